From an optimization exercise on the open Yosys and OpenROAD flow, aimed at small area, a short achievable clock period and few clock cycles per item; shortcuts taken in it are not production practice.
At most, simulation tests tie the RTL to the original design; equivalence was not proved.
Order is by start time. A run may have started before the one above it ended, and the first run may already hold edits.
Not every run is shown, and edits may drop behaviour that the tests do not exercise.
No functional check of the RTL was part of runs 4 and 5.

`flow/design.v`:
```
package fxalu_pkg;
  localparam int FRACTION_BITS = 14;
  localparam int WORD_BITS     = 32;
  localparam int INT_BITS      = WORD_BITS - 1 - FRACTION_BITS;
  localparam int DIV_WIDTH     = WORD_BITS + FRACTION_BITS;
  localparam int DIV_STEPS     = 8;
  localparam int DIV_STAGES    = (DIV_WIDTH + DIV_STEPS - 1) / DIV_STEPS;
  typedef enum logic [3:0] {
    OP_TO_FIXED     = 4'd0,
    OP_TO_INT_TRUNC = 4'd1,
    OP_TO_INT_NEAR  = 4'd2,
    OP_ADD          = 4'd3,
    OP_ADD_INT      = 4'd4,
    OP_SUB          = 4'd5,
    OP_SUB_INT      = 4'd6,
    OP_MUL          = 4'd7,
    OP_MUL_INT      = 4'd8,
    OP_DIV          = 4'd9,
    OP_DIV_INT      = 4'd10
  } op_t;
  typedef enum logic [1:0] {
    ST_OK       = 2'd0,
    ST_RANGE    = 2'd1,
    ST_DIV_ZERO = 2'd2
  } status_t;
  typedef struct packed {
    logic                   is_div;
    logic                   qneg;
    logic [WORD_BITS-1:0]   res;
    logic [1:0]             st;
  } side_t;
  localparam int SIDE_BITS = 1 + 1 + WORD_BITS + 2;
endpackage
import fxalu_pkg::*;
module fxalu_div (
  input  logic                   clk,
  input  logic                   rst,
  input  logic                   advance,
  input  logic                   in_valid,
  input  fxalu_pkg::side_t                  in_side,
  input  logic [DIV_WIDTH-1:0]   in_num,
  input  logic [WORD_BITS-1:0]   in_den,
  output logic                   out_valid,
  output fxalu_pkg::side_t                  out_side,
  output logic [DIV_WIDTH-1:0]   out_quot
);
  logic [DIV_STAGES-1:0]                vld;
  logic [DIV_STAGES-1:0][SIDE_BITS-1:0] side;
  logic [DIV_STAGES-1:0][WORD_BITS-1:0] rem;
  logic [DIV_STAGES-1:0][DIV_WIDTH-1:0] quo;
  logic [DIV_STAGES-1:0][WORD_BITS-1:0] den;
  for (genvar k = 0; k < DIV_STAGES; k++) begin : g_stage
    logic                 p_vld;
    logic [SIDE_BITS-1:0] p_side;
    logic [WORD_BITS-1:0] p_rem;
    logic [DIV_WIDTH-1:0] p_quo;
    logic [WORD_BITS-1:0] p_den;
    logic [WORD_BITS-1:0] rem_next;
    logic [DIV_WIDTH-1:0] quo_next;
    if (k == 0) begin : g_first
      assign p_vld  = in_valid;
      assign p_side = in_side;
      assign p_rem  = '0;
      assign p_quo  = in_num;
      assign p_den  = in_den;
    end else begin : g_rest
      assign p_vld  = vld[k-1];
      assign p_side = side[k-1];
      assign p_rem  = rem[k-1];
      assign p_quo  = quo[k-1];
      assign p_den  = den[k-1];
    end
    always_comb begin
      logic [WORD_BITS:0] t;
      rem_next = p_rem;
      quo_next = p_quo;
      for (int j = 0; j < DIV_STEPS; j++) begin
        if (k * DIV_STEPS + j < DIV_WIDTH) begin
          t = {rem_next, quo_next[DIV_WIDTH-1]};
          quo_next = {quo_next[DIV_WIDTH-2:0], 1'b0};
          if (t >= {1'b0, p_den}) begin
            t = t - {1'b0, p_den};
            quo_next[0] = 1'b1;
          end
          rem_next = t[WORD_BITS-1:0];
        end
      end
    end
    always_ff @(posedge clk) begin
      if (rst) begin
        vld[k] <= 1'b0;
      end else if (advance) begin
        vld[k] <= p_vld;
      end
    end
    always_ff @(posedge clk) begin
      if (advance) begin
        side[k] <= p_side;
        rem[k]  <= rem_next;
        quo[k]  <= quo_next;
        den[k]  <= p_den;
      end
    end
  end
  assign out_valid = vld[DIV_STAGES-1];
  assign out_side  = side[DIV_STAGES-1];
  assign out_quot  = quo[DIV_STAGES-1];
endmodule
import fxalu_pkg::*;
module fixed_point_17_14_alu_top (
  input  logic                        clk,
  input  logic                        rst,
  input  logic                        req_valid,
  output logic                        req_stall,
  input  logic [3:0]                  op,
  input  logic signed [WORD_BITS-1:0] operand_a,
  input  logic signed [WORD_BITS-1:0] operand_b,
  output logic                        rsp_valid,
  input  logic                        rsp_stall,
  output logic signed [WORD_BITS-1:0] result,
  output logic [1:0]                  status
);
  localparam int W34 = WORD_BITS + 2;
  localparam logic signed [W34-1:0] HALF  = W34'(1) <<< (FRACTION_BITS - 1);
  localparam logic signed [W34-1:0] ROUND = (W34'(1) <<< FRACTION_BITS) - W34'(1);
  function automatic logic [WORD_BITS:0] to_fixed(logic [WORD_BITS-1:0] v);
    logic bad;
    logic [WORD_BITS-1:0] fx;
    bad = !((&v[WORD_BITS-1:INT_BITS]) || (~|v[WORD_BITS-1:INT_BITS]));
    fx  = bad ? '1 : (v << FRACTION_BITS);
    to_fixed = {bad, fx};
  endfunction
  logic advance;
  logic                          s0_valid;
  logic                          s0_mul;
  logic                          s0_mul_int;
  fxalu_pkg::side_t                         s0_side;
  logic signed [2*WORD_BITS-1:0] s0_prod;
  logic [DIV_WIDTH-1:0]          s0_nmag;
  logic [WORD_BITS-1:0]          s0_dmag;
  fxalu_pkg::side_t                side_c;
  logic [DIV_WIDTH-1:0] nmag_c;
  logic [WORD_BITS-1:0] dmag_c;
  fxalu_pkg::side_t                div_side_in;
  logic                 div_valid;
  fxalu_pkg::side_t                div_side;
  logic [DIV_WIDTH-1:0] div_quot;
  logic [WORD_BITS-1:0] qlo;
  assign advance   = !(rsp_valid && rsp_stall);
  assign req_stall = !advance;
  always_comb begin
    logic [WORD_BITS:0]          fx;
    logic signed [WORD_BITS-1:0] t32;
    logic signed [W34-1:0]       t34;
    logic signed [DIV_WIDTH-1:0] nval;
    fx  = '0;
    t32 = '0;
    t34 = '0;
    side_c.is_div = 1'b0;
    side_c.qneg   = operand_a[WORD_BITS-1] ^ operand_b[WORD_BITS-1];
    side_c.res    = '0;
    side_c.st     = ST_OK;
    case (op)
      OP_TO_FIXED: begin
        fx = to_fixed(operand_a);
        side_c.res = fx[WORD_BITS-1:0];
        side_c.st  = fx[WORD_BITS] ? ST_RANGE : ST_OK;
      end
      OP_TO_INT_TRUNC: begin
        t32 = operand_a + (operand_a[WORD_BITS-1] ? WORD_BITS'(ROUND) : '0);
        side_c.res = t32 >>> FRACTION_BITS;
      end
      OP_TO_INT_NEAR: begin
        t34 = {{2{operand_a[WORD_BITS-1]}}, operand_a};
        if (operand_a > 0) t34 = t34 + HALF;
        else               t34 = t34 - HALF + ROUND;
        side_c.res = WORD_BITS'(t34 >>> FRACTION_BITS);
      end
      OP_ADD: side_c.res = operand_a + operand_b;
      OP_ADD_INT: begin
        fx = to_fixed(operand_b);
        side_c.res = operand_a + fx[WORD_BITS-1:0];
        side_c.st  = fx[WORD_BITS] ? ST_RANGE : ST_OK;
      end
      OP_SUB: side_c.res = operand_a - operand_b;
      OP_SUB_INT: begin
        fx = to_fixed(-operand_b);
        side_c.res = operand_a + fx[WORD_BITS-1:0];
        side_c.st  = fx[WORD_BITS] ? ST_RANGE : ST_OK;
      end
      OP_DIV, OP_DIV_INT: begin
        if (operand_b == '0) side_c.st = ST_DIV_ZERO;
        else                 side_c.is_div = 1'b1;
      end
      default: ;
    endcase
    if (op == OP_DIV) nval = {operand_a, {FRACTION_BITS{1'b0}}};
    else nval = {{FRACTION_BITS{operand_a[WORD_BITS-1]}}, operand_a};
    nmag_c = nval[DIV_WIDTH-1] ? -nval : nval;
    dmag_c = operand_b[WORD_BITS-1] ? -operand_b : operand_b;
  end
  always_ff @(posedge clk) begin
    if (rst) begin
      s0_valid <= 1'b0;
    end else if (advance) begin
      s0_valid <= req_valid;
    end
  end
  always_ff @(posedge clk) begin
    if (advance) begin
      s0_mul     <= (op == OP_MUL);
      s0_mul_int <= (op == OP_MUL_INT);
      s0_side    <= side_c;
      s0_prod    <= operand_a * operand_b;
      s0_nmag    <= nmag_c;
      s0_dmag    <= dmag_c;
    end
  end
  always_comb begin
    div_side_in = s0_side;
    if (s0_mul)     div_side_in.res = s0_prod[FRACTION_BITS+WORD_BITS-1:FRACTION_BITS];
    if (s0_mul_int) div_side_in.res = s0_prod[WORD_BITS-1:0];
  end
  fxalu_div u_div (
    .clk       (clk),
    .rst       (rst),
    .advance   (advance),
    .in_valid  (s0_valid),
    .in_side   (div_side_in),
    .in_num    (s0_nmag),
    .in_den    (s0_dmag),
    .out_valid (div_valid),
    .out_side  (div_side),
    .out_quot  (div_quot)
  );
  assign qlo       = div_quot[WORD_BITS-1:0];
  assign rsp_valid = div_valid;
  assign result    = div_side.is_div ? (div_side.qneg ? -qlo : qlo) : div_side.res;
  assign status    = div_side.st;
endmodule
```
`flow/run.sh`:
```
#!/bin/bash
# synth_recipe.tcl (not shown) runs the flow's synth.tcl, then flattens the netlist and writes it again
# the make line also repeats each setting of config.mk as NAME=value (left out here)
make -C /OpenROAD-flow-scripts/flow DESIGN_CONFIG=/design/flow/config.mk WORK_HOME=/design/flow/orfs CLKGATE_MAP_FILE= SYNTH_SCRIPT=/design/flow/synth_recipe.tcl finish
```
`flow/config.mk`:
```
export PLATFORM = sky130hd
export DESIGN_NAME = fixed_point_17_14_alu_top
export DESIGN_NICKNAME = fixed_point_17_14_alu_top
export VERILOG_FILES = /design/flow/design.v
export SDC_FILE = /design/flow/constraint.sdc
export NUM_CORES = 4
export LEC_CHECK = 0
export CAP_MARGIN = 20
export CORE_MARGIN = 2
export CORE_UTILIZATION = 30
export SETUP_SLACK_MARGIN = 0.5
export SLEW_MARGIN = 20
```
`flow/constraint.sdc`:
```
create_clock -name core_clock -period 28.0 [get_ports {clk}]
set_input_delay 5.6000 -clock core_clock [delete_from_list [all_inputs] [get_ports {clk}]]
set_output_delay 5.6000 -clock core_clock [all_outputs]
set_load 0.01 [all_outputs]
```
==> results.py, run 1 <==
metrics = {
    "route": {
        "drt-initial-drc-count": 11500,
        "ant_nets": 0,
        "post_drt_via_cell_ratio": 5.43,
        "firstDrtPassIters": 6,
        "postRouteWirelength_um": 525000,
        "detail_route.drc_violations": 0,
        "vias": 132000,
        "drt-wirelength-per-cell_um": 21.6,
    },
    "yosys": {
        "ys_seq_area_frac": 0.184,
        "netlist-cell-type-count": 111,
        "synth_ff_type": "edfxtp_1",
        "async_flop_share": 0,
        "count_of_state_elements_after_synthesis": 903,
        "synth-warning-count": 2,
        "post_synth.cell_area_avg_um2": 8.45,
        "syn-instance-count": 17400,
        "synthesis.nets": 20000,
        "synth_edf_count": 896,
        "syn-cell-area_um2": 147000,
    },
    "timing": {
        "final_min_period_over_clock_period": 0.941,
        "fin_worst_skew_ns": 0.108,
        "finalSetupTns_ns": 0,
        "report.final.setup_viol": 0,
        "timing_worst_slew_pin_value_ns": 1.14,
        "grt_setup_unrepaired": "true",
        "hold_violations": 0,
        "max-slew-margin-rel": 0.238,
        "max_freq_ghz": 0.0380,
        "maxSlewViolCount": 0,
        "period_needed_ns": 26.34,
    },
    "floorplan": {
        "die-area_um2": 497000,
        "initial_core_util": 0.301,
        "num_io_pins": 108,
        "row_count": 257,
        "floorplan.die.width_um": 705,
        "core_area_um2": 489000,
        "die_height_um": 705,
    },
    "clock_tree": {
        "clkTransAtPathRegs_ns": 0.07,
        "postCtsHoldBufs": 0,
        "cts_made_buffers": 112,
        "cts_max_path_buffers": 4,
        "clock_insertion_delay_worst_skew_ns": 0.89,
        "htree_levels": 3,
        "clock_sinks": 903,
        "root_buffer": "clkbuf_16",
        "cts_tree": "built",
    },
    "grt": {
        "first_global_vias": 126000,
        "globalRouteOverflowTotal": 0,
        "number_of_antenna_violations_at_the_first_check_in_global_routing": 24,
        "grt_start_max_net_pins": 171,
        "grt.total_usage": 0.202,
        "wire_length_of_the_first_global_routing_pass_um": 782000,
    },
    "layout": {
        "postLayoutCoreUtil": 0.337,
        "multiInputGateArea_um2": 113000,
        "area_growth_from_synthesis_to_final_layout_pct": 11.8,
        "filler_cell_count": 51000,
        "final-seq-area_um2": 27000,
        "nNetsFinal": 20400,
        "finalNonFillerCells": 24300,
        "final_layout_size_suffix_gt1_frac": 0.108,
    },
    "worst_setup_path": {
        "timing.critical_path.mode_cell": "ha_1",
        "arrival_time_reported_for_the_critical_path_endpoint_ns": 26.92,
        "endpoint_kind": "flip-flop",
        "critPathMaxFanout": 19,
        "cp_slowest_cell": "a2111oi_1",
        "setup.worst_path.start_class": "flip-flop",
        "cp_data_required_time_ns": 28.58,
        "critPathKind": "reg -> reg",
        "critical_path.max_stage_delay_ns": 0.70,
    },
    "placement": {
        "detailed_place_hpwl_um": 418000,
        "dp.cells": 24100,
        "place_congestion": 0.962,
        "place.port_buffers": 107,
    },
    "hold_path": {
        "min_path_type": "reg -> reg",
    },
    "run_status": {
        "status": "timing/DRC/antenna clean",
    },
    "flow_run": {
        "max_cap_violations": 0,
    },
}
per-layer routing:
metal | GRT usage | wire length [µm] | up-vias
li1 | - | - | 62300
met1 | 0.273 | 229000 | 64000
met2 | 0.331 | 238000 | 4726
met3 | 0.0265 | 35500 | 943
met4 | 0.0692 | 21900 | 10
met5 | 0 | 69 | -
synthesized netlist by cell type (73+ instances only):
library cell,count,area (µm²)
mux2_2,619,6970
o21a_1,209,1570
and3_1,131,820
edfxtp_1,896,26900
nor2_1,1208,4530
ha_1,1687,21100
nor3_1,316,1580
nand4_1,215,1350
a31oi_1,153,957
a21o_1,605,4540
a21oi_1,1324,6630
a21boi_0,119,893
xnor2_1,920,8060
o31ai_1,98,736
buf_1,94,353
xor2_1,495,4340
inv_1,1687,6330
nand2_1,1726,6480
nand2b_1,218,1360
o21ai_0,968,4840
or3_1,139,870
nand3_1,304,1520
nor2b_1,221,1380
nor4_1,98,613
o21bai_1,190,1430
o211ai_1,73,548
and2_1,305,1910
a211oi_1,104,781
clkbuf_1,403,1510
fa_1,840,16800
mux2i_1,169,1690
cells in the final DEF (no fill, tap or decap), types with 619 or more instances in the layout:
master	instances
nand2_1	1723
inv_1	1681
ha_1	1676
a21oi_1	1291
nor2_1	1199
xnor2_1	920
o21ai_0	899
edfxtp_1	896
fa_1	839
buf_4	642
mux2_2	619
timing repair:
action / CTS / global route
resized for setup: 80 / 291
setup buffers: 21 / 56
pin swaps: 6 / 83
setup endpoints to repair: 132 / 165
gates cloned: 1 / 4
sequential cells by signal, indices dropped and copies added, names as in the netlist, 32 cells and up:
signal,cells
u_div.side,216
u_div.quo,198
u_div.den,160
u_div.rem,160
s0_nmag,46
s0_prod,46
s0_side,36
s0_dmag,32
cell families after synthesis:
family          share of synthesized area
mux                                0.0629
fa+ha+maj                           0.257
compound gates                      0.190
flops                               0.184
simple gates                        0.163
buf+inv                            0.0589
xor+xnor                           0.0841
critical path, delay by kind of cell, from the launching register on:
family | cells | cell delay (ns)
flip-flops | 1 | 0.64
multiplexers | 7 | 2.45
AND/OR/NAND/NOR | 28 | 4.61
buffers and inverters | 12 | 2.19
AO/OA/AOI/OAI | 63 | 13.48
adder cells (fa/ha/maj) | 8 | 2.60
worst paths after layout:
path	startpoint	slack, ns	cells past startpoint	to
worst min-delay path	u_div.quo[26]	0.34	0	u_div.quo[80]
worst max-delay path	u_div.den[26]	1.66	118	u_div.rem[33]
worst min register to register	u_div.quo[26]	0.34	0	u_div.quo[80]
worst max register to register	u_div.den[26]	1.66	118	u_div.rem[33]
through the flow:
step	instance area, µm²	hold slack, ns	setup WS, ns
floorplan	147000	0.400	0.537
global placement	159000	0.401	-1.11
detailed placement	159000	0.405	-1.29
CTS	163000	0.329	0.504
global route	165000	0.335	0.215
finish	165000	0.344	1.66
final cells by class:
type	instances	share of cell area
Timing Repair Buffer	785	0.0379
Multi-Input combinational cell	14300	0.686
Clock inverter	78	0.00599
Sequential cell	903	0.164
Tap cell	6475	0.0492
Antenna cell	10	0.000152
Clock buffer	123	0.0173
Inverter	1705	0.0390
Testbench counts, summed over its fixed seeds: cycles 16,056, items 16,000.
Power of run 1 is not shown: default switching activity piles up to over one toggle a cycle in this logic, so the estimate is an artifact.
==> run 2: changes to the inputs <==
==> flow/design.v (replaced) <==
package fxalu_pkg;
  localparam int FRACTION_BITS = 14;
  localparam int WORD_BITS     = 32;
  localparam int DIV_STEPS     = 4;
  localparam int MUL_BITS      = 8;
  localparam logic [1:0] ST_OK       = 2'd0;
  localparam logic [1:0] ST_RANGE    = 2'd1;
  localparam logic [1:0] ST_DIV_ZERO = 2'd2;
endpackage
import fxalu_pkg::*;
module fxalu_div (
  input  logic [31:0] den,
  input  logic [30:0] rem_i,
  input  logic [33:0] q_i,
  input  logic [5:0]  nd,
  output logic [30:0] rem_o,
  output logic [33:0] q_o
);
  always_comb begin
    logic [30:0] r;
    logic [33:0] q;
    logic [31:0] t;
    logic [32:0] d;
    r = rem_i;
    q = q_i;
    for (int j = 0; j < DIV_STEPS; j++) begin
      t = {r, q[33] & (nd > 6'(j))};
      q = {q[32:0], 1'b0};
      d = {1'b0, t} - {1'b0, den};
      if (!d[32]) begin
        r    = d[30:0];
        q[0] = 1'b1;
      end else begin
        r    = t[30:0];
      end
    end
    rem_o = r;
    q_o   = q;
  end
endmodule
import fxalu_pkg::*;
module fixed_point_17_14_alu_top (
  input  logic                        clk,
  input  logic                        rst,
  input  logic                        req_valid,
  output logic                        req_stall,
  input  logic [3:0]                  op,
  input  logic signed [WORD_BITS-1:0] operand_a,
  input  logic signed [WORD_BITS-1:0] operand_b,
  output logic                        rsp_valid,
  input  logic                        rsp_stall,
  output logic signed [WORD_BITS-1:0] result,
  output logic [1:0]                  status
);
  localparam logic [1:0] PH_IDLE = 2'd0;   
  localparam logic [1:0] PH_MUL  = 2'd1;   
  localparam logic [1:0] PH_DIV  = 2'd2;   
  localparam logic [1:0] PH_FIN  = 2'd3;   
  function automatic logic [5:0] bitlen(logic [31:0] v);
    bitlen = '0;
    for (int i = 0; i < 32; i++)
      if (v[i]) bitlen = 6'(i + 1);
  endfunction
  logic        xv;        
  logic        xfree;     
  logic [3:0]  xop;
  logic [31:0] ra;        
  logic [31:0] rb;        
  logic [1:0]  qx;        
  logic [32:0] racc;      
  logic [1:0]  ph;
  logic [3:0]  cnt;       
  logic [5:0]  nd;        
  logic        qn;        
  logic        o0v, o1v;
  logic [33:0] o0, o1;    
  logic is_mul, is_div, op9, bz, simple, done, push, pop, go;
  assign is_mul = (xop == 4'd7) || (xop == 4'd8);
  assign is_div = (xop == 4'd9) || (xop == 4'd10);
  assign op9    = (xop == 4'd9);
  assign bz     = (rb == '0);
  assign simple = !is_mul && !is_div;
  always_comb begin
    case (ph)
      PH_IDLE: done = xv && (simple || (is_div && bz));
      PH_MUL:  done = xv && (cnt == 4'd1);
      PH_DIV:  done = 1'b0;
      default: done = xv;
    endcase
  end
  assign push = done && !o1v;
  assign pop  = o0v && !rsp_stall;
  assign go   = !(done && o1v);
  logic        sub_int, add_int, bad_b, bad_nb, badsel, inv;
  logic [31:0] add_a, add_b, sum;
  always_comb begin
    bad_b   = !((&rb[31:17]) || (~|rb[31:17]));
    bad_nb  = !((!bad_b && rb != 32'hFFFE_0000) || rb == 32'h0002_0000);
    add_int = (xop == 4'd4);
    sub_int = (xop == 4'd6);
    badsel  = (ph == PH_IDLE) && ((add_int && bad_b) || (sub_int && bad_nb));
    case (ph)
      PH_IDLE: inv = is_div ? rb[31] : ((xop == 4'd5) || sub_int);
      default: inv = qn;
    endcase
    add_a = (ph == PH_IDLE && !is_div) ? ra : 32'd0;
    if (badsel)                add_b = 32'hFFFF_FFFF;
    else if (add_int || sub_int) add_b = (rb << FRACTION_BITS) ^ {32{inv}};
    else                       add_b = rb ^ {32{inv}};
    sum = add_a + add_b + {31'd0, inv & !badsel};
  end
  logic [31:0] sres;
  logic [1:0]  sst;
  always_comb begin
    logic [31:0] ai;
    logic        c1, c2;
    ai = {{FRACTION_BITS{ra[31]}}, ra[31:FRACTION_BITS]};
    c1 = ra[31] && (|ra[FRACTION_BITS-1:0]);
    c2 = (!ra[31] && (|ra)) ? ra[13] : (ra[13] && (|ra[12:0]));
    sres = '0;
    sst  = ST_OK;
    case (xop)
      4'd0: begin
        if ((&ra[31:17]) || (~|ra[31:17])) sres = ra << FRACTION_BITS;
        else begin sres = '1; sst = ST_RANGE; end
      end
      4'd1: sres = ai + {31'd0, c1};
      4'd2: sres = ai + {31'd0, c2};
      4'd3, 4'd5: sres = sum;
      4'd4: begin sres = sum; sst = bad_b  ? ST_RANGE : ST_OK; end
      4'd6: begin sres = sum; sst = bad_nb ? ST_RANGE : ST_OK; end
      4'd9, 4'd10: sst = ST_DIV_ZERO;
      default: ;
    endcase
  end
  logic        mlast;
  logic [40:0] ms;
  assign mlast = (ph == PH_MUL) && (cnt == 4'd1);
  always_comb begin
    logic signed [40:0] acc, pp;
    logic signed [31:0] sa;
    logic signed [8:0]  ch;
    sa  = ra;
    ch  = {mlast & rb[7], rb[7:0]};
    acc = (ph == PH_IDLE) ? 41'sd0 : {{8{racc[32]}}, racc};
    pp  = sa * ch;
    ms  = acc + pp;
  end
  logic [30:0] d_rem0;
  logic [33:0] d_q0;
  logic [5:0]  d_nd0;
  logic [3:0]  d_nit;
  always_comb begin
    logic [31:0] absa;
    logic [5:0]  la, lb;
    logic signed [7:0] lq, sla, slb;
    logic [3:0]  nit, u;
    logic [64:0] w;
    logic [5:0]  nd0;
    absa = ra[31] ? -ra : ra;
    la   = bitlen(ra ^ {32{ra[31]}}) + {5'd0, ra[31]};
    lb   = bitlen(rb ^ {32{rb[31]}});
    sla  = {2'b00, la};
    slb  = {2'b00, lb};
    lq   = sla - slb + (op9 ? 8'sd15 : 8'sd1);
    if (lq <= 0) nit = 4'd0;
    else         nit = 4'((lq + 8'sd3) >>> 2);
    if (!op9 && nit > 4'd8) nit = 4'd8;
    if (op9 && nit > 4'd12) nit = 4'd12;
    u    = (op9 ? 4'd12 : 4'd8) - nit;
    w    = {31'd0, (op9 ? {2'b00, absa} : {absa, 2'b00})} << {u, 2'b00};
    nd0  = op9 ? 6'd34 : 6'd32;
    d_rem0 = w[64:34];
    d_q0   = w[33:0];
    d_nd0  = (nd0 > {u, 2'b00}) ? nd0 - {u, 2'b00} : 6'd0;
    d_nit  = nit;
  end
  logic [30:0] d_rem;
  logic [33:0] d_q;
  fxalu_div u_div (
    .den   (ra),
    .rem_i (racc[30:0]),
    .q_i   ({qx, rb}),
    .nd    (nd),
    .rem_o (d_rem),
    .q_o   (d_q)
  );
  logic [33:0] nres;
  always_comb begin
    case (ph)
      PH_IDLE: nres = {sst, sres};
      PH_MUL:  nres = {ST_OK, (xop == 4'd7) ? {ms[21:0], rb[31:22]} : {ms[7:0], rb[31:8]}};
      default: nres = {ST_OK, sum};
    endcase
  end
  logic [1:0] ph_n;
  logic [3:0] cnt_n;
  always_comb begin
    ph_n  = ph;
    cnt_n = cnt;
    if (xv && go) begin
      case (ph)
        PH_IDLE: begin
          if (is_mul) begin
            ph_n = PH_MUL; cnt_n = 4'd3;
          end else if (is_div && !bz) begin
            ph_n = (d_nit == 4'd0) ? PH_FIN : PH_DIV; cnt_n = d_nit;
          end
        end
        PH_MUL: begin
          cnt_n = cnt - 4'd1;
          if (cnt == 4'd1) ph_n = PH_IDLE;
        end
        PH_DIV: begin
          cnt_n = cnt - 4'd1;
          if (cnt == 4'd1) ph_n = PH_FIN;
        end
        default: ph_n = PH_IDLE;
      endcase
    end
  end
  logic xv_n, o1v_n, done_n, xfree_n;
  always_comb begin
    logic nsimple;
    nsimple = !(op == 4'd7 || op == 4'd8 || op == 4'd9 || op == 4'd10);
    xv_n  = xfree ? req_valid : (xv && !push);
    o1v_n = o0v && !pop && (o1v || push);
    if (xfree) done_n = nsimple;
    else case (ph_n)
      PH_IDLE: done_n = simple;
      PH_MUL:  done_n = (cnt_n == 4'd1);
      PH_DIV:  done_n = 1'b0;
      default: done_n = 1'b1;
    endcase
    xfree_n = !xv_n || (done_n && !o1v_n);
  end
  always_ff @(posedge clk) begin
    if (rst) begin
      xv    <= 1'b0;
      xfree <= 1'b1;
      ph    <= PH_IDLE;
      o0v   <= 1'b0;
      o1v   <= 1'b0;
    end else begin
      xv    <= xv_n;
      xfree <= xfree_n;
      ph    <= xfree ? PH_IDLE : ph_n;
      o1v   <= o1v_n;
      if (!o0v || pop) o0v <= o1v || push;
    end
  end
  always_ff @(posedge clk) begin
    if (!o0v || pop) o0 <= o1v ? o1 : nres;
    if (o0v && !pop && push) o1 <= nres;
  end
  always_ff @(posedge clk) begin
    cnt <= cnt_n;
    if (xfree) begin
      xop <= op;
      ra  <= operand_a;
      rb  <= operand_b;
    end else if (xv && go) begin
      case (ph)
        PH_IDLE: begin
          if (is_mul) begin
            rb   <= {ms[7:0], rb[31:8]};
            racc <= ms[40:8];
          end else if (is_div) begin
            ra   <= sum;
            {qx, rb} <= d_q0;
            racc <= {2'b00, d_rem0};
            nd   <= d_nd0;
            qn   <= ra[31] ^ rb[31];
          end
        end
        PH_MUL: begin
          rb   <= {ms[7:0], rb[31:8]};
          racc <= ms[40:8];
        end
        PH_DIV: begin
          {qx, rb} <= d_q;
          racc <= {2'b00, d_rem};
          nd   <= (nd > 6'd4) ? nd - 6'd4 : 6'd0;
        end
        default: ;
      endcase
    end
  end
  assign req_stall = !xfree;
  assign rsp_valid = o0v;
  assign result    = o0[31:0];
  assign status    = o0[33:32];
endmodule
==> run 2 against run 1 <==
Worst hold slack better by 0.21 ns; global-route usage is 4.2 points higher; synthesized cell count is 74% lower; routed wire length is 71% lower; via count is 73% lower; first-iteration DRC count is 60% lower; sequential share of layout area is 2.3 points lower; clock-buffer cell count is 106 lower; die area is 75% lower; setup slack better by 11 ns; flip-flop and latch count is 716 lower; area after synthesis is 76% lower.
==> results.py, run 2 <==
metrics = {
    "run_status": {
        "status": "timing/DRC/antenna clean",
    },
    "worst_setup_path": {
        "critPathKind": "reg -> reg",
        "setup.worst_path.start_class": "flip-flop",
        "setup.worst_path.start": "nd[2]",
        "timing.critical_path.mode_cell": "a21oi_1",
        "timing.reg2reg.worst_path_depth": 55,
        "timing.critical_path.buf_inv": 5,
        "cp_slowest_cell": "o21a_1",
        "rrSetupSlack_ns": 12.51,
        "arrival_time_reported_for_the_critical_path_endpoint_ns": 15.82,
        "critical_path.max_stage_delay_ns": 0.68,
        "crit_family": "compound AO/OA/AOI/OAI gates",
        "reg2reg_from": "nd[2]",
        "cp_data_required_time_ns": 28.34,
        "critPathMaxFanout": 23,
        "regToRegEndpoint": "racc[18]",
        "endpoint_kind": "flip-flop",
    },
    "grt": {
        "first_global_vias": 33000,
        "grt_start_max_net_pins": 72,
        "number_of_antenna_violations_at_the_first_check_in_global_routing": 6,
        "wire_length_of_the_first_global_routing_pass_um": 222000,
        "grt.total_usage": 0.244,
        "globalRouteOverflowTotal": 0,
    },
    "hold_path": {
        "min_path_cells": 2,
        "holdPathEnd": "cnt[3]",
        "min_path_type": "reg -> reg",
        "hold_path_startpoint": "cnt[3]",
    },
    "timing": {
        "final_min_period_over_clock_period": 0.553,
        "grt_setup_unrepaired": "false",
        "fin_worst_skew_ns": 0.0235,
        "report.final.setup_viol": 0,
        "maxSlewViolCount": 0,
        "hold_violations": 0,
        "finalSetupTns_ns": 0,
        "max_freq_ghz": 0.0646,
        "max-slew-margin-rel": 0.184,
        "timing_worst_slew_pin_value_ns": 1.22,
        "period_needed_ns": 15.49,
    },
    "clock_tree": {
        "cts_max_path_buffers": 2,
        "htree_levels": 4,
        "clock_insertion_delay_worst_skew_ns": 0.52,
        "root_buffer": "clkbuf_16",
        "clkTransAtPathRegs_ns": 0.08,
        "clock_sinks": 187,
        "cts_made_buffers": 17,
        "cts_resized": 0,
        "post_cts_buffers": 0,
        "postCtsHoldBufs": 0,
        "cts_tree": "built",
    },
    "yosys": {
        "async_flop_share": 0,
        "synth.top_cells.by_area": "fa_1 15%, edfxtp_1 15%, ha_1 9.8%, nand2_1 5.7%, a21oi_1 4.8%",
        "post_synth_most_frequent_cells": "547 x nand2_1, 345 x a21oi_1, 340 x inv_1, 327 x o21ai_0, 300 x nor2_1",
        "most_frequent_cell_after_synthesis": "nand2_1",
        "fraction_of_synthesized_cell_area_taken_by_the_top_area_cell_type": 0.154,
        "synth_ff_type": "edfxtp_1",
        "syn-instance-count": 4467,
        "synth_edf_count": 177,
        "post_synth.cell_area_avg_um2": 8.00,
        "ys_seq_area_frac": 0.154,
        "syn-cell-area_um2": 35700,
        "netlist-cell-type-count": 99,
        "synth-warning-count": 2,
        "synthesis.nets": 5093,
        "synth_top_cell_by_area": "fa_1",
        "count_of_state_elements_after_synthesis": 187,
    },
    "layout": {
        "largestRegisters": "o0: 34 flops, o1: 34 flops, racc: 33 flops",
        "finalNonFillerCells": 5974,
        "nNetsFinal": 5046,
        "layout.cells.most_common_list": "547 x nand2_1, 344 x a21oi_1, 340 x inv_1",
        "postLayoutCellArea_um2": 39200,
        "layout.cells.most_common": "nand2_1",
        "final_layout_size_suffix_gt1_frac": 0.0695,
        "area_growth_from_synthesis_to_final_layout_pct": 9.74,
    },
    "floorplan": {
        "floorplan.die.width_um": 349,
        "num_io_pins": 108,
        "die_height_um": 349,
        "die-area_um2": 122000,
        "initial_core_util": 0.303,
        "row_count": 126,
        "core_area_um2": 118000,
    },
    "route": {
        "detail_route.drc_violations": 0,
        "drt-initial-drc-count": 4569,
        "vias": 35400,
        "firstDrtPassIters": 9,
        "postRouteWirelength_um": 152000,
        "drt-wirelength-per-cell_um": 25.5,
        "post_drt_via_cell_ratio": 5.92,
        "ant_nets": 0,
    },
    "placement": {
        "place_congestion": 1.02,
        "detailed_place_hpwl_um": 118000,
        "placed_instance_area_um2": 38500,
        "dp.cells": 5936,
        "place.port_buffers": 107,
    },
    "flow_run": {
        "max_cap_violations": 0,
    },
}
[run 2: changes by cell type after synthesis, moves of 527 or more]
cell	delta
nor2_1	-908
xnor2_1	-755
ha_1	-1408
o21ai_0	-641
nand2_1	-1179
fa_1	-565
inv_1	-1347
a21oi_1	-979
edfxtp_1	-719
mux2_2	-527
[run 2: final cells by class]
cell class                 count  area (µm²)
clock buffer                  17         425
sequential                   187        5520
antenna                        5        12.5
timing repair buffer         218        1900
clock inverter                15         224
fill                       12400       78900
multi-input combinational   3638       27900
inverter                     358        1350
tap                         1536        1920
[run 2: worst reg2reg max path, delay by kind of cell (launching register included)]
kind	cells	cell delay, ns
AO/OA/AOI/OAI	34	8.51
flip-flops	1	0.44
multiplexers	2	0.83
buffers and inverters	5	0.97
AND/OR/NAND/NOR	8	2.65
adder cells (fa/ha/maj)	6	1.90
[run 2: worst max path at each step]
stage          slack, ns       end  depth (start not counted)
6_report           12.51  racc[18]                         55
2_1_floorplan      15.49  racc[19]                         59
3_5_place_dp       12.76  racc[18]                         55
4_1_cts            12.70  racc[18]                         55
5_1_grt            11.48  racc[18]                         55
3_3_place_gp       13.03  racc[18]                         55
[run 2: logic make-up (layout without fill, tap and decap cells)]
group	count (synthesis)	after routing	share of synthesized area
simple gates	1380	1380	0.179
compound gates	1287	1287	0.233
buf+inv	642	608	0.0690
fa+ha+maj	555	555	0.252
xor+xnor	245	245	0.0605
flops	187	187	0.154
mux	171	171	0.0518
other cells	0	5	0
[run 2: per-layer routing]
metal,global-route usage,vias to the layer above,wire length [µm]
met5,0.00680,-,143
met3,0.0567,412,17700
met4,0.116,6,8680
met1,0.331,17200,61900
met2,0.364,2092,64000
li1,-,15700,-
[run 2: through the flow]
stage	setup slack [ns]	utilization	hold WS, ns
final	12.51	0.332	0.550
after global routing	11.48	0.332	0.568
after CTS	12.70	0.332	0.549
after detailed placement	12.76	0.326	0.534
after global placement	13.03	0.326	0.526
after floorplan	15.49	-	0.484
Testbench counts for the RTL of run 2, summed over its fixed seeds: cycles 36,085, items 16,000.
Power of run 2 is not shown: the default activity estimate is doubtful for this run.
==> run 3: changes to the inputs <==
--- a/flow/design.v
+++ b/flow/design.v
@@ -1,8 +1,7 @@
 package fxalu_pkg;
   localparam int FRACTION_BITS = 14;
   localparam int WORD_BITS     = 32;
-  localparam int DIV_STEPS     = 4;
-  localparam int MUL_BITS      = 8;
+  localparam int DIV_STEPS     = 2;
   localparam logic [1:0] ST_OK       = 2'd0;
   localparam logic [1:0] ST_RANGE    = 2'd1;
   localparam logic [1:0] ST_DIV_ZERO = 2'd2;
@@ -11,21 +10,21 @@
 module fxalu_div (
   input  logic [31:0] den,
   input  logic [30:0] rem_i,
-  input  logic [33:0] q_i,
+  input  logic [31:0] q_i,
   input  logic [5:0]  nd,
   output logic [30:0] rem_o,
-  output logic [33:0] q_o
+  output logic [31:0] q_o
 );
   always_comb begin
     logic [30:0] r;
-    logic [33:0] q;
+    logic [31:0] q;
     logic [31:0] t;
     logic [32:0] d;
     r = rem_i;
     q = q_i;
     for (int j = 0; j < DIV_STEPS; j++) begin
-      t = {r, q[33] & (nd > 6'(j))};
-      q = {q[32:0], 1'b0};
+      t = {r, q[31] & (nd > 6'(j))};
+      q = {q[30:0], 1'b0};
       d = {1'b0, t} - {1'b0, den};
       if (!d[32]) begin
         r    = d[30:0];
@@ -66,10 +65,10 @@
   logic [3:0]  xop;
   logic [31:0] ra;        
   logic [31:0] rb;        
-  logic [1:0]  qx;        
+  logic        bp;        
   logic [32:0] racc;      
   logic [1:0]  ph;
-  logic [3:0]  cnt;       
+  logic [4:0]  cnt;       
   logic [5:0]  nd;        
   logic        qn;        
   logic        o0v, o1v;
@@ -83,7 +82,7 @@
   always_comb begin
     case (ph)
       PH_IDLE: done = xv && (simple || (is_div && bz));
-      PH_MUL:  done = xv && (cnt == 4'd1);
+      PH_MUL:  done = xv && (cnt == 5'd1);
       PH_DIV:  done = 1'b0;
       default: done = xv;
     endcase
@@ -133,54 +132,74 @@
       default: ;
     endcase
   end
-  logic        mlast;
+  localparam logic [40:0] MUL_K = 41'h155_0000_0000;
   logic [40:0] ms;
-  assign mlast = (ph == PH_MUL) && (cnt == 4'd1);
   always_comb begin
-    logic signed [40:0] acc, pp;
-    logic signed [31:0] sa;
-    logic signed [8:0]  ch;
-    sa  = ra;
-    ch  = {mlast & rb[7], rb[7:0]};
-    acc = (ph == PH_IDLE) ? 41'sd0 : {{8{racc[32]}}, racc};
-    pp  = sa * ch;
-    ms  = acc + pp;
+    logic [2:0]  tr;
+    logic        neg;
+    logic [33:0] mag, pp;
+    logic [32:0] acc;
+    logic [40:0] row [0:5];
+    logic [40:0] s1, c1, s2, c2, s3, c3, s4, c4;
+    acc    = (ph == PH_IDLE) ? 33'd0 : racc;
+    row[0] = {8'd0, ~acc[32], acc[31:0]};
+    row[5] = MUL_K;
+    for (int i = 0; i < 4; i++) begin
+      tr  = {rb[2*i+1], rb[2*i], (i == 0) ? ((ph == PH_IDLE) ? 1'b0 : bp) : rb[2*i-1]};
+      neg = tr[2] && !(tr[1] && tr[0]);
+      case (tr)
+        3'b001, 3'b010, 3'b101, 3'b110: mag = {{2{ra[31]}}, ra};
+        3'b011, 3'b100:                 mag = {ra[31], ra, 1'b0};
+        default:                        mag = '0;
+      endcase
+      pp       = mag ^ {34{neg}};
+      row[i+1] = {7'd0, ~pp[33], pp[32:0]} << (2 * i);
+      row[5][2*i] = neg;
+    end
+    s1 = row[0] ^ row[1] ^ row[2];
+    c1 = ((row[0] & row[1]) | (row[0] & row[2]) | (row[1] & row[2])) << 1;
+    s2 = row[3] ^ row[4] ^ row[5];
+    c2 = ((row[3] & row[4]) | (row[3] & row[5]) | (row[4] & row[5])) << 1;
+    s3 = s1 ^ c1 ^ s2;
+    c3 = ((s1 & c1) | (s1 & s2) | (c1 & s2)) << 1;
+    s4 = s3 ^ c3 ^ c2;
+    c4 = ((s3 & c3) | (s3 & c2) | (c3 & c2)) << 1;
+    ms = s4 + c4;
   end
   logic [30:0] d_rem0;
-  logic [33:0] d_q0;
+  logic [31:0] d_q0;
   logic [5:0]  d_nd0;
-  logic [3:0]  d_nit;
+  logic [4:0]  d_nit;
   always_comb begin
     logic [31:0] absa;
     logic [5:0]  la, lb;
     logic signed [7:0] lq, sla, slb;
-    logic [3:0]  nit, u;
-    logic [64:0] w;
-    logic [5:0]  nd0;
+    logic [4:0]  nit;
+    logic [5:0]  sh;
+    logic [62:0] w;
     absa = ra[31] ? -ra : ra;
     la   = bitlen(ra ^ {32{ra[31]}}) + {5'd0, ra[31]};
     lb   = bitlen(rb ^ {32{rb[31]}});
     sla  = {2'b00, la};
     slb  = {2'b00, lb};
     lq   = sla - slb + (op9 ? 8'sd15 : 8'sd1);
-    if (lq <= 0) nit = 4'd0;
-    else         nit = 4'((lq + 8'sd3) >>> 2);
-    if (!op9 && nit > 4'd8) nit = 4'd8;
-    if (op9 && nit > 4'd12) nit = 4'd12;
-    u    = (op9 ? 4'd12 : 4'd8) - nit;
-    w    = {31'd0, (op9 ? {2'b00, absa} : {absa, 2'b00})} << {u, 2'b00};
-    nd0  = op9 ? 6'd34 : 6'd32;
-    d_rem0 = w[64:34];
-    d_q0   = w[33:0];
-    d_nd0  = (nd0 > {u, 2'b00}) ? nd0 - {u, 2'b00} : 6'd0;
+    if (lq <= 0) nit = 5'd0;
+    else         nit = 5'((lq + 8'sd1) >>> 1);
+    if (!op9 && nit > 5'd16) nit = 5'd16;
+    if (op9 && nit > 5'd23)  nit = 5'd23;
+    sh   = (op9 ? 6'd46 : 6'd32) - {nit, 1'b0};
+    w    = {31'd0, absa} << sh;
+    d_rem0 = w[62:32];
+    d_q0   = w[31:0];
+    d_nd0  = (sh < 6'd32) ? 6'd32 - sh : 6'd0;
     d_nit  = nit;
   end
   logic [30:0] d_rem;
-  logic [33:0] d_q;
+  logic [31:0] d_q;
   fxalu_div u_div (
     .den   (ra),
     .rem_i (racc[30:0]),
-    .q_i   ({qx, rb}),
+    .q_i   (rb),
     .nd    (nd),
     .rem_o (d_rem),
     .q_o   (d_q)
@@ -194,7 +213,7 @@
     endcase
   end
   logic [1:0] ph_n;
-  logic [3:0] cnt_n;
+  logic [4:0] cnt_n;
   always_comb begin
     ph_n  = ph;
     cnt_n = cnt;
@@ -202,18 +221,18 @@
       case (ph)
         PH_IDLE: begin
           if (is_mul) begin
-            ph_n = PH_MUL; cnt_n = 4'd3;
+            ph_n = PH_MUL; cnt_n = 5'd3;
           end else if (is_div && !bz) begin
-            ph_n = (d_nit == 4'd0) ? PH_FIN : PH_DIV; cnt_n = d_nit;
+            ph_n = (d_nit == 5'd0) ? PH_FIN : PH_DIV; cnt_n = d_nit;
           end
         end
         PH_MUL: begin
-          cnt_n = cnt - 4'd1;
-          if (cnt == 4'd1) ph_n = PH_IDLE;
+          cnt_n = cnt - 5'd1;
+          if (cnt == 5'd1) ph_n = PH_IDLE;
         end
         PH_DIV: begin
-          cnt_n = cnt - 4'd1;
-          if (cnt == 4'd1) ph_n = PH_FIN;
+          cnt_n = cnt - 5'd1;
+          if (cnt == 5'd1) ph_n = PH_FIN;
         end
         default: ph_n = PH_IDLE;
       endcase
@@ -228,7 +247,7 @@
     if (xfree) done_n = nsimple;
     else case (ph_n)
       PH_IDLE: done_n = simple;
-      PH_MUL:  done_n = (cnt_n == 4'd1);
+      PH_MUL:  done_n = (cnt_n == 5'd1);
       PH_DIV:  done_n = 1'b0;
       default: done_n = 1'b1;
     endcase
@@ -265,9 +284,10 @@
           if (is_mul) begin
             rb   <= {ms[7:0], rb[31:8]};
             racc <= ms[40:8];
+            bp   <= rb[7];
           end else if (is_div) begin
             ra   <= sum;
-            {qx, rb} <= d_q0;
+            rb   <= d_q0;
             racc <= {2'b00, d_rem0};
             nd   <= d_nd0;
             qn   <= ra[31] ^ rb[31];
@@ -276,11 +296,12 @@
         PH_MUL: begin
           rb   <= {ms[7:0], rb[31:8]};
           racc <= ms[40:8];
+          bp   <= rb[7];
         end
         PH_DIV: begin
-          {qx, rb} <= d_q;
+          rb   <= d_q;
           racc <= {2'b00, d_rem};
-          nd   <= (nd > 6'd4) ? nd - 6'd4 : 6'd0;
+          nd   <= (nd > 6'd2) ? nd - 6'd2 : 6'd0;
         end
         default: ;
       endcase
==> flow/flow/run.sh (new file) <==
#!/bin/bash
# Layout flow: the standard flow, with repair_timing asked to reach a
# shorter period than the clock (a larger setup slack margin). The SDC, the
# synthesis and every other step are the standard ones.
set -euo pipefail
here=$(pwd)
target=$(cat flow/target_period_ns)
margin=$(python3 -c "print(round($FLOW_PERIOD_NS - $target, 3))")
# standard synthesis, unchanged
bash standard.sh synth > "$here/log_synth.txt" 2>&1
# remaining steps with the larger setup margin
sed -E "s/SETUP_SLACK_MARGIN=[^ ]+/SETUP_SLACK_MARGIN=$margin/" standard.sh > "$here/layout.sh"
bash "$here/layout.sh" > "$here/log_layout.txt" 2>&1
==> flow/flow/target_period_ns (new file) <==
7.0
==> flow/standard.sh (new file) <==
#!/bin/bash
# synth_recipe.tcl (not shown) runs the flow's synth.tcl, then flattens the netlist and writes it again
# the make line also repeats each setting of config.mk as NAME=value (left out here)
make -C /OpenROAD-flow-scripts/flow DESIGN_CONFIG=/design/flow/config.mk WORK_HOME=/design/flow/orfs CLKGATE_MAP_FILE= SYNTH_SCRIPT=/design/flow/synth_recipe.tcl "${@:-finish}"
removed: flow/run.sh
==> run 3 against run 2 <==
Flip-flop and latch count unchanged; critical path depth down 16; register-to-register slack better by 7.1 ns; largest cell class unchanged; core utilization up 5.0 points; synthesized cell count down 14%; routed wire length down 2.5%; critical path type unchanged; critical endpoint is now rb[25]; sequential share of layout area up 0.62 points; design area down 4.3%; final cell count down 11%; setup slack better by 7.1 ns; clock skew up 0.012 ns.
==> results.py, run 3 <==
metrics = {
    "run_status": {
        "status": "timing/DRC/antenna clean",
    },
    "timing": {
        "timing_worst_slew_pin_value_ns": 1.32,
        "period_needed_ns": 8.36,
        "finalSetupTns_ns": 0,
        "max-slew-margin-rel": 0.111,
        "post-route-worst-setup-slack_ns": 19.64,
        "grt_setup_unrepaired": "true",
        "fin_worst_skew_ns": 0.0357,
        "hold_violations": 0,
        "maxSlewViolCount": 0,
        "max_freq_ghz": 0.120,
        "final_min_period_over_clock_period": 0.299,
        "report.final.setup_viol": 0,
    },
    "hold_path": {
        "min_path_type": "reg -> reg",
    },
    "route": {
        "drt-wirelength-per-cell_um": 28.0,
        "postRouteWirelength_um": 149000,
        "drt-initial-drc-count": 4247,
        "post_drt_via_cell_ratio": 6.15,
        "detail_route.drc_violations": 0,
        "ant_nets": 0,
        "vias": 32700,
        "firstDrtPassIters": 7,
    },
    "yosys": {
        "synth_simple_gate_area_share": 0.170,
        "syn-instance-count": 3821,
        "synth_compound_area_frac": 0.262,
        "synth_ff_type": "edfxtp_1",
        "synth_edf_count": 176,
        "synthXorXnorAreaFrac": 0.0995,
        "fraction_of_synthesized_cell_area_taken_by_the_top_area_cell_type": 0.178,
        "synthesis.nets": 4211,
        "netlist-cell-type-count": 104,
        "post_synth_most_frequent_cells": "428 x nand2_1, 308 x nor2_1, 290 x o21ai_0, 253 x a21oi_1, 239 x inv_1",
        "synth_comb_area_leader": "compound AO/OA/AOI/OAI gates",
        "synth.top_cells.by_area": "edfxtp_1 18%, ha_1 9.1%, fa_1 6.9%, xnor2_1 6.9%, nand2_1 5.4%",
        "muxShareOfSynthArea": 0.0551,
        "synth-warning-count": 3,
        "ys_seq_area_frac": 0.185,
        "async_flop_share": 0,
        "post_synth.cell_area_avg_um2": 7.78,
        "count_of_state_elements_after_synthesis": 187,
        "most_frequent_cell_after_synthesis": "nand2_1",
        "syn-cell-area_um2": 29700,
        "synth_top_cell_by_area": "edfxtp_1",
        "synth_fa_ha_area_frac": 0.160,
    },
    "worst_setup_path": {
        "critical_path.max_stage_delay_ns": 0.56,
        "cp_slowest_cell": "fa_2",
        "timing.critical_path.mode_cell": "a21oi_2",
        "cp_data_required_time_ns": 28.23,
        "critPathKind": "reg -> reg",
        "setup.worst_path.start_class": "flip-flop",
        "endpoint_kind": "flip-flop",
        "arrival_time_reported_for_the_critical_path_endpoint_ns": 8.59,
        "critPathMaxFanout": 5,
    },
    "floorplan": {
        "die-area_um2": 102000,
        "row_count": 115,
        "core_area_um2": 98300,
        "initial_core_util": 0.302,
        "die_height_um": 319,
        "num_io_pins": 108,
        "floorplan.die.width_um": 319,
    },
    "layout": {
        "filler_cell_count": 10000,
        "finalNonFillerCells": 5309,
        "largestRegisters": "o0: 34 flops, o1: 34 flops, racc: 33 flops",
        "postLayoutCellArea_um2": 37500,
        "area_growth_from_synthesis_to_final_layout_pct": 26.2,
        "final_layout_size_suffix_gt1_frac": 0.194,
        "nNetsFinal": 4394,
        "layout.cells.most_common": "nand2_1",
        "layout.cells.most_common_list": "400 x nand2_1, 277 x nor2_1, 252 x buf_4",
    },
    "clock_tree": {
        "clock_insertion_delay_worst_skew_ns": 0.53,
        "root_buffer": "clkbuf_16",
        "htree_levels": 4,
        "clock_sinks": 187,
        "clkTransAtPathRegs_ns": 0.11,
        "cts_made_buffers": 17,
        "cts_tree": "built",
        "postCtsHoldBufs": 0,
        "cts_max_path_buffers": 2,
    },
    "grt": {
        "globalRouteOverflowTotal": 0,
        "grt.total_usage": 0.280,
        "wire_length_of_the_first_global_routing_pass_um": 211000,
        "number_of_antenna_violations_at_the_first_check_in_global_routing": 12,
        "grt_start_max_net_pins": 62,
        "first_global_vias": 30400,
    },
    "placement": {
        "dp.cells": 5029,
        "place_congestion": 1.02,
        "placed_instance_area_um2": 32500,
        "place.port_buffers": 107,
        "post-place-ws_ns": 17.98,
        "detailed_place_hpwl_um": 106000,
    },
    "flow_run": {
        "max_cap_violations": 0,
    },
}
==> run 3: timing repair <==
| item | CTS | global route |
|---|---|---|
| setup buffers | 116 | 104 |
| endpoints found under the setup margin | 120 | 99 |
| cloned | 15 | 7 |
| pin swaps | 90 | 104 |
| gates resized for setup | 302 | 196 |
==> run 3: final timing paths <==
check | from | endpoint | slack [ns] | cells past startpoint
setup / recovery | ra[31] | rb[25] | 19.64 | 39
hold / removal | o1[13] | o0[13] | 0.54 | 1
setup reg to reg | ra[31] | rb[25] | 19.64 | 39
hold reg to reg | o1[13] | o0[13] | 0.54 | 1
==> run 3: through the flow <==
step                      utilization  hold WS, ns
after floorplan                     -        0.424
final                           0.382        0.537
after global placement          0.330        0.524
after global routing            0.382        0.554
after CTS                       0.363        0.538
after detailed placement        0.330        0.516
==> run 3: cell type report <==
cell class / instances / area, µm² / area share
diodes: 5 / 12.5 / 0.000333
multi-input cells: 3101 / 24200 / 0.645
repair buffers: 441 / 4460 / 0.119
well taps: 1287 / 1610 / 0.0429
inverters: 254 / 1050 / 0.0281
clock buffers: 17 / 425 / 0.0113
clock inverters: 15 / 231 / 0.00617
flip-flops and latches: 187 / 5510 / 0.147
repair inverters: 2 / 15.0 / 0.000400
==> run 3: logic make-up (layout without fill, tap and decap cells) <==
logic type | after synthesis | after routing
xor+xnor | 335 | 335
mux | 149 | 149
buf+inv | 535 | 729
other cells | 0 | 5
flops | 187 | 187
simple gates | 1120 | 1122
compound gates | 1177 | 1177
fa+ha+maj | 318 | 318
==> run 3: routing by layer <==
layer | global-route usage | wire [µm]
met1 | 0.366 | 58200
met2 | 0.414 | 62300
met3 | 0.0667 | 16600
met4 | 0.173 | 11400
met5 | 0.00378 | 122
==> run 3: worst max-delay path: cells and delay by family, from the launching register on <==
kind                       cells  cell delay [ns]
xor gates and xnor gates       2             0.49
AOI/OAI and AO/OA             18             3.13
adders and majority gates      4             1.74
and+or+nand+nor                7             0.86
DFF                            1             0.46
buffers and inverters          6             0.74
muxes                          2             0.63
Testbench counts for the RTL of run 3, summed over its fixed seeds: cycles 43,451, items 16,000.
Power of run 3 is left out: the tool's default activity adds up to more than one toggle a clock period on the data nets, which glitch-free logic cannot reach.
==> run 4: changes to the inputs <==
--- a/flow/design.v
+++ b/flow/design.v
@@ -11,7 +11,7 @@
   input  logic [31:0] den,
   input  logic [30:0] rem_i,
   input  logic [31:0] q_i,
-  input  logic [5:0]  nd,
+  input  logic [DIV_STEPS-1:0] dmask,
   output logic [30:0] rem_o,
   output logic [31:0] q_o
 );
@@ -23,7 +23,7 @@
     r = rem_i;
     q = q_i;
     for (int j = 0; j < DIV_STEPS; j++) begin
-      t = {r, q[31] & (nd > 6'(j))};
+      t = {r, q[31] & dmask[j]};
       q = {q[30:0], 1'b0};
       d = {1'b0, t} - {1'b0, den};
       if (!d[32]) begin
@@ -60,12 +60,24 @@
     for (int i = 0; i < 32; i++)
       if (v[i]) bitlen = 6'(i + 1);
   endfunction
+  function automatic logic [11:0] booth4(logic [7:0] v, logic lo);
+    logic [2:0] tr;
+    logic [3:0] n, o, t;
+    for (int i = 0; i < 4; i++) begin
+      tr   = {v[2*i+1], v[2*i], (i == 0) ? lo : v[2*i-1]};
+      n[i] = tr[2] && !(tr[1] && tr[0]);
+      o[i] = tr[1] ^ tr[0];
+      t[i] = (tr == 3'b011) || (tr == 3'b100);
+    end
+    booth4 = {n, t, o};
+  endfunction
   logic        xv;        
   logic        xfree;     
   logic [3:0]  xop;
   logic [31:0] ra;        
   logic [31:0] rb;        
-  logic        bp;        
+  logic [3:0]  bneg, bone, btwo;   
+  logic [1:0]  dmask;     
   logic [32:0] racc;      
   logic [1:0]  ph;
   logic [4:0]  cnt;       
@@ -135,7 +147,6 @@
   localparam logic [40:0] MUL_K = 41'h155_0000_0000;
   logic [40:0] ms;
   always_comb begin
-    logic [2:0]  tr;
     logic        neg;
     logic [33:0] mag, pp;
     logic [32:0] acc;
@@ -145,14 +156,9 @@
     row[0] = {8'd0, ~acc[32], acc[31:0]};
     row[5] = MUL_K;
     for (int i = 0; i < 4; i++) begin
-      tr  = {rb[2*i+1], rb[2*i], (i == 0) ? ((ph == PH_IDLE) ? 1'b0 : bp) : rb[2*i-1]};
-      neg = tr[2] && !(tr[1] && tr[0]);
-      case (tr)
-        3'b001, 3'b010, 3'b101, 3'b110: mag = {{2{ra[31]}}, ra};
-        3'b011, 3'b100:                 mag = {ra[31], ra, 1'b0};
-        default:                        mag = '0;
-      endcase
-      pp       = mag ^ {34{neg}};
+      neg = bneg[i];
+      mag = ({{2{ra[31]}}, ra} & {34{bone[i]}}) | ({ra[31], ra, 1'b0} & {34{btwo[i]}});
+      pp  = mag ^ {34{neg}};
       row[i+1] = {7'd0, ~pp[33], pp[32:0]} << (2 * i);
       row[5][2*i] = neg;
     end
@@ -200,7 +206,7 @@
     .den   (ra),
     .rem_i (racc[30:0]),
     .q_i   (rb),
-    .nd    (nd),
+    .dmask (dmask),
     .rem_o (d_rem),
     .q_o   (d_q)
   );
@@ -272,40 +278,42 @@
     if (!o0v || pop) o0 <= o1v ? o1 : nres;
     if (o0v && !pop && push) o1 <= nres;
   end
+  logic ld_in, ld_mul, ld_prep, ld_div;
+  assign ld_in   = xfree;
+  assign ld_mul  = !xfree && xv && go && (ph == PH_MUL || (ph == PH_IDLE && is_mul));
+  assign ld_prep = !xfree && xv && go && ph == PH_IDLE && is_div;
+  assign ld_div  = !xfree && xv && go && ph == PH_DIV;
+  logic [5:0] nd_n;
+  always_comb begin
+    if (ld_prep) nd_n = d_nd0;
+    else         nd_n = (nd > 6'd2) ? nd - 6'd2 : 6'd0;
+  end
   always_ff @(posedge clk) begin
     cnt <= cnt_n;
-    if (xfree) begin
+    if (ld_in) begin
       xop <= op;
       ra  <= operand_a;
-      rb  <= operand_b;
-    end else if (xv && go) begin
-      case (ph)
-        PH_IDLE: begin
-          if (is_mul) begin
-            rb   <= {ms[7:0], rb[31:8]};
-            racc <= ms[40:8];
-            bp   <= rb[7];
-          end else if (is_div) begin
-            ra   <= sum;
-            rb   <= d_q0;
-            racc <= {2'b00, d_rem0};
-            nd   <= d_nd0;
-            qn   <= ra[31] ^ rb[31];
-          end
-        end
-        PH_MUL: begin
-          rb   <= {ms[7:0], rb[31:8]};
-          racc <= ms[40:8];
-          bp   <= rb[7];
-        end
-        PH_DIV: begin
-          rb   <= d_q;
-          racc <= {2'b00, d_rem};
-          nd   <= (nd > 6'd2) ? nd - 6'd2 : 6'd0;
-        end
-        default: ;
-      endcase
+    end else if (ld_prep) begin
+      ra  <= sum;
+    end
+    if (ld_in || ld_mul || ld_prep || ld_div)
+      rb <= ({32{ld_in}}   & operand_b)
+          | ({32{ld_prep}} & d_q0)
+          | ({32{ld_mul}}  & {ms[7:0], rb[31:8]})
+          | ({32{ld_div}}  & d_q);
+    if (ld_mul || ld_prep || ld_div)
+      racc <= ({33{ld_prep}} & {2'b00, d_rem0})
+            | ({33{ld_mul}}  & ms[40:8])
+            | ({33{ld_div}}  & {2'b00, d_rem});
+    if (ld_in)
+      {bneg, btwo, bone} <= booth4(operand_b[7:0], 1'b0);
+    else if (ld_mul)
+      {bneg, btwo, bone} <= booth4(rb[15:8], rb[7]);
+    if (ld_prep || ld_div) begin
+      nd    <= nd_n;
+      dmask <= {nd_n > 6'd1, nd_n > 6'd0};
     end
+    if (ld_prep) qn <= ra[31] ^ rb[31];
   end
   assign req_stall = !xfree;
   assign rsp_valid = o0v;
==> run 4 against run 3 <==
Highest routed layer unchanged; core utilization increased by 0.92 points; worst hold slack lost 0.0064 ns; register-to-register slack improved by 0.28 ns; still clean on timing, DRC and antenna.
==> results.py, run 4 <==
metrics = {
    "yosys": {
        "synth.top_cells.by_area": "edfxtp_1 19%, ha_1 9.5%, fa_1 7.0%, xnor2_1 6.2%, nand2_1 4.9%",
        "count_of_state_elements_after_synthesis": 201,
        "syn-instance-count": 3635,
        "ys_seq_area_frac": 0.202,
        "netlist-cell-type-count": 102,
        "post_synth_most_frequent_cells": "381 x nand2_1, 255 x o21ai_0, 245 x inv_1, 224 x a21oi_1, 222 x ha_1",
        "synth_top_cell_by_area": "edfxtp_1",
        "synth_ff_type": "edfxtp_1",
        "syn-cell-area_um2": 29300,
        "synth_edf_count": 190,
        "synth-warning-count": 3,
        "post_synth.cell_area_avg_um2": 8.07,
        "fraction_of_synthesized_cell_area_taken_by_the_top_area_cell_type": 0.194,
        "async_flop_share": 0,
        "synthesis.nets": 4032,
        "most_frequent_cell_after_synthesis": "nand2_1",
    },
    "grt": {
        "grt.total_usage": 0.285,
        "number_of_antenna_violations_at_the_first_check_in_global_routing": 8,
        "wire_length_of_the_first_global_routing_pass_um": 211000,
        "globalRouteOverflowTotal": 0,
        "grt_start_max_net_pins": 54,
        "first_global_vias": 30000,
    },
    "floorplan": {
        "die-area_um2": 100000,
        "floorplan.die.width_um": 317,
        "core_area_um2": 96900,
        "num_io_pins": 108,
        "die_height_um": 317,
        "row_count": 114,
        "initial_core_util": 0.303,
    },
    "flow_run": {
        "max_cap_violations": 0,
    },
    "layout": {
        "antenna_cells": 0,
        "layout.cells.most_common": "nand2_1",
        "largestRegisters": "o0: 34 flops, o1: 34 flops, racc: 33 flops",
        "nNetsFinal": 4284,
        "final_layout_size_suffix_gt1_frac": 0.209,
        "layout.cells.most_common_list": "357 x nand2_1, 253 x buf_4, 234 x inv_1",
        "area_growth_from_synthesis_to_final_layout_pct": 29.0,
    },
    "clock_tree": {
        "cts_made_buffers": 27,
        "clock_insertion_delay_worst_skew_ns": 0.60,
        "htree_levels": 1,
        "clock_sinks": 201,
        "cts_max_path_buffers": 3,
        "cts_tree": "built",
        "postCtsHoldBufs": 0,
        "clkTransAtPathRegs_ns": 0.07,
        "root_buffer": "clkbuf_16",
    },
    "placement": {
        "detailed_place_hpwl_um": 106000,
        "place.port_buffers": 107,
        "place_congestion": 1.04,
    },
    "run_status": {
        "status": "timing/DRC/antenna clean",
    },
    "hold_path": {
        "min_path_type": "reg -> reg",
        "holdPathEnd": "cnt[4]",
        "hold_path_startpoint": "cnt[4]",
        "min_path_cells": 2,
    },
    "route": {
        "postRouteWirelength_um": 150000,
        "firstDrtPassIters": 12,
        "vias": 32200,
        "drt-initial-drc-count": 5417,
        "post_drt_via_cell_ratio": 6.22,
        "drt-wirelength-per-cell_um": 29.0,
        "ant_nets": 0,
        "detail_route.drc_violations": 0,
    },
    "worst_setup_path": {
        "arrival_time_reported_for_the_critical_path_endpoint_ns": 8.41,
        "setup.worst_path.start_class": "flip-flop",
        "critPathKind": "reg -> reg",
        "endpoint_kind": "flip-flop",
        "timing.critical_path.buf_inv": 9,
        "timing.reg2reg.worst_path_depth": 38,
        "rrSetupSlack_ns": 19.92,
        "crit_family": "compound AO/OA/AOI/OAI gates",
        "critPathMaxFanout": 8,
        "cp_data_required_time_ns": 28.34,
        "critical_path.max_stage_delay_ns": 0.72,
        "cp_slowest_cell": "mux2i_1",
        "reg2reg_from": "ra[3]",
        "regToRegEndpoint": "racc[7]",
    },
    "timing": {
        "fin_worst_skew_ns": 0.0315,
        "maxSlewViolCount": 0,
        "final_min_period_over_clock_period": 0.289,
        "hold_violations": 0,
        "finalSetupTns_ns": 0,
        "max_freq_ghz": 0.124,
        "grt_setup_unrepaired": "true",
        "max-slew-margin-rel": 0.204,
        "report.final.setup_viol": 0,
        "period_needed_ns": 8.08,
        "timing_worst_slew_pin_value_ns": 1.18,
    },
}
run 4: worst max-delay path by stage:
| stage | from | endpoint | slack (ns) | cells past startpoint |
|---|---|---|---|---|
| global route | ra[31] | racc[7] | 19.67 | 39 |
| floorplan | ra[31] | dmask[0] | 20.48 | 38 |
| finish | ra[3] | racc[7] | 19.92 | 38 |
| global placement | ra[31] | dmask[0] | 18.63 | 37 |
| CTS | ra[1] | dmask[0] | 20.17 | 37 |
| detailed placement | ra[31] | racc[24] | 18.65 | 31 |
run 4: final cells by class:
| cell class | instances | area [µm²] |
|---|---|---|
| Clock buffer | 31 | 691 |
| Clock inverter | 16 | 163 |
| Fill cell | 9678 | 59000 |
| Inverter | 258 | 1050 |
| Multi-Input combinational cell | 2913 | 23500 |
| Sequential cell | 201 | 5930 |
| Tap cell | 1276 | 1600 |
| Timing Repair Buffer | 484 | 4920 |
| Timing Repair inverter | 2 | 20.0 |
run 4: cells by family (layout without fill, tap and decap cells):
family                   after synthesis  count (layout)  share of synthesized area
adder cells (fa/ha/maj)              325             325                      0.165
multiplexers                         121             121                     0.0457
flip-flops                           201             201                      0.202
buffers and inverters                525             791                     0.0688
AND/OR/NAND/NOR                      996            1000                      0.158
AO/OA/AOI/OAI                       1143            1143                      0.263
XOR/XNOR                             324             324                     0.0975
run 4: routing by layer:
layer	up-vias	routed length (µm)	track usage
met4	8	13300	0.194
met3	694	19800	0.0800
li1	13800	-	-
met2	2359	59800	0.405
met1	15400	57000	0.374
met5	-	123	0.00521
run 4: worst reg2reg max path: cells and delay by family (launching register included):
kind                       cells  cell delay [ns]
muxes                          1             0.73
DFF                            1             0.52
adders and majority gates      3             0.90
AOI/OAI and AO/OA             17             3.17
and+or+nand+nor                5             0.70
xor gates and xnor gates       3             0.50
buffers and inverters          9             1.33
run 4: repair_timing:
| item | 4_1_cts | 5_1_grt |
|---|---|---|
| endpoints found under the setup margin | 145 | 116 |
| cloned | 18 | 2 |
| resized for setup | 416 | 159 |
| setup buffers | 173 | 90 |
| pin swaps | 111 | 102 |
run 4: through the flow:
step,instance area (µm²),cells,hold slack (ns),setup slack [ns],util
finish,37900,5181,0.531,19.92,0.391
global route,37900,5181,0.564,19.67,0.391
CTS,36300,5089,0.495,20.17,0.374
detailed placement,31900,4851,0.481,18.65,0.330
global placement,31900,4851,0.473,18.63,0.330
floorplan,29600,3635,0.456,20.48,-
Power of run 4 is not shown: the default activity estimate is doubtful for this run.
==> run 5: changes to the inputs <==
--- a/flow/design.v
+++ b/flow/design.v
@@ -11,7 +11,7 @@
   input  logic [31:0] den,
   input  logic [30:0] rem_i,
   input  logic [31:0] q_i,
-  input  logic [DIV_STEPS-1:0] dmask,
+  input  logic [DIV_STEPS-1:0] dbit,
   output logic [30:0] rem_o,
   output logic [31:0] q_o
 );
@@ -23,7 +23,7 @@
     r = rem_i;
     q = q_i;
     for (int j = 0; j < DIV_STEPS; j++) begin
-      t = {r, q[31] & dmask[j]};
+      t = {r, dbit[DIV_STEPS-1-j]};
       q = {q[30:0], 1'b0};
       d = {1'b0, t} - {1'b0, den};
       if (!d[32]) begin
@@ -77,7 +77,8 @@
   logic [31:0] ra;        
   logic [31:0] rb;        
   logic [3:0]  bneg, bone, btwo;   
-  logic [1:0]  dmask;     
+  logic [1:0]  dbit;      
+  logic [5:0]  bla, blb;  
   logic [32:0] racc;      
   logic [1:0]  ph;
   logic [4:0]  cnt;       
@@ -184,8 +185,8 @@
     logic [5:0]  sh;
     logic [62:0] w;
     absa = ra[31] ? -ra : ra;
-    la   = bitlen(ra ^ {32{ra[31]}}) + {5'd0, ra[31]};
-    lb   = bitlen(rb ^ {32{rb[31]}});
+    la   = bla + {5'd0, ra[31]};
+    lb   = blb;
     sla  = {2'b00, la};
     slb  = {2'b00, lb};
     lq   = sla - slb + (op9 ? 8'sd15 : 8'sd1);
@@ -206,7 +207,7 @@
     .den   (ra),
     .rem_i (racc[30:0]),
     .q_i   (rb),
-    .dmask (dmask),
+    .dbit  (dbit),
     .rem_o (d_rem),
     .q_o   (d_q)
   );
@@ -293,6 +294,8 @@
     if (ld_in) begin
       xop <= op;
       ra  <= operand_a;
+      bla <= bitlen(operand_a ^ {32{operand_a[31]}});
+      blb <= bitlen(operand_b ^ {32{operand_b[31]}});
     end else if (ld_prep) begin
       ra  <= sum;
     end
@@ -311,7 +314,8 @@
       {bneg, btwo, bone} <= booth4(rb[15:8], rb[7]);
     if (ld_prep || ld_div) begin
       nd    <= nd_n;
-      dmask <= {nd_n > 6'd1, nd_n > 6'd0};
+      if (ld_prep) dbit <= {d_q0[31] & (nd_n > 6'd0), d_q0[30] & (nd_n > 6'd1)};
+      else         dbit <= {rb[29] & (nd_n > 6'd0), rb[28] & (nd_n > 6'd1)};
     end
     if (ld_prep) qn <= ra[31] ^ rb[31];
   end
--- a/flow/config.mk
+++ b/flow/config.mk
@@ -7,6 +7,7 @@
 export LEC_CHECK = 0
 export CAP_MARGIN = 20
 export CORE_MARGIN = 2
-export CORE_UTILIZATION = 30
+export CORE_UTILIZATION = 50
 export SETUP_SLACK_MARGIN = 0.5
 export SLEW_MARGIN = 20
+export TNS_END_PERCENT = 20
==> run 5 against run 4 <==
Still clean on timing, DRC and antenna; core utilization grew 18 points; clock-buffer cell count shrank 1; die area shrank 36%; maximum frequency grew 13%; routed wire length shrank 2.0%; first-iteration DRC count shrank 6.7%; register-to-register slack gained 1.0 ns; design area shrank 7.2%.
==> results.py, run 5 <==
metrics = {
    "worst_setup_path": {
        "regToRegEndpoint": "o0[25]",
        "critPathKind": "reg -> out",
        "worst_path_cell_trace": "clkdlybuf4s50_1",
        "destination_of_the_critical_timing_path": "rsp_valid",
        "cp_data_required_time_ns": 22.40,
        "setup.worst_path.start": "o0v",
        "rrSetupSlack_ns": 20.97,
        "arrival_time_reported_for_the_critical_path_endpoint_ns": 1.58,
        "endpoint_kind": "primary output",
        "critical_path.max_stage_delay_ns": 0.56,
        "reg2reg_from": "ph[0]",
        "cp_slowest_cell": "clkdlybuf4s50_1",
        "setup.worst_path.start_class": "flip-flop",
        "cp.depth": 1,
        "timing.reg2reg.worst_path_depth": 21,
        "crit_family": "buffers and inverters",
        "critPathMaxFanout": 3,
        "timing.critical_path.buf_inv": 1,
    },
    "floorplan": {
        "floorplan.die.width_um": 253,
        "die_height_um": 253,
        "row_count": 91,
        "die-area_um2": 64000,
        "num_io_pins": 108,
        "core_area_um2": 61500,
        "initial_core_util": 0.504,
    },
    "timing": {
        "period_needed_ns": 7.18,
        "fin_worst_skew_ns": 0.0757,
        "final_min_period_over_clock_period": 0.256,
        "final.hold.worst_slack_ns": 0.549,
        "maxSlewViolCount": 0,
        "grt_setup_unrepaired": "true",
        "timing_worst_slew_pin_value_ns": 1.29,
        "max_freq_ghz": 0.139,
        "max-slew-margin-rel": 0.131,
        "report.final.setup_viol": 0,
        "hold_violations": 0,
        "finalSetupTns_ns": 0,
    },
    "grt": {
        "grt_start_max_net_pins": 80,
        "globalRouteOverflowTotal": 0,
        "first_global_vias": 30600,
        "grt.total_usage": 0.437,
        "groute.layer.met3.usage": 0.127,
        "number_of_antenna_violations_at_the_first_check_in_global_routing": 13,
        "global_route.peak_usage_layer": "met2",
        "grtUsageMet2": 0.640,
        "wire_length_of_the_first_global_routing_pass_um": 205000,
        "globalRouteMet1Util": 0.554,
    },
    "route": {
        "drt-wirelength-per-cell_um": 31.2,
        "drt-initial-drc-count": 5052,
        "post_drt_via_cell_ratio": 7.07,
        "postRouteWirelength_um": 147000,
        "vias": 33300,
        "firstDrtPassIters": 13,
        "ant_nets": 0,
        "detail_route.drc_violations": 0,
    },
    "yosys": {
        "synth-warning-count": 3,
        "synthXorXnorAreaFrac": 0.0974,
        "synth_simple_gate_area_share": 0.170,
        "syn-instance-count": 3866,
        "synth_fa_ha_area_frac": 0.155,
        "netlist-cell-type-count": 114,
        "syn-cell-area_um2": 31000,
        "async_flop_share": 0,
        "muxShareOfSynthArea": 0.0497,
        "synth.top_cells.by_area": "edfxtp_1 19%, ha_1 8.8%, fa_1 6.6%, xnor2_1 6.1%, nand2_1 5.1%",
        "most_frequent_cell_after_synthesis": "nand2_1",
        "synth_compound_area_frac": 0.260,
        "count_of_state_elements_after_synthesis": 211,
        "post_synth_most_frequent_cells": "424 x nand2_1, 289 x a21oi_1, 269 x inv_1, 248 x o21ai_0, 238 x nor2_1",
        "synth_comb_area_leader": "compound AO/OA/AOI/OAI gates",
        "synthesis.nets": 4260,
        "synth_ff_type": "edfxtp_1",
        "fraction_of_synthesized_cell_area_taken_by_the_top_area_cell_type": 0.194,
        "ys_seq_area_frac": 0.201,
        "synth_top_cell_by_area": "edfxtp_1",
        "post_synth.cell_area_avg_um2": 8.02,
        "synth_edf_count": 200,
    },
    "layout": {
        "final_layout_size_suffix_gt1_frac": 0.115,
        "layout.cells.most_common": "nand2_1",
        "largestRegisters": "o0: 34 flops, o1: 34 flops, racc: 33 flops",
        "nNetsFinal": 4284,
        "postLayoutCellArea_um2": 35100,
        "layout.cells.most_common_list": "417 x nand2_1, 276 x a21oi_1, 256 x inv_1",
        "area_growth_from_synthesis_to_final_layout_pct": 13.2,
    },
    "placement": {
        "placed_instance_area_um2": 32700,
        "place.port_buffers": 107,
        "place_congestion": 1.06,
        "detailed_place_hpwl_um": 108000,
    },
    "clock_tree": {
        "clock_insertion_delay_worst_skew_ns": 0.65,
        "postCtsHoldBufs": 0,
        "cts_made_buffers": 28,
        "clkTransAtPathRegs_ns": 0.07,
        "root_buffer": "clkbuf_16",
        "clock_sinks": 211,
        "cts_max_path_buffers": 3,
        "cts_tree": "built",
        "htree_levels": 1,
    },
    "flow_run": {
        "max_cap_violations": 0,
    },
    "run_status": {
        "status": "timing/DRC/antenna clean",
    },
    "hold_path": {
        "min_path_type": "reg -> reg",
    },
}
[run 5: changes by cell type in the layout (fill, tap and decap cells not counted), moves of 34 or more]
cell / before / now
a21oi_1: 201 / 276
mux2i_1: 40 / 77
dlygate4sd2_1: 35 / 1
buf_4: 253 / 121
nor2_1: 176 / 228
buf_6: 58 / 7
nand2_1: 357 / 417
[run 5: cell type report]
class,instances,area [µm²]
sequential,211,6230
fill,5645,26400
antenna,7,17.5
timing repair buffer,250,2400
inverter,273,1070
multi-input combinational,3126,23400
clock inverter,21,263
tap,790,988
clock buffer,30,708
[run 5: through the flow]
| step | instances | setup slack, ns | utilization |
|---|---|---|---|
| final | 4708 | 20.82 | 0.571 |
| after floorplan | 3866 | 20.55 | - |
| after global placement | 4584 | 19.74 | 0.532 |
| after global routing | 4701 | 20.73 | 0.571 |
| after CTS | 4659 | 20.77 | 0.556 |
| after detailed placement | 4585 | 19.70 | 0.532 |
[run 5: per-layer routing]
metal  part of all wire  up-vias
met4              0.083       10
met2               0.41     2607
li1                   -    14200
met3               0.14      628
met5            0.00045        -
met1               0.37    15900
[run 5: how the worst min path moves through the flow]
stage	end	from	cells after the start	slack, ns
2_1_floorplan	cnt[1]	cnt[1]	2	0.51
3_3_place_gp	o0[17]	o1[17]	1	0.53
3_5_place_dp	o0[24]	o1[24]	1	0.54
4_1_cts	o0[24]	o1[24]	1	0.55
5_1_grt	o0[27]	o1[27]	1	0.57
6_report	o0[24]	o1[24]	1	0.55
[run 5: cells by family after synthesis]
| family | count (synthesis) |
|---|---|
| AND/OR/NAND/NOR | 1124 |
| AO/OA/AOI/OAI | 1200 |
| XOR/XNOR | 333 |
| adder cells (fa/ha/maj) | 322 |
| multiplexers | 143 |
| flip-flops | 211 |
| buffers and inverters | 533 |
[run 5: worst register-to-register path, stage by stage, from the launching register on]
cell     delay (ns)
dfxtp_1        0.41
inv_1          0.13
ha_1           0.27
inv_4          0.33
buf_4          0.50
nand2_1        0.15
fa_1           0.52
inv_1          0.06
fa_1           0.44
ha_1           0.29
ha_1           0.33
a21oi_1        0.30
nor4_1         0.11
nor2_1         0.36
a21oi_1        0.15
o21a_1         0.22
o21a_1         0.17
o31ai_1        0.94
o21ai_0        0.17
a21oi_1        0.33
o21ai_0        0.26
mux2_2         0.36
[run 5: repair_timing]
action / 4_1_cts / 5_1_grt
resized for setup: 102 / 159
cloned: 3 / 6
setup buffers: 20 / 35
pin swaps: 8 / 45
hold endpoints to repair: 0 / 0
setup endpoints to repair: 112 / 128
Power of run 5 is not shown: the default activity estimate is doubtful for this run.
==> run 6: changes to the inputs <==
--- a/flow/design.v
+++ b/flow/design.v
@@ -55,10 +55,10 @@
   localparam logic [1:0] PH_MUL  = 2'd1;   
   localparam logic [1:0] PH_DIV  = 2'd2;   
   localparam logic [1:0] PH_FIN  = 2'd3;   
-  function automatic logic [5:0] bitlen(logic [31:0] v);
-    bitlen = '0;
-    for (int i = 0; i < 32; i++)
-      if (v[i]) bitlen = 6'(i + 1);
+  function automatic logic [5:0] sbitlen(logic [31:0] v);
+    sbitlen = '0;
+    for (int i = 0; i < 31; i++)
+      if (v[i] ^ v[i+1]) sbitlen = 6'(i + 1);
   endfunction
   function automatic logic [11:0] booth4(logic [7:0] v, logic lo);
     logic [2:0] tr;
@@ -82,11 +82,11 @@
   logic [32:0] racc;      
   logic [1:0]  ph;
   logic [4:0]  cnt;       
-  logic [5:0]  nd;        
   logic        qn;        
   logic        o0v, o1v;
   logic [33:0] o0, o1;    
   logic is_mul, is_div, op9, bz, simple, done, push, pop, go;
+  logic ld_in, ld_mul, ld_prep, ld_div, qn_n;
   assign is_mul = (xop == 4'd7) || (xop == 4'd8);
   assign is_div = (xop == 4'd9) || (xop == 4'd10);
   assign op9    = (xop == 4'd9);
@@ -96,7 +96,7 @@
     case (ph)
       PH_IDLE: done = xv && (simple || (is_div && bz));
       PH_MUL:  done = xv && (cnt == 5'd1);
-      PH_DIV:  done = 1'b0;
+      PH_DIV:  done = xv && (cnt == 5'd1);
       default: done = xv;
     endcase
   end
@@ -136,8 +136,7 @@
         if ((&ra[31:17]) || (~|ra[31:17])) sres = ra << FRACTION_BITS;
         else begin sres = '1; sst = ST_RANGE; end
       end
-      4'd1: sres = ai + {31'd0, c1};
-      4'd2: sres = ai + {31'd0, c2};
+      4'd1, 4'd2: sres = ai + {31'd0, xop[0] ? c1 : c2};
       4'd3, 4'd5: sres = sum;
       4'd4: begin sres = sum; sst = bad_b  ? ST_RANGE : ST_OK; end
       4'd6: begin sres = sum; sst = bad_nb ? ST_RANGE : ST_OK; end
@@ -175,7 +174,6 @@
   end
   logic [30:0] d_rem0;
   logic [31:0] d_q0;
-  logic [5:0]  d_nd0;
   logic [4:0]  d_nit;
   always_comb begin
     logic [31:0] absa;
@@ -198,7 +196,6 @@
     w    = {31'd0, absa} << sh;
     d_rem0 = w[62:32];
     d_q0   = w[31:0];
-    d_nd0  = (sh < 6'd32) ? 6'd32 - sh : 6'd0;
     d_nit  = nit;
   end
   logic [30:0] d_rem;
@@ -216,6 +213,8 @@
     case (ph)
       PH_IDLE: nres = {sst, sres};
       PH_MUL:  nres = {ST_OK, (xop == 4'd7) ? {ms[21:0], rb[31:22]} : {ms[7:0], rb[31:8]}};
+      PH_DIV:  nres = {ST_OK, !qn ? d_q : {(d_q[1:0] == 2'b00) ? sum[29:0] : ~rb[29:0],
+                                          d_q[1] ^ d_q[0], d_q[0]}};
       default: nres = {ST_OK, sum};
     endcase
   end
@@ -239,7 +238,7 @@
         end
         PH_DIV: begin
           cnt_n = cnt - 5'd1;
-          if (cnt == 5'd1) ph_n = PH_FIN;
+          if (cnt == 5'd1) ph_n = PH_IDLE;
         end
         default: ph_n = PH_IDLE;
       endcase
@@ -255,7 +254,7 @@
     else case (ph_n)
       PH_IDLE: done_n = simple;
       PH_MUL:  done_n = (cnt_n == 5'd1);
-      PH_DIV:  done_n = 1'b0;
+      PH_DIV:  done_n = (cnt_n == 5'd1);
       default: done_n = 1'b1;
     endcase
     xfree_n = !xv_n || (done_n && !o1v_n);
@@ -279,23 +278,20 @@
     if (!o0v || pop) o0 <= o1v ? o1 : nres;
     if (o0v && !pop && push) o1 <= nres;
   end
-  logic ld_in, ld_mul, ld_prep, ld_div;
+  assign qn_n    = ld_prep ? (ra[31] ^ rb[31]) : qn;
   assign ld_in   = xfree;
   assign ld_mul  = !xfree && xv && go && (ph == PH_MUL || (ph == PH_IDLE && is_mul));
   assign ld_prep = !xfree && xv && go && ph == PH_IDLE && is_div;
   assign ld_div  = !xfree && xv && go && ph == PH_DIV;
-  logic [5:0] nd_n;
-  always_comb begin
-    if (ld_prep) nd_n = d_nd0;
-    else         nd_n = (nd > 6'd2) ? nd - 6'd2 : 6'd0;
-  end
+  logic dvalid_n;
+  assign dvalid_n = !op9 || (cnt_n > 5'd7);
   always_ff @(posedge clk) begin
     cnt <= cnt_n;
     if (ld_in) begin
       xop <= op;
       ra  <= operand_a;
-      bla <= bitlen(operand_a ^ {32{operand_a[31]}});
-      blb <= bitlen(operand_b ^ {32{operand_b[31]}});
+      bla <= sbitlen(operand_a);
+      blb <= sbitlen(operand_b);
     end else if (ld_prep) begin
       ra  <= sum;
     end
@@ -313,11 +309,10 @@
     else if (ld_mul)
       {bneg, btwo, bone} <= booth4(rb[15:8], rb[7]);
     if (ld_prep || ld_div) begin
-      nd    <= nd_n;
-      if (ld_prep) dbit <= {d_q0[31] & (nd_n > 6'd0), d_q0[30] & (nd_n > 6'd1)};
-      else         dbit <= {rb[29] & (nd_n > 6'd0), rb[28] & (nd_n > 6'd1)};
+      if (ld_prep) dbit <= d_q0[31:30] & {2{dvalid_n}};
+      else         dbit <= rb[29:28] & {2{dvalid_n}};
     end
-    if (ld_prep) qn <= ra[31] ^ rb[31];
+    if (ld_prep) qn <= qn_n;
   end
   assign req_stall = !xfree;
   assign rsp_valid = o0v;
==> run 6 against run 5 <==
Area after synthesis decreased by 2.2%; via count decreased by 3.2%; flip-flop and latch count decreased by 6; core utilization increased by 0.49 points; register-to-register slack got worse by 0.02 ns; die area decreased by 2.2%; first-iteration DRC count about the same; highest routed layer unchanged; still clean; largest cell class unchanged; setup slack got worse by 0.011 ns; synthesized cell count decreased by 4.1%.
==> results.py, run 6 <==
metrics = {
    "run_status": {
        "status": "timing/DRC/antenna clean",
    },
    "timing": {
        "max-slew-margin-rel": 0.150,
        "maxSlewViolCount": 0,
        "timing_worst_slew_pin_value_ns": 1.27,
        "finalSetupTns_ns": 0,
        "fin_worst_skew_ns": 0.0162,
        "final.hold.worst_slack_ns": 0.528,
        "hold_violations": 0,
        "period_needed_ns": 7.19,
        "max_freq_ghz": 0.139,
        "final_min_period_over_clock_period": 0.257,
        "report.final.setup_viol": 0,
        "grt_setup_unrepaired": "true",
    },
    "yosys": {
        "ys_seq_area_frac": 0.199,
        "post_synth_most_frequent_cells": "387 x nand2_1, 275 x inv_1, 249 x xnor2_1, 234 x a21oi_1, 226 x clkbuf_1",
        "synth_top_cell_by_area": "edfxtp_1",
        "count_of_state_elements_after_synthesis": 205,
        "synth_ff_type": "edfxtp_1",
        "async_flop_share": 0,
        "most_frequent_cell_after_synthesis": "nand2_1",
        "synth.top_cells.by_area": "edfxtp_1 19%, ha_1 8.9%, xnor2_1 7.2%, fa_1 6.8%, nand2_1 4.8%",
        "post_synth.cell_area_avg_um2": 8.18,
        "synth_edf_count": 194,
        "fraction_of_synthesized_cell_area_taken_by_the_top_area_cell_type": 0.192,
        "synthesis.nets": 4099,
        "synth-warning-count": 3,
        "syn-cell-area_um2": 30300,
        "syn-instance-count": 3708,
        "netlist-cell-type-count": 97,
    },
    "layout": {
        "layout.cells.most_common_list": "382 x nand2_1, 250 x inv_1, 242 x xnor2_1",
        "layout.cells.most_common": "nand2_1",
        "final_layout_size_suffix_gt1_frac": 0.139,
        "postLayoutCoreUtil": 0.576,
        "area_growth_from_synthesis_to_final_layout_pct": 14.2,
        "filler_cell_count": 5537,
        "nNetsFinal": 4123,
        "largestRegisters": "o0: 34 flops, o1: 34 flops, racc: 33 flops",
    },
    "worst_setup_path": {
        "endpoint_kind": "primary output",
        "arrival_time_reported_for_the_critical_path_endpoint_ns": 1.59,
        "timing.critical_path.buf_inv": 1,
        "critPathKind": "reg -> out",
        "critPathMaxFanout": 1,
        "setup.worst_path.start_class": "flip-flop",
        "crit_family": "buffers and inverters",
        "cp_data_required_time_ns": 22.40,
        "worst_path_cell_trace": "clkdlybuf4s50_1",
        "critical_path.max_stage_delay_ns": 0.57,
        "cp_slowest_cell": "clkdlybuf4s50_1",
    },
    "grt": {
        "wire_length_of_the_first_global_routing_pass_um": 208000,
        "globalRouteOverflowTotal": 0,
        "number_of_antenna_violations_at_the_first_check_in_global_routing": 12,
        "grt.total_usage": 0.447,
        "first_global_vias": 30200,
        "grt_start_max_net_pins": 72,
    },
    "route": {
        "vias": 32200,
        "route.layer.met1.wl_um": 51600,
        "detailroute.wirelength.met2_um": 60200,
        "drt-wirelength-per-cell_um": 32.0,
        "post_drt_via_cell_ratio": 7.10,
        "maxUsedRoutingLayer": "met5",
        "detail_route.drc_violations": 0,
        "dr_wl_met3_um": 19300,
        "ant_nets": 0,
        "drt-initial-drc-count": 5050,
        "firstDrtPassIters": 10,
        "postRouteWirelength_um": 145000,
    },
    "clock_tree": {
        "root_buffer": "clkbuf_16",
        "cts_tree": "built",
        "clock_insertion_delay_worst_skew_ns": 0.63,
        "clkTransAtPathRegs_ns": 0.06,
        "htree_levels": 1,
        "cts_made_buffers": 29,
        "cts_max_path_buffers": 3,
        "clock_sinks": 205,
    },
    "floorplan": {
        "die-area_um2": 62700,
        "die_height_um": 250,
        "row_count": 90,
        "floorplan.die.width_um": 250,
        "num_io_pins": 108,
        "core_area_um2": 60100,
        "initial_core_util": 0.504,
    },
    "hold_path": {
        "min_path_type": "reg -> reg",
    },
    "placement": {
        "detailed_place_hpwl_um": 108000,
        "place_congestion": 1.11,
        "place.port_buffers": 107,
    },
    "flow_run": {
        "max_cap_violations": 0,
    },
}
==> run 6: final timing paths <==
kind,startpoint,end,cells past startpoint,slack [ns]
min reg2reg,cnt[1],cnt[1],2,0.53
max,o0[28],result[28],1,20.81
max reg2reg,ra[31],racc[21],23,20.95
min,cnt[1],cnt[1],2,0.53
==> run 6: area by class of cell <==
class,instances,area (µm²),share of cell area
multi-input combinational,2951,23000,0.665
clock buffer,37,850,0.0245
antenna,3,7.51,0.000217
timing repair buffer,266,2470,0.0712
sequential,205,6050,0.175
tap,782,978,0.0282
inverter,279,1100,0.0319
clock inverter,17,164,0.00473
==> run 6: routing by layer <==
metal | track usage | vias to the layer above
met5 | 0.00154 | -
met4 | 0.314 | 14
met3 | 0.125 | 684
met2 | 0.667 | 2599
met1 | 0.559 | 15300
li1 | - | 13600
==> run 6: stage by stage <==
stage,cells,setup WS [ns],cell area [µm²]
floorplan,3708,20.56,30400
global placement,4398,19.05,32000
detailed placement,4398,18.95,32000
CTS,4484,20.80,33500
global route,4538,20.75,34600
finish,4540,20.81,34600
==> run 6: kinds of logic after synthesis <==
kind of cell / after synthesis / share of synthesized area
AO/OA/AOI/OAI: 1120 / 0.250
AND/OR/NAND/NOR: 1002 / 0.155
buffers and inverters: 553 / 0.0703
XOR/XNOR: 341 / 0.0985
adder cells (fa/ha/maj): 319 / 0.157
flip-flops: 205 / 0.199
multiplexers: 168 / 0.0693
==> run 6: repair_timing <==
item                                    CTS  global route
pin swaps                                13            59
hold buffers                              0             0
endpoints found under the hold margin     0             0
gates resized for setup                 103           185
endpoints found under the setup margin  186           191
cloned                                    0             4
setup buffers                            32            49
Testbench counts for the RTL of run 6, summed over its fixed seeds: cycles 41,357, items 16,000.
Power of run 6 is not shown: the default activity estimate is doubtful for this run.
==> run 7: changes to the inputs <==
--- a/flow/config.mk
+++ b/flow/config.mk
@@ -5,9 +5,9 @@
 export SDC_FILE = /design/flow/constraint.sdc
 export NUM_CORES = 4
 export LEC_CHECK = 0
-export CAP_MARGIN = 20
+export CAP_MARGIN = 10
 export CORE_MARGIN = 2
 export CORE_UTILIZATION = 50
 export SETUP_SLACK_MARGIN = 0.5
-export SLEW_MARGIN = 20
-export TNS_END_PERCENT = 20
+export SLEW_MARGIN = 10
+export TNS_END_PERCENT = 5
==> run 7 against run 6 <==
Flip-flop and latch count unchanged; critical path depth unchanged; maximum frequency decreased by 0.51%; core utilization decreased by 0.60 points; clock skew increased by 0.037 ns; sequential share of layout area increased by 0.18 points; final cell count decreased by 0.24%; critical path type unchanged.
==> results.py, run 7 <==
metrics = {
    "worst_setup_path": {
        "destination_of_the_critical_timing_path": "result[28]",
        "critical_path.max_stage_delay_ns": 0.57,
        "arrival_time_reported_for_the_critical_path_endpoint_ns": 1.63,
        "cp_slowest_cell": "clkdlybuf4s50_1",
        "critPathKind": "reg -> out",
        "timing.reg2reg.worst_path_depth": 20,
        "setup.worst_path.start": "o0[28]",
        "regToRegEndpoint": "racc[27]",
        "endpoint_kind": "primary output",
        "crit_family": "buffers and inverters",
        "cp.depth": 1,
        "setup.worst_path.start_class": "flip-flop",
        "rrSetupSlack_ns": 20.85,
        "cp_data_required_time_ns": 22.40,
        "timing.critical_path.buf_inv": 1,
        "reg2reg_from": "ph[0]",
        "critPathMaxFanout": 1,
        "worst_path_cell_trace": "clkdlybuf4s50_1",
    },
    "route": {
        "drt-initial-drc-count": 5091,
        "detail_route.drc_violations": 0,
        "drt-wirelength-per-cell_um": 32.1,
        "postRouteWirelength_um": 145000,
        "post_drt_via_cell_ratio": 7.16,
        "ant_nets": 0,
        "firstDrtPassIters": 10,
        "vias": 32400,
    },
    "yosys": {
        "synth_top_cell_by_area": "edfxtp_1",
        "synthesis.nets": 4099,
        "syn-instance-count": 3708,
        "synth.top_cells.by_area": "edfxtp_1 19%, ha_1 8.9%, xnor2_1 7.2%, fa_1 6.8%, nand2_1 4.8%",
        "fraction_of_synthesized_cell_area_taken_by_the_top_area_cell_type": 0.192,
        "async_flop_share": 0,
        "synth_simple_gate_area_share": 0.155,
        "synth_edf_count": 194,
        "most_frequent_cell_after_synthesis": "nand2_1",
        "synthXorXnorAreaFrac": 0.0985,
        "syn-cell-area_um2": 30300,
        "synth-warning-count": 3,
        "synth_ff_type": "edfxtp_1",
        "synth_comb_area_leader": "compound AO/OA/AOI/OAI gates",
        "netlist-cell-type-count": 97,
        "synth_compound_area_frac": 0.250,
        "count_of_state_elements_after_synthesis": 205,
        "post_synth_most_frequent_cells": "387 x nand2_1, 275 x inv_1, 249 x xnor2_1, 234 x a21oi_1, 226 x clkbuf_1",
        "muxShareOfSynthArea": 0.0693,
        "synth_fa_ha_area_frac": 0.157,
        "post_synth.cell_area_avg_um2": 8.18,
        "ys_seq_area_frac": 0.199,
    },
    "clock_tree": {
        "cts_tree": "built",
        "htree_levels": 1,
        "clock_insertion_delay_worst_skew_ns": 0.66,
        "clkTransAtPathRegs_ns": 0.06,
        "postCtsHoldBufs": 0,
        "cts_max_path_buffers": 3,
        "cts_made_buffers": 30,
        "root_buffer": "clkbuf_16",
        "clock_sinks": 205,
    },
    "timing": {
        "hold_violations": 0,
        "max-slew-margin-rel": 0.146,
        "final.hold.worst_slack_ns": 0.531,
        "maxSlewViolCount": 0,
        "final_min_period_over_clock_period": 0.258,
        "period_needed_ns": 7.23,
        "grt_setup_unrepaired": "true",
        "fin_worst_skew_ns": 0.0527,
        "report.final.setup_viol": 0,
        "max_freq_ghz": 0.138,
        "timing_worst_slew_pin_value_ns": 1.28,
        "finalSetupTns_ns": 0,
    },
    "hold_path": {
        "min_path_type": "reg -> reg",
    },
    "placement": {
        "place.port_buffers": 107,
        "detailed_place_hpwl_um": 108000,
        "place_congestion": 1.11,
        "dp.cells": 4398,
    },
    "grt": {
        "grt_start_max_net_pins": 72,
        "first_global_vias": 30200,
        "grt.total_usage": 0.449,
        "wire_length_of_the_first_global_routing_pass_um": 208000,
        "number_of_antenna_violations_at_the_first_check_in_global_routing": 13,
        "globalRouteOverflowTotal": 0,
    },
    "run_status": {
        "status": "timing/DRC/antenna clean",
    },
    "floorplan": {
        "num_io_pins": 108,
        "initial_core_util": 0.504,
        "die_height_um": 250,
        "die-area_um2": 62700,
        "core_area_um2": 60100,
        "floorplan.die.width_um": 250,
        "row_count": 90,
    },
    "flow_run": {
        "max_cap_violations": 0,
    },
    "layout": {
        "multiInputGateArea_um2": 22800,
        "final_layout_size_suffix_gt1_frac": 0.127,
        "area_growth_from_synthesis_to_final_layout_pct": 13.0,
        "layout.cells.most_common": "nand2_1",
        "final-seq-area_um2": 6050,
        "filler_cell_count": 5542,
        "largestRegisters": "o0: 34 flops, o1: 34 flops, racc: 33 flops",
        "finalNonFillerCells": 4529,
        "nNetsFinal": 4105,
        "layout.cells.most_common_list": "382 x nand2_1, 251 x inv_1, 245 x xnor2_1",
    },
}
==> run 7: cell families after synthesis <==
group / after synthesis
AO/OA/AOI/OAI: 1120
flip-flops: 205
AND/OR/NAND/NOR: 1002
multiplexers: 168
buffers and inverters: 553
adder cells (fa/ha/maj): 319
XOR/XNOR: 341
==> run 7: through the flow <==
stage / instance area (µm²) / utilization / setup slack, ns
finish: 34300 / 0.570 / 20.77
global route: 34300 / 0.570 / 20.75
CTS: 33500 / 0.558 / 20.80
detailed placement: 32000 / 0.532 / 18.95
global placement: 32000 / 0.532 / 19.05
floorplan: 30400 / - / 20.56
==> run 7: per-layer routing <==
metal,GRT usage,wire [µm]
met2,0.662,59700
met5,0,81
met1,0.568,52900
met4,0.328,14200
met3,0.118,18400
==> run 7: cell type report <==
cell class	instances	share of cell area
Multi-Input combinational cell	2951	0.666
Sequential cell	205	0.177
Timing Repair Buffer	247	0.0659
Inverter	279	0.0321
Tap cell	782	0.0285
Clock buffer	31	0.0220
Clock inverter	25	0.00774
Antenna cell	9	0.000657
==> run 7: worst min path at each step <==
stage / depth (start not counted) / start / slack (ns) / end
floorplan: 2 / xv / 0.49 / xv
finish: 2 / cnt[1] / 0.53 / cnt[1]
detailed placement: 2 / o1[33] / 0.52 / o0[33]
global route: 2 / cnt[1] / 0.55 / cnt[1]
CTS: 2 / cnt[1] / 0.53 / cnt[1]
global placement: 2 / cnt[1] / 0.51 / cnt[1]
==> run 7: what timing repair did <==
| action | CTS | global route |
|---|---|---|
| gates cloned | 0 | 2 |
| gates resized for setup | 107 | 126 |
| pin swaps | 11 | 39 |
| endpoints found under the setup margin | 190 | 193 |
| setup buffers | 33 | 31 |
Power of run 7 is not shown: the default activity estimate is doubtful for this run.
==> run 8: changes to the inputs <==
==> flow/flow/run.sh (replaced) <==
#!/bin/bash
# Layout flow: the standard flow, with two changes to how the layout is
# made: repair_timing is asked to reach a shorter period than the clock (a
# larger setup slack margin), and the port buffers that buffer_ports inserts
# on every input and output are plain buf_4 cells. The SDC, the synthesis and
# every other step are the standard ones.
set -euo pipefail
here=$(pwd)
target=$(cat flow/target_period_ns)
margin=$(python3 -c "print(round($FLOW_PERIOD_NS - $target, 3))")
# standard synthesis, unchanged
bash standard.sh synth > "$here/log_synth.txt" 2>&1
# remaining steps
sed -E "s/SETUP_SLACK_MARGIN=[^ ]+/SETUP_SLACK_MARGIN=$margin BUFFER_PORTS_ARGS=\"-buffer_cell sky130_fd_sc_hd__buf_4\"/" standard.sh > "$here/layout.sh"
bash "$here/layout.sh" > "$here/log_layout.txt" 2>&1
--- a/flow/config.mk
+++ b/flow/config.mk
@@ -5,9 +5,9 @@
 export SDC_FILE = /design/flow/constraint.sdc
 export NUM_CORES = 4
 export LEC_CHECK = 0
-export CAP_MARGIN = 10
+export CAP_MARGIN = 20
 export CORE_MARGIN = 2
 export CORE_UTILIZATION = 50
 export SETUP_SLACK_MARGIN = 0.5
-export SLEW_MARGIN = 10
-export TNS_END_PERCENT = 5
+export SLEW_MARGIN = 20
+export TNS_END_PERCENT = 20
==> run 8 against run 7 <==
Still clean; design area decreased by 1.6%; flip-flop and latch count unchanged; global-route usage shrank 0.21 points; routed wire length shrank 1.0%; critical path depth up 12; setup slack improved by 0.018 ns; first-iteration DRC count rose by 0.39%; register-to-register slack better by 0.06 ns; final cell count decreased by 0.60%; via count down 1.7%; core utilization down 0.91 points; clock-buffer cell count shrank 2.
==> results.py, run 8 <==
metrics = {
    "layout": {
        "nNetsFinal": 4086,
        "final_layout_size_suffix_gt1_frac": 0.145,
        "layout.cells.most_common": "nand2_1",
        "layout.cells.most_common_list": "382 x nand2_1, 262 x inv_1, 242 x xnor2_1",
        "largestRegisters": "o0: 34 flops, o1: 34 flops, racc: 33 flops",
        "finalNonFillerCells": 4502,
        "area_growth_from_synthesis_to_final_layout_pct": 11.2,
        "postLayoutCellArea_um2": 33700,
    },
    "yosys": {
        "ys_seq_area_frac": 0.199,
        "synth_ff_type": "edfxtp_1",
        "synth.top_cells.by_area": "edfxtp_1 19%, ha_1 8.9%, xnor2_1 7.2%, fa_1 6.8%, nand2_1 4.8%",
        "synth_edf_count": 194,
        "syn-cell-area_um2": 30300,
        "count_of_state_elements_after_synthesis": 205,
        "synth_top_cell_by_area": "edfxtp_1",
        "syn-instance-count": 3708,
        "async_flop_share": 0,
        "most_frequent_cell_after_synthesis": "nand2_1",
        "synthesis.nets": 4099,
        "fraction_of_synthesized_cell_area_taken_by_the_top_area_cell_type": 0.192,
        "post_synth.cell_area_avg_um2": 8.18,
        "synth-warning-count": 3,
        "post_synth_most_frequent_cells": "387 x nand2_1, 275 x inv_1, 249 x xnor2_1, 234 x a21oi_1, 226 x clkbuf_1",
        "netlist-cell-type-count": 97,
    },
    "floorplan": {
        "floorplan.die.width_um": 250,
        "initial_core_util": 0.504,
        "die_height_um": 250,
        "num_io_pins": 108,
        "die-area_um2": 62700,
        "row_count": 90,
        "core_area_um2": 60100,
    },
    "timing": {
        "hold_violations": 0,
        "period_needed_ns": 7.21,
        "finalSetupTns_ns": 0,
        "max_freq_ghz": 0.139,
        "report.final.setup_viol": 0,
        "maxSlewViolCount": 0,
        "final.hold.worst_slack_ns": 0.528,
        "max-slew-margin-rel": 0.167,
        "fin_worst_skew_ns": 0.0189,
        "timing_worst_slew_pin_value_ns": 1.24,
        "grt_setup_unrepaired": "true",
        "final_min_period_over_clock_period": 0.257,
    },
    "grt": {
        "number_of_antenna_violations_at_the_first_check_in_global_routing": 15,
        "grt_start_max_net_pins": 63,
        "first_global_vias": 30100,
        "grt.total_usage": 0.447,
        "wire_length_of_the_first_global_routing_pass_um": 208000,
        "globalRouteOverflowTotal": 0,
    },
    "placement": {
        "placed_instance_area_um2": 31700,
        "place.port_buffers": 107,
        "place_congestion": 1.09,
        "detailed_place_hpwl_um": 109000,
        "dp.cells": 4390,
    },
    "worst_setup_path": {
        "worst_path_cell_trace": "buf_6, inv_1, ha_4, nor3_2, nor2_2, buf_4, nand2_1, a31oi_2, o32ai_2, a22oi_2, o22ai_1, a22oi_1, o21ai_2",
        "cp_slowest_cell": "ha_4",
        "cp_data_required_time_ns": 28.30,
        "critPathKind": "in -> reg",
        "setup.worst_path.start_class": "input pin",
        "crit_family": "compound AO/OA/AOI/OAI gates",
        "arrival_time_reported_for_the_critical_path_endpoint_ns": 7.51,
        "critPathMaxFanout": 6,
        "timing.critical_path.buf_inv": 3,
        "critical_path.max_stage_delay_ns": 0.30,
        "endpoint_kind": "flip-flop",
    },
    "route": {
        "firstDrtPassIters": 10,
        "drt-initial-drc-count": 5111,
        "post_drt_via_cell_ratio": 7.08,
        "detail_route.drc_violations": 0,
        "ant_nets": 0,
        "postRouteWirelength_um": 144000,
        "drt-wirelength-per-cell_um": 31.9,
        "vias": 31900,
    },
    "clock_tree": {
        "clock_sinks": 205,
        "cts_made_buffers": 27,
        "cts_tree": "built",
        "root_buffer": "clkbuf_16",
        "clkTransAtPathRegs_ns": 0.06,
        "postCtsHoldBufs": 0,
        "htree_levels": 1,
        "cts_max_path_buffers": 3,
        "clock_insertion_delay_worst_skew_ns": 0.59,
    },
    "run_status": {
        "status": "timing/DRC/antenna clean",
    },
    "hold_path": {
        "min_path_type": "reg -> reg",
    },
    "flow_run": {
        "max_cap_violations": 0,
    },
}
==> run 8: cells by family after synthesis <==
kind of cell,after synthesis,synth area share
DFF,205,0.199
AOI/OAI and AO/OA,1120,0.250
buffers and inverters,553,0.0703
muxes,168,0.0693
adders and majority gates,319,0.157
and+or+nand+nor,1002,0.155
xor gates and xnor gates,341,0.0985
==> run 8: final cells by class <==
class,count,area [µm²]
clock inverters,20,158
well taps,782,978
multi-input cells,2951,22900
clock buffers,29,683
repair buffers,230,1910
repair inverters,1,5.00
inverters,279,1080
flip-flops and latches,205,6050
fillers,5520,26400
diodes,5,12.5
==> run 8: timing repair <==
action	in CTS	in global routing
pin swaps	20	13
setup buffers	45	8
gates resized for setup	81	75
cloned	3	0
endpoints found under the setup margin	123	132
==> run 8: worst reg2reg max path, cell delays in order (launching register included) <==
cell	delay, ns
edfxtp_1	0.48
clkinvlp_4	0.27
ha_2	0.39
a2111oi_0	0.55
inv_1	0.16
o2111a_1	0.36
o21ai_1	0.34
o21ai_0	0.25
a31oi_1	0.29
xnor2_1	0.20
mux2_2	0.31
ha_1	0.34
a21o_1	0.20
a21o_1	0.23
a31oi_2	0.25
o31ai_4	0.12
buf_12	0.15
clkinvlp_4	0.09
ha_4	0.20
buf_12	0.18
clkinvlp_4	0.20
nand3_1	0.13
o21ai_0	0.09
a222oi_1	0.36
o21ai_0	0.20
o2bb2ai_1	0.21
mux2_2	0.29
==> run 8: routing by layer <==
metal,part of all wire,global-route usage,wire length [µm],vias up
met1,0.36,0.548,51500,15200
met4,0.091,0.302,13000,22
li1,-,-,-,13600
met3,0.13,0.133,18300,652
met2,0.42,0.680,60800,2443
met5,0.00086,0,123,-
==> run 8: stage by stage <==
stage	util	setup WS, ns
after floorplan	-	20.56
after global placement	0.527	19.02
after detailed placement	0.527	18.71
after CTS	0.553	20.78
after global routing	0.561	20.71
final	0.561	20.79
==> run 8: final timing paths <==
path / to / cells after the start / from / slack [ns]
worst min register to register: cnt[1] / 2 / cnt[1] / 0.53
worst min-delay path: cnt[1] / 2 / cnt[1] / 0.53
worst max-delay path: blb[1] / 13 / operand_b[3] / 20.79
worst max register to register: o0[13] / 26 / ra[8] / 20.91
Power of run 8 is not shown: the default activity estimate is doubtful for this run.
==> run 9: changes to the inputs <==
--- a/flow/design.v
+++ b/flow/design.v
@@ -84,13 +84,15 @@
   logic [4:0]  cnt;       
   logic        qn;        
   logic        o0v, o1v;
+  logic        rstall, o0nv;
   logic [33:0] o0, o1;    
   logic is_mul, is_div, op9, bz, simple, done, push, pop, go;
   logic ld_in, ld_mul, ld_prep, ld_div, qn_n;
-  assign is_mul = (xop == 4'd7) || (xop == 4'd8);
-  assign is_div = (xop == 4'd9) || (xop == 4'd10);
-  assign op9    = (xop == 4'd9);
-  assign bz     = (rb == '0);
+  logic x_mul, x_div, x_op9, x_bz, x_badb, x_badnb;
+  assign is_mul = x_mul;
+  assign is_div = x_div;
+  assign op9    = x_op9;
+  assign bz     = x_bz;
   assign simple = !is_mul && !is_div;
   always_comb begin
     case (ph)
@@ -106,8 +108,8 @@
   logic        sub_int, add_int, bad_b, bad_nb, badsel, inv;
   logic [31:0] add_a, add_b, sum;
   always_comb begin
-    bad_b   = !((&rb[31:17]) || (~|rb[31:17]));
-    bad_nb  = !((!bad_b && rb != 32'hFFFE_0000) || rb == 32'h0002_0000);
+    bad_b   = x_badb;
+    bad_nb  = x_badnb;
     add_int = (xop == 4'd4);
     sub_int = (xop == 4'd6);
     badsel  = (ph == PH_IDLE) && ((add_int && bad_b) || (sub_int && bad_nb));
@@ -263,15 +265,21 @@
     if (rst) begin
       xv    <= 1'b0;
       xfree <= 1'b1;
+      rstall <= 1'b0;
+      o0nv  <= 1'b1;
       ph    <= PH_IDLE;
       o0v   <= 1'b0;
       o1v   <= 1'b0;
     end else begin
       xv    <= xv_n;
       xfree <= xfree_n;
+      rstall <= !xfree_n;
       ph    <= xfree ? PH_IDLE : ph_n;
       o1v   <= o1v_n;
-      if (!o0v || pop) o0v <= o1v || push;
+      if (!o0v || pop) begin
+        o0v  <= o1v || push;
+        o0nv <= !(o1v || push);
+      end
     end
   end
   always_ff @(posedge clk) begin
@@ -288,7 +296,14 @@
   always_ff @(posedge clk) begin
     cnt <= cnt_n;
     if (ld_in) begin
-      xop <= op;
+      xop    <= op;
+      x_mul  <= (op == 4'd7) || (op == 4'd8);
+      x_div  <= (op == 4'd9) || (op == 4'd10);
+      x_op9  <= (op == 4'd9);
+      x_bz   <= (operand_b == '0);
+      x_badb <= !((&operand_b[31:17]) || (~|operand_b[31:17]));
+      x_badnb <= !((((&operand_b[31:17]) || (~|operand_b[31:17])) && operand_b != 32'hFFFE_0000)
+                   || operand_b == 32'h0002_0000);
       ra  <= operand_a;
       bla <= sbitlen(operand_a);
       blb <= sbitlen(operand_b);
@@ -314,8 +329,8 @@
     end
     if (ld_prep) qn <= qn_n;
   end
-  assign req_stall = !xfree;
-  assign rsp_valid = o0v;
+  assign req_stall = rstall;
+  assign rsp_valid = !o0nv;
   assign result    = o0[31:0];
   assign status    = o0[33:32];
 endmodule
==> run 9 against run 8 <==
Still clean on timing, DRC and antenna; non-clock buffer count up 30; synthesized cell count increased by 2.9%; via count rose by 3.7%; setup slack lost 0.18 ns; worst hold slack lost 0.046 ns; final cell count is 3.8% higher; clock skew up 0.026 ns.
==> results.py, run 9 <==
metrics = {
    "clock_tree": {
        "clock_insertion_delay_worst_skew_ns": 0.64,
        "clkTransAtPathRegs_ns": 0.06,
        "clock_sinks": 213,
        "root_buffer": "clkbuf_16",
        "htree_levels": 1,
        "cts_tree": "built",
        "cts_made_buffers": 28,
        "postCtsHoldBufs": 0,
        "cts_max_path_buffers": 3,
    },
    "timing": {
        "max_freq_ghz": 0.135,
        "max-slew-margin-rel": 0.185,
        "timing_worst_slew_pin_value_ns": 1.21,
        "report.final.setup_viol": 0,
        "fin_worst_skew_ns": 0.0447,
        "final_min_period_over_clock_period": 0.264,
        "period_needed_ns": 7.39,
        "finalSetupTns_ns": 0,
        "maxSlewViolCount": 0,
        "hold_violations": 0,
        "grt_setup_unrepaired": "true",
    },
    "yosys": {
        "post_synth.cell_area_avg_um2": 8.13,
        "synth.top_cells.by_area": "edfxtp_1 19%, ha_1 10%, xnor2_1 6.9%, fa_1 6.6%, nand2_1 4.3%",
        "synth_edf_count": 200,
        "synthesis.nets": 4243,
        "synth_top_cell_by_area": "edfxtp_1",
        "async_flop_share": 0,
        "netlist-cell-type-count": 102,
        "synth-warning-count": 3,
        "synth_ff_type": "edfxtp_1",
        "count_of_state_elements_after_synthesis": 213,
        "syn-cell-area_um2": 31000,
        "syn-instance-count": 3814,
        "ys_seq_area_frac": 0.202,
        "most_frequent_cell_after_synthesis": "nand2_1",
        "fraction_of_synthesized_cell_area_taken_by_the_top_area_cell_type": 0.194,
        "post_synth_most_frequent_cells": "352 x nand2_1, 293 x inv_1, 261 x o21ai_0, 254 x ha_1, 246 x xnor2_1",
    },
    "layout": {
        "largestRegisters": "o0: 34 flops, o1: 34 flops, racc: 33 flops",
        "area_growth_from_synthesis_to_final_layout_pct": 12.1,
        "nNetsFinal": 4281,
        "layout.cells.most_common": "nand2_1",
        "final_layout_size_suffix_gt1_frac": 0.131,
        "layout.cells.most_common_list": "341 x nand2_1, 285 x inv_1, 250 x o21ai_0",
    },
    "worst_setup_path": {
        "crit_family": "compound AO/OA/AOI/OAI gates",
        "critPathMaxFanout": 3,
        "setup.worst_path.start_class": "input pin",
        "critPathKind": "in -> reg",
        "worst_path_cell_trace": "buf_4, inv_1, ha_4, nand2b_1, a21oi_1, nor2_1, o21bai_1, a21oi_1, o21bai_1, a21oi_1, o21bai_1, a221oi_2, o21bai_1, a211o_1, a221o_1",
        "timing.critical_path.buf_inv": 2,
        "arrival_time_reported_for_the_critical_path_endpoint_ns": 7.76,
        "endpoint_kind": "flip-flop",
        "critical_path.max_stage_delay_ns": 0.32,
        "cp_slowest_cell": "a221o_1",
        "timing.critical_path.mode_cell": "o21bai_1",
        "cp_data_required_time_ns": 28.36,
    },
    "grt": {
        "grt_start_max_net_pins": 74,
        "grt.total_usage": 0.455,
        "number_of_antenna_violations_at_the_first_check_in_global_routing": 12,
        "globalRouteOverflowTotal": 0,
        "first_global_vias": 31000,
        "wire_length_of_the_first_global_routing_pass_um": 212000,
    },
    "route": {
        "detail_route.drc_violations": 0,
        "firstDrtPassIters": 12,
        "vias": 33000,
        "postRouteWirelength_um": 151000,
        "drt-wirelength-per-cell_um": 32.3,
        "post_drt_via_cell_ratio": 7.07,
        "drt-initial-drc-count": 5132,
        "ant_nets": 0,
    },
    "floorplan": {
        "die_height_um": 253,
        "initial_core_util": 0.504,
        "num_io_pins": 108,
        "floorplan.die.width_um": 253,
        "die-area_um2": 64000,
        "row_count": 91,
        "core_area_um2": 61500,
    },
    "placement": {
        "place_congestion": 1.11,
        "place.port_buffers": 107,
        "detailed_place_hpwl_um": 115000,
    },
    "run_status": {
        "status": "timing/DRC/antenna clean",
    },
    "hold_path": {
        "min_path_type": "reg -> reg",
    },
    "flow_run": {
        "max_cap_violations": 0,
    },
}
-- run 9: cell count changes after synthesis, moves of 16 or more --
cell / delta
o21ai_0: +57
mux2_2: -23
mux4_2: -22
nand2b_1: +25
nor3_1: +20
ha_1: +38
nand2_1: -35
a21oi_1: -16
mux2i_1: +18
clkbuf_1: -16
inv_1: +18
-- run 9: area by class of cell --
cell class | count | area, µm²
inverter | 298 | 1130
tap | 790 | 988
antenna | 8 | 20.0
clock inverter | 19 | 201
clock buffer | 32 | 716
fill | 5633 | 26700
multi-input combinational | 3051 | 23300
timing repair buffer | 260 | 2170
sequential | 213 | 6270
-- run 9: cell families (layout without fill, tap and decap cells) --
group / Yosys count / count (layout) / share of synthesized area
AO/OA/AOI/OAI: 1207 / 1207 / 0.265
XOR/XNOR: 336 / 336 / 0.0956
adder cells (fa/ha/maj): 357 / 357 / 0.169
buffers and inverters: 552 / 609 / 0.0677
flip-flops: 213 / 213 / 0.202
multiplexers: 141 / 142 / 0.0485
other: 0 / 8 / 0
AND/OR/NAND/NOR: 1008 / 1009 / 0.153
-- run 9: timing repair --
| action | in CTS | in global routing |
|---|---|---|
| setup buffers | 48 | 28 |
| gates resized for setup | 48 | 87 |
| gates cloned | 5 | 1 |
| endpoints found under the setup margin | 133 | 136 |
| pin swaps | 15 | 27 |
-- run 9: worst paths after layout --
check,from,endpoint,slack [ns],cells after the start
worst min register to register,o0nv,o0nv,0.48,2
worst max register to register,ra[25],o0[10],20.72,29
worst min-delay path,o0nv,o0nv,0.48,2
worst max-delay path,operand_b[2],blb[0],20.61,15
-- run 9: per-stage QoR --
stage                     cells  setup WS, ns  instance area, µm²  utilization  hold slack (ns)
after floorplan            3814         20.32               31000            -            0.498
after global placement     4529         18.26               32500        0.528            0.468
after detailed placement   4530         18.11               32500        0.528            0.474
after CTS                  4634         20.53               34100        0.555            0.485
after global routing       4664         20.41               34700        0.565            0.525
final                      4671         20.61               34800        0.565            0.482
-- run 9: worst register-to-register path, delay by kind of cell, from the launching register on --
kind | cells | cell delay, ns
adder cells (fa/ha/maj) | 3 | 1.06
flip-flops | 1 | 0.64
AO/OA/AOI/OAI | 11 | 2.46
multiplexers | 1 | 0.34
buffers and inverters | 9 | 1.67
AND/OR/NAND/NOR | 5 | 0.87
-- run 9: layer usage --
| layer | vias up | wire, µm | global-route usage |
|---|---|---|---|
| met2 | 2436 | 62200 | 0.672 |
| met4 | 12 | 14800 | 0.359 |
| li1 | 14100 | - | - |
| met1 | 15900 | 54500 | 0.552 |
| met3 | 638 | 19100 | 0.135 |
| met5 | - | 63 | 0 |
Testbench counts for the RTL of run 9, summed over its fixed seeds: cycles 41,357, items 16,000.
Power of run 9 is not shown: the default activity estimate is doubtful for this run.
==> run 10: changes to the inputs <==
--- a/flow/design.v
+++ b/flow/design.v
@@ -79,6 +79,7 @@
   logic [3:0]  bneg, bone, btwo;   
   logic [1:0]  dbit;      
   logic [5:0]  bla, blb;  
+  logic        apow;      
   logic [32:0] racc;      
   logic [1:0]  ph;
   logic [4:0]  cnt;       
@@ -185,7 +186,7 @@
     logic [5:0]  sh;
     logic [62:0] w;
     absa = ra[31] ? -ra : ra;
-    la   = bla + {5'd0, ra[31]};
+    la   = bla + {5'd0, apow};
     lb   = blb;
     sla  = {2'b00, la};
     slb  = {2'b00, lb};
@@ -306,6 +307,7 @@
                    || operand_b == 32'h0002_0000);
       ra  <= operand_a;
       bla <= sbitlen(operand_a);
+      apow <= operand_a[31] && ((operand_a[30:0] & ~operand_a[31:1]) == '0);
       blb <= sbitlen(operand_b);
     end else if (ld_prep) begin
       ra  <= sum;
==> run 10 against run 9 <==
Still clean on timing, DRC and antenna; clock skew is 0.020 ns higher; design area rose by 1.4%; non-clock buffer count grew 14; area after synthesis increased by 0.16%; register-to-register slack improved by 0.18 ns; setup slack better by 0.057 ns; synthesized cell count down 1.2%; die area increased by 0.16%; via count shrank 0.62%; flip-flop and latch count rose by 1; largest cell class unchanged.
==> results.py, run 10 <==
metrics = {
    "run_status": {
        "status": "timing/DRC/antenna clean",
    },
    "timing": {
        "max-slew-margin-rel": 0.205,
        "timing_worst_slew_pin_value_ns": 1.18,
        "fin_worst_skew_ns": 0.0646,
        "hold_violations": 0,
        "maxSlewViolCount": 0,
        "max_freq_ghz": 0.136,
        "final_min_period_over_clock_period": 0.262,
        "grt_setup_unrepaired": "true",
        "finalSetupTns_ns": 0,
        "report.final.setup_viol": 0,
        "period_needed_ns": 7.34,
    },
    "flow_run": {
        "max_cap_violations": 0,
    },
    "yosys": {
        "syn-cell-area_um2": 31100,
        "synth_ff_type": "edfxtp_1",
        "count_of_state_elements_after_synthesis": 214,
        "most_frequent_cell_after_synthesis": "nand2_1",
        "ys_seq_area_frac": 0.203,
        "fraction_of_synthesized_cell_area_taken_by_the_top_area_cell_type": 0.194,
        "post_synth.cell_area_avg_um2": 8.24,
        "synth-warning-count": 3,
        "syn-instance-count": 3768,
        "netlist-cell-type-count": 101,
        "synthesis.nets": 4198,
        "async_flop_share": 0,
        "synth.top_cells.by_area": "edfxtp_1 19%, ha_1 10%, xnor2_1 7.1%, fa_1 6.6%, nand2_1 4.2%",
        "post_synth_most_frequent_cells": "345 x nand2_1, 289 x inv_1, 255 x ha_1, 252 x xnor2_1",
        "synth_edf_count": 201,
        "synth_top_cell_by_area": "edfxtp_1",
    },
    "route": {
        "maxUsedRoutingLayer": "met5",
        "drt-initial-drc-count": 4968,
        "postRouteWirelength_um": 149000,
        "ant_nets": 0,
        "detailroute.wirelength.met2_um": 61300,
        "post_drt_via_cell_ratio": 7.01,
        "dr_wl_met3_um": 19500,
        "route.layer.met1.wl_um": 53500,
        "detail_route.drc_violations": 0,
        "drt-wirelength-per-cell_um": 31.7,
        "vias": 32800,
        "firstDrtPassIters": 10,
    },
    "hold_path": {
        "min_path_type": "reg -> reg",
    },
    "layout": {
        "nNetsFinal": 4252,
        "largestRegisters": "o0: 34 flops, o1: 34 flops, racc: 33 flops",
        "area_growth_from_synthesis_to_final_layout_pct": 13.4,
        "finalNonFillerCells": 4685,
        "layout.cells.most_common": "nand2_1",
        "postLayoutCoreUtil": 0.572,
        "postLayoutCellArea_um2": 35200,
        "final_layout_size_suffix_gt1_frac": 0.148,
        "layout.cells.most_common_list": "336 x nand2_1, 277 x inv_1, 251 x xnor2_1, 251 x buf_4, 239 x ha_1",
    },
    "placement": {
        "placed_instance_area_um2": 32700,
        "detailed_place_hpwl_um": 113000,
        "dp.cells": 4533,
        "place.port_buffers": 107,
        "place_congestion": 1.07,
    },
    "floorplan": {
        "floorplan.die.width_um": 253,
        "row_count": 91,
        "core_area_um2": 61600,
        "die_height_um": 253,
        "initial_core_util": 0.504,
        "die-area_um2": 64100,
        "num_io_pins": 108,
    },
    "worst_setup_path": {
        "critPathMaxFanout": 6,
        "critPathKind": "in -> reg",
        "arrival_time_reported_for_the_critical_path_endpoint_ns": 7.71,
        "cp_data_required_time_ns": 28.38,
        "setup.worst_path.start_class": "input pin",
        "endpoint_kind": "flip-flop",
    },
    "clock_tree": {
        "root_buffer": "clkbuf_16",
        "htree_levels": 1,
        "clock_sinks": 214,
        "clkTransAtPathRegs_ns": 0.06,
        "cts_made_buffers": 28,
        "clock_insertion_delay_worst_skew_ns": 0.65,
        "cts_tree": "built",
        "cts_max_path_buffers": 3,
    },
    "grt": {
        "wire_length_of_the_first_global_routing_pass_um": 211000,
        "first_global_vias": 30700,
        "grt_start_max_net_pins": 77,
        "globalRouteOverflowTotal": 0,
        "grt.total_usage": 0.452,
        "number_of_antenna_violations_at_the_first_check_in_global_routing": 5,
    },
}
## run 10: cell type report
cell class              count  area (µm²)
clock inverters            14         138
inverters                 294        1150
well taps                 837        1050
repair buffers            274        2340
multi-input cells        3010       23400
fillers                  5495       26400
flip-flops and latches    214        6300
clock buffers              38         811
diodes                      4        10.0
## run 10: critical path, cell delays in order
cell	delay (ns)
buf_4	0.14
nor2b_1	0.17
o21bai_1	0.09
a21oi_1	0.14
o21bai_1	0.07
a21oi_1	0.15
o21bai_1	0.09
a21oi_1	0.19
or4_1	0.13
a21oi_1	0.05
o31ai_1	0.32
a221oi_2	0.11
o311ai_2	0.45
## run 10: final timing paths
path	from	to	slack, ns	cells after the start
setup / recovery	operand_a[1]	bla[0]	20.66	13
setup reg to reg	ra[28]	o0[3]	20.90	28
hold / removal	o0nv	o0nv	0.52	2
hold reg to reg	o0nv	o0nv	0.52	2
## run 10: what timing repair did
item / CTS / global route
gates cloned: 6 / 1
hold buffers: 0 / 0
setup buffers: 31 / 58
pin swaps: 6 / 45
setup endpoints to repair: 133 / 133
gates resized for setup: 42 / 127
## run 10: cell families after synthesis
group / Yosys count / synth area share
compound gates: 1163 / 0.252
buf+inv: 545 / 0.0669
mux: 151 / 0.0578
simple gates: 993 / 0.154
xor+xnor: 344 / 0.0974
fa+ha+maj: 358 / 0.169
flops: 214 / 0.203
## run 10: routing by layer
metal | vias up | global-route usage
met4 | 4 | 0.339
met1 | 15700 | 0.552
li1 | 14000 | -
met5 | - | 0
met2 | 2560 | 0.662
met3 | 603 | 0.145
## run 10: stage by stage
step | hold slack, ns | setup slack [ns]
CTS | 0.523 | 20.64
global route | 0.560 | 20.60
global placement | 0.466 | 18.75
floorplan | 0.479 | 20.48
detailed placement | 0.517 | 18.63
finish | 0.521 | 20.66
Testbench counts for the RTL of run 10, summed over its fixed seeds: cycles 40,910, items 16,000.
Power of run 10 is not shown: the default activity estimate is doubtful for this run.
==> run 11: changes to the inputs <==
--- a/flow/config.mk
+++ b/flow/config.mk
@@ -5,6 +5,7 @@
 export SDC_FILE = /design/flow/constraint.sdc
 export NUM_CORES = 4
 export LEC_CHECK = 0
+export ABC_AREA = 1
 export CAP_MARGIN = 20
 export CORE_MARGIN = 2
 export CORE_UTILIZATION = 50
==> run 11 against run 10 <==
Non-clock buffer count is 74 lower; sequential share of layout area is 0.90 points higher; clock-buffer cell count is 7 lower; highest routed layer unchanged.
==> results.py, run 11 <==
metrics = {
    "grt": {
        "number_of_antenna_violations_at_the_first_check_in_global_routing": 9,
        "wire_length_of_the_first_global_routing_pass_um": 200000,
        "grt_start_max_net_pins": 58,
        "grt.total_usage": 0.432,
        "globalRouteOverflowTotal": 0,
        "first_global_vias": 29900,
    },
    "route": {
        "ant_nets": 0,
        "vias": 32900,
        "firstDrtPassIters": 7,
        "drt-initial-drc-count": 4260,
        "detail_route.drc_violations": 0,
        "postRouteWirelength_um": 140000,
        "drt-wirelength-per-cell_um": 26.7,
        "post_drt_via_cell_ratio": 6.28,
    },
    "yosys": {
        "async_flop_share": 0,
        "count_of_state_elements_after_synthesis": 214,
        "synth-warning-count": 3,
        "synth_compound_area_frac": 0.191,
        "synth_top_cell_by_area": "edfxtp_1",
        "fraction_of_synthesized_cell_area_taken_by_the_top_area_cell_type": 0.198,
        "synthesis.nets": 4843,
        "synth.top_cells.by_area": "edfxtp_1 20%, nand2_1 12%, ha_1 10%, xor2_1 7.4%, inv_1 6.9%",
        "synth_ff_type": "edfxtp_1",
        "synth_comb_area_leader": "simple AND/OR/NAND/NOR gates",
        "synthXorXnorAreaFrac": 0.0911,
        "synth_simple_gate_area_share": 0.240,
        "syn-cell-area_um2": 30500,
        "post_synth_most_frequent_cells": "952 x nand2_1, 559 x inv_1, 345 x nand3_1, 302 x a21oi_1, 300 x o21ai_0",
        "synth_fa_ha_area_frac": 0.172,
        "synth_edf_count": 201,
        "netlist-cell-type-count": 62,
        "most_frequent_cell_after_synthesis": "nand2_1",
        "syn-instance-count": 4413,
        "post_synth.cell_area_avg_um2": 6.92,
        "ys_seq_area_frac": 0.206,
        "muxShareOfSynthArea": 0.000697,
    },
    "layout": {
        "largestRegisters": "o0: 34 flops, o1: 34 flops, racc: 33 flops",
        "layout.cells.most_common": "nand2_1",
        "postLayoutCellArea_um2": 33500,
        "finalNonFillerCells": 5237,
        "area_growth_from_synthesis_to_final_layout_pct": 9.84,
        "postLayoutCoreUtil": 0.556,
        "final_layout_size_suffix_gt1_frac": 0.0842,
        "filler_cell_count": 6044,
        "nNetsFinal": 4861,
        "layout.cells.most_common_list": "947 x nand2_1, 538 x inv_1, 345 x nand3_1",
    },
    "run_status": {
        "status": "timing/DRC/antenna clean",
    },
    "timing": {
        "period_needed_ns": 7.13,
        "final_min_period_over_clock_period": 0.255,
        "finalSetupTns_ns": 0,
        "report.final.setup_viol": 0,
        "max-slew-margin-rel": 0.210,
        "max_freq_ghz": 0.140,
        "fin_worst_skew_ns": 0.0358,
        "grt_setup_unrepaired": "true",
        "hold_violations": 0,
        "timing_worst_slew_pin_value_ns": 1.18,
        "maxSlewViolCount": 0,
    },
    "placement": {
        "placed_instance_area_um2": 32000,
        "place.port_buffers": 107,
        "detailed_place_hpwl_um": 108000,
        "dp.cells": 5155,
        "place_congestion": 1.07,
    },
    "clock_tree": {
        "cts_max_path_buffers": 3,
        "root_buffer": "clkbuf_16",
        "htree_levels": 1,
        "clkTransAtPathRegs_ns": 0.06,
        "cts_tree": "built",
        "cts_made_buffers": 28,
        "clock_sinks": 214,
        "clock_insertion_delay_worst_skew_ns": 0.61,
    },
    "worst_setup_path": {
        "cp_slowest_cell": "ha_4",
        "endpoint_kind": "flip-flop",
        "worst_path_cell_trace": "buf_6, inv_4, ha_4, o21bai_4, a21oi_2, o21ai_1, nand2_1, nand2_2, a21oi_2, o21ai_1, o211ai_1, nand2_1, nand2_1, nand2_1, nand2_1, nand2_1, nand2_1, nand2_1, nand2_1, a21oi_1, o21ai_1, nand2_1",
        "critical_path.max_stage_delay_ns": 0.20,
        "timing.critical_path.buf_inv": 2,
        "arrival_time_reported_for_the_critical_path_endpoint_ns": 7.49,
        "crit_family": "compound AO/OA/AOI/OAI gates",
        "critPathMaxFanout": 3,
        "timing.critical_path.mode_cell": "nand2_1",
        "setup.worst_path.start_class": "input pin",
        "cp_data_required_time_ns": 28.36,
        "critPathKind": "in -> reg",
    },
    "floorplan": {
        "row_count": 90,
        "initial_core_util": 0.506,
        "die_height_um": 251,
        "core_area_um2": 60400,
        "floorplan.die.width_um": 251,
        "die-area_um2": 63100,
        "num_io_pins": 108,
    },
    "hold_path": {
        "min_path_type": "reg -> reg",
    },
    "flow_run": {
        "max_cap_violations": 0,
    },
}
-- run 11: cell types whose count changed after synthesis, sizes merged, moves of 60 or more --
cell,change
xor2,+169
a21o,-60
xnor2,-196
o22ai,+115
a21oi,+65
o21ai,+82
nand2,+615
a22oi,-147
mux2,-77
nand3,+266
inv,+279
nor2,+85
nor3,-71
-- run 11: cell type report --
type                       instances  area, µm²  share of cell area
multi-input combinational       3408      21500               0.640
sequential                       214       6300               0.188
inverter                         579       2240              0.0668
timing repair buffer             200       1570              0.0468
tap                              782        978              0.0292
clock buffer                      31        743              0.0222
clock inverter                    21        244             0.00728
antenna                            2       5.00            0.000149
-- run 11: timing repair --
action                                  in CTS  in global routing
setup buffers                                9                 19
hold buffers                                 0                  0
pin swaps                                    1                 20
resized for setup                           15                 67
endpoints found under the setup margin     126                128
-- run 11: kinds of logic after synthesis --
logic type	Yosys count
buffers and inverters	791
flip-flops	214
multiplexers	2
adder cells (fa/ha/maj)	358
AO/OA/AOI/OAI	1006
XOR/XNOR	316
AND/OR/NAND/NOR	1726
-- run 11: through the flow --
step / hold WS (ns) / worst slack, ns
after detailed placement: 0.477 / 20.10
after floorplan: 0.476 / 20.60
after global routing: 0.538 / 20.67
after global placement: 0.469 / 20.13
final: 0.484 / 20.87
after CTS: 0.487 / 20.82
-- run 11: final timing paths --
kind                            endpoint  slack (ns)         start  cells past startpoint
worst max register to register  racc[30]       20.99       bneg[0]                     20
worst max-delay path              blb[0]       20.87  operand_b[2]                     22
worst min register to register      o0nv        0.48          o0nv                      2
worst min-delay path                o0nv        0.48          o0nv                      2
-- run 11: per-layer routing --
| metal | vias up | share of wire | track usage |
|---|---|---|---|
| li1 | 14900 | - | - |
| met1 | 15300 | 0.41 | 0.599 |
| met2 | 2161 | 0.39 | 0.593 |
| met5 | - | 0.00060 | 0 |
| met4 | 14 | 0.060 | 0.208 |
| met3 | 452 | 0.15 | 0.153 |
-- run 11: tightest hold or removal path, stage by stage, from the launching register on --
cell     delay, ns
dfxtp_1       0.30
inv_1         0.06
o21ai_0       0.08
Power of run 11 is not shown: the default activity estimate is doubtful for this run.
==> run 12: changes to the inputs <==
--- a/flow/config.mk
+++ b/flow/config.mk
@@ -6,9 +6,9 @@
 export NUM_CORES = 4
 export LEC_CHECK = 0
 export ABC_AREA = 1
-export CAP_MARGIN = 20
+export CAP_MARGIN = 10
 export CORE_MARGIN = 2
-export CORE_UTILIZATION = 50
+export CORE_UTILIZATION = 60
 export SETUP_SLACK_MARGIN = 0.5
-export SLEW_MARGIN = 20
-export TNS_END_PERCENT = 20
+export SLEW_MARGIN = 10
+export TNS_END_PERCENT = 5
==> run 12 against run 11 <==
Largest cell class unchanged; non-clock buffer count down 5; clock-buffer cell count down 1; first-iteration DRC count up 40%.
==> results.py, run 12 <==
metrics = {
    "yosys": {
        "ys_seq_area_frac": 0.206,
        "synth_fa_ha_area_frac": 0.172,
        "post_synth_most_frequent_cells": "952 x nand2_1, 559 x inv_1, 345 x nand3_1, 302 x a21oi_1, 300 x o21ai_0",
        "syn-cell-area_um2": 30500,
        "synth.top_cells.by_area": "edfxtp_1 20%, nand2_1 12%, ha_1 10%, xor2_1 7.4%, inv_1 6.9%",
        "fraction_of_synthesized_cell_area_taken_by_the_top_area_cell_type": 0.198,
        "synth_simple_gate_area_share": 0.240,
        "synthXorXnorAreaFrac": 0.0911,
        "synthesis.nets": 4843,
        "count_of_state_elements_after_synthesis": 214,
        "muxShareOfSynthArea": 0.000697,
        "syn-instance-count": 4413,
        "synth_ff_type": "edfxtp_1",
        "most_frequent_cell_after_synthesis": "nand2_1",
        "post_synth.cell_area_avg_um2": 6.92,
        "synth_compound_area_frac": 0.191,
        "synth-warning-count": 3,
        "synth_comb_area_leader": "simple AND/OR/NAND/NOR gates",
        "netlist-cell-type-count": 62,
        "async_flop_share": 0,
        "synth_edf_count": 201,
        "synth_top_cell_by_area": "edfxtp_1",
    },
    "floorplan": {
        "initial_core_util": 0.609,
        "num_io_pins": 108,
        "row_count": 82,
        "floorplan.die.width_um": 230,
        "core_area_um2": 50200,
        "die-area_um2": 52700,
        "die_height_um": 230,
    },
    "layout": {
        "largestRegisters": "o0: 34 flops, o1: 34 flops, racc: 33 flops",
        "final_layout_size_suffix_gt1_frac": 0.0800,
        "layout.cells.most_common_list": "951 x nand2_1, 542 x inv_1, 345 x nand3_1",
        "area_growth_from_synthesis_to_final_layout_pct": 8.97,
        "filler_cell_count": 4609,
        "layout.cells.most_common": "nand2_1",
        "nNetsFinal": 4859,
    },
    "timing": {
        "finalSetupTns_ns": 0,
        "max-slew-margin-rel": 0.161,
        "hold_violations": 0,
        "final.hold.worst_slack_ns": 0.486,
        "max_freq_ghz": 0.141,
        "timing_worst_slew_pin_value_ns": 1.26,
        "maxSlewViolCount": 0,
        "report.final.setup_viol": 0,
        "final_min_period_over_clock_period": 0.254,
        "grt_setup_unrepaired": "true",
        "fin_worst_skew_ns": 0.0518,
        "period_needed_ns": 7.11,
    },
    "hold_path": {
        "min_path_type": "reg -> reg",
    },
    "grt": {
        "number_of_antenna_violations_at_the_first_check_in_global_routing": 9,
        "globalRouteOverflowTotal": 0,
        "first_global_vias": 30700,
        "wire_length_of_the_first_global_routing_pass_um": 195000,
        "grt.total_usage": 0.497,
        "grt_start_max_net_pins": 59,
    },
    "clock_tree": {
        "clkTransAtPathRegs_ns": 0.06,
        "cts_tree": "built",
        "root_buffer": "clkbuf_16",
        "htree_levels": 1,
        "clock_insertion_delay_worst_skew_ns": 0.63,
        "postCtsHoldBufs": 0,
        "cts_max_path_buffers": 3,
        "clock_sinks": 214,
        "cts_made_buffers": 26,
    },
    "route": {
        "firstDrtPassIters": 7,
        "drt-initial-drc-count": 5972,
        "ant_nets": 0,
        "detail_route.drc_violations": 0,
        "drt-wirelength-per-cell_um": 26.4,
        "post_drt_via_cell_ratio": 6.63,
        "vias": 34000,
        "postRouteWirelength_um": 135000,
    },
    "worst_setup_path": {
        "cp_slowest_cell": "ha_4",
        "endpoint_kind": "flip-flop",
        "setup.worst_path.start_class": "input pin",
        "worst_path_cell_trace": "buf_8, inv_6, ha_4, o21bai_1, a21oi_1, o21ai_1, nand2_1, nand2_1, a21oi_2, o21ai_1, o211ai_1, nand2_1, nand2_1, nand2_1, nand2_1, nand2_1, nand2_1, nand2_1, nand2_1, a21oi_1, o21ai_1, nand2_1",
        "timing.critical_path.mode_cell": "nand2_1",
        "cp_data_required_time_ns": 28.37,
        "critPathKind": "in -> reg",
        "arrival_time_reported_for_the_critical_path_endpoint_ns": 7.48,
        "critPathMaxFanout": 4,
        "critical_path.max_stage_delay_ns": 0.19,
    },
    "flow_run": {
        "max_cap_violations": 0,
    },
    "placement": {
        "place_congestion": 1.16,
        "detailed_place_hpwl_um": 102000,
        "place.port_buffers": 107,
    },
    "run_status": {
        "status": "timing/DRC/antenna clean",
    },
}
## run 12: cell counts after synthesis
Identical to the previous run, type by type.
## run 12: what timing repair did
| item | CTS | global route |
|---|---|---|
| endpoints found under the setup margin | 68 | 157 |
| pin swaps | 6 | 1 |
| gates cloned | 2 | 3 |
| hold endpoints to repair | 0 | 0 |
| setup buffers | 11 | 12 |
| resized for setup | 36 | 41 |
## run 12: path summary, 6_finish.rpt
check	cells after the start	slack, ns	startpoint	end
min	2	0.49	o0nv	o0nv
max reg2reg	30	21.00	ra[15]	racc[19]
max	22	20.89	operand_b[3]	blb[0]
min reg2reg	2	0.49	o0nv	o0nv
## run 12: routing by layer
layer / share of wire / track usage / up-vias / wire length (µm)
li1: - / - / 14900 / -
met1: 0.37 / 0.652 / 15700 / 49600
met2: 0.39 / 0.676 / 2849 / 52300
met3: 0.18 / 0.237 / 569 / 24700
met4: 0.063 / 0.246 / 6 / 8510
met5: 0.00027 / 0 / - / 37
## run 12: area by class of cell
class | instances | area, µm² | area share
Timing Repair inverter | 4 | 27.5 | 0.000827
Clock inverter | 18 | 209 | 0.00628
Antenna cell | 8 | 20.0 | 0.000602
Multi-Input combinational cell | 3409 | 21400 | 0.644
Tap cell | 672 | 841 | 0.0253
Timing Repair Buffer | 195 | 1540 | 0.0461
Clock buffer | 30 | 686 | 0.0206
Inverter | 579 | 2230 | 0.0671
Sequential cell | 214 | 6300 | 0.189
## run 12: per-stage QoR
step / std cells / cell area, µm² / util / worst slack [ns]
after detailed placement: 5045 / 31900 / 0.635 / 20.15
after floorplan: 4413 / 30500 / - / 20.60
after global routing: 5121 / 33200 / 0.663 / 20.72
after global placement: 5045 / 31900 / 0.635 / 20.13
after CTS: 5106 / 33000 / 0.657 / 20.92
final: 5129 / 33300 / 0.663 / 20.89
## run 12: kinds of logic (layout without fill, tap and decap cells)
kind of cell	Yosys count	after routing
AND/OR/NAND/NOR	1726	1727
AO/OA/AOI/OAI	1006	1006
buffers and inverters	791	826
adder cells (fa/ha/maj)	358	358
XOR/XNOR	316	316
flip-flops	214	214
multiplexers	2	2
other	0	8
## run 12: critical path: cells and delay by family
kind            cells  cell delay, ns
compound gates      8            0.88
fa+ha+maj           1            0.19
buf+inv             2            0.19
simple gates       11            0.59
Power of run 12 is not shown: the default activity estimate is doubtful for this run.
==> run 13: changes to the inputs <==
--- a/flow/design.v
+++ b/flow/design.v
@@ -85,15 +85,13 @@
   logic [4:0]  cnt;       
   logic        qn;        
   logic        o0v, o1v;
-  logic        rstall, o0nv;
   logic [33:0] o0, o1;    
   logic is_mul, is_div, op9, bz, simple, done, push, pop, go;
   logic ld_in, ld_mul, ld_prep, ld_div, qn_n;
-  logic x_mul, x_div, x_op9, x_bz, x_badb, x_badnb;
-  assign is_mul = x_mul;
-  assign is_div = x_div;
-  assign op9    = x_op9;
-  assign bz     = x_bz;
+  assign is_mul = (xop == 4'd7) || (xop == 4'd8);
+  assign is_div = (xop == 4'd9) || (xop == 4'd10);
+  assign op9    = (xop == 4'd9);
+  assign bz     = (rb == '0);
   assign simple = !is_mul && !is_div;
   always_comb begin
     case (ph)
@@ -109,8 +107,8 @@
   logic        sub_int, add_int, bad_b, bad_nb, badsel, inv;
   logic [31:0] add_a, add_b, sum;
   always_comb begin
-    bad_b   = x_badb;
-    bad_nb  = x_badnb;
+    bad_b   = !((&rb[31:17]) || (~|rb[31:17]));
+    bad_nb  = !((!bad_b && rb != 32'hFFFE_0000) || rb == 32'h0002_0000);
     add_int = (xop == 4'd4);
     sub_int = (xop == 4'd6);
     badsel  = (ph == PH_IDLE) && ((add_int && bad_b) || (sub_int && bad_nb));
@@ -266,21 +264,15 @@
     if (rst) begin
       xv    <= 1'b0;
       xfree <= 1'b1;
-      rstall <= 1'b0;
-      o0nv  <= 1'b1;
       ph    <= PH_IDLE;
       o0v   <= 1'b0;
       o1v   <= 1'b0;
     end else begin
       xv    <= xv_n;
       xfree <= xfree_n;
-      rstall <= !xfree_n;
       ph    <= xfree ? PH_IDLE : ph_n;
       o1v   <= o1v_n;
-      if (!o0v || pop) begin
-        o0v  <= o1v || push;
-        o0nv <= !(o1v || push);
-      end
+      if (!o0v || pop) o0v <= o1v || push;
     end
   end
   always_ff @(posedge clk) begin
@@ -297,14 +289,7 @@
   always_ff @(posedge clk) begin
     cnt <= cnt_n;
     if (ld_in) begin
-      xop    <= op;
-      x_mul  <= (op == 4'd7) || (op == 4'd8);
-      x_div  <= (op == 4'd9) || (op == 4'd10);
-      x_op9  <= (op == 4'd9);
-      x_bz   <= (operand_b == '0);
-      x_badb <= !((&operand_b[31:17]) || (~|operand_b[31:17]));
-      x_badnb <= !((((&operand_b[31:17]) || (~|operand_b[31:17])) && operand_b != 32'hFFFE_0000)
-                   || operand_b == 32'h0002_0000);
+      xop <= op;
       ra  <= operand_a;
       bla <= sbitlen(operand_a);
       apow <= operand_a[31] && ((operand_a[30:0] & ~operand_a[31:1]) == '0);
@@ -331,8 +316,8 @@
     end
     if (ld_prep) qn <= qn_n;
   end
-  assign req_stall = rstall;
-  assign rsp_valid = !o0nv;
+  assign req_stall = !xfree;
+  assign rsp_valid = o0v;
   assign result    = o0[31:0];
   assign status    = o0[33:32];
 endmodule
--- a/flow/config.mk
+++ b/flow/config.mk
@@ -6,9 +6,9 @@
 export NUM_CORES = 4
 export LEC_CHECK = 0
 export ABC_AREA = 1
-export CAP_MARGIN = 10
+export CAP_MARGIN = 20
 export CORE_MARGIN = 2
-export CORE_UTILIZATION = 60
+export CORE_UTILIZATION = 50
 export SETUP_SLACK_MARGIN = 0.5
-export SLEW_MARGIN = 10
-export TNS_END_PERCENT = 5
+export SLEW_MARGIN = 20
+export TNS_END_PERCENT = 20
==> run 13 against run 12 <==
Via count is 0.88% lower; first-iteration DRC count is 13% lower; final cell count is 2.3% higher; critical path depth is 10 higher; die area is 18% higher; core utilization is 10 points lower; clock skew is 0.026 ns higher; critical path type unchanged; highest routed layer unchanged.
==> results.py, run 13 <==
metrics = {
    "timing": {
        "maxSlewViolCount": 0,
        "period_needed_ns": 7.13,
        "timing_worst_slew_pin_value_ns": 1.24,
        "finalSetupTns_ns": 0,
        "final_min_period_over_clock_period": 0.255,
        "max_freq_ghz": 0.140,
        "max-slew-margin-rel": 0.170,
        "report.final.setup_viol": 0,
        "hold_violations": 0,
        "grt_setup_unrepaired": "true",
        "fin_worst_skew_ns": 0.0777,
    },
    "worst_setup_path": {
        "critPathKind": "in -> reg",
        "critPathMaxFanout": 5,
        "critical_path.max_stage_delay_ns": 0.24,
        "reg2reg_from": "ra[20]",
        "timing.reg2reg.worst_path_depth": 31,
        "regToRegEndpoint": "o0[14]",
        "cp_data_required_time_ns": 28.49,
        "cp_slowest_cell": "xnor2_1",
        "arrival_time_reported_for_the_critical_path_endpoint_ns": 7.62,
        "rrSetupSlack_ns": 21.19,
        "timing.critical_path.mode_cell": "nand2_1",
        "endpoint_kind": "flip-flop",
        "setup.worst_path.start_class": "input pin",
    },
    "clock_tree": {
        "clkTransAtPathRegs_ns": 0.06,
        "cts_max_path_buffers": 3,
        "postCtsHoldBufs": 0,
        "root_buffer": "clkbuf_16",
        "cts_made_buffers": 28,
        "htree_levels": 1,
        "clock_sinks": 206,
        "clock_insertion_delay_worst_skew_ns": 0.63,
        "cts_tree": "built",
    },
    "layout": {
        "layout.cells.most_common": "nand2_1",
        "largestRegisters": "o0: 34 flops, o1: 34 flops, racc: 33 flops",
        "nNetsFinal": 4840,
        "layout.cells.most_common_list": "951 x nand2_1, 505 x inv_1, 365 x nand3_1",
        "area_growth_from_synthesis_to_final_layout_pct": 10.5,
        "final_layout_size_suffix_gt1_frac": 0.0880,
    },
    "route": {
        "vias": 33700,
        "drt-wirelength-per-cell_um": 27.0,
        "detail_route.drc_violations": 0,
        "drt-initial-drc-count": 5220,
        "post_drt_via_cell_ratio": 6.43,
        "ant_nets": 0,
        "firstDrtPassIters": 8,
        "postRouteWirelength_um": 142000,
    },
    "hold_path": {
        "min_path_type": "reg -> reg",
        "hold_path_startpoint": "o1[8]",
        "holdPathEnd": "o0[8]",
        "min_path_cells": 2,
    },
    "yosys": {
        "syn-cell-area_um2": 30100,
        "synth-warning-count": 3,
        "post_synth.cell_area_avg_um2": 6.83,
        "count_of_state_elements_after_synthesis": 206,
        "post_synth_most_frequent_cells": "953 x nand2_1, 524 x inv_1, 367 x nand3_1, 321 x o21ai_0, 320 x a21oi_1",
        "ys_seq_area_frac": 0.202,
        "synth_ff_type": "edfxtp_1",
        "fraction_of_synthesized_cell_area_taken_by_the_top_area_cell_type": 0.194,
        "synth_top_cell_by_area": "edfxtp_1",
        "most_frequent_cell_after_synthesis": "nand2_1",
        "synth.top_cells.by_area": "edfxtp_1 19%, nand2_1 12%, ha_1 9.0%, xor2_1 6.9%, fa_1 6.8%",
        "synthesis.nets": 4802,
        "async_flop_share": 0,
        "syn-instance-count": 4410,
        "netlist-cell-type-count": 65,
        "synth_edf_count": 195,
    },
    "floorplan": {
        "floorplan.die.width_um": 249,
        "core_area_um2": 59200,
        "initial_core_util": 0.509,
        "die-area_um2": 62200,
        "num_io_pins": 108,
        "row_count": 89,
        "die_height_um": 249,
    },
    "grt": {
        "grt.total_usage": 0.438,
        "number_of_antenna_violations_at_the_first_check_in_global_routing": 11,
        "globalRouteOverflowTotal": 0,
        "grt_start_max_net_pins": 61,
        "wire_length_of_the_first_global_routing_pass_um": 202000,
        "first_global_vias": 30300,
    },
    "placement": {
        "place.port_buffers": 107,
        "place_congestion": 1.13,
        "detailed_place_hpwl_um": 107000,
    },
    "run_status": {
        "status": "timing/DRC/antenna clean",
    },
    "flow_run": {
        "max_cap_violations": 0,
    },
}
-- run 13: changes by cell type in the layout (fill, tap and decap cells not counted), moves of 20 or more --
cell     delta
nand3_1    +20
nor2_1     +30
buf_4      +21
inv_1      -37
xnor2_1    +28
o21ai_0    +21
ha_1       -41
-- run 13: kinds of logic (layout without fill, tap and decap cells) --
group | count (synthesis) | in the layout | share of synthesized area
xor gates and xnor gates | 324 | 324 | 0.0942
buffers and inverters | 758 | 812 | 0.0972
other | 0 | 5 | 0
adders and majority gates | 320 | 320 | 0.159
AOI/OAI and AO/OA | 1000 | 1000 | 0.191
DFF | 206 | 206 | 0.202
muxes | 7 | 7 | 0.00237
and+or+nand+nor | 1795 | 1798 | 0.255
-- run 13: worst max-delay path: cells and delay by family --
kind	cells	cell delay, ns
buffers and inverters	1	0.14
and+or+nand+nor	30	1.66
xor gates and xnor gates	1	0.24
-- run 13: cell type report --
type	instances	area [µm²]
Timing Repair inverter	1	5.00
Clock buffer	34	723
Inverter	545	2130
Sequential cell	206	6080
Fill cell	5939	26000
Timing Repair Buffer	217	1740
Tap cell	773	967
Multi-Input combinational cell	3449	21400
Antenna cell	5	12.5
Clock inverter	15	215
-- run 13: metal layers --
| layer | routed length (µm) | GRT usage |
|---|---|---|
| met1 | 57100 | 0.611 |
| met2 | 54700 | 0.601 |
| met3 | 22800 | 0.173 |
| met4 | 7240 | 0.166 |
| met5 | 34 | 0 |
-- run 13: through the flow --
| stage | area [µm²] | std cells | util | setup WS (ns) | hold WS [ns] |
|---|---|---|---|---|---|
| floorplan | 30200 | 4410 | - | 20.57 | 0.495 |
| global placement | 31700 | 5152 | 0.535 | 20.09 | 0.500 |
| detailed placement | 31700 | 5152 | 0.535 | 20.08 | 0.503 |
| CTS | 32800 | 5213 | 0.554 | 20.89 | 0.518 |
| global route | 33300 | 5240 | 0.562 | 20.61 | 0.542 |
| finish | 33300 | 5245 | 0.562 | 20.87 | 0.518 |
-- run 13: repair_timing --
action / CTS / global route
pin swaps: 2 / 14
setup endpoints to repair: 92 / 127
hold endpoints to repair: 0 / 0
gates cloned: 1 / 4
setup buffers: 11 / 23
resized for setup: 25 / 57
-- run 13: worst max path at each step --
stage / from / end / slack (ns) / depth (start not counted)
floorplan: operand_b[1] / blb[0] / 20.57 / 27
global placement: operand_b[1] / blb[0] / 20.09 / 28
detailed placement: ra[0] / o0[15] / 20.08 / 44
CTS: operand_b[1] / blb[0] / 20.89 / 27
global route: operand_a[2] / bla[0] / 20.61 / 32
finish: operand_a[2] / bla[0] / 20.87 / 32
Testbench counts for the RTL of run 13, summed over its fixed seeds: cycles 40,910, items 16,000.
Power of run 13 is not shown: the default activity estimate is doubtful for this run.
==> run 14: changes to the inputs <==
--- a/flow/config.mk
+++ b/flow/config.mk
@@ -6,9 +6,9 @@
 export NUM_CORES = 4
 export LEC_CHECK = 0
 export ABC_AREA = 1
-export CAP_MARGIN = 20
+export CAP_MARGIN = 10
 export CORE_MARGIN = 2
-export CORE_UTILIZATION = 50
+export CORE_UTILIZATION = 60
 export SETUP_SLACK_MARGIN = 0.5
-export SLEW_MARGIN = 20
-export TNS_END_PERCENT = 20
+export SLEW_MARGIN = 10
+export TNS_END_PERCENT = 5
==> run 14 against run 13 <==
Synthesized cell count did not move; sequential share of layout area rose by 0.20 points; final cell count is 2.0% lower; die area down 16%; worst hold slack better by 0.0027 ns; largest cell class unchanged; critical path depth down 4; critical endpoint is now blb[0]; routed wire length shrank 5.1%; highest routed layer unchanged; via count up 0.96%; clock-buffer cell count decreased by 7; non-clock buffer count fell by 2; maximum frequency rose by 0.36%.
==> results.py, run 14 <==
metrics = {
    "timing": {
        "report.final.setup_viol": 0,
        "max-slew-margin-rel": 0.267,
        "timing_worst_slew_pin_value_ns": 1.10,
        "maxSlewViolCount": 0,
        "finalSetupTns_ns": 0,
        "grt_setup_unrepaired": "true",
        "hold_violations": 0,
        "final_min_period_over_clock_period": 0.254,
        "period_needed_ns": 7.10,
        "max_freq_ghz": 0.141,
        "fin_worst_skew_ns": 0.0361,
    },
    "yosys": {
        "synth.top_cells.by_area": "edfxtp_1 19%, nand2_1 12%, ha_1 9.0%, xor2_1 6.9%, fa_1 6.8%",
        "netlist-cell-type-count": 65,
        "syn-cell-area_um2": 30100,
        "ys_seq_area_frac": 0.202,
        "fraction_of_synthesized_cell_area_taken_by_the_top_area_cell_type": 0.194,
        "synth_ff_type": "edfxtp_1",
        "async_flop_share": 0,
        "most_frequent_cell_after_synthesis": "nand2_1",
        "syn-instance-count": 4410,
        "synth_top_cell_by_area": "edfxtp_1",
        "synthesis.nets": 4802,
        "count_of_state_elements_after_synthesis": 206,
        "synth_edf_count": 195,
        "synth-warning-count": 3,
        "post_synth_most_frequent_cells": "953 x nand2_1, 524 x inv_1, 367 x nand3_1, 321 x o21ai_0, 320 x a21oi_1",
        "post_synth.cell_area_avg_um2": 6.83,
    },
    "layout": {
        "layout.cells.most_common_list": "950 x nand2_1, 499 x inv_1, 366 x nand3_1",
        "layout.cells.most_common": "nand2_1",
        "nNetsFinal": 4834,
        "final_layout_size_suffix_gt1_frac": 0.0863,
        "largestRegisters": "o0: 34 flops, o1: 34 flops, racc: 33 flops",
        "area_growth_from_synthesis_to_final_layout_pct": 9.31,
    },
    "flow_run": {
        "max_cap_violations": 0,
    },
    "placement": {
        "detailed_place_hpwl_um": 100000,
        "place.port_buffers": 107,
        "place_congestion": 1.15,
    },
    "route": {
        "detail_route.drc_violations": 0,
        "maxUsedRoutingLayer": "met5",
        "vias": 34000,
        "post_drt_via_cell_ratio": 6.62,
        "dr_wl_met3_um": 23900,
        "route.layer.met1.wl_um": 50400,
        "detailroute.wirelength.met2_um": 50800,
        "postRouteWirelength_um": 135000,
        "firstDrtPassIters": 12,
        "ant_nets": 0,
        "drt-initial-drc-count": 6151,
        "drt-wirelength-per-cell_um": 26.2,
    },
    "clock_tree": {
        "cts_max_path_buffers": 3,
        "clock_sinks": 206,
        "cts_made_buffers": 25,
        "root_buffer": "clkbuf_16",
        "cts_tree": "built",
        "htree_levels": 1,
        "clkTransAtPathRegs_ns": 0.06,
        "clock_insertion_delay_worst_skew_ns": 0.60,
    },
    "floorplan": {
        "floorplan.die.width_um": 228,
        "die-area_um2": 52000,
        "initial_core_util": 0.604,
        "core_area_um2": 49900,
        "die_height_um": 228,
        "row_count": 82,
        "num_io_pins": 108,
    },
    "hold_path": {
        "min_path_type": "reg -> reg",
    },
    "grt": {
        "number_of_antenna_violations_at_the_first_check_in_global_routing": 8,
        "globalRouteOverflowTotal": 0,
        "grt_start_max_net_pins": 106,
        "grt.total_usage": 0.497,
        "wire_length_of_the_first_global_routing_pass_um": 194000,
        "first_global_vias": 30600,
    },
    "worst_setup_path": {
        "critical_path.max_stage_delay_ns": 0.26,
        "timing.critical_path.mode_cell": "nand2_1",
        "critPathMaxFanout": 5,
        "timing.critical_path.buf_inv": 3,
        "cp_slowest_cell": "ha_4",
        "setup.worst_path.start_class": "input pin",
        "arrival_time_reported_for_the_critical_path_endpoint_ns": 7.42,
        "cp_data_required_time_ns": 28.32,
        "critPathKind": "in -> reg",
        "endpoint_kind": "flip-flop",
        "crit_family": "simple AND/OR/NAND/NOR gates",
    },
    "run_status": {
        "status": "timing/DRC/antenna clean",
    },
}
-- run 14: changes by cell type in the layout (fill, tap and decap cells not counted), sizes merged --
cell,previous run,this run
inv,525,522
nand4,45,44
nand2,962,961
buf,214,215
bufinv,4,2
diode,5,8
clkbuf,37,27
clkinvlp,17,20
clkinv,15,21
-- run 14: worst paths after layout --
kind	cells past startpoint	from	end	slack, ns
worst max register to register	29	rb[7]	o0[16]	21.04
worst min-delay path	2	o1[0]	o0[0]	0.52
worst max-delay path	28	operand_b[3]	blb[0]	20.90
worst min register to register	2	o1[0]	o0[0]	0.52
-- run 14: final cells by class --
| class | instances | area (µm²) |
|---|---|---|
| multi-input combinational | 3447 | 21300 |
| timing repair inverter | 2 | 12.5 |
| timing repair buffer | 215 | 1720 |
| sequential | 206 | 6080 |
| antenna | 8 | 20.0 |
| fill | 4608 | 16900 |
| tap | 672 | 841 |
| inverter | 545 | 2120 |
| clock inverter | 18 | 164 |
| clock buffer | 27 | 633 |
-- run 14: worst reg2reg max path, delay by kind of cell, from the launching register on --
kind | cells | cell delay, ns
adders and majority gates | 1 | 0.49
buffers and inverters | 3 | 0.85
and+or+nand+nor | 13 | 1.99
xor gates and xnor gates | 1 | 0.17
DFF | 1 | 0.65
AOI/OAI and AO/OA | 11 | 2.58
-- run 14: metal layers --
metal  track usage  vias to the layer above
li1              -                    15000
met3         0.211                      557
met1         0.672                    15600
met5             0                        -
met4         0.273                        4
met2         0.661                     2852
-- run 14: cell families (layout without fill, tap and decap cells) --
family / count (synthesis) / after routing / synth area share
other: 0 / 8 / 0
xor gates and xnor gates: 324 / 324 / 0.0942
buffers and inverters: 758 / 807 / 0.0972
and+or+nand+nor: 1795 / 1796 / 0.255
DFF: 206 / 206 / 0.202
AOI/OAI and AO/OA: 1000 / 1000 / 0.191
adders and majority gates: 320 / 320 / 0.159
muxes: 7 / 7 / 0.00237
-- run 14: through the flow --
| stage | utilization | hold slack [ns] | cells | worst slack (ns) | area, µm² |
|---|---|---|---|---|---|
| 6_report | 0.660 | 0.521 | 5140 | 20.90 | 32900 |
| 5_1_grt | 0.660 | 0.546 | 5133 | 20.61 | 32900 |
| 4_1_cts | 0.651 | 0.520 | 5097 | 20.93 | 32400 |
| 3_5_place_dp | 0.632 | 0.504 | 5046 | 20.20 | 31500 |
| 3_3_place_gp | 0.632 | 0.498 | 5046 | 20.17 | 31500 |
| 2_1_floorplan | - | 0.495 | 4410 | 20.57 | 30200 |
-- run 14: what timing repair did --
item,4_1_cts,5_1_grt
pin swaps,8,7
setup endpoints to repair,86,131
hold buffers,0,0
gates resized for setup,25,53
setup buffers,5,33
gates cloned,1,2
Power of run 14 is not shown: the default activity estimate is doubtful for this run.
==> run 15: changes to the inputs <==
==> flow/flow/target_period_ns (replaced) <==
6.5
--- a/flow/config.mk
+++ b/flow/config.mk
@@ -6,9 +6,9 @@
 export NUM_CORES = 4
 export LEC_CHECK = 0
 export ABC_AREA = 1
-export CAP_MARGIN = 10
+export CAP_MARGIN = 20
 export CORE_MARGIN = 2
-export CORE_UTILIZATION = 60
+export CORE_UTILIZATION = 50
 export SETUP_SLACK_MARGIN = 0.5
-export SLEW_MARGIN = 10
-export TNS_END_PERCENT = 5
+export SLEW_MARGIN = 20
+export TNS_END_PERCENT = 20
==> run 15 against run 14 <==
Global-route usage shrank 5.1 points; routed wire length grew 8.3%; via count grew 0.17%; maximum frequency shrank 0.97%; critical path depth is the same; setup slack lost 0.070 ns; sequential share of layout area shrank 0.63 points; final cell count grew 3.1%; die area grew 20%; area after synthesis is the same.
==> results.py, run 15 <==
metrics = {
    "run_status": {
        "status": "timing/DRC/antenna clean",
    },
    "yosys": {
        "post_synth.cell_area_avg_um2": 6.83,
        "synthesis.nets": 4802,
        "count_of_state_elements_after_synthesis": 206,
        "most_frequent_cell_after_synthesis": "nand2_1",
        "synth_edf_count": 195,
        "async_flop_share": 0,
        "synth.top_cells.by_area": "edfxtp_1 19%, nand2_1 12%, ha_1 9.0%, xor2_1 6.9%, fa_1 6.8%",
        "ys_seq_area_frac": 0.202,
        "synth_ff_type": "edfxtp_1",
        "post_synth_most_frequent_cells": "953 x nand2_1, 524 x inv_1, 367 x nand3_1, 321 x o21ai_0, 320 x a21oi_1",
        "synth-warning-count": 3,
        "netlist-cell-type-count": 65,
        "syn-cell-area_um2": 30100,
        "fraction_of_synthesized_cell_area_taken_by_the_top_area_cell_type": 0.194,
        "syn-instance-count": 4410,
        "synth_top_cell_by_area": "edfxtp_1",
    },
    "layout": {
        "largestRegisters": "o0: 34 flops, o1: 34 flops, racc: 33 flops",
        "layout.cells.most_common_list": "938 x nand2_1, 492 x inv_1, 362 x nand3_1",
        "filler_cell_count": 5773,
        "nNetsFinal": 4893,
        "area_growth_from_synthesis_to_final_layout_pct": 13.2,
        "final_layout_size_suffix_gt1_frac": 0.113,
        "layout.cells.most_common": "nand2_1",
    },
    "timing": {
        "max_freq_ghz": 0.139,
        "grt_setup_unrepaired": "true",
        "max-slew-margin-rel": 0.184,
        "report.final.setup_viol": 0,
        "finalSetupTns_ns": 0,
        "period_needed_ns": 7.17,
        "hold_violations": 0,
        "maxSlewViolCount": 0,
        "final_min_period_over_clock_period": 0.256,
        "fin_worst_skew_ns": 0.0303,
        "timing_worst_slew_pin_value_ns": 1.22,
    },
    "worst_setup_path": {
        "timing.critical_path.buf_inv": 2,
        "timing.critical_path.mode_cell": "nand2_1",
        "critPathMaxFanout": 4,
        "destination_of_the_critical_timing_path": "blb[0]",
        "cp_slowest_cell": "ha_4",
        "timing.reg2reg.worst_path_depth": 28,
        "rrSetupSlack_ns": 21.46,
        "cp_data_required_time_ns": 28.33,
        "setup.worst_path.start_class": "input pin",
        "critPathKind": "in -> reg",
        "regToRegEndpoint": "dbit[1]",
        "cp.depth": 28,
        "reg2reg_from": "bla[0]",
        "crit_family": "simple AND/OR/NAND/NOR gates",
        "setup.worst_path.start": "operand_b[1]",
        "critical_path.max_stage_delay_ns": 0.25,
        "endpoint_kind": "flip-flop",
        "arrival_time_reported_for_the_critical_path_endpoint_ns": 7.50,
    },
    "route": {
        "firstDrtPassIters": 9,
        "vias": 34100,
        "post_drt_via_cell_ratio": 6.44,
        "postRouteWirelength_um": 146000,
        "detail_route.drc_violations": 0,
        "ant_nets": 0,
        "drt-initial-drc-count": 5163,
        "drt-wirelength-per-cell_um": 27.5,
    },
    "placement": {
        "detailed_place_hpwl_um": 109000,
        "place.port_buffers": 107,
        "place_congestion": 1.12,
    },
    "clock_tree": {
        "cts_made_buffers": 26,
        "clkTransAtPathRegs_ns": 0.06,
        "cts_tree": "built",
        "clock_insertion_delay_worst_skew_ns": 0.61,
        "cts_max_path_buffers": 3,
        "clock_sinks": 206,
        "root_buffer": "clkbuf_16",
        "htree_levels": 1,
    },
    "flow_run": {
        "max_cap_violations": 0,
    },
    "grt": {
        "wire_length_of_the_first_global_routing_pass_um": 205000,
        "globalRouteOverflowTotal": 0,
        "first_global_vias": 30700,
        "grt_start_max_net_pins": 61,
        "number_of_antenna_violations_at_the_first_check_in_global_routing": 9,
        "grt.total_usage": 0.446,
    },
    "hold_path": {
        "min_path_cells": 2,
        "min_path_type": "reg -> reg",
    },
    "floorplan": {
        "floorplan.die.width_um": 249,
        "core_area_um2": 59200,
        "initial_core_util": 0.509,
        "row_count": 89,
        "die_height_um": 249,
        "num_io_pins": 108,
        "die-area_um2": 62200,
    },
}
-- run 15: cell count changes in the layout (fill, tap and decap cells not counted), moves of 8 or more --
cell     change
o21ai_1     +26
o21ai_0     -33
buf_4       +41
a21oi_1     -12
a21oi_2     +10
buf_6        +8
nand2_1     -12
-- run 15: layer usage --
metal,track usage,vias up,part of all wire
met4,0.230,12,0.063
met3,0.172,472,0.16
met5,0.00772,-,0.0015
met2,0.602,2561,0.38
met1,0.610,15900,0.39
li1,-,15100,-
-- run 15: area by class of cell --
cell class / instances / area [µm²] / share of cell area
multi-input cells: 3448 / 21700 / 0.637
diodes: 3 / 7.51 / 0.000220
clock buffers: 31 / 669 / 0.0196
repair buffers: 272 / 2300 / 0.0674
clock inverters: 17 / 201 / 0.00591
well taps: 773 / 967 / 0.0284
inverters: 545 / 2140 / 0.0628
flip-flops and latches: 206 / 6080 / 0.178
repair inverters: 2 / 15.0 / 0.000440
-- run 15: per-stage QoR --
stage	setup WS, ns	std cells	utilization	hold WS, ns	cell area [µm²]
floorplan	20.57	4410	-	0.495	30200
global placement	20.07	5156	0.535	0.499	31700
detailed placement	20.08	5156	0.535	0.501	31700
CTS	20.88	5223	0.556	0.520	33000
global route	20.53	5294	0.575	0.530	34100
finish	20.83	5297	0.576	0.518	34100
-- run 15: cells by family after synthesis --
kind of cell	after synthesis	synth area share
XOR/XNOR	324	0.0942
AND/OR/NAND/NOR	1795	0.255
multiplexers	7	0.00237
adder cells (fa/ha/maj)	320	0.159
flip-flops	206	0.202
AO/OA/AOI/OAI	1000	0.191
buffers and inverters	758	0.0972
-- run 15: worst min-delay path by stage --
| stage | end | startpoint | slack [ns] |
|---|---|---|---|
| floorplan | o0[10] | o1[10] | 0.49 |
| global placement | o0[3] | o1[3] | 0.50 |
| detailed placement | o0[15] | o1[15] | 0.50 |
| CTS | o0[9] | o1[9] | 0.52 |
| global route | o0[9] | o1[9] | 0.53 |
| finish | o0[19] | o1[19] | 0.52 |
-- run 15: timing repair --
item	4_1_cts	5_1_grt
setup buffers	16	62
pin swaps	13	65
gates cloned	3	8
setup endpoints to repair	203	190
resized for setup	56	153
hold buffers	0	0
-- run 15: tightest hold or removal path: cells and delay by family (launching register included) --
kind             cells  cell delay (ns)
flip-flops           1             0.32
AND/OR/NAND/NOR      2             0.09
Power of run 15 is not shown: the default activity estimate is doubtful for this run.
==> run 16: changes to the inputs <==
==> flow/flow/target_period_ns (replaced) <==
7.4
==> run 16 against run 15 <==
Setup slack worse by 0.27 ns; clock skew is 0.013 ns higher; sequential share of layout area up 0.71 points; synthesized cell count unchanged; flip-flop and latch count unchanged; core utilization down 2.2 points; final cell count fell by 1.4%; highest routed layer unchanged.
==> results.py, run 16 <==
metrics = {
    "run_status": {
        "status": "timing/DRC/antenna clean",
    },
    "grt": {
        "number_of_antenna_violations_at_the_first_check_in_global_routing": 11,
        "global_route.peak_usage_layer": "met1",
        "grt_start_max_net_pins": 58,
        "grt.total_usage": 0.438,
        "wire_length_of_the_first_global_routing_pass_um": 202000,
        "groute.layer.met3.usage": 0.147,
        "first_global_vias": 30200,
        "globalRouteOverflowTotal": 0,
        "globalRouteMet1Util": 0.625,
        "grtUsageMet2": 0.598,
    },
    "floorplan": {
        "floorplan.die.width_um": 249,
        "row_count": 89,
        "initial_core_util": 0.509,
        "num_io_pins": 108,
        "core_area_um2": 59200,
        "die_height_um": 249,
        "die-area_um2": 62200,
    },
    "layout": {
        "filler_cell_count": 5957,
        "layout.cells.most_common_list": "951 x nand2_1, 509 x inv_1, 365 x nand3_1",
        "nNetsFinal": 4817,
        "final_layout_size_suffix_gt1_frac": 0.0794,
        "postLayoutCoreUtil": 0.553,
        "area_growth_from_synthesis_to_final_layout_pct": 8.85,
        "largestRegisters": "o0: 34 flops, o1: 34 flops, racc: 33 flops",
        "layout.cells.most_common": "nand2_1",
    },
    "timing": {
        "final_min_period_over_clock_period": 0.266,
        "report.final.setup_viol": 0,
        "max_freq_ghz": 0.134,
        "timing_worst_slew_pin_value_ns": 1.35,
        "max-slew-margin-rel": 0.0999,
        "fin_worst_skew_ns": 0.0430,
        "grt_setup_unrepaired": "true",
        "post-route-worst-setup-slack_ns": 20.56,
        "period_needed_ns": 7.44,
        "finalSetupTns_ns": 0,
        "hold_violations": 0,
        "maxSlewViolCount": 0,
    },
    "yosys": {
        "synth_ff_type": "edfxtp_1",
        "most_frequent_cell_after_synthesis": "nand2_1",
        "count_of_state_elements_after_synthesis": 206,
        "synth_top_cell_by_area": "edfxtp_1",
        "synthesis.nets": 4802,
        "syn-instance-count": 4410,
        "synth-warning-count": 3,
        "synth_edf_count": 195,
        "netlist-cell-type-count": 65,
        "ys_seq_area_frac": 0.202,
        "fraction_of_synthesized_cell_area_taken_by_the_top_area_cell_type": 0.194,
        "syn-cell-area_um2": 30100,
        "post_synth_most_frequent_cells": "953 x nand2_1, 524 x inv_1, 367 x nand3_1, 321 x o21ai_0, 320 x a21oi_1",
        "synth.top_cells.by_area": "edfxtp_1 19%, nand2_1 12%, ha_1 9.0%, xor2_1 6.9%, fa_1 6.8%",
        "async_flop_share": 0,
        "post_synth.cell_area_avg_um2": 6.83,
    },
    "worst_setup_path": {
        "timing.reg2reg.worst_path_depth": 28,
        "regToRegEndpoint": "ra[23]",
        "setup.worst_path.start": "rb[7]",
        "setup.worst_path.start_class": "flip-flop",
        "rrSetupSlack_ns": 20.56,
        "cp_slowest_cell": "o21ai_0",
        "critPathKind": "reg -> reg",
        "endpoint_kind": "flip-flop",
        "critPathMaxFanout": 13,
        "cp_data_required_time_ns": 28.29,
        "destination_of_the_critical_timing_path": "ra[23]",
        "reg2reg_from": "rb[7]",
        "arrival_time_reported_for_the_critical_path_endpoint_ns": 7.73,
        "critical_path.max_stage_delay_ns": 0.65,
        "timing.critical_path.mode_cell": "nand2_1",
    },
    "route": {
        "drt-initial-drc-count": 4924,
        "detail_route.drc_violations": 0,
        "postRouteWirelength_um": 141000,
        "post_drt_via_cell_ratio": 6.39,
        "ant_nets": 0,
        "drt-wirelength-per-cell_um": 27.0,
        "vias": 33400,
        "firstDrtPassIters": 6,
    },
    "clock_tree": {
        "clock_insertion_delay_worst_skew_ns": 0.61,
        "cts_max_path_buffers": 3,
        "cts_tree": "built",
        "cts_made_buffers": 25,
        "clock_sinks": 206,
        "root_buffer": "clkbuf_16",
        "htree_levels": 1,
        "clkTransAtPathRegs_ns": 0.09,
    },
    "placement": {
        "post-place-ws_ns": 20.12,
        "place_congestion": 1.11,
        "place.port_buffers": 107,
        "detailed_place_hpwl_um": 108000,
    },
    "flow_run": {
        "max_cap_violations": 0,
    },
    "hold_path": {
        "min_path_type": "reg -> reg",
    },
}
==> run 16: cell types whose count changed in the layout (fill, tap and decap cells not counted), sizes merged <==
cell,delta
bufinv,-1
clkinvlp,-9
clkbuf,-5
nand4,-1
buf,-69
diode,+3
clkinv,-3
inv,+11
==> run 16: cells by family (layout without fill, tap and decap cells) <==
logic type	count (synthesis)	after routing	share of synthesized area
compound gates	1000	1000	0.191
xor+xnor	324	324	0.0942
fa+ha+maj	320	320	0.159
buf+inv	758	791	0.0972
flops	206	206	0.202
mux	7	7	0.00237
other cells	0	6	0
simple gates	1795	1796	0.255
==> run 16: per-stage QoR <==
step           instance area, µm²  instances  hold WS (ns)
6_report                    32800       5223         0.509
5_1_grt                     32800       5217         0.541
4_1_cts                     32600       5202         0.511
3_5_place_dp                31600       5148         0.503
3_3_place_gp                31600       5148         0.500
2_1_floorplan               30100       4410         0.495
==> run 16: layout make-up <==
| type | count | area [µm²] | share of cell area |
|---|---|---|---|
| diodes | 6 | 15.0 | 0.000458 |
| clock buffers | 30 | 687 | 0.0209 |
| clock inverters | 16 | 168 | 0.00511 |
| inverters | 545 | 2080 | 0.0633 |
| multi-input cells | 3447 | 21300 | 0.648 |
| flip-flops and latches | 206 | 6080 | 0.185 |
| well taps | 773 | 967 | 0.0295 |
| repair buffers | 199 | 1530 | 0.0466 |
| repair inverters | 1 | 5.00 | 0.000153 |
==> run 16: layer usage <==
layer | routed length, µm | vias up
li1 | - | 15000
met2 | 54500 | 2435
met3 | 21700 | 394
met4 | 7310 | 4
met1 | 57700 | 15600
met5 | 24 | -
==> run 16: what timing repair did <==
item / in CTS / in global routing
setup buffers: 7 / 14
resized for setup: 8 / 26
hold buffers: 0 / 0
endpoints found under the setup margin: 71 / 84
pin swaps: 0 / 10
cloned: 1 / 1
==> run 16: how the worst min path moves through the flow <==
stage | start | endpoint | slack, ns | cells past startpoint
floorplan | o1[10] | o0[10] | 0.49 | 2
global placement | o1[21] | o0[21] | 0.50 | 2
detailed placement | o1[9] | o0[9] | 0.50 | 2
CTS | o1[0] | o0[0] | 0.51 | 2
global route | o1[32] | o0[32] | 0.54 | 2
finish | o1[0] | o0[0] | 0.51 | 2
==> run 16: critical path, delay by kind of cell, from the launching register on <==
kind,cells,cell delay (ns)
buffers and inverters,2,0.58
adder cells (fa/ha/maj),1,0.34
AO/OA/AOI/OAI,8,2.65
AND/OR/NAND/NOR,17,2.94
flip-flops,1,0.63
Power of run 16 is not shown: the default activity estimate is doubtful for this run.
==> run 17: changes to the inputs <==
==> flow/flow/target_period_ns (replaced) <==
6.0
==> run 17 against run 16 <==
Still clean on timing, DRC and antenna; core utilization grew 4.5 points; critical path depth unchanged; first-iteration DRC count up 7.7%; design area increased by 8.2%; register-to-register slack better by 1.0 ns; routed wire length grew 5.6%; final cell count grew 2.6%; die area unchanged; synthesized cell count did not move; maximum frequency increased by 3.8%; highest routed layer unchanged.
==> results.py, run 17 <==
metrics = {
    "timing": {
        "timing_worst_slew_pin_value_ns": 1.20,
        "max-slew-margin-rel": 0.198,
        "final_min_period_over_clock_period": 0.256,
        "maxSlewViolCount": 0,
        "fin_worst_skew_ns": 0.0356,
        "period_needed_ns": 7.17,
        "max_freq_ghz": 0.140,
        "hold_violations": 0,
        "grt_setup_unrepaired": "true",
        "report.final.setup_viol": 0,
        "finalSetupTns_ns": 0,
    },
    "route": {
        "post_drt_via_cell_ratio": 6.46,
        "firstDrtPassIters": 7,
        "detail_route.drc_violations": 0,
        "drt-initial-drc-count": 5303,
        "postRouteWirelength_um": 149000,
        "ant_nets": 0,
        "drt-wirelength-per-cell_um": 27.8,
        "vias": 34600,
    },
    "layout": {
        "largestRegisters": "o0: 34 flops, o1: 34 flops, racc: 33 flops",
        "layout.cells.most_common": "nand2_1",
        "area_growth_from_synthesis_to_final_layout_pct": 17.8,
        "filler_cell_count": 5645,
        "final_layout_size_suffix_gt1_frac": 0.151,
        "layout.cells.most_common_list": "927 x nand2_1, 483 x inv_1, 358 x nand3_1",
        "nNetsFinal": 4956,
    },
    "yosys": {
        "synth_edf_count": 195,
        "netlist-cell-type-count": 65,
        "synthesis.nets": 4802,
        "synth.top_cells.by_area": "edfxtp_1 19%, nand2_1 12%, ha_1 9.0%, xor2_1 6.9%, fa_1 6.8%",
        "syn-instance-count": 4410,
        "most_frequent_cell_after_synthesis": "nand2_1",
        "fraction_of_synthesized_cell_area_taken_by_the_top_area_cell_type": 0.194,
        "synth_ff_type": "edfxtp_1",
        "ys_seq_area_frac": 0.202,
        "synth-warning-count": 3,
        "syn-cell-area_um2": 30100,
        "post_synth_most_frequent_cells": "953 x nand2_1, 524 x inv_1, 367 x nand3_1, 321 x o21ai_0, 320 x a21oi_1",
        "async_flop_share": 0,
        "synth_top_cell_by_area": "edfxtp_1",
        "count_of_state_elements_after_synthesis": 206,
        "post_synth.cell_area_avg_um2": 6.83,
    },
    "clock_tree": {
        "root_buffer": "clkbuf_16",
        "clock_sinks": 206,
        "cts_tree": "built",
        "htree_levels": 1,
        "cts_max_path_buffers": 3,
        "clock_insertion_delay_worst_skew_ns": 0.61,
        "clkTransAtPathRegs_ns": 0.06,
        "cts_made_buffers": 26,
        "postCtsHoldBufs": 0,
    },
    "flow_run": {
        "max_cap_violations": 0,
    },
    "hold_path": {
        "hold_path_startpoint": "o1[21]",
        "min_path_type": "reg -> reg",
        "min_path_cells": 2,
        "holdPathEnd": "o0[21]",
    },
    "run_status": {
        "status": "timing/DRC/antenna clean",
    },
    "floorplan": {
        "initial_core_util": 0.509,
        "die_height_um": 249,
        "die-area_um2": 62200,
        "core_area_um2": 59200,
        "num_io_pins": 108,
        "floorplan.die.width_um": 249,
        "row_count": 89,
    },
    "grt": {
        "wire_length_of_the_first_global_routing_pass_um": 210000,
        "grt_start_max_net_pins": 61,
        "number_of_antenna_violations_at_the_first_check_in_global_routing": 8,
        "globalRouteOverflowTotal": 0,
        "first_global_vias": 31500,
        "grt.total_usage": 0.458,
    },
    "worst_setup_path": {
        "setup.worst_path.start_class": "input pin",
        "reg2reg_from": "bone[1]",
        "regToRegEndpoint": "racc[20]",
        "arrival_time_reported_for_the_critical_path_endpoint_ns": 7.50,
        "endpoint_kind": "flip-flop",
        "timing.reg2reg.worst_path_depth": 26,
        "critPathMaxFanout": 4,
        "rrSetupSlack_ns": 21.61,
        "cp_data_required_time_ns": 28.33,
        "critPathKind": "in -> reg",
    },
    "placement": {
        "place_congestion": 1.12,
        "place.port_buffers": 107,
        "detailed_place_hpwl_um": 109000,
    },
}
-- run 17: cell counts after synthesis --
Identical to the previous run, type by type.
-- run 17: cells by family after synthesis --
logic type      Yosys count  share of synthesized area
compound gates         1000                      0.191
xor+xnor                324                     0.0942
fa+ha+maj               320                      0.159
buf+inv                 758                     0.0972
flops                   206                      0.202
mux                       7                    0.00237
simple gates           1795                      0.255
-- run 17: critical path, stage by stage --
cell and delay [ns]:
buf_12 0.12, inv_8 0.03, ha_4 0.26, o21ai_2 0.06
a21oi_2 0.16, o21ai_1 0.08, nand2_1 0.06, nand2_1 0.06
nand2_1 0.06, nand2_1 0.04, nand2_1 0.06, nand2_1 0.04
nand2_1 0.06, nand2_1 0.04, nand2_1 0.05, nand2_1 0.05
nand2_1 0.06, nand2_1 0.05, nand2_1 0.06, nand2_1 0.04
nand2_1 0.05, nand2_1 0.05, nand2_1 0.06, nand2_1 0.04
nand2_1 0.05, nand2_1 0.04, nand2_1 0.06, o211ai_1 0.07
-- run 17: worst max path at each step --
stage,startpoint,cells after the start,slack [ns],to
2_1_floorplan,operand_b[1],27,20.57,blb[0]
3_3_place_gp,operand_b[1],28,20.07,blb[0]
3_5_place_dp,ra[0],44,20.08,o0[6]
4_1_cts,operand_b[1],28,20.88,blb[0]
5_1_grt,operand_a[1],32,20.55,bla[0]
6_report,operand_b[1],28,20.83,blb[0]
-- run 17: repair_timing --
item,CTS,global route
setup endpoints to repair,225,223
pin swaps,95,110
resized for setup,227,218
setup buffers,93,46
gates cloned,11,2
-- run 17: metal layers --
layer | up-vias | GRT usage | share of wire
li1 | 15300 | - | -
met1 | 16100 | 0.615 | 0.39
met2 | 2620 | 0.614 | 0.38
met3 | 579 | 0.191 | 0.16
met4 | 8 | 0.248 | 0.071
met5 | - | 0.00772 | 0.00074
-- run 17: metrics by stage --
| stage | worst slack (ns) | std cells | cell area (µm²) | utilization | hold slack [ns] |
|---|---|---|---|---|---|
| detailed placement | 20.08 | 5156 | 31700 | 0.535 | 0.501 |
| floorplan | 20.57 | 4410 | 30200 | - | 0.495 |
| finish | 20.83 | 5360 | 35500 | 0.599 | 0.506 |
| global route | 20.55 | 5357 | 35500 | 0.599 | 0.530 |
| CTS | 20.88 | 5308 | 34200 | 0.577 | 0.512 |
| global placement | 20.07 | 5156 | 31700 | 0.535 | 0.499 |
-- run 17: area by class of cell --
type                    count  area, µm²  share of cell area
well taps                 773        967              0.0273
repair inverters            2       15.0            0.000423
repair buffers            335       3060              0.0862
flip-flops and latches    206       6080               0.171
inverters                 545       2180              0.0613
clock buffers              31        669              0.0189
diodes                      3       7.51            0.000212
multi-input cells        3448      22300               0.629
clock inverters            17        201             0.00568
Power of run 17 is not shown: the default activity estimate is doubtful for this run.

-- static timing again, ports no longer ideal --
No port has a modelled driver above. Below, the same layouts with a new extraction and two added sets of constraints.
Step 1 (the two cells are an assumption about what drives the block):
set clk [get_ports {clk}]
set_driving_cell -lib_cell sky130_fd_sc_hd__clkbuf_16 $clk
set_driving_cell -lib_cell sky130_fd_sc_hd__buf_2 [delete_from_list [all_inputs] $clk]
Step 2, shift: input delay + t, output delay - t, t = (earliest + latest rising clock arrival at the registers) / 2. This alone moves slack from input paths to output paths.
Slacks: ideal ports / drivers / drivers and shift; pairs: ideal ports / drivers.
| run | shift t [ns] | setup WS [ns] | worst hold slack (ns) | worst setup path after step 2 | slew at the worst register clock pin (ns) |
|---|---|---|---|---|---|
| run 1 | 0.923 | 1.660 / 1.660 / 1.660 | 0.344 / 0.344 / 0.344 | register to register | 0.07 / 0.07 |
| run 2 | 0.583 | 12.514 / 12.514 / 12.514 | 0.550 / 0.550 / 0.550 | register to register | 0.10 / 0.10 |
| run 3 | 0.569 | 19.636 / 19.636 / 19.636 | 0.537 / 0.537 / 0.537 | register to register | 0.11 / 0.11 |
| run 4 | 0.651 | 19.921 / 19.921 / 19.921 | 0.531 / 0.531 / 0.531 | register to register | 0.07 / 0.07 |
| run 5 | 0.684 | 20.822 / 20.752 / 20.202 | 0.549 / 0.549 / 0.549 | input to register | 0.07 / 0.07 |
| run 6 | 0.694 | 20.811 / 20.743 / 20.162 | 0.528 / 0.528 / 0.528 | input to register | 0.07 / 0.07 |
| run 7 | 0.704 | 20.774 / 20.706 / 20.167 | 0.531 / 0.531 / 0.531 | input to register | 0.07 / 0.07 |
| run 8 | 0.638 | 20.792 / 20.776 / 20.138 | 0.528 / 0.528 / 0.528 | input to register | 0.08 / 0.08 |
| run 9 | 0.681 | 20.607 / 20.621 / 19.939 | 0.482 / 0.482 / 0.482 | input to register | 0.08 / 0.08 |
| run 10 | 0.679 | 20.664 / 20.699 / 20.020 | 0.521 / 0.521 / 0.521 | input to register | 0.07 / 0.07 |
| run 11 | 0.657 | 20.871 / 20.875 / 20.218 | 0.484 / 0.484 / 0.484 | input to register | 0.07 / 0.07 |
| run 12 | 0.664 | 20.891 / 20.907 / 20.243 | 0.486 / 0.486 / 0.486 | input to register | 0.08 / 0.08 |
| run 13 | 0.665 | 20.870 / 20.870 / 20.242 | 0.518 / 0.518 / 0.518 | input to register | 0.08 / 0.08 |
| run 14 | 0.647 | 20.895 / 20.895 / 20.248 | 0.521 / 0.521 / 0.521 | input to register | 0.07 / 0.07 |
| run 15 | 0.662 | 20.825 / 20.822 / 20.160 | 0.518 / 0.518 / 0.518 | input to register | 0.07 / 0.07 |
| run 16 | 0.653 | 20.560 / 20.560 / 20.194 | 0.509 / 0.509 / 0.509 | input to register | 0.09 / 0.09 |
| run 17 | 0.655 | 20.833 / 20.823 / 20.167 | 0.506 / 0.506 / 0.506 | input to register | 0.07 / 0.07 |
After both steps every run listed still meets setup and hold. The setup slack of run 9, which loses most, moves by +0.014 ns with the drivers and by -0.668 ns with both steps.
